Background: an optimization exercise with open tools, aiming at small area, a short achievable clock period and few clock cycles per item. Do not read the settings as production practice. Only simulation tests tie the RTL to the original design; equivalence was not proved. Runs are listed by start time; runs that overlapped did not see each other's results, and the first one shown may already differ from the original design. The series may have gaps, and a smaller design here may also do less where the tests do not look. No activity file was given, so power comes from the tool's default toggle rates.

<file path="design/flow/config.mk">
export PLATFORM = sky130hd
export DESIGN_NAME = matrix_inverse_4x4
export DESIGN_NICKNAME = matrix_inverse_4x4
export VERILOG_FILES = /design/flow/design.v
export SDC_FILE = /design/flow/constraint.sdc
export NUM_CORES = 4
export LEC_CHECK = 0
export CAP_MARGIN = 20
export CORE_MARGIN = 2
export CORE_UTILIZATION = 40
export SLEW_MARGIN = 20
</file>
<file path="design/flow/run.sh">
#!/bin/bash
# synth_recipe.tcl (not shown) runs the flow's synth.tcl, then flattens the netlist and writes it again
# the make line also repeats each setting of config.mk as NAME=value (left out here)
make -C /OpenROAD-flow-scripts/flow DESIGN_CONFIG=/design/flow/config.mk WORK_HOME=/design/flow/orfs CLKGATE_MAP_FILE= SYNTH_SCRIPT=/design/flow/synth_recipe.tcl finish
</file>
<file path="design/flow/constraint.sdc">
create_clock -name core_clock -period 10.0 [get_ports {aclk}]
set_input_delay 2.0000 -clock core_clock [delete_from_list [all_inputs] [get_ports {aclk}]]
set_output_delay 2.0000 -clock core_clock [all_outputs]
set_load 0.01 [all_outputs]
</file>
<file path="design/flow/design.v">
`timescale 1ns / 1ps
package mi4_pkg;
    localparam int NUM_LANES = 4;
    localparam int NUM_TERMS = 6;
    typedef struct packed {
        logic go_minor;
        logic go_det;
        logic go_div;
    } lane_cmd_t;
endpackage
`timescale 1ns / 1ps
import mi4_pkg::*;
module mi4_lane
#(
    parameter int ELEMENT_BITS  = 16,
    parameter int FRACTION_BITS = 8,
    localparam int DW = 4 * ELEMENT_BITS + 2
) (
    input  logic                           aclk,
    input  logic                           aresetn,
    input  mi4_pkg::lane_cmd_t                   cmd,
    input  logic                           cof_neg,
    input  logic [2:0][ELEMENT_BITS-1:0]  m0,
    input  logic [2:0][ELEMENT_BITS-1:0]  m1,
    input  logic [2:0][ELEMENT_BITS-1:0]  m2,
    input  logic signed [ELEMENT_BITS-1:0] pivot,
    input  logic signed [DW-1:0]           det,
    output logic                           done,
    output logic signed [DW-1:0]           prod,
    output logic signed [ELEMENT_BITS-1:0] quot
);
    localparam int E   = ELEMENT_BITS;
    localparam int CW  = 3 * E + 1;
    localparam int NW  = 3 * E + 2 * FRACTION_BITS;
    localparam int BW  = $clog2(E);
    localparam int NCW = $clog2(NW);
    localparam logic [BW-1:0]  BIT_TOP = BW'(E - 1);
    localparam logic [NCW-1:0] CNT_TOP = NCW'(NW - 1);
    localparam logic [E:0]     LIM_POS = (E + 1)'((64'd1 << (E - 1)) - 64'd1);
    localparam logic [E:0]     LIM_NEG = (E + 1)'(64'd1 << (E - 1));
    localparam logic [2:0]     LAST_TERM = 3'(NUM_TERMS - 1);
    function automatic logic [5:0] perm_cols(input logic [2:0] term);
        logic [5:0] cols;
        case (term)
            3'd0: cols = {2'd2, 2'd1, 2'd0};
            3'd1: cols = {2'd1, 2'd2, 2'd0};
            3'd2: cols = {2'd2, 2'd0, 2'd1};
            3'd3: cols = {2'd0, 2'd2, 2'd1};
            3'd4: cols = {2'd1, 2'd0, 2'd2};
            3'd5: cols = {2'd0, 2'd1, 2'd2};
            default: cols = {2'd2, 2'd1, 2'd0};
        endcase
        perm_cols = cols;
    endfunction
    function automatic logic perm_neg(input logic [2:0] term);
        logic neg;
        case (term)
            3'd1, 3'd2, 3'd5: neg = 1'b1;
            default: neg = 1'b0;
        endcase
        perm_neg = neg;
    endfunction
    typedef enum logic [1:0] {L_IDLE, L_MUL, L_ACC, L_DIV} lane_state_t;
    typedef enum logic [1:0] {MP_AB, MP_C, MP_PIVOT} mul_pass_t;
    lane_state_t           state_reg;
    mul_pass_t             pass_reg;
    logic signed [DW-1:0]  x_reg;
    logic [E-1:0]          y_reg;
    logic [BW-1:0]         bit_reg;
    logic signed [DW-1:0]  acc_reg;
    logic [2:0]            term_reg;
    logic signed [CW-1:0]  sum_reg;
    logic signed [CW-1:0]  cof_reg;
    logic [NW-1:0]         num_reg;
    logic [DW-2:0]         den_reg;
    logic [DW-2:0]         rem_reg;
    logic [E:0]            q_reg;
    logic                  ovf_reg;
    logic                  neg_reg;
    logic [NCW-1:0]        cnt_reg;
    logic                  done_reg;
    logic signed [DW-1:0]  prod_reg;
    logic signed [E-1:0]   quot_reg;
    logic signed [DW-1:0]  mul_add;
    logic signed [DW-1:0]  acc_step;
    logic signed [CW-1:0]  term_acc;
    logic [2:0]            term_sel;
    logic [5:0]            cols;
    logic signed [E-1:0]   a_sel;
    logic signed [E-1:0]   b_sel;
    logic signed [E-1:0]   c_sel;
    logic [CW-1:0]         cof_abs;
    logic [DW-1:0]         det_abs;
    logic [DW-1:0]         rem_sh;
    logic                  div_ge;
    logic [DW-1:0]         rem_sub;
    logic [E:0]            q_next;
    logic                  ovf_next;
    logic signed [E-1:0]   quot_sat;
    always_comb begin
        mul_add = y_reg[bit_reg] ? x_reg : '0;
        if (bit_reg == BIT_TOP) begin
            acc_step = y_reg[E-1] ? -x_reg : '0;
        end else begin
            acc_step = (acc_reg <<< 1) + mul_add;
        end
        term_acc = perm_neg(term_reg) ? sum_reg - CW'(acc_reg) : sum_reg + CW'(acc_reg);
        case (state_reg)
            L_IDLE:  term_sel = 3'd0;
            L_ACC:   term_sel = term_reg + 3'd1;
            default: term_sel = term_reg;
        endcase
        cols  = perm_cols(term_sel);
        a_sel = m0[cols[1:0]];
        b_sel = m1[cols[3:2]];
        c_sel = m2[cols[5:4]];
        cof_abs  = cof_reg[CW-1] ? CW'(-cof_reg) : CW'(cof_reg);
        det_abs  = det[DW-1] ? DW'(-det) : DW'(det);
        rem_sh   = {rem_reg, num_reg[NW-1]};
        div_ge   = rem_sh >= {1'b0, den_reg};
        rem_sub  = div_ge ? rem_sh - {1'b0, den_reg} : rem_sh;
        q_next   = {q_reg[E-1:0], div_ge};
        ovf_next = ovf_reg | q_reg[E];
        if (neg_reg) begin
            if (ovf_next || q_next > LIM_NEG) begin
                quot_sat = E'(LIM_NEG);
            end else begin
                quot_sat = -$signed(q_next[E-1:0]);
            end
        end else begin
            if (ovf_next || q_next > LIM_POS) begin
                quot_sat = E'(LIM_POS);
            end else begin
                quot_sat = $signed(q_next[E-1:0]);
            end
        end
    end
    always_ff @(posedge aclk) begin
        if (!aresetn) begin
            state_reg <= L_IDLE;
            done_reg  <= 1'b0;
        end else begin
            done_reg <= 1'b0;
            case (state_reg)
                L_IDLE: begin
                    if (cmd.go_minor) begin
                        sum_reg   <= '0;
                        term_reg  <= 3'd0;
                        x_reg     <= DW'(a_sel);
                        y_reg     <= b_sel;
                        bit_reg   <= BIT_TOP;
                        pass_reg  <= MP_AB;
                        state_reg <= L_MUL;
                    end else if (cmd.go_det) begin
                        x_reg     <= DW'(cof_reg);
                        y_reg     <= pivot;
                        bit_reg   <= BIT_TOP;
                        pass_reg  <= MP_PIVOT;
                        state_reg <= L_MUL;
                    end else if (cmd.go_div) begin
                        num_reg   <= NW'(cof_abs[3*E-1:0]) << (2 * FRACTION_BITS);
                        den_reg   <= det_abs[DW-2:0];
                        rem_reg   <= '0;
                        q_reg     <= '0;
                        ovf_reg   <= 1'b0;
                        neg_reg   <= cof_reg[CW-1] ^ det[DW-1];
                        cnt_reg   <= CNT_TOP;
                        state_reg <= L_DIV;
                    end
                end
                L_MUL: begin
                    acc_reg <= acc_step;
                    bit_reg <= bit_reg - 1'b1;
                    if (bit_reg == '0) begin
                        case (pass_reg)
                            MP_AB: begin
                                x_reg    <= acc_step;
                                y_reg    <= c_sel;
                                bit_reg  <= BIT_TOP;
                                pass_reg <= MP_C;
                            end
                            MP_C: begin
                                state_reg <= L_ACC;
                            end
                            default: begin
                                prod_reg  <= acc_step;
                                done_reg  <= 1'b1;
                                state_reg <= L_IDLE;
                            end
                        endcase
                    end
                end
                L_ACC: begin
                    if (term_reg == LAST_TERM) begin
                        cof_reg   <= cof_neg ? -term_acc : term_acc;
                        done_reg  <= 1'b1;
                        state_reg <= L_IDLE;
                    end else begin
                        sum_reg   <= term_acc;
                        term_reg  <= term_reg + 3'd1;
                        x_reg     <= DW'(a_sel);
                        y_reg     <= b_sel;
                        bit_reg   <= BIT_TOP;
                        pass_reg  <= MP_AB;
                        state_reg <= L_MUL;
                    end
                end
                L_DIV: begin
                    rem_reg <= rem_sub[DW-2:0];
                    num_reg <= num_reg << 1;
                    q_reg   <= q_next;
                    ovf_reg <= ovf_next;
                    cnt_reg <= cnt_reg - 1'b1;
                    if (cnt_reg == '0) begin
                        quot_reg  <= quot_sat;
                        done_reg  <= 1'b1;
                        state_reg <= L_IDLE;
                    end
                end
                default: state_reg <= L_IDLE;
            endcase
        end
    end
    assign done = done_reg;
    assign prod = prod_reg;
    assign quot = quot_reg;
endmodule
`timescale 1ns / 1ps
import mi4_pkg::*;
module matrix_inverse_4x4
#(
    parameter int ELEMENT_BITS  = 16,
    parameter int FRACTION_BITS = 8,
    localparam int TDW = ((4 * ELEMENT_BITS + 7) / 8) * 8
) (
    input  logic           aclk,
    input  logic           aresetn,
    input  logic           s_tvalid,
    output logic           s_tready,
    input  logic [TDW-1:0] s_tdata,    
    output logic           m_tvalid,
    input  logic           m_tready,
    output logic [TDW-1:0] m_tdata,    
    output logic           m_tlast,    
    output logic [0:0]     m_tuser     
);
    localparam int E  = ELEMENT_BITS;
    localparam int DW = 4 * E + 2;
    localparam logic signed [E-1:0] ONE_VAL = (FRACTION_BITS >= E - 1)
        ? E'((64'd1 << (E - 1)) - 64'd1) : E'(64'd1 << FRACTION_BITS);
    typedef enum logic [2:0] {T_IN, T_MINOR, T_DET, T_SUM, T_DIV, T_OUT} top_state_t;
    top_state_t            state_reg;
    logic [1:0]            beat_reg;
    logic [1:0]            row_reg;
    mi4_pkg::lane_cmd_t    cmd_reg;
    logic [3:0][3:0][E-1:0] mat_reg;
    logic signed [DW-1:0]  det_reg;
    logic                  sing_reg;
    logic                  m_tvalid_reg;
    logic [TDW-1:0]        m_tdata_reg;
    logic                  m_tlast_reg;
    logic                  m_tuser_reg;
    logic [3:0]            lane_done;
    logic [3:0][DW-1:0]    lane_prod;
    logic [3:0][E-1:0]     lane_quot;
    logic signed [DW-1:0]  det_sum;
    logic [TDW-1:0]        out_data;
    logic                  out_free;
    logic [3:0][2:0][E-1:0] lane_r0;
    logic [3:0][2:0][E-1:0] lane_r1;
    logic [3:0][2:0][E-1:0] lane_r2;
    for (genvar c = 0; c < NUM_LANES; c++) begin : g_lane
        for (genvar k = 0; k < 3; k++) begin : g_col
            localparam int MC = (k < c) ? k : k + 1;
            assign lane_r0[c][k] = mat_reg[1][MC];
            assign lane_r1[c][k] = mat_reg[2][MC];
            assign lane_r2[c][k] = mat_reg[3][MC];
        end
        mi4_lane #(
            .ELEMENT_BITS  (ELEMENT_BITS),
            .FRACTION_BITS (FRACTION_BITS)
        ) u_lane (
            .aclk    (aclk),
            .aresetn (aresetn),
            .cmd     (cmd_reg),
            .cof_neg (row_reg[0] ^ 1'(c)),
            .m0      (lane_r0[c]),
            .m1      (lane_r1[c]),
            .m2      (lane_r2[c]),
            .pivot   (mat_reg[0][c]),
            .det     (det_reg),
            .done    (lane_done[c]),
            .prod    (lane_prod[c]),
            .quot    (lane_quot[c])
        );
    end
    always_comb begin
        det_sum  = lane_prod[0] + lane_prod[1] + lane_prod[2] + lane_prod[3];
        out_free = !m_tvalid_reg || m_tready;
        out_data = '0;
        for (int c = 0; c < NUM_LANES; c++) begin
            if (sing_reg) begin
                out_data[c*E +: E] = (row_reg == 2'(c)) ? ONE_VAL : '0;
            end else begin
                out_data[c*E +: E] = lane_quot[c];
            end
        end
    end
    always_ff @(posedge aclk) begin
        if (!aresetn) begin
            state_reg    <= T_IN;
            beat_reg     <= 2'd0;
            row_reg      <= 2'd0;
            cmd_reg      <= '0;
            m_tvalid_reg <= 1'b0;
        end else begin
            cmd_reg <= '0;
            if (m_tvalid_reg && m_tready) begin
                m_tvalid_reg <= 1'b0;
            end
            case (state_reg)
                T_IN: begin
                    if (s_tvalid) begin
                        for (int k = 0; k < 4; k++) begin
                            for (int j = 0; j < 3; j++) begin
                                mat_reg[k][j] <= mat_reg[k][j+1];
                            end
                            mat_reg[k][3] <= s_tdata[k*E +: E];
                        end
                        beat_reg <= beat_reg + 2'd1;
                        if (beat_reg == 2'd3) begin
                            row_reg          <= 2'd0;
                            cmd_reg.go_minor <= 1'b1;
                            state_reg        <= T_MINOR;
                        end
                    end
                end
                T_MINOR: begin
                    if (lane_done[0]) begin
                        if (row_reg == 2'd0) begin
                            cmd_reg.go_det <= 1'b1;
                            state_reg      <= T_DET;
                        end else if (sing_reg) begin
                            state_reg <= T_OUT;
                        end else begin
                            cmd_reg.go_div <= 1'b1;
                            state_reg      <= T_DIV;
                        end
                    end
                end
                T_DET: begin
                    if (lane_done[0]) begin
                        state_reg <= T_SUM;
                    end
                end
                T_SUM: begin
                    det_reg  <= det_sum;
                    sing_reg <= (det_sum == '0);
                    if (det_sum == '0) begin
                        state_reg <= T_OUT;
                    end else begin
                        cmd_reg.go_div <= 1'b1;
                        state_reg      <= T_DIV;
                    end
                end
                T_DIV: begin
                    if (lane_done[0]) begin
                        state_reg <= T_OUT;
                    end
                end
                T_OUT: begin
                    if (out_free) begin
                        m_tdata_reg  <= out_data;
                        m_tlast_reg  <= (row_reg == 2'd3);
                        m_tuser_reg  <= sing_reg;
                        m_tvalid_reg <= 1'b1;
                        if (row_reg == 2'd3) begin
                            state_reg <= T_IN;
                        end else begin
                            mat_reg <= {mat_reg[0], mat_reg[3], mat_reg[2], mat_reg[1]};
                            row_reg          <= row_reg + 2'd1;
                            cmd_reg.go_minor <= 1'b1;
                            state_reg        <= T_MINOR;
                        end
                    end
                end
                default: state_reg <= T_IN;
            endcase
        end
    end
    assign s_tready   = (state_reg == T_IN);
    assign m_tvalid   = m_tvalid_reg;
    assign m_tdata    = m_tdata_reg;
    assign m_tlast    = m_tlast_reg;
    assign m_tuser[0] = m_tuser_reg;
endmodule
</file>
==> results of run 1 <==
-- routing by layer --
metal  global-route usage, %  up-vias  part of all wire [%]
met5                       0        -                 0.047
met4                    11.8       34                   4.9
met3                    3.98     1146                   7.7
met2                    42.2     5619                    45
met1                    35.5    69000                    42
li1                        -    65800                     -
-- worst max-delay path, stage by stage (launching register included) --
cell	delay, ns
edfxtp_1	0.44
inv_1	0.13
ha_1	0.18
or3b_2	0.47
nor3_1	0.45
nand2_1	0.13
nor4_1	0.75
nand2_1	0.21
o41ai_1	0.35
xor2_1	0.15
ha_1	0.44
inv_1	0.11
nor3_1	0.58
o21a_1	0.23
nor2b_1	0.06
a211oi_1	0.53
o21ai_0	0.24
a221oi_1	0.43
nand4_1	0.24
nor4_2	0.48
nand3_1	0.29
o41ai_2	0.32
xnor2_1	0.11
-- final timing paths --
kind                                         start                                endpoint  cells after the start
min reg2reg               beat_reg[1]$_SDFFE_PN0P_                beat_reg[1]$_SDFFE_PN0P_                      2
min                       beat_reg[1]$_SDFFE_PN0P_                beat_reg[1]$_SDFFE_PN0P_                      2
max          g_lane[0].u_lane.acc_reg[1]$_DFFE_PP_  g_lane[0].u_lane.cof_reg[48]$_DFFE_PP_                     22
max reg2reg  g_lane[0].u_lane.acc_reg[1]$_DFFE_PP_  g_lane[0].u_lane.cof_reg[48]$_DFFE_PP_                     22
-- layout make-up --
| class | count | area (sq um) |
|---|---|---|
| fillers | 41000 | 240000 |
| multi-input cells | 13900 | 91400 |
| flip-flops and latches | 2565 | 76800 |
| clock buffers | 371 | 8140 |
| well taps | 5710 | 7140 |
| repair buffers | 378 | 3230 |
| inverters | 643 | 2410 |
| clock inverters | 191 | 2260 |
| diodes | 27 | 67.6 |
-- report_power, final --
group          total [mW]  internal, mW  switching (mW)
combinational        23.1          7.93            15.2
clock                11.9          6.91            4.94
sequential           15.0          14.0           0.928
total                49.9          28.9            21.0
-- logic make-up after synthesis --
family	after synthesis
and+or+nand+nor	6160
AOI/OAI and AO/OA	4995
DFF	2565
buffers and inverters	1526
xor gates and xnor gates	1515
adders and majority gates	988
muxes	220
-- through the flow --
step / setup slack, ns / cell area (sq um) / hold WS [ns] / util, %
4_1_cts: 2.36 / 191000 / 0.466 / 44.4
2_1_floorplan: 0.0624 / 173000 / 0.440 / -
3_5_place_dp: 2.42 / 181000 / 0.458 / 42.0
6_report: 2.39 / 191000 / 0.469 / 44.4
3_3_place_gp: 2.45 / 181000 / 0.448 / 42.0
5_1_grt: 1.52 / 191000 / 0.506 / 44.4
-- layout by cell type, fill, tap and decap left out, drive strengths merged, types with 72 or more instances in the layout --
cell type      Yosys  final
and2             499    499
clkdlybuf4s50      0    134
o21bai           154    154
buf               64    244
nor4             140    140
mux2i            174    174
clkinv             3    122
o31ai            202    202
xnor2            831    831
nand2b           142    142
a31oi            149    149
nand2           2544   2544
and3             137    137
clkbuf           817    371
o21a             110    110
a211oi           189    189
o21ai           1113   1113
inv              640    659
ha               846    846
or3              194    194
fa               142    142
nor2            1062   1062
a21o             586    586
nor3             395    395
or2               73     73
a22oi             80     80
xor2             684    684
o211ai            79     79
a221o            159    159
nor2b            172    172
o22ai            174    174
nand3            287    287
a21oi           1449   1449
nand4            215    215
or4              123    123
edfxtp          2545   2545
o41ai             72     72
==> summary.md, run 1 <==
| Metric | Value |
|---|---|
| Antenna violations before repair | `52` |
| Mapped Nets | `19.0k` |
| Drt pass-1 iters | `6` |
| Vias in the first global route | `133k` |
| Hold Path Class | `flop to flop` |
| IO Pins | `136` |
| Largest net degree at the start of global routing | `163` |
| Crit share post-route | `76.1%` |
| Pwr dens | `261 nW/um^2` |
| CTS root buffer | `clkbuf_16` |
| Xor/xnor cell area share of the yosys netlist | `7.66%` |
| Fin. max-slew vios | `0` |
| Max-slew headroom | `11.2%` |
| Tmin final | `7.61 ns` |
| TritonCTS clock tree | `built` |
| Row count | `241` |
| CTS Buf Count | `312` |
| Complex-gate fraction of the synthesized area | `18.5%` |
| Setup total negative slack | `0 ns` |
| Maximum clock path buffer count | `4` |
| Syn_area_per_cell | `9.64 sq um` |
| Final hold violation count | `0` |
| Residual overflow from global routing | `0` |
| Synth Instances | `18.0k` |
| Via density | `5.96` |
| Share of synthesized area spent on multiplexers | `1.43%` |
| CTS resizes | `0` |
| Critical Path AT | `8.31 ns` |
| Adder-cell area share of the yosys netlist | `7.75%` |
| Outcome | `timing/DRC/antenna clean` |
| Peak VDD IR | `0.227 mV` |
| Initial Util | `40.2%` |
| Worst Path Max Fanout | `8` |
| Most frequent cell after synthesis | `edfxtp_1` |
| Die width | `662 um` |
| GPL Wtd Cong | `0.971` |
| Synth-to-layout area growth | `10.5%` |
| F_max | `131 MHz` |
| Detail Placement HPWL | `440 mm` |
| Share of layout cells above drive strength 1 | `5.93%` |
| Iter 0 DRT Violations | `15.7k` |
| Commonest cells in the netlist | `edfxtp_1, nand2_1, a21oi_1` |
| DRC errors left | `0` |
| Leak pwr | `71.8 nW` |
| Vias | `142k` |
| Hold-fix buffers, CTS | `0` |
| Main combinational cell family by area after synthesis | `compound AO/OA/AOI/OAI gates` |
| Max-cap check violation count | `0` |
| Final setup vio count | `0` |
| Mapped Area | `173000 sq um` |
| Wire length of the first global-routing pass | `879 mm` |
| Dpl cells | `23.2k` |
| Clk slew on worst S/H paths | `0.06 ns` |
| Nets@finish | `18.8k` |
| Post-synth EDFFs | `2545` |
| Syn. warnings | `2` |
| FFs w/ async S/R, synth | `0%` |
| Setup slack, reg-to-reg | `2.39 ns` |
| Full die area | `438000 sq um` |
| H-Tree Depth | `5` |
| WS Path Type | `flop to flop` |
| Final std cells w/o fill | `23.8k` |
| Worst-Skew Late Latency | `1.00 ns` |
| Clk sink count | `2565` |
| Worst Skew | `0.0930 ns` |
| RSZ-0062 raised after global routing | `false` |
| Routed wire per std cell | `25.2 um` |
| CP startpoint kind | `flop` |
| Post-route ant nets | `0` |
| Ys flop type | `edfxtp_1` |
| Synth cell types | `130` |
| # port buffers | `135` |
| Synth area leaders | `edfxtp_1, ha_1, nand2_1` |
| Synth Register Bits | `2565` |
| Yosys top cell area share | `44.1%` |
| Core ar. | `431000 sq um` |
| GRT Total Usage | `26.4%` |
| Pwr Total | `49.9 mW` |
| Least-Margin Pin Slew | `1.33 ns` |
| Sequential share of the synthesized area | `44.3%` |
| Simple-gate share of the synthesized area | `17.0%` |
| CP Capture Type | `flop` |
| Yosys top cell by area | `edfxtp_1` |
| CP required | `10.70 ns` |
| Setup repair bufs after CTS | `0` |
| Final wirelength | `598 mm` |
| Die height | `662 um` |
Testbench counts, summed over its fixed seeds: cycles 103,160, items 96.
==> inputs of run 2 (changes only) <==
==> design/flow/design.v (replaced) <==
`timescale 1ns / 1ps
package mi4_pkg;
    localparam int NUM_LANES = 4;
endpackage
`timescale 1ns / 1ps
module mi4_lane
#(
    parameter int AW = 50,      
    parameter int MW = 32       
) (
    input  logic                 aclk,
    input  logic                 mac_en,
    input  logic                 mac_first,
    input  logic [MW-1:0]        m1,
    input  logic [MW-1:0]        m2,
    input  logic [MW-1:0]        m3,
    input  logic [2:0]           w1,      
    input  logic [2:0]           w2,
    input  logic [2:0]           w3,
    input  logic                 f1,      
    input  logic                 f2,
    input  logic                 f3,
    output logic [AW-1:0]        acc,
    output logic [31:0]          accn,    
    input  logic                 div_load,
    input  logic                 div_step,
    input  logic [65:0]          dx,      
    input  logic                 dcin,
    output logic [47:0]          rmag,    
    output logic                 rsgn,
    output logic [15:0]          qbits    
);
    localparam int PW = MW + 1;
    logic [AW-1:0] acc_reg;
    logic [63:0]   r_reg;
    logic          sgn_reg;
    logic [15:0]   q_reg;
    function automatic logic [AW-1:0] booth_pp(input logic [MW-1:0] m,
                                               input logic [2:0] w,
                                               input logic f);
        logic one, two, neg;
        logic [PW-1:0] sel;
        one = w[1] ^ w[0];
        two = (w[2] & ~w[1] & ~w[0]) | (~w[2] & w[1] & w[0]);
        neg = w[2] ^ f;
        sel = ({PW{one}} & {m[MW-1], m}) | ({PW{two}} & {m, 1'b0});
        sel = sel ^ {PW{neg}};
        booth_pp = {{(AW-PW){sel[PW-1]}}, sel};
    endfunction
    function automatic logic booth_neg(input logic [2:0] w, input logic f);
        booth_neg = w[2] ^ f;
    endfunction
    logic [AW-1:0] x0, x1, x2, x3, s1, c1, s2, c2, acc_next;
    always_comb begin
        x0 = mac_first ? '0 : {acc_reg[AW-3:0], 2'b00};
        x0[0] = booth_neg(w1, f1);
        x1 = booth_pp(m1, w1, f1);
        x2 = booth_pp(m2, w2, f2);
        x3 = booth_pp(m3, w3, f3);
        s1 = x0 ^ x1 ^ x2;
        c1 = {((x0[AW-2:0] & x1[AW-2:0]) | (x0[AW-2:0] & x2[AW-2:0]) | (x1[AW-2:0] & x2[AW-2:0])), booth_neg(w2, f2)};
        s2 = s1 ^ c1 ^ x3;
        c2 = {((s1[AW-2:0] & c1[AW-2:0]) | (s1[AW-2:0] & x3[AW-2:0]) | (c1[AW-2:0] & x3[AW-2:0])), booth_neg(w3, f3)};
        acc_next = s2 + c2;
    end
    logic [65:0] t;
    logic        ge;
    logic [48:0] c49;
    logic [47:0] cmag;
    always_comb begin
        t    = {1'b0, r_reg, 1'b0} + dx + {65'd0, dcin};
        ge   = ~t[65];
        c49  = acc_reg[48:0];
        cmag = c49[48] ? 48'(-c49) : c49[47:0];
    end
    always_ff @(posedge aclk) begin
        if (mac_en) acc_reg <= acc_next;
        if (div_load) begin
            r_reg   <= {16'd0, cmag};
            sgn_reg <= c49[48];
        end else if (div_step) begin
            r_reg <= ge ? t[63:0] : {r_reg[62:0], 1'b0};
            q_reg <= {q_reg[14:0], ge};
        end
    end
    assign acc   = acc_reg;
    assign accn  = acc_next[31:0];
    assign rmag  = r_reg[47:0];
    assign rsgn  = sgn_reg;
    assign qbits = q_reg;
endmodule
`timescale 1ns / 1ps
import mi4_pkg::*;
module matrix_inverse_4x4
#(
    parameter int ELEMENT_BITS  = 16,
    parameter int FRACTION_BITS = 8,
    localparam int TDW = ((4 * ELEMENT_BITS + 7) / 8) * 8
) (
    input  logic           aclk,
    input  logic           aresetn,
    input  logic           s_tvalid,
    output logic           s_tready,
    input  logic [TDW-1:0] s_tdata,    
    output logic           m_tvalid,
    input  logic           m_tready,
    output logic [TDW-1:0] m_tdata,    
    output logic           m_tlast,    
    output logic [0:0]     m_tuser     
);
    typedef enum logic [2:0] {P_IN, P_MIN, P_COF0, P_LOADR, P_DET, P_DSUM, P_RUN} phase_t;
    phase_t               phase_reg;
    logic [1:0]           beat_reg;
    logic [2:0]           p_reg;        
    logic [1:0]           rnd_reg;      
    logic                 mac_busy;     
    logic [1:0]           drow_reg;     
    logic [3:0]           dcnt_reg;
    logic                 dwait_reg;    
    logic [3:0][3:0][15:0] a;           
    logic [5:0][31:0]      smin;        
    logic [5:0][31:0]      cmin;        
    logic [65:0]           dx_reg;
    logic                  dcin_reg;
    logic                  dsgn_reg;
    logic                  sing_reg;
    logic                  m_tvalid_reg;
    logic [63:0]           m_tdata_reg;
    logic                  m_tlast_reg;
    logic                  m_tuser_reg;
    logic        mac_en, mac_first, div_load, div_step;
    logic [65:0] acc0;
    logic [63:0] acc1;
    logic [49:0] acc2, acc3;
    logic [3:0][47:0] rmag;
    logic [3:0]       rsgn;
    logic [3:0][15:0] qbits;
    logic [3:0][31:0] accn;
    logic [3:0][2:0][2:0] wd;
    logic [48:0] m01, m02, m03, m11, m12, m13;
    logic [31:0] m21, m22, m23, m31, m32, m33;
    logic [15:0] d01, d02, d03, d11, d12, d13, d21, d22, d23, d31, d32, d33;
    logic        f01, f02, f03, f11, f12, f13, f21, f22, f23, f31, f32, f33;
    function automatic logic [2:0] win(input logic [15:0] e, input logic [2:0] p);
        logic [16:0] ext;
        ext = {e, 1'b0};
        win = 3'(ext >> {p, 1'b0});
    endfunction
    function automatic logic [48:0] sx16(input logic [15:0] v);
        sx16 = {{33{v[15]}}, v};
    endfunction
    function automatic logic [31:0] sx16w(input logic [15:0] v);
        sx16w = {{16{v[15]}}, v};
    endfunction
    function automatic logic [48:0] sx32(input logic [31:0] v);
        sx32 = {{17{v[31]}}, v};
    endfunction
    mi4_lane #(.AW(66), .MW(49)) u_lane0 (
        .aclk(aclk), .mac_en(mac_en), .mac_first(mac_first),
        .m1(m01), .m2(m02), .m3(m03),
        .w1(wd[0][0]), .w2(wd[0][1]), .w3(wd[0][2]),
        .f1(f01), .f2(f02), .f3(f03), .acc(acc0), .accn(accn[0]),
        .div_load(div_load), .div_step(div_step), .dx(dx_reg), .dcin(dcin_reg),
        .rmag(rmag[0]), .rsgn(rsgn[0]), .qbits(qbits[0]));
    mi4_lane #(.AW(64), .MW(49)) u_lane1 (
        .aclk(aclk), .mac_en(mac_en), .mac_first(mac_first),
        .m1(m11), .m2(m12), .m3(m13),
        .w1(wd[1][0]), .w2(wd[1][1]), .w3(wd[1][2]),
        .f1(f11), .f2(f12), .f3(f13), .acc(acc1), .accn(accn[1]),
        .div_load(div_load), .div_step(div_step), .dx(dx_reg), .dcin(dcin_reg),
        .rmag(rmag[1]), .rsgn(rsgn[1]), .qbits(qbits[1]));
    mi4_lane #(.AW(50), .MW(32)) u_lane2 (
        .aclk(aclk), .mac_en(mac_en), .mac_first(mac_first),
        .m1(m21), .m2(m22), .m3(m23),
        .w1(wd[2][0]), .w2(wd[2][1]), .w3(wd[2][2]),
        .f1(f21), .f2(f22), .f3(f23), .acc(acc2), .accn(accn[2]),
        .div_load(div_load), .div_step(div_step), .dx(dx_reg), .dcin(dcin_reg),
        .rmag(rmag[2]), .rsgn(rsgn[2]), .qbits(qbits[2]));
    mi4_lane #(.AW(50), .MW(32)) u_lane3 (
        .aclk(aclk), .mac_en(mac_en), .mac_first(mac_first),
        .m1(m31), .m2(m32), .m3(m33),
        .w1(wd[3][0]), .w2(wd[3][1]), .w3(wd[3][2]),
        .f1(f31), .f2(f32), .f3(f33), .acc(acc3), .accn(accn[3]),
        .div_load(div_load), .div_step(div_step), .dx(dx_reg), .dcin(dcin_reg),
        .rmag(rmag[3]), .rsgn(rsgn[3]), .qbits(qbits[3]));
    logic        k_min, k_cof, k_det;
    logic [1:0]  cj;               
    logic [31:0] cx1, cx2, cx3;    
    logic [31:0] sx1, sx2, sx3;    
    logic [1:0]  ck, cl, cm;       
    logic        fodd;
    always_comb begin
        k_min = (phase_reg == P_MIN);
        k_det = (phase_reg == P_DET);
        k_cof = !k_min && !k_det;
        cj    = rnd_reg;
        fodd  = cj[0];
        ck = (cj == 2'd0) ? 2'd1 : 2'd0;
        cl = (cj <= 2'd1) ? 2'd2 : 2'd1;
        cm = (cj <= 2'd2) ? 2'd3 : 2'd2;
        case (cj)
            2'd0: begin cx1 = cmin[5]; cx2 = cmin[4]; cx3 = cmin[3];
                        sx1 = smin[5]; sx2 = smin[4]; sx3 = smin[3]; end
            2'd1: begin cx1 = cmin[5]; cx2 = cmin[2]; cx3 = cmin[1];
                        sx1 = smin[5]; sx2 = smin[2]; sx3 = smin[1]; end
            2'd2: begin cx1 = cmin[4]; cx2 = cmin[2]; cx3 = cmin[0];
                        sx1 = smin[4]; sx2 = smin[2]; sx3 = smin[0]; end
            default: begin cx1 = cmin[3]; cx2 = cmin[1]; cx3 = cmin[0];
                        sx1 = smin[3]; sx2 = smin[1]; sx3 = smin[0]; end
        endcase
        m01 = sx32(cx1); d01 = a[1][ck]; f01 = fodd;
        m02 = sx32(cx2); d02 = a[1][cl]; f02 = ~fodd;
        m03 = sx32(cx3); d03 = a[1][cm]; f03 = fodd;
        m11 = sx32(cx1); d11 = a[0][ck]; f11 = ~fodd;
        m12 = sx32(cx2); d12 = a[0][cl]; f12 = fodd;
        m13 = sx32(cx3); d13 = a[0][cm]; f13 = ~fodd;
        m21 = sx1; d21 = a[3][ck]; f21 = fodd;
        m22 = sx2; d22 = a[3][cl]; f22 = ~fodd;
        m23 = sx3; d23 = a[3][cm]; f23 = fodd;
        m31 = sx1; d31 = a[2][ck]; f31 = ~fodd;
        m32 = sx2; d32 = a[2][cl]; f32 = fodd;
        m33 = sx3; d33 = a[2][cm]; f33 = ~fodd;
        if (k_min) begin
            m01 = sx16(a[0][0]);          d01 = a[1][rnd_reg + 2'd1]; f01 = 1'b0;
            m02 = sx16(a[0][rnd_reg + 2'd1]); d02 = a[1][0];          f02 = 1'b1;
            m03 = '0;                     d03 = '0;                   f03 = 1'b0;
            case (rnd_reg)
                2'd0: begin
                    m11 = sx16(a[1][2]); d11 = a[0][1]; m12 = sx16(a[1][1]); d12 = a[0][2];
                    m31 = sx16w(a[3][2]); d31 = a[2][1]; m32 = sx16w(a[3][1]); d32 = a[2][2];
                end
                2'd1: begin
                    m11 = sx16(a[1][3]); d11 = a[0][1]; m12 = sx16(a[1][1]); d12 = a[0][3];
                    m31 = sx16w(a[3][3]); d31 = a[2][1]; m32 = sx16w(a[3][1]); d32 = a[2][3];
                end
                default: begin
                    m11 = sx16(a[1][3]); d11 = a[0][2]; m12 = sx16(a[1][2]); d12 = a[0][3];
                    m31 = sx16w(a[3][3]); d31 = a[2][2]; m32 = sx16w(a[3][2]); d32 = a[2][3];
                end
            endcase
            f11 = 1'b0; f12 = 1'b1; m13 = '0; d13 = '0; f13 = 1'b0;
            f31 = 1'b0; f32 = 1'b1; m33 = '0; d33 = '0; f33 = 1'b0;
            m21 = sx16w(a[2][0]);             d21 = a[3][rnd_reg + 2'd1]; f21 = 1'b0;
            m22 = sx16w(a[2][rnd_reg + 2'd1]); d22 = a[3][0];           f22 = 1'b1;
            m23 = '0; d23 = '0; f23 = 1'b0;
        end else if (k_det) begin
            m01 = {1'b0, rmag[1]}; d01 = a[1][0]; f01 = rsgn[1];
            m02 = {1'b0, rmag[2]}; d02 = a[2][0]; f02 = rsgn[2];
            m03 = {1'b0, rmag[3]}; d03 = a[3][0]; f03 = rsgn[3];
            m11 = {1'b0, rmag[0]}; d11 = a[0][0]; f11 = rsgn[0];
            m12 = '0; d12 = '0; f12 = 1'b0;
            m13 = '0; d13 = '0; f13 = 1'b0;
        end
    end
    always_comb begin
        wd[0][0] = win(d01, p_reg); wd[0][1] = win(d02, p_reg); wd[0][2] = win(d03, p_reg);
        wd[1][0] = win(d11, p_reg); wd[1][1] = win(d12, p_reg); wd[1][2] = win(d13, p_reg);
        wd[2][0] = win(d21, p_reg); wd[2][1] = win(d22, p_reg); wd[2][2] = win(d23, p_reg);
        wd[3][0] = win(d31, p_reg); wd[3][1] = win(d32, p_reg); wd[3][2] = win(d33, p_reg);
    end
    function automatic logic [15:0] quot_val(input logic [15:0] q, input logic ng);
        logic [15:0] v;
        if (q[15]) v = ng ? 16'h8000 : 16'h7fff;
        else       v = ng ? 16'(-{1'b0, q[14:0]}) : {1'b0, q[14:0]};
        quot_val = v;
    endfunction
    logic [65:0] det_sum;
    logic        out_free;
    logic [63:0] out_data;
    always_comb begin
        det_sum  = acc0 + {{2{acc1[63]}}, acc1};
        out_free = !m_tvalid_reg || m_tready;
        for (int c = 0; c < 4; c++) begin
            out_data[c*16 +: 16] = sing_reg ? ((drow_reg == 2'(c)) ? 16'h0100 : 16'h0000)
                                            : quot_val(qbits[c], rsgn[c] ^ dsgn_reg);
        end
    end
    logic out_go;
    always_comb begin
        mac_en    = (phase_reg == P_MIN) || (phase_reg == P_COF0) || (phase_reg == P_DET)
                 || (phase_reg == P_RUN && mac_busy);
        mac_first = (p_reg == 3'd7);
        out_go    = (phase_reg == P_RUN) && dwait_reg && out_free
                 && (drow_reg == 2'd3 || !mac_busy);
        div_load  = (phase_reg == P_LOADR) || (out_go && drow_reg != 2'd3);
        div_step  = (phase_reg == P_RUN) && !dwait_reg;
    end
    always_ff @(posedge aclk) begin
        if (!aresetn) begin
            phase_reg    <= P_IN;
            beat_reg     <= 2'd0;
            m_tvalid_reg <= 1'b0;
            mac_busy     <= 1'b0;
            dwait_reg    <= 1'b0;
            p_reg        <= 3'd7;
            rnd_reg      <= 2'd0;
        end else begin
            if (m_tvalid_reg && m_tready) m_tvalid_reg <= 1'b0;
            if (mac_en) p_reg <= p_reg - 3'd1;
            case (phase_reg)
                P_IN: begin
                    if (s_tvalid) begin
                        beat_reg <= beat_reg + 2'd1;
                        if (beat_reg == 2'd3) begin
                            phase_reg <= P_MIN;
                            rnd_reg   <= 2'd0;
                            p_reg     <= 3'd7;
                        end
                    end
                end
                P_MIN: begin
                    if (p_reg == 3'd0) begin
                        rnd_reg <= rnd_reg + 2'd1;
                        if (rnd_reg == 2'd2) begin
                            rnd_reg   <= 2'd0;
                            phase_reg <= P_COF0;
                        end
                    end
                end
                P_COF0: begin
                    if (p_reg == 3'd0) phase_reg <= P_LOADR;
                end
                P_LOADR: begin
                    phase_reg <= P_DET;
                end
                P_DET: begin
                    if (p_reg == 3'd0) phase_reg <= P_DSUM;
                end
                P_DSUM: begin
                    phase_reg <= P_RUN;
                    mac_busy  <= 1'b1;
                    rnd_reg   <= 2'd1;
                    drow_reg  <= 2'd0;
                    dcnt_reg  <= 4'd15;
                    dwait_reg <= 1'b0;
                end
                P_RUN: begin
                    if (mac_busy && p_reg == 3'd0) mac_busy <= 1'b0;
                    if (div_step) begin
                        dcnt_reg <= dcnt_reg - 4'd1;
                        if (dcnt_reg == 4'd0) dwait_reg <= 1'b1;
                    end
                    if (out_go) begin
                        m_tvalid_reg <= 1'b1;
                        if (drow_reg == 2'd3) begin
                            phase_reg <= P_IN;
                        end else begin
                            drow_reg  <= drow_reg + 2'd1;
                            dcnt_reg  <= 4'd15;
                            dwait_reg <= 1'b0;
                            if (drow_reg != 2'd2) begin
                                mac_busy <= 1'b1;
                                rnd_reg  <= drow_reg + 2'd2;
                            end
                        end
                    end
                end
                default: phase_reg <= P_IN;
            endcase
        end
    end
    always_ff @(posedge aclk) begin
        if (phase_reg == P_IN && s_tvalid) begin
            for (int c = 0; c < 4; c++) a[beat_reg][c] <= s_tdata[c*16 +: 16];
        end
        if (phase_reg == P_MIN && p_reg == 3'd0) begin
            case (rnd_reg)
                2'd0: begin smin[0] <= accn[0]; smin[3] <= accn[1];
                            cmin[0] <= accn[2]; cmin[3] <= accn[3]; end
                2'd1: begin smin[1] <= accn[0]; smin[4] <= accn[1];
                            cmin[1] <= accn[2]; cmin[4] <= accn[3]; end
                default: begin smin[2] <= accn[0]; smin[5] <= accn[1];
                            cmin[2] <= accn[2]; cmin[5] <= accn[3]; end
            endcase
        end
        if (phase_reg == P_DSUM) begin
            dx_reg   <= det_sum ^ {66{~det_sum[65]}};
            dcin_reg <= ~det_sum[65];
            dsgn_reg <= det_sum[65];
            sing_reg <= (det_sum == 66'd0);
        end
        if (out_go) begin
            m_tdata_reg  <= out_data;
            m_tlast_reg  <= (drow_reg == 2'd3);
            m_tuser_reg  <= sing_reg;
        end
    end
    assign s_tready   = (phase_reg == P_IN);
    assign m_tvalid   = m_tvalid_reg;
    assign m_tdata    = m_tdata_reg;
    assign m_tlast    = m_tlast_reg;
    assign m_tuser[0] = m_tuser_reg;
endmodule
==> summary.md, run 2 <==
| Metric | Value |
|---|---|
| Nets@finish | `14.0k (-26%)` |
| Share of synthesized area spent on multiplexers | `3.29% (+1.9 points)` |
| Commonest non-fill, non-tap cells in the layout | `nand2_1, edfxtp_1, a21oi_1` |
| CP required | `10.58 ns (-0.12 ns)` |
| FFs w/ async S/R, synth | `0% (unchanged)` |
| Least-Margin Pin Slew | `1.44 ns (+0.115 ns)` |
| Complex-gate fraction of the synthesized area | `22.5% (+4.0 points)` |
| Residual overflow from global routing | `0 (unchanged)` |
| CP startpoint kind | `flop` |
| CP peak stage delay | `0.56 ns (-0.19 ns)` |
| Post-route ant nets | `0 (unchanged)` |
| Full die area | `300000 sq um (-32%)` |
| Maximum clock path buffer count | `4 (unchanged)` |
| Max-slew headroom | `3.85% (-7.4 points)` |
| Drt pass-1 iters | `9 (+3)` |
| Routed wire per std cell | `29.1 um (+16%)` |
| Row count | `199 (-17%)` |
| Mapped Nets | `14.1k (-26%)` |
| Die width | `548 um (-17%)` |
| WS Path Type | `flop to flop` |
| Synth cell types | `98 (-25%)` |
| Slowest CP cell | `fa_1` |
| Crit-path most repeated cell | `o21ai_0` |
| Final setup vio count | `0 (unchanged)` |
| FF-to-FF path depth | `32 (+45%)` |
| Largest Register | `a` |
| Clk sink count | `1345 (-48%)` |
| Multi-input gate area | `73000 sq um (-20%)` |
| TritonCTS clock tree | `built` |
| Antenna violations before repair | `44 (-15%)` |
| Iter 0 DRT Violations | `15.8k (+0.67%)` |
| F_max | `104 MHz (-21%)` |
| Hold-fix buffers, CTS | `0 (unchanged)` |
| Syn. warnings | `4 (+2)` |
| Commonest cells in the netlist | `nand2_1, edfxtp_1, a21oi_1` |
| Fin. max-slew vios | `0 (unchanged)` |
| Finished Cell Area | `131000 sq um (-32%)` |
| CTS Buf Count | `169 (-46%)` |
| Commonest non-fill, non-tap cell in the layout | `nand2_1` |
| IO Pins | `136 (unchanged)` |
| Wire length of the first global-routing pass | `705 mm (-20%)` |
| Xor/xnor cell area share of the yosys netlist | `9.38% (+1.7 points)` |
| Hold Path Class | `flop to flop` |
| Initial Util | `40.2% (+0.061 points)` |
| Largest net degree at the start of global routing | `174 (+6.7%)` |
| Mapped Area | `118000 sq um (-32%)` |
| Hold path depth | `0 (-2)` |
| Setup slack, reg-to-reg | `0.36 ns (-2.03 ns)` |
| Die height | `548 um (-17%)` |
| Vias | `106k (-25%)` |
| H-Tree Depth | `4 (-1)` |
| Yosys top cell area share | `32.2% (-12 points)` |
| Most frequent cell after synthesis | `nand2_1` |
| Worst-Skew Late Latency | `0.91 ns (-0.09 ns)` |
| Ys flop type | `edfxtp_1` |
| Adder-cell area share of the yosys netlist | `13.7% (+6.0 points)` |
| Sequential cell area | `39600 sq um (-48%)` |
| Yosys top cell by area | `edfxtp_1` |
| Vias in the first global route | `98.2k (-26%)` |
| CTS root buffer | `clkbuf_16` |
| Tmin final | `9.64 ns (+2.03 ns)` |
| Synth-to-layout area growth | `10.7%` |
| Placement Cell Area | `125000 sq um (-31%)` |
| Worst Skew | `0.0934 ns (+0.000441 ns)` |
| Detail Placement HPWL | `385 mm (-12%)` |
| Post-synth EDFFs | `1268 (-50%)` |
| Reg2reg end | `u_lane2.acc_reg[43]$_DFFE_PN_` |
| Final hold violation count | `0 (unchanged)` |
| Worst Path Max Fanout | `25 (+17)` |
| Worst Hold End | `u_lane2.q_reg[13]$_DFFE_PP_` |
| Fillers | `28.6k (-30%)` |
| DRC errors left | `0 (unchanged)` |
| Share of layout cells above drive strength 1 | `7.01% (+1.1 points)` |
| Syn_area_per_cell | `9.08 sq um (-5.8%)` |
| Synth Register Bits | `1345 (-48%)` |
| # port buffers | `135 (unchanged)` |
| Critical Path AT | `10.21 ns (+1.90 ns)` |
| Sequential share of the synthesized area | `33.5% (-11 points)` |
| Synth Instances | `13.0k (-27%)` |
| Max-cap check violation count | `0 (unchanged)` |
| Hold Crit Start | `u_lane2.q_reg[12]$_DFFE_PP_` |
| Main combinational cell family by area after synthesis | `compound AO/OA/AOI/OAI gates` |
| Simple-gate share of the synthesized area | `12.2% (-4.8 points)` |
| Synth area leaders | `edfxtp_1, fa_1, ha_1` |
| CP Capture Type | `flop` |
| Critical R2R Launch | `rnd_reg[1]$_SDFFE_PN0P_` |
| Final wirelength | `495 mm (-17%)` |
| GRT Total Usage | `31.9% (+5.5 points)` |
| GPL Wtd Cong | `1.06 (+9.0%)` |
| Max reg flops | `256` |
| Crit share post-route | `96.4% (+20 points)` |
| Outcome | `timing/DRC/antenna clean` |
| Via density | `6.23 (+4.5%)` |
| Clk slew on worst S/H paths | `0.06 ns (about the same)` |
| Core ar. | `294000 sq um (-32%)` |
## run 2: worst max-delay path by stage
stage | depth (start not counted) | start | slack (ns) | end
2_1_floorplan | 10 | phase_reg[2]$_SDFFE_PN0P_ | -1.87 | cmin[0]$_DFFE_PP_
3_3_place_gp | 36 | rnd_reg[1]$_SDFFE_PN0P_ | 0.05 | u_lane1.acc_reg[58]$_DFFE_PN_
3_5_place_dp | 36 | rnd_reg[1]$_SDFFE_PN0P_ | 0.006 | u_lane1.acc_reg[58]$_DFFE_PN_
4_1_cts | 29 | rnd_reg[1]$_SDFFE_PN0P_ | 0.1 | u_lane2.acc_reg[43]$_DFFE_PN_
5_1_grt | 36 | rnd_reg[1]$_SDFFE_PN0P_ | -0.0002 | u_lane1.acc_reg[58]$_DFFE_PN_
6_report | 32 | rnd_reg[1]$_SDFFE_PN0P_ | 0.36 | u_lane2.acc_reg[43]$_DFFE_PN_
## run 2: logic make-up after synthesis
group,count (synthesis)
xor gates and xnor gates,1267
muxes,245
and+or+nand+nor,3193
adders and majority gates,1029
buffers and inverters,1724
DFF,1345
AOI/OAI and AO/OA,4225
## run 2: critical path: cells and delay by family (launching register included)
family	cells	cell delay (ns)
adder cells (fa/ha/maj)	4	1.51
XOR/XNOR	2	0.36
buffers and inverters	4	0.93
AO/OA/AOI/OAI	15	4.02
multiplexers	1	0.49
flip-flops	1	0.39
AND/OR/NAND/NOR	6	1.55
## run 2: area by class of cell
| type | count | share of cell area, % |
|---|---|---|
| antenna | 30 | 0.0573 |
| inverter | 975 | 2.81 |
| tap | 3919 | 3.74 |
| clock buffer | 203 | 3.50 |
| sequential | 1345 | 30.2 |
| multi-input combinational | 9959 | 55.7 |
| clock inverter | 103 | 0.692 |
| timing repair buffer | 485 | 3.24 |
## run 2: per-layer routing
layer | part of all wire, % | GRT usage, %
met1 | 43 | 46.1
met2 | 39 | 43.6
met3 | 14 | 10.9
met4 | 4.2 | 11.8
met5 | 0.056 | 0.380
## run 2: what timing repair did
| item | in CTS | in global routing |
|---|---|---|
| resized for setup | 2 | 12 |
| setup endpoints to repair | 1 | 15 |
| pin swaps | 0 | 2 |
| setup buffers | 0 | 2 |
## run 2: through the flow
stage	setup TNS [ns]	std cells	hold WS [ns]	utilization, %	setup slack [ns]
5_1_grt	-0.000200	17000	0.489	44.5	-0.000200
4_1_cts	0	17000	0.473	44.5	0.0993
3_5_place_dp	0	16700	0.462	42.6	0.00576
3_3_place_gp	0	16700	0.454	42.6	0.0476
2_1_floorplan	-477.90	13000	0.440	-	-1.87
6_report	0	17000	0.476	44.6	0.364
Testbench counts for the RTL of run 2, summed over its fixed seeds: cycles 10,952, items 96.
Power of run 2 is not shown: default switching activity piles up to over one toggle a cycle in this logic, so the estimate is an artifact.
==> inputs of run 3 (changes only) <==
==> design/flow/design.v (replaced) <==
`timescale 1ns / 1ps
package mi4_pkg;
    localparam int NUM_LANES = 4;
endpackage
`timescale 1ns / 1ps
module mi4_lane
#(
    parameter int AW = 50,      
    parameter int MW = 32       
) (
    input  logic                 aclk,
    input  logic                 mac_en,
    input  logic                 mac_first,
    input  logic [MW-1:0]        m1,
    input  logic [MW-1:0]        m2,
    input  logic [MW-1:0]        m3,
    input  logic [2:0]           g1,      
    input  logic [2:0]           g2,
    input  logic [2:0]           g3,
    output logic [AW-1:0]        acc_s,   
    output logic [AW-1:0]        acc_c,
    output logic [48:0]          accr,    
    input  logic                 div_load,
    input  logic                 div_step,
    input  logic [65:0]          dx,      
    input  logic                 dcin,
    input  logic [66:0]          nd3,     
    output logic [47:0]          rmag,    
    output logic                 rsgn,
    output logic [15:0]          qbits    
);
    localparam int PW = MW + 1;
    logic [AW-1:0] s_reg, c_reg;
    logic [63:0]   r_reg;
    logic          sgn_reg;
    logic [15:0]   q_reg;
    function automatic logic [AW-1:0] booth_pp(input logic [MW-1:0] m,
                                               input logic [2:0] g);
        logic [PW-1:0] sel;
        sel = ({PW{g[0]}} & {m[MW-1], m}) | ({PW{g[1]}} & {m, 1'b0});
        sel = sel ^ {PW{g[2]}};
        booth_pp = {{(AW-PW){sel[PW-1]}}, sel};
    endfunction
    function automatic logic [AW-1:0] maj(input logic [AW-1:0] a, input logic [AW-1:0] b,
                                          input logic [AW-1:0] c);
        maj = (a & b) | (a & c) | (b & c);
    endfunction
    logic [AW-1:0] x0, x1, x2, x3, x4, s1, c1, s2, c2, s3, c3;
    always_comb begin
        x0 = mac_first ? '0 : {s_reg[AW-3:0], 2'b00};
        x1 = mac_first ? '0 : {c_reg[AW-3:0], 2'b00};
        x0[0] = g1[2];
        x1[0] = g2[2];
        x2 = booth_pp(m1, g1);
        x3 = booth_pp(m2, g2);
        x4 = booth_pp(m3, g3);
        s1 = x0 ^ x1 ^ x2;
        c1 = {maj(x0, x1, x2)}; c1 = {c1[AW-2:0], g3[2]};
        s2 = s1 ^ c1 ^ x3;
        c2 = maj(s1, c1, x3);   c2 = {c2[AW-2:0], 1'b0};
        s3 = s2 ^ c2 ^ x4;
        c3 = maj(s2, c2, x4);   c3 = {c3[AW-2:0], 1'b0};
    end
    logic [66:0] r4, t1, t2, t3;
    logic        ge1, ge2, ge3;
    logic [48:0] c49;
    logic [47:0] cmag;
    always_comb begin
        r4   = {1'b0, r_reg, 2'b00};
        t1   = r4 + {dx[65], dx} + {66'd0, dcin};
        t2   = r4 + {dx, dcin} + {66'd0, dcin};
        t3   = r4 + nd3 + {66'd0, dcin};
        ge1  = ~t1[66];
        ge2  = ~t2[66];
        ge3  = ~t3[66];
        c49  = s_reg[48:0] + c_reg[48:0];
        cmag = c49[48] ? 48'(-c49) : c49[47:0];
    end
    always_ff @(posedge aclk) begin
        if (mac_en) begin
            s_reg <= s3;
            c_reg <= c3;
        end
        if (div_load) begin
            r_reg   <= {16'd0, cmag};
            sgn_reg <= c49[48];
        end else if (div_step) begin
            r_reg <= ge3 ? t3[63:0] : ge2 ? t2[63:0] : ge1 ? t1[63:0] : {r_reg[61:0], 2'b00};
            q_reg <= {q_reg[13:0], ge2, ge3 | (ge1 & ~ge2)};
        end
    end
    assign acc_s = s_reg;
    assign acc_c = c_reg;
    assign accr  = c49;
    assign rmag  = r_reg[47:0];
    assign rsgn  = sgn_reg;
    assign qbits = q_reg;
endmodule
`timescale 1ns / 1ps
import mi4_pkg::*;
module matrix_inverse_4x4
#(
    parameter int ELEMENT_BITS  = 16,
    parameter int FRACTION_BITS = 8,
    localparam int TDW = ((4 * ELEMENT_BITS + 7) / 8) * 8
) (
    input  logic           aclk,
    input  logic           aresetn,
    input  logic           s_tvalid,
    output logic           s_tready,
    input  logic [TDW-1:0] s_tdata,    
    output logic           m_tvalid,
    input  logic           m_tready,
    output logic [TDW-1:0] m_tdata,    
    output logic           m_tlast,    
    output logic [0:0]     m_tuser     
);
    typedef enum logic [3:0] {P_IN, P_WAITA, P_MIN, P_COF0, P_LOADR, P_DET,
                              P_DS1, P_DS2, P_COF, P_WAITC} phase_t;
    typedef enum logic [1:0] {D_IDLE, D_RUN, D_OUT} dphase_t;
    phase_t               phase_reg, phase_n;
    dphase_t              dphase_reg;
    logic [1:0]           beat_reg;
    logic [2:0]           p_reg, p_n;       
    logic [1:0]           rnd_reg, rnd_n;   
    logic [2:0]           ri_reg;           
    logic                 acc_full;         
    logic [1:0]           drow_reg;         
    logic [2:0]           dcnt_reg;
    logic                 mac_en_reg;
    logic                 cap_reg;          
    logic [1:0]           caprnd_reg;
    logic [3:0][3:0][15:0] a;               
    logic [5:0][31:0]      smin;            
    logic [5:0][31:0]      cmin;            
    logic [65:0]           dx_reg;
    logic                  dcin_reg;
    logic [66:0]           nd3_reg;         
    logic                  dsgn_reg;
    logic                  sing_reg;
    logic                  m_tvalid_reg;
    logic [63:0]           m_tdata_reg;
    logic                  m_tlast_reg;
    logic                  m_tuser_reg;
    logic        div_load, div_step;
    logic [65:0] acc0s, acc0c, acc1s, acc1c;
    logic [49:0] acc2s, acc2c, acc3s, acc3c;
    logic [3:0][48:0] accr;
    logic [3:0][47:0] rmag;
    logic [3:0]       rsgn;
    logic [3:0][15:0] qbits;
    logic [3:0][2:0][2:0] g_reg;            
    logic [48:0] m01, m02, m03, m11;
    logic [31:0] m12, m13, m21, m22, m23, m31, m32, m33;
    mi4_lane #(.AW(66), .MW(49)) u_lane0 (
        .aclk(aclk), .mac_en(mac_en_reg), .mac_first(p_reg == 3'd7),
        .m1(m01), .m2(m02), .m3(m03),
        .g1(g_reg[0][0]), .g2(g_reg[0][1]), .g3(g_reg[0][2]),
        .acc_s(acc0s), .acc_c(acc0c), .accr(accr[0]),
        .div_load(div_load), .div_step(div_step), .dx(dx_reg), .dcin(dcin_reg), .nd3(nd3_reg),
        .rmag(rmag[0]), .rsgn(rsgn[0]), .qbits(qbits[0]));
    mi4_lane #(.AW(66), .MW(49)) u_lane1 (
        .aclk(aclk), .mac_en(mac_en_reg), .mac_first(p_reg == 3'd7),
        .m1(m11), .m2({{17{m12[31]}}, m12}), .m3({{17{m13[31]}}, m13}),
        .g1(g_reg[1][0]), .g2(g_reg[1][1]), .g3(g_reg[1][2]),
        .acc_s(acc1s), .acc_c(acc1c), .accr(accr[1]),
        .div_load(div_load), .div_step(div_step), .dx(dx_reg), .dcin(dcin_reg), .nd3(nd3_reg),
        .rmag(rmag[1]), .rsgn(rsgn[1]), .qbits(qbits[1]));
    mi4_lane #(.AW(50), .MW(32)) u_lane2 (
        .aclk(aclk), .mac_en(mac_en_reg), .mac_first(p_reg == 3'd7),
        .m1(m21), .m2(m22), .m3(m23),
        .g1(g_reg[2][0]), .g2(g_reg[2][1]), .g3(g_reg[2][2]),
        .acc_s(acc2s), .acc_c(acc2c), .accr(accr[2]),
        .div_load(div_load), .div_step(div_step), .dx(dx_reg), .dcin(dcin_reg), .nd3(nd3_reg),
        .rmag(rmag[2]), .rsgn(rsgn[2]), .qbits(qbits[2]));
    mi4_lane #(.AW(50), .MW(32)) u_lane3 (
        .aclk(aclk), .mac_en(mac_en_reg), .mac_first(p_reg == 3'd7),
        .m1(m31), .m2(m32), .m3(m33),
        .g1(g_reg[3][0]), .g2(g_reg[3][1]), .g3(g_reg[3][2]),
        .acc_s(acc3s), .acc_c(acc3c), .accr(accr[3]),
        .div_load(div_load), .div_step(div_step), .dx(dx_reg), .dcin(dcin_reg), .nd3(nd3_reg),
        .rmag(rmag[3]), .rsgn(rsgn[3]), .qbits(qbits[3]));
    function automatic logic [31:0] sx16(input logic [15:0] v);
        sx16 = {{16{v[15]}}, v};
    endfunction
    function automatic logic [48:0] sx32(input logic [31:0] v);
        sx32 = {{17{v[31]}}, v};
    endfunction
    function automatic logic [31:0] and32(input logic c, input logic [31:0] v);
        and32 = {32{c}} & v;
    endfunction
    function automatic logic [2:0] booth_dec(input logic [15:0] e, input logic [2:0] p,
                                             input logic f);
        logic [16:0] ext;
        logic [2:0]  w;
        ext = {e, 1'b0};
        w   = 3'(ext >> {p, 1'b0});
        booth_dec = {w[2] ^ f,
                     (w[2] & ~w[1] & ~w[0]) | (~w[2] & w[1] & w[0]),
                     w[1] ^ w[0]};
    endfunction
    logic [2:0] smr;        
    logic       smr12;      
    logic [3:0] scr;        
    logic       scr01, scr12, scr23;
    logic       sdt;        
    logic [31:0] cx1, cx2, cx3;    
    logic [31:0] sx1, sx2, sx3;    
    always_comb begin
        cx1 = and32(scr01, cmin[5]) | and32(scr[2], cmin[4]) | and32(scr[3], cmin[3]);
        cx2 = and32(scr[0], cmin[4]) | and32(scr12, cmin[2]) | and32(scr[3], cmin[1]);
        cx3 = and32(scr[0], cmin[3]) | and32(scr[1], cmin[1]) | and32(scr23, cmin[0]);
        sx1 = and32(scr01, smin[5]) | and32(scr[2], smin[4]) | and32(scr[3], smin[3]);
        sx2 = and32(scr[0], smin[4]) | and32(scr12, smin[2]) | and32(scr[3], smin[1]);
        sx3 = and32(scr[0], smin[3]) | and32(scr[1], smin[1]) | and32(scr23, smin[0]);
        m01 = sx32(cx1 | and32(smr[0], sx16(a[0][1])) | and32(smr12, sx16(a[0][0])))
            | {1'b0, {48{sdt}} & rmag[1]};
        m02 = sx32(cx2 | and32(smr[0] | smr[2], sx16(a[0][2])) | and32(smr[1], sx16(a[0][1])))
            | {1'b0, {48{sdt}} & rmag[2]};
        m03 = sx32(cx3) | {1'b0, {48{sdt}} & rmag[3]};
        m11 = sx32(cx1 | and32(smr[0] | smr12, sx16(a[1][3])))
            | {1'b0, {48{sdt}} & rmag[0]};
        m12 = cx2 | and32(smr[0], sx16(a[1][1])) | and32(smr[1], sx16(a[1][2]))
                  | and32(smr[2], sx16(a[1][0]));
        m13 = cx3;
        m21 = sx1 | and32(smr[0] | smr[2], sx16(a[3][2])) | and32(smr[1], sx16(a[3][1]));
        m22 = sx2 | and32(smr[0], sx16(a[3][1])) | and32(smr12, sx16(a[3][0]));
        m23 = sx3;
        m31 = sx1 | and32(smr[0] | smr12, sx16(a[3][3]));
        m32 = sx2 | and32(smr[0], sx16(a[3][1])) | and32(smr[1], sx16(a[3][2]))
                  | and32(smr[2], sx16(a[3][0]));
        m33 = sx3;
    end
    logic [2:0]            rsel, psel;
    logic [3:0][2:0][15:0] de;     
    logic [3:0][2:0]       df;     
    logic [1:0]            nj, nk, nl, nm;
    logic                  nodd;
    logic [3:0]            dsg;    
    always_comb begin
        rsel = (mac_en_reg && p_reg == 3'd0) ? ri_reg + 3'd1 : ri_reg;
        psel = (mac_en_reg && p_reg != 3'd0) ? p_reg - 3'd1 : 3'd7;
        nj   = (rsel == 3'd3) ? 2'd0 : 2'(rsel - 3'd4);
        nodd = nj[0];
        nk = (nj == 2'd0) ? 2'd1 : 2'd0;
        nl = (nj <= 2'd1) ? 2'd2 : 2'd1;
        nm = (nj <= 2'd2) ? 2'd3 : 2'd2;
        for (int i = 0; i < 4; i++) dsg[i] = (phase_reg == P_LOADR) ? accr[i][48] : rsgn[i];
        de[0][0] = a[1][nk]; de[0][1] = a[1][nl]; de[0][2] = a[1][nm];
        de[1][0] = a[0][nk]; de[1][1] = a[0][nl]; de[1][2] = a[0][nm];
        de[2][0] = a[3][nk]; de[2][1] = a[3][nl]; de[2][2] = a[3][nm];
        de[3][0] = a[2][nk]; de[3][1] = a[2][nl]; de[3][2] = a[2][nm];
        df[0] = {nodd, ~nodd, nodd};
        df[1] = {~nodd, nodd, ~nodd};
        df[2] = {nodd, ~nodd, nodd};
        df[3] = {~nodd, nodd, ~nodd};
        if (rsel <= 3'd2) begin
            case (rsel)
                3'd0: begin
                    de[0][0] = a[1][2]; de[0][1] = a[1][1];
                    de[1][0] = a[0][1]; de[1][1] = a[0][3];
                    de[2][0] = a[2][1]; de[2][1] = a[2][2];
                    de[3][0] = a[2][1]; de[3][1] = a[2][3];
                end
                3'd1: begin
                    de[0][0] = a[1][1]; de[0][1] = a[1][0];
                    de[1][0] = a[0][2]; de[1][1] = a[0][3];
                    de[2][0] = a[2][0]; de[2][1] = a[2][1];
                    de[3][0] = a[2][2]; de[3][1] = a[2][3];
                end
                default: begin
                    de[0][0] = a[1][2]; de[0][1] = a[1][0];
                    de[1][0] = a[0][0]; de[1][1] = a[0][3];
                    de[2][0] = a[2][0]; de[2][1] = a[2][2];
                    de[3][0] = a[2][0]; de[3][1] = a[2][3];
                end
            endcase
            for (int i = 0; i < 4; i++) begin
                de[i][2] = '0;
                df[i]    = 3'b010;
            end
        end else if (rsel == 3'd4) begin
            de[0][0] = a[1][0]; de[0][1] = a[2][0]; de[0][2] = a[3][0];
            de[1][0] = a[0][0]; de[1][1] = '0;      de[1][2] = '0;
            df[0] = {dsg[3], dsg[2], dsg[1]};
            df[1] = {2'b00, dsg[0]};
        end
    end
    function automatic logic [15:0] quot_val(input logic [15:0] q, input logic ng);
        logic [15:0] v;
        if (q[15]) v = ng ? 16'h8000 : 16'h7fff;
        else       v = ng ? 16'(-{1'b0, q[14:0]}) : {1'b0, q[14:0]};
        quot_val = v;
    endfunction
    logic [65:0] det_sum;
    logic [63:0] out_data;
    always_comb begin
        det_sum = acc0s + acc0c + acc1s + acc1c;
        for (int c = 0; c < 4; c++) begin
            out_data[c*16 +: 16] = sing_reg ? ((drow_reg == 2'(c)) ? 16'h0100 : 16'h0000)
                                            : quot_val(qbits[c], rsgn[c] ^ dsgn_reg);
        end
    end
    logic out_go;
    logic d_idle;
    logic beat_go;
    logic acc_free;      
    always_comb begin
        d_idle   = (dphase_reg == D_IDLE);
        out_go   = (dphase_reg == D_OUT) && !m_tvalid_reg && (drow_reg == 2'd3 || acc_full);
        div_load = (phase_reg == P_LOADR && d_idle) || (out_go && drow_reg != 2'd3);
        div_step = (dphase_reg == D_RUN);
        acc_free = !acc_full || (out_go && drow_reg != 2'd3);
        s_tready = (phase_reg == P_IN)
                || (phase_reg == P_COF && rnd_reg == 2'd3 && p_reg <= 3'd1);
        beat_go  = s_tready && s_tvalid;
        phase_n = phase_reg;
        rnd_n   = rnd_reg;
        p_n     = mac_en_reg ? p_reg - 3'd1 : p_reg;
        case (phase_reg)
            P_IN:    if (beat_go && beat_reg == 2'd3) begin
                         phase_n = acc_free ? P_MIN : P_WAITA;
                         rnd_n   = 2'd0;
                     end
            P_WAITA: if (acc_free) phase_n = P_MIN;
            P_MIN: begin
                if (p_reg == 3'd0) begin
                    rnd_n = rnd_reg + 2'd1;
                    if (rnd_reg == 2'd2) begin
                        rnd_n   = 2'd0;
                        phase_n = P_COF0;
                    end
                end
            end
            P_COF0:  if (p_reg == 3'd0) phase_n = P_LOADR;
            P_LOADR: if (d_idle) phase_n = P_DET;
            P_DET:   if (p_reg == 3'd0) phase_n = P_DS1;
            P_DS1:   phase_n = P_DS2;
            P_DS2:   begin phase_n = P_COF; rnd_n = 2'd1; end
            P_COF:   if (p_reg == 3'd0) phase_n = (rnd_reg == 2'd3) ? P_IN : P_WAITC;
            P_WAITC: if (acc_free) begin phase_n = P_COF; rnd_n = rnd_reg + 2'd1; end
            default: phase_n = P_IN;
        endcase
    end
    always_ff @(posedge aclk) begin
        if (!aresetn) begin
            phase_reg    <= P_IN;
            dphase_reg   <= D_IDLE;
            beat_reg     <= 2'd0;
            m_tvalid_reg <= 1'b0;
            acc_full     <= 1'b0;
            p_reg        <= 3'd7;
            rnd_reg      <= 2'd0;
            ri_reg       <= 3'd0;
            mac_en_reg   <= 1'b0;
            cap_reg      <= 1'b0;
            smr          <= 3'd0;
            smr12        <= 1'b0;
            scr          <= 4'd0;
            scr01        <= 1'b0;
            scr12        <= 1'b0;
            scr23        <= 1'b0;
            sdt          <= 1'b0;
        end else begin
            phase_reg  <= phase_n;
            rnd_reg    <= rnd_n;
            p_reg      <= p_n;
            mac_en_reg <= (phase_n == P_MIN) || (phase_n == P_COF0) || (phase_n == P_DET)
                       || (phase_n == P_COF);
            for (int k = 0; k < 3; k++) smr[k] <= (phase_n == P_MIN) && (rnd_n == 2'(k));
            smr12 <= (phase_n == P_MIN) && (rnd_n == 2'd1 || rnd_n == 2'd2);
            for (int k = 0; k < 4; k++)
                scr[k] <= (phase_n == P_COF0 || phase_n == P_COF) && (rnd_n == 2'(k));
            scr01 <= (phase_n == P_COF0 || phase_n == P_COF) && (rnd_n == 2'd0 || rnd_n == 2'd1);
            scr12 <= (phase_n == P_COF0 || phase_n == P_COF) && (rnd_n == 2'd1 || rnd_n == 2'd2);
            scr23 <= (phase_n == P_COF0 || phase_n == P_COF) && (rnd_n == 2'd2 || rnd_n == 2'd3);
            sdt   <= (phase_n == P_DET);
            if (mac_en_reg && p_reg == 3'd0) ri_reg <= ri_reg + 3'd1;
            cap_reg    <= (phase_reg == P_MIN) && (p_reg == 3'd0);
            caprnd_reg <= rnd_reg;
            if (beat_go) beat_reg <= beat_reg + 2'd1;
            if (m_tvalid_reg && m_tready) m_tvalid_reg <= 1'b0;
            if (phase_reg == P_COF && p_reg == 3'd0) acc_full <= 1'b1;
            case (dphase_reg)
                D_RUN: begin
                    dcnt_reg <= dcnt_reg - 3'd1;
                    if (dcnt_reg == 3'd0) dphase_reg <= D_OUT;
                end
                D_OUT: begin
                    if (out_go) begin
                        m_tvalid_reg <= 1'b1;
                        if (drow_reg == 2'd3) begin
                            dphase_reg <= D_IDLE;
                        end else begin
                            acc_full   <= 1'b0;
                            drow_reg   <= drow_reg + 2'd1;
                            dcnt_reg   <= 3'd7;
                            dphase_reg <= D_RUN;
                        end
                    end
                end
                default: begin
                    if (phase_reg == P_DS2) begin
                        drow_reg   <= 2'd0;
                        dcnt_reg   <= 3'd7;
                        dphase_reg <= D_RUN;
                    end
                end
            endcase
        end
    end
    always_ff @(posedge aclk) begin
        if (beat_go) begin
            for (int c = 0; c < 4; c++) a[beat_reg][c] <= s_tdata[c*16 +: 16];
        end
        for (int i = 0; i < 4; i++) begin
            for (int t = 0; t < 3; t++) begin
                g_reg[i][t] <= booth_dec(de[i][t], psel, df[i][t]);
            end
        end
        if (cap_reg) begin
            case (caprnd_reg)
                2'd0: begin smin[3] <= accr[0][31:0]; smin[4] <= accr[1][31:0];
                            cmin[3] <= accr[2][31:0]; cmin[4] <= accr[3][31:0]; end
                2'd1: begin smin[0] <= accr[0][31:0]; smin[5] <= accr[1][31:0];
                            cmin[0] <= accr[2][31:0]; cmin[5] <= accr[3][31:0]; end
                default: begin smin[1] <= accr[0][31:0]; smin[2] <= accr[1][31:0];
                            cmin[1] <= accr[2][31:0]; cmin[2] <= accr[3][31:0]; end
            endcase
        end
        if (phase_reg == P_DS1) begin
            dx_reg   <= det_sum ^ {66{~det_sum[65]}};
            dcin_reg <= ~det_sum[65];
            dsgn_reg <= det_sum[65];
        end
        if (phase_reg == P_DS2) begin
            nd3_reg  <= {dx_reg[65], dx_reg} + {dx_reg, 1'b0} + {65'd0, dcin_reg, 1'b0};
        end
        if (dphase_reg == D_RUN && drow_reg == 2'd0 && dcnt_reg == 3'd7) begin
            sing_reg <= dcin_reg && (&dx_reg);
        end
        if (out_go) begin
            m_tdata_reg  <= out_data;
            m_tlast_reg  <= (drow_reg == 2'd3);
            m_tuser_reg  <= sing_reg;
        end
    end
    assign m_tvalid   = m_tvalid_reg;
    assign m_tdata    = m_tdata_reg;
    assign m_tlast    = m_tlast_reg;
    assign m_tuser[0] = m_tuser_reg;
endmodule
--- a/design/flow/config.mk
+++ b/design/flow/config.mk
@@ -6,6 +6,8 @@
 export NUM_CORES = 4
 export LEC_CHECK = 0
+export ABC_CLOCK_PERIOD_IN_PS = 3000
 export CAP_MARGIN = 20
 export CORE_MARGIN = 2
 export CORE_UTILIZATION = 40
+export SETUP_SLACK_MARGIN = 5
 export SLEW_MARGIN = 20
==> summary.md, run 3 <==
| Metric | Value |
|---|---|
| # port buffers | `135 (unchanged)` |
| CTS Buf Count | `218 (+29%)` |
| Syn. warnings | `3 (-1)` |
| Largest net degree at the start of global routing | `185 (+6.3%)` |
| Tmin final | `5.34 ns (-4.30 ns)` |
| Largest Register | `a` |
| GPL Wtd Cong | `1.09 (+3.4%)` |
| Drt pass-1 iters | `13 (+4)` |
| Syn_area_per_cell | `8.69 sq um (-4.3%)` |
| Fin. max-slew vios | `0 (unchanged)` |
| Mapped Area | `174000 sq um (+47%)` |
| Synth Register Bits | `1696 (+26%)` |
| CP peak stage delay | `0.56 ns (about the same)` |
| IO Pins | `136 (unchanged)` |
| Max-cap check violation count | `0 (unchanged)` |
| Hold Path Class | `flop to flop` |
| CTS root buffer | `clkbuf_16` |
| Yosys top cell area share | `27.0% (-5.1 points)` |
| Routed wire per std cell | `32.1 um (+10%)` |
| Share of layout cells above drive strength 1 | `10.6% (+3.6 points)` |
| Ys flop type | `edfxtp_1` |
| Post-synth EDFFs | `1564 (+23%)` |
| Synth area leaders | `edfxtp_1, fa_1, ha_1` |
| Iter 0 DRT Violations | `22.0k (+39%)` |
| Worst Path Max Fanout | `6 (-76%)` |
| Worst Skew | `0.131 ns (+0.0376 ns)` |
| Finished Cell Area | `199000 sq um (+52%)` |
| Hold-fix buffers, CTS | `0 (unchanged)` |
| Synth-to-layout area growth | `14.8%` |
| Max reg flops | `256 (unchanged)` |
| Detail Placement HPWL | `650 mm (+69%)` |
| FFs w/ async S/R, synth | `0% (unchanged)` |
| RSZ-0062 raised after global routing | `true` |
| Max-slew headroom | `11.3% (+7.4 points)` |
| Vias | `168k (+58%)` |
| WS Path Type | `flop to flop` |
| F_max | `187 MHz (+81%)` |
| Fillers | `42.1k (+47%)` |
| Least-Margin Pin Slew | `1.33 ns (-0.112 ns)` |
| Clk sink count | `1696 (+26%)` |
| CP required | `10.67 ns (+0.09 ns)` |
| Wire length of the first global-routing pass | `1160 mm (+65%)` |
| Commonest non-fill, non-tap cells in the layout | `nand2_1, a21oi_1, inv_1` |
| Pwr Total | `33.3 mW` |
| DRC errors left | `0 (unchanged)` |
| Via density | `6.44 (+3.5%)` |
| Most frequent cell after synthesis | `nand2_1` |
| CP startpoint kind | `flop` |
| Setup total negative slack | `0 ns (unchanged)` |
| Mapped Nets | `22.0k (+56%)` |
| GRT Total Usage | `36.2% (+4.2 points)` |
| Outcome | `timing/DRC/antenna clean` |
| Pwr dens | `167 nW/um^2` |
| Nets@finish | `22.2k (+58%)` |
| Final setup vio count | `0 (unchanged)` |
| Synth cell types | `101 (+3.1%)` |
| Post-route ant nets | `0 (unchanged)` |
| Synth Instances | `20.0k (+53%)` |
| Final hold violation count | `0 (unchanged)` |
| Core ar. | `432000 sq um (+47%)` |
| CP Capture Type | `flop` |
| Crit share post-route | `53.4% (-43 points)` |
| Peak VDD IR | `0.172 mV` |
| Critical Path AT | `6.01 ns (-4.20 ns)` |
| Antenna violations before repair | `87 (+98%)` |
| Maximum clock path buffer count | `4 (unchanged)` |
| Final wirelength | `836 mm (+69%)` |
| Row count | `241 (+21%)` |
| Die height | `663 um (+21%)` |
| TritonCTS clock tree | `built` |
| Sequential share of the synthesized area | `28.6% (-4.9 points)` |
| Commonest cells in the netlist | `nand2_1, a21oi_1, inv_1` |
| Residual overflow from global routing | `0 (unchanged)` |
| H-Tree Depth | `4 (unchanged)` |
| Final core utilization | `46.2% (+1.6 points)` |
| Placement Cell Area | `182000 sq um (+46%)` |
| Clk slew on worst S/H paths | `0.06 ns (about the same)` |
| Leak pwr | `80.3 nW` |
| Worst-Skew Late Latency | `1.03 ns (+0.12 ns)` |
| Full die area | `440000 sq um (+46%)` |
| Slowest CP cell | `or3_4` |
| Vias in the first global route | `159k (+61%)` |
| Yosys top cell by area | `edfxtp_1` |
| Initial Util | `40.3% (about the same)` |
| Critical-path cell list | `ha_1 -> a211oi_2 -> nor2_1 -> o31ai_1 -> nand3_2 -> or3_4 -> or4_4 -> nor4_4 -> nand2_1 -> and3b_4 -> nand3_4 -> buf_6 -> o31ai_4 -> xor2_2 -> o22ai_1` |
| Commonest non-fill, non-tap cell in the layout | `nand2_1` |
| Die width | `663 um (+21%)` |
-- run 3: cell count changes in the layout (fill, tap and decap cells not counted), moves of 290 or more --
cell,delta
a21o_1,+306
fa_1,+334
ha_1,+545
buf_4,+348
nand2_1,+670
inv_1,+737
o22ai_1,-290
edfxtp_1,+296
o21ai_0,+310
a21oi_1,+666
-- run 3: worst paths after layout --
kind / startpoint / to / slack [ns] / cells past startpoint
setup / recovery: u_lane0.s_reg[2]$_DFFE_PP_ / u_lane0.r_reg[41]$_DFFE_PP_ / 4.66 / 15
hold / removal: m_tvalid_reg$_SDFF_PN0_ / m_tvalid_reg$_SDFF_PN0_ / 0.49 / 2
setup reg to reg: u_lane0.s_reg[2]$_DFFE_PP_ / u_lane0.r_reg[41]$_DFFE_PP_ / 4.66 / 15
hold reg to reg: m_tvalid_reg$_SDFF_PN0_ / m_tvalid_reg$_SDFF_PN0_ / 0.49 / 2
-- run 3: layout make-up --
class,count,area (sq um),share of cell area [%]
Multi-Input combinational cell,15500,120000,60.2
Sequential cell,1696,49700,24.9
Timing Repair Buffer,939,8610,4.32
Tap cell,5710,7140,3.58
Inverter,1719,6550,3.28
Clock buffer,273,5820,2.92
Clock inverter,128,1400,0.704
Antenna cell,72,180,0.0904
Timing Repair inverter,3,25.0,0.0126
-- run 3: per-layer routing --
layer / track usage (%) / vias to the layer above / routed length, um
li1: - / 72900 / -
met1: 44.4 / 82300 / 310000
met2: 53.4 / 10100 / 348000
met3: 10.1 / 2589 / 96100
met4: 28.5 / 40 / 81500
met5: 0 / - / 449
-- run 3: cell families (layout without fill, tap and decap cells) --
family / count (synthesis) / in the layout / share of synthesized area, %
compound gates: 6655 / 6657 / 24.9
xor+xnor: 1756 / 1756 / 8.85
fa+ha+maj: 1991 / 1991 / 17.8
buf+inv: 2774 / 3062 / 6.00
flops: 1696 / 1696 / 28.6
mux: 84 / 84 / 0.587
other cells: 0 / 72 / 0
simple gates: 5029 / 5032 / 13.4
-- run 3: where the power goes --
| group | switching, mW | leakage, nW | total [mW] | internal [mW] |
|---|---|---|---|---|
| Clock | 3.60 | 3.49 | 8.34 | 4.74 |
| Combinational | 9.71 | 61.3 | 15.3 | 5.62 |
| Sequential | 0.928 | 15.5 | 9.62 | 8.69 |
-- run 3: worst max-delay path: cells and delay by family, from the launching register on --
kind | cells | cell delay (ns)
compound gates | 4 | 1.01
buf+inv | 1 | 0.19
simple gates | 8 | 2.63
fa+ha+maj | 1 | 0.37
xor+xnor | 1 | 0.31
flops | 1 | 0.46
-- run 3: timing repair --
| action | 4_1_cts | 5_1_grt |
|---|---|---|
| cloned | 15 | 12 |
| setup endpoints to repair | 502 | 375 |
| setup buffers | 194 | 187 |
| gates resized for setup | 691 | 460 |
| pin swaps | 148 | 220 |
-- run 3: per-stage QoR --
| step | setup slack, ns | hold WS, ns | instances |
|---|---|---|---|
| floorplan | 3.22 | 0.451 | 20000 |
| global placement | 1.92 | 0.473 | 25200 |
| detailed placement | 2.95 | 0.481 | 25200 |
| CTS | 4.72 | 0.491 | 25800 |
| global route | 4.54 | 0.520 | 26000 |
| finish | 4.66 | 0.493 | 26100 |
Testbench counts for the RTL of run 3, summed over its fixed seeds: cycles 6,920, items 96.
==> inputs of run 4 (changes only) <==
==> design/flow/design.v (replaced) <==
`timescale 1ns / 1ps
package mi4_pkg;
    localparam int NUM_LANES = 4;
endpackage
`timescale 1ns / 1ps
module mi4_lane
#(
    parameter int AW = 50,      
    parameter int MW = 32       
) (
    input  logic                 aclk,
    input  logic                 mac_en,
    input  logic                 mac_first,
    input  logic                 h_cap,      
    input  logic [MW-1:0]        m1,
    input  logic [MW-1:0]        m2,
    input  logic [MW-1:0]        m3,
    input  logic [2:0]           g1,      
    input  logic [2:0]           g2,
    input  logic [2:0]           g3,
    output logic [AW-1:0]        acc_s,   
    output logic [AW-1:0]        acc_c,
    output logic [48:0]          accr,    
    output logic [48:0]          hval,    
    input  logic                 div_load,
    input  logic                 div_step,
    input  logic [65:0]          dx,      
    input  logic                 dcin,
    input  logic [66:0]          nd3,     
    output logic [47:0]          rmag,    
    output logic                 rsgn,
    output logic [15:0]          qbits    
);
    localparam int PW = MW + 1;
    logic [AW-1:0] s_reg, c_reg;
    logic [63:0]   r_reg;
    logic          sgn_reg;
    logic [15:0]   q_reg;
    logic [48:0]   h_reg;       
    function automatic logic [AW-1:0] booth_pp(input logic [MW-1:0] m,
                                               input logic [2:0] g);
        logic [PW-1:0] sel;
        sel = ({PW{g[0]}} & {m[MW-1], m}) | ({PW{g[1]}} & {m, 1'b0});
        sel = sel ^ {PW{g[2]}};
        booth_pp = {{(AW-PW){sel[PW-1]}}, sel};
    endfunction
    function automatic logic [AW-1:0] maj(input logic [AW-1:0] a, input logic [AW-1:0] b,
                                          input logic [AW-1:0] c);
        maj = (a & b) | (a & c) | (b & c);
    endfunction
    logic [AW-1:0] x0, x1, x2, x3, x4, s1, c1, s2, c2, s3, c3;
    always_comb begin
        x0 = mac_first ? '0 : {s_reg[AW-3:0], 2'b00};
        x1 = mac_first ? '0 : {c_reg[AW-3:0], 2'b00};
        x0[0] = g1[2];
        x1[0] = g2[2];
        x2 = booth_pp(m1, g1);
        x3 = booth_pp(m2, g2);
        x4 = booth_pp(m3, g3);
        s1 = x0 ^ x1 ^ x2;
        c1 = {maj(x0, x1, x2)}; c1 = {c1[AW-2:0], g3[2]};
        s2 = s1 ^ c1 ^ x3;
        c2 = maj(s1, c1, x3);   c2 = {c2[AW-2:0], 1'b0};
        s3 = s2 ^ c2 ^ x4;
        c3 = maj(s2, c2, x4);   c3 = {c3[AW-2:0], 1'b0};
    end
    logic [66:0] r4, t1, t2, t3;
    logic        ge1, ge2, ge3;
    logic [48:0] c49;
    logic [47:0] cmag;
    always_comb begin
        r4   = {1'b0, r_reg, 2'b00};
        t1   = r4 + {dx[65], dx} + {66'd0, dcin};
        t2   = r4 + {dx, dcin} + {66'd0, dcin};
        t3   = r4 + nd3 + {66'd0, dcin};
        ge1  = ~t1[66];
        ge2  = ~t2[66];
        ge3  = ~t3[66];
        c49  = s_reg[48:0] + c_reg[48:0];
        cmag = h_reg[48] ? 48'(-h_reg) : h_reg[47:0];
    end
    always_ff @(posedge aclk) begin
        if (mac_en) begin
            s_reg <= s3;
            c_reg <= c3;
        end
        if (h_cap) h_reg <= c49;
        if (div_load) begin
            r_reg   <= {16'd0, cmag};
            sgn_reg <= h_reg[48];
        end else if (div_step) begin
            r_reg <= ge3 ? t3[63:0] : ge2 ? t2[63:0] : ge1 ? t1[63:0] : {r_reg[61:0], 2'b00};
        end
        if (div_step) q_reg <= {q_reg[13:0], ge2, ge3 | (ge1 & ~ge2)};
    end
    assign acc_s = s_reg;
    assign acc_c = c_reg;
    assign accr  = c49;
    assign hval  = h_reg;
    assign rmag  = r_reg[47:0];
    assign rsgn  = sgn_reg;
    assign qbits = q_reg;
endmodule
module mi4_minor (
    input  logic        aclk,
    input  logic        first,
    input  logic [15:0] m1,
    input  logic [15:0] m2,
    input  logic [2:0]  g1,      
    input  logic [2:0]  g2,
    output logic [32:0] accn     
);
    logic [32:0] acc_reg;
    logic [32:0] x0, x1, x2, s1, c1;
    function automatic logic [32:0] booth_pp(input logic [15:0] m, input logic [2:0] g);
        logic [16:0] sel;
        sel = ({17{g[0]}} & {m[15], m}) | ({17{g[1]}} & {m, 1'b0});
        sel = sel ^ {17{g[2]}};
        booth_pp = {{16{sel[16]}}, sel};
    endfunction
    always_comb begin
        x0 = first ? '0 : {acc_reg[30:0], 2'b00};
        x0[0] = g1[2];
        x1 = booth_pp(m1, g1);
        x2 = booth_pp(m2, g2);
        s1 = x0 ^ x1 ^ x2;
        c1 = (x0 & x1) | (x0 & x2) | (x1 & x2);
        c1 = {c1[31:0], g2[2]};
        accn = s1 + c1;
    end
    always_ff @(posedge aclk) begin
        acc_reg <= accn;
    end
endmodule
`timescale 1ns / 1ps
import mi4_pkg::*;
module matrix_inverse_4x4
#(
    parameter int ELEMENT_BITS  = 16,
    parameter int FRACTION_BITS = 8,
    localparam int TDW = ((4 * ELEMENT_BITS + 7) / 8) * 8
) (
    input  logic           aclk,
    input  logic           aresetn,
    input  logic           s_tvalid,
    output logic           s_tready,
    input  logic [TDW-1:0] s_tdata,    
    output logic           m_tvalid,
    input  logic           m_tready,
    output logic [TDW-1:0] m_tdata,    
    output logic           m_tlast,    
    output logic [0:0]     m_tuser     
);
    function automatic logic [31:0] sx16(input logic [15:0] v);
        sx16 = {{16{v[15]}}, v};
    endfunction
    function automatic logic [48:0] sx32(input logic [31:0] v);
        sx32 = {{17{v[31]}}, v};
    endfunction
    function automatic logic [31:0] and32(input logic c, input logic [31:0] v);
        and32 = {32{c}} & v;
    endfunction
    function automatic logic [2:0] booth_dec(input logic [15:0] e, input logic [2:0] p,
                                             input logic f);
        logic [16:0] ext;
        logic [2:0]  w;
        ext = {e, 1'b0};
        w   = 3'(ext >> {p, 1'b0});
        booth_dec = {w[2] ^ f,
                     (w[2] & ~w[1] & ~w[0]) | (~w[2] & w[1] & w[0]),
                     w[1] ^ w[0]};
    endfunction
    typedef enum logic [2:0] {A_IN, A_WX, A_X, A_WY, A_Y, A_Z, A_WC} aphase_t;
    aphase_t               aphase_reg;
    logic [1:0]            abeat_reg;
    logic [2:0]            ap_reg;          
    logic                  a_rdy;           
    logic                  a_copied;        
    logic [3:0][3:0][15:0] aa;              
    logic                  ax_reg, ay_reg, az_reg;    
    logic [3:0][1:0][2:0]  mg_reg;          
    logic [3:0][32:0]      mu_accn;
    logic [3:0][15:0]      mu_m1, mu_m2;
    logic [5:0][31:0]      smin;            
    logic [5:0][31:0]      cmin;            
    logic                  b_pre2, b_pre3;  
    logic                  x_now, y_now;    
    for (genvar k = 0; k < 4; k++) begin : g_mu
        mi4_minor u_minor (
            .aclk(aclk), .first(ap_reg == 3'd7),
            .m1(mu_m1[k]), .m2(mu_m2[k]), .g1(mg_reg[k][0]), .g2(mg_reg[k][1]),
            .accn(mu_accn[k]));
    end
    always_comb begin
        mu_m1[0] = az_reg ? aa[0][0] : aa[0][1];
        mu_m2[0] = ax_reg ? aa[0][3] : (ay_reg ? aa[0][2] : aa[0][1]);
        mu_m1[1] = az_reg ? aa[2][0] : aa[2][1];
        mu_m2[1] = ax_reg ? aa[2][3] : (ay_reg ? aa[2][2] : aa[2][1]);
        mu_m1[2] = ax_reg ? aa[0][2] : aa[0][0];
        mu_m2[2] = ay_reg ? aa[0][2] : aa[0][3];
        mu_m1[3] = ax_reg ? aa[2][2] : aa[2][0];
        mu_m2[3] = ay_reg ? aa[2][2] : aa[2][3];
    end
    logic       a_run;
    logic [1:0] arsel;
    logic [2:0] apsel;
    logic [3:0][1:0][15:0] mde;
    logic       x_go, y_go;
    logic [1:0] acr;
    logic       wx_q;    
    always_comb begin
        x_go  = !a_rdy && (!b_pre2 || x_now);
        y_go  = !b_pre3 || y_now;
        a_run = (aphase_reg == A_X) || (aphase_reg == A_Y) || (aphase_reg == A_Z)
             || (aphase_reg == A_WX && x_go && wx_q) || (aphase_reg == A_WY && y_go);
        apsel = (a_run && ap_reg != 3'd0) ? ap_reg - 3'd1 : 3'd7;
        acr   = ay_reg ? 2'd1 : (az_reg ? 2'd2 : 2'd0);
        if (a_run && ap_reg == 3'd0)
            arsel = (acr == 2'd2) ? 2'd0 : acr + 2'd1;
        else
            arsel = acr;
        case (arsel)
            2'd0: begin
                mde[0][0] = aa[1][3]; mde[0][1] = aa[1][1];
                mde[1][0] = aa[3][3]; mde[1][1] = aa[3][1];
                mde[2][0] = aa[1][3]; mde[2][1] = aa[1][2];
                mde[3][0] = aa[3][3]; mde[3][1] = aa[3][2];
            end
            2'd1: begin
                mde[0][0] = aa[1][2]; mde[0][1] = aa[1][1];
                mde[1][0] = aa[3][2]; mde[1][1] = aa[3][1];
                mde[2][0] = aa[1][2]; mde[2][1] = aa[1][0];
                mde[3][0] = aa[3][2]; mde[3][1] = aa[3][0];
            end
            default: begin
                mde[0][0] = aa[1][1]; mde[0][1] = aa[1][0];
                mde[1][0] = aa[3][1]; mde[1][1] = aa[3][0];
                mde[2][0] = aa[1][3]; mde[2][1] = aa[1][0];
                mde[3][0] = aa[3][3]; mde[3][1] = aa[3][0];
            end
        endcase
    end
    typedef enum logic [2:0] {P_WAIT, P_COF0, P_CAP0, P_DET, P_WD, P_COF, P_CAP} phase_t;
    phase_t               phase_reg, phase_n;
    logic [2:0]           p_reg, p_n;       
    logic [1:0]           rnd_reg, rnd_n;   
    logic [2:0]           ri_reg;           
    logic                 h_full;           
    logic [1:0]           hcol_reg;         
    logic                 r_loaded;         
    logic [1:0]           rcol_reg;         
    logic                 drun;             
    logic [2:0]           dcnt_reg;
    logic [1:0]           drow_reg;         
    logic                 r_ready;          
    logic [1:0]           qrow_reg;         
    logic [3:0]           nq_reg;           
    logic                 qsing_reg;        
    logic                 det_ready;        
    logic                 c0_ld;            
    logic                 b_post2, b_post3;
    logic                 mac_en_reg;
    logic                 mac_go;           
    logic                 b_loaded, b_loaded_q;    
    logic                 ds1_reg, ds2_reg;  
    logic [3:0][3:0][15:0] a;               
    logic [65:0]           dx_reg;
    logic                  dcin_reg;
    logic [66:0]           nd3_reg;         
    logic                  dsgn_reg;
    logic                  sing_reg;
    logic        div_load, div_step;
    logic [65:0] acc0s, acc0c, acc1s, acc1c;
    logic [49:0] acc2s, acc2c, acc3s, acc3c;
    logic [3:0][48:0] accr;
    logic [3:0][48:0] hval;
    logic             h_cap;
    logic [3:0][47:0] rmag;
    logic [3:0]       rsgn;
    logic [3:0][15:0] qbits;
    logic [3:0][2:0][2:0] g_reg;            
    logic [48:0] m01, m02, m03, m11;
    logic [31:0] m12, m13, m21, m22, m23, m31, m32, m33;
    mi4_lane #(.AW(66), .MW(49)) u_lane0 (
        .aclk(aclk), .mac_en(mac_go), .mac_first(p_reg == 3'd7), .h_cap(h_cap),
        .m1(m01), .m2(m02), .m3(m03),
        .g1(g_reg[0][0]), .g2(g_reg[0][1]), .g3(g_reg[0][2]),
        .acc_s(acc0s), .acc_c(acc0c), .accr(accr[0]), .hval(hval[0]),
        .div_load(div_load), .div_step(div_step), .dx(dx_reg), .dcin(dcin_reg), .nd3(nd3_reg),
        .rmag(rmag[0]), .rsgn(rsgn[0]), .qbits(qbits[0]));
    mi4_lane #(.AW(66), .MW(49)) u_lane1 (
        .aclk(aclk), .mac_en(mac_go), .mac_first(p_reg == 3'd7), .h_cap(h_cap),
        .m1(m11), .m2({{17{m12[31]}}, m12}), .m3({{17{m13[31]}}, m13}),
        .g1(g_reg[1][0]), .g2(g_reg[1][1]), .g3(g_reg[1][2]),
        .acc_s(acc1s), .acc_c(acc1c), .accr(accr[1]), .hval(hval[1]),
        .div_load(div_load), .div_step(div_step), .dx(dx_reg), .dcin(dcin_reg), .nd3(nd3_reg),
        .rmag(rmag[1]), .rsgn(rsgn[1]), .qbits(qbits[1]));
    mi4_lane #(.AW(50), .MW(32)) u_lane2 (
        .aclk(aclk), .mac_en(mac_go), .mac_first(p_reg == 3'd7), .h_cap(h_cap),
        .m1(m21), .m2(m22), .m3(m23),
        .g1(g_reg[2][0]), .g2(g_reg[2][1]), .g3(g_reg[2][2]),
        .acc_s(acc2s), .acc_c(acc2c), .accr(accr[2]), .hval(hval[2]),
        .div_load(div_load), .div_step(div_step), .dx(dx_reg), .dcin(dcin_reg), .nd3(nd3_reg),
        .rmag(rmag[2]), .rsgn(rsgn[2]), .qbits(qbits[2]));
    mi4_lane #(.AW(50), .MW(32)) u_lane3 (
        .aclk(aclk), .mac_en(mac_go), .mac_first(p_reg == 3'd7), .h_cap(h_cap),
        .m1(m31), .m2(m32), .m3(m33),
        .g1(g_reg[3][0]), .g2(g_reg[3][1]), .g3(g_reg[3][2]),
        .acc_s(acc3s), .acc_c(acc3c), .accr(accr[3]), .hval(hval[3]),
        .div_load(div_load), .div_step(div_step), .dx(dx_reg), .dcin(dcin_reg), .nd3(nd3_reg),
        .rmag(rmag[3]), .rsgn(rsgn[3]), .qbits(qbits[3]));
    logic [3:0] scr;        
    logic       scr01, scr12, scr23;
    logic       sdt;        
    logic [31:0] cx1, cx2, cx3;    
    logic [31:0] sx1, sx2, sx3;    
    always_comb begin
        cx1 = and32(scr01, cmin[5]) | and32(scr[2], cmin[4]) | and32(scr[3], cmin[3]);
        cx2 = and32(scr[0], cmin[4]) | and32(scr12, cmin[2]) | and32(scr[3], cmin[1]);
        cx3 = and32(scr[0], cmin[3]) | and32(scr[1], cmin[1]) | and32(scr23, cmin[0]);
        sx1 = and32(scr01, smin[5]) | and32(scr[2], smin[4]) | and32(scr[3], smin[3]);
        sx2 = and32(scr[0], smin[4]) | and32(scr12, smin[2]) | and32(scr[3], smin[1]);
        sx3 = and32(scr[0], smin[3]) | and32(scr[1], smin[1]) | and32(scr23, smin[0]);
        m01 = sx32(cx1) | ({49{sdt}} & hval[1]);
        m02 = sx32(cx2) | ({49{sdt}} & hval[2]);
        m03 = sx32(cx3) | ({49{sdt}} & hval[3]);
        m11 = sx32(cx1) | ({49{sdt}} & hval[0]);
        m12 = cx2;
        m13 = cx3;
        m21 = sx1;
        m22 = sx2;
        m23 = sx3;
        m31 = sx1;
        m32 = sx2;
        m33 = sx3;
    end
    logic [2:0]            rsel, psel;
    logic [3:0][2:0][15:0] de;     
    logic [3:0][2:0]       df;     
    logic [1:0]            nj, nk, nl, nm;
    logic                  nodd;
    always_comb begin
        rsel = (mac_go && p_reg == 3'd0) ? ((ri_reg == 3'd4) ? 3'd0 : ri_reg + 3'd1) : ri_reg;
        psel = (mac_go && p_reg != 3'd0) ? p_reg - 3'd1 : 3'd7;
        nj   = (rsel == 3'd0) ? 2'd0 : 2'(rsel - 3'd1);
        nodd = nj[0];
        nk = (nj == 2'd0) ? 2'd1 : 2'd0;
        nl = (nj <= 2'd1) ? 2'd2 : 2'd1;
        nm = (nj <= 2'd2) ? 2'd3 : 2'd2;
        de[0][0] = a[1][nk]; de[0][1] = a[1][nl]; de[0][2] = a[1][nm];
        de[1][0] = a[0][nk]; de[1][1] = a[0][nl]; de[1][2] = a[0][nm];
        de[2][0] = a[3][nk]; de[2][1] = a[3][nl]; de[2][2] = a[3][nm];
        de[3][0] = a[2][nk]; de[3][1] = a[2][nl]; de[3][2] = a[2][nm];
        df[0] = {nodd, ~nodd, nodd};
        df[1] = {~nodd, nodd, ~nodd};
        df[2] = {nodd, ~nodd, nodd};
        df[3] = {~nodd, nodd, ~nodd};
        if (rsel == 3'd1) begin
            de[0][0] = a[1][0]; de[0][1] = a[2][0]; de[0][2] = a[3][0];
            de[1][0] = a[0][0]; de[1][1] = '0;      de[1][2] = '0;
            df[0] = 3'b000;
            df[1] = 3'b000;
        end
    end
    function automatic logic [15:0] quot_val(input logic [15:0] q, input logic ng);
        logic [15:0] v;
        if (q[15]) v = ng ? 16'h8000 : 16'h7fff;
        else       v = ng ? 16'(-{1'b0, q[14:0]}) : {1'b0, q[14:0]};
        quot_val = v;
    endfunction
    logic [65:0] det_sum;
    logic [63:0] out_data;
    always_comb begin
        det_sum = acc0s + acc0c + acc1s + acc1c;
        for (int c = 0; c < 4; c++) begin
            out_data[c*16 +: 16] = qsing_reg ? ((qrow_reg == 2'(c)) ? 16'h0100 : 16'h0000)
                                             : quot_val(qbits[c], nq_reg[c]);
        end
    end
    logic out_go;        
    logic ld_go;         
    logic st_go;         
    logic h_free;        
    logic b_start;       
    logic copy_go;       
    logic beat_go;
    logic       scof;    
    logic [1:0] scol;
    always_comb begin
        out_go   = r_ready && m_tready;
        ld_go    = h_full && !r_loaded && (!drun || dcnt_reg == 3'd0);
        st_go    = r_loaded && !drun && (!r_ready || out_go) && (rcol_reg != 2'd0 || det_ready);
        div_load = ld_go;
        div_step = drun || st_go;
        h_free   = !h_full || ld_go;
        h_cap    = ((phase_reg == P_CAP0) || (phase_reg == P_CAP)) && h_free;
        x_now    = (phase_reg == P_CAP) && (rnd_reg == 2'd1) && h_free;
        y_now    = (phase_reg == P_CAP) && (rnd_reg == 2'd2) && h_free;
        b_start  = ((phase_reg == P_WAIT) || (phase_reg == P_CAP && rnd_reg == 2'd3 && h_free))
                && b_loaded && b_loaded_q && a_rdy;
        mac_go   = mac_en_reg || b_start || (phase_reg == P_CAP && rnd_reg != 2'd3 && h_free);
        copy_go  = !b_loaded && !a_copied && (aphase_reg != A_IN)
                && ((phase_reg == P_WAIT) || (phase_reg == P_CAP && rnd_reg == 2'd3)
                    || (phase_reg == P_COF && rnd_reg == 2'd3 && p_reg <= 3'd1));
        s_tready = (aphase_reg == A_IN);
        beat_go  = s_tready && s_tvalid;
        phase_n = phase_reg;
        rnd_n   = rnd_reg;
        p_n     = mac_go ? p_reg - 3'd1 : p_reg;
        case (phase_reg)
            P_WAIT:  if (b_start) begin phase_n = P_COF0; rnd_n = 2'd0; end
            P_COF0:  if (p_reg == 3'd0) phase_n = P_CAP0;
            P_CAP0:  if (h_free) phase_n = P_DET;
            P_DET:   if (p_reg == 3'd0) begin
                         phase_n = (c0_ld || (ld_go && hcol_reg == 2'd0)) ? P_COF : P_WD;
                         rnd_n   = 2'd1;
                     end
            P_WD:    if (c0_ld) phase_n = P_COF;
            P_COF:   if (p_reg == 3'd0) phase_n = P_CAP;
            P_CAP: begin
                if (h_free) begin
                    if (rnd_reg != 2'd3) begin
                        phase_n = P_COF; rnd_n = rnd_reg + 2'd1;
                    end else if (b_start) begin
                        phase_n = P_COF0; rnd_n = 2'd0;
                    end else begin
                        phase_n = P_WAIT;
                    end
                end
            end
            default: phase_n = P_WAIT;
        endcase
        scof = (phase_n == P_COF0) || (phase_n == P_COF) || (phase_n == P_CAP)
            || (phase_n == P_WAIT);
        scol = (phase_n == P_CAP) ? ((rnd_n == 2'd3) ? 2'd0 : rnd_n + 2'd1)
             : ((phase_n == P_WAIT) ? 2'd0 : rnd_n);
    end
    always_ff @(posedge aclk) begin
        if (!aresetn) begin
            aphase_reg   <= A_IN;
            abeat_reg    <= 2'd0;
            ap_reg       <= 3'd7;
            a_rdy        <= 1'b0;
            a_copied     <= 1'b0;
            ax_reg       <= 1'b0;
            wx_q         <= 1'b0;
            ay_reg       <= 1'b0;
            az_reg       <= 1'b0;
            b_pre2       <= 1'b0;
            b_pre3       <= 1'b0;
            phase_reg    <= P_WAIT;
            h_full       <= 1'b0;
            r_loaded     <= 1'b0;
            drun         <= 1'b0;
            r_ready      <= 1'b0;
            det_ready    <= 1'b0;
            c0_ld        <= 1'b0;
            p_reg        <= 3'd7;
            rnd_reg      <= 2'd0;
            ri_reg       <= 3'd0;
            mac_en_reg   <= 1'b0;
            b_loaded     <= 1'b0;
            b_loaded_q   <= 1'b0;
            ds1_reg      <= 1'b0;
            ds2_reg      <= 1'b0;
            scr          <= 4'd0;
            scr01        <= 1'b0;
            scr12        <= 1'b0;
            scr23        <= 1'b0;
            sdt          <= 1'b0;
        end else begin
            if (beat_go) abeat_reg <= abeat_reg + 2'd1;
            wx_q <= (aphase_reg == A_WX);
            if (a_run) ap_reg <= ap_reg - 3'd1;
            case (aphase_reg)
                A_IN: if (beat_go && abeat_reg == 2'd3) begin aphase_reg <= A_WX; ax_reg <= 1'b1; end
                A_WX: if (x_go) aphase_reg <= A_X;
                A_X:  if (ap_reg == 3'd0) begin aphase_reg <= A_WY; ax_reg <= 1'b0; ay_reg <= 1'b1; end
                A_WY: if (y_go) aphase_reg <= A_Y;
                A_Y:  if (ap_reg == 3'd0) begin
                          aphase_reg <= A_Z; ay_reg <= 1'b0; az_reg <= 1'b1; a_rdy <= 1'b1;
                      end
                A_Z:  if (ap_reg == 3'd0) begin
                          az_reg <= 1'b0;
                          aphase_reg <= (a_copied || copy_go) ? A_IN : A_WC;
                          a_copied <= 1'b0;
                      end
                A_WC: if (a_copied) begin aphase_reg <= A_IN; a_copied <= 1'b0; end
                default: aphase_reg <= A_IN;
            endcase
            if (copy_go && !(aphase_reg == A_Z && ap_reg == 3'd0)) a_copied <= 1'b1;
            phase_reg  <= phase_n;
            rnd_reg    <= rnd_n;
            p_reg      <= p_n;
            mac_en_reg <= (phase_n == P_COF0) || (phase_n == P_DET) || (phase_n == P_COF);
            for (int k = 0; k < 4; k++) scr[k] <= scof && (scol == 2'(k));
            scr01 <= scof && (scol == 2'd0 || scol == 2'd1);
            scr12 <= scof && (scol == 2'd1 || scol == 2'd2);
            scr23 <= scof && (scol == 2'd2 || scol == 2'd3);
            sdt   <= (phase_n == P_DET);
            if (mac_go && p_reg == 3'd0) ri_reg <= (ri_reg == 3'd4) ? 3'd0 : ri_reg + 3'd1;
            ds1_reg    <= (phase_n == P_COF) && (rnd_n == 2'd1) && (phase_reg != P_COF);
            ds2_reg    <= ds1_reg;
            if (copy_go) b_loaded <= 1'b1;
            b_loaded_q <= b_loaded && !b_start;
            if (b_start) begin
                b_loaded   <= 1'b0;
                b_loaded_q <= 1'b0;
                a_rdy      <= 1'b0;
                b_pre2     <= 1'b1;
                b_pre3     <= 1'b1;
            end
            if (x_now) b_pre2 <= 1'b0;
            if (y_now) b_pre3 <= 1'b0;
            if (h_cap) begin
                h_full   <= 1'b1;
                hcol_reg <= (phase_reg == P_CAP0) ? 2'd0 : rnd_reg;
            end else if (ld_go) begin
                h_full   <= 1'b0;
            end
            if (out_go) r_ready <= 1'b0;
            if (ld_go) begin
                r_loaded <= 1'b1;
                rcol_reg <= hcol_reg;
                if (hcol_reg == 2'd0) c0_ld <= 1'b1;
            end
            if (ds2_reg) det_ready <= 1'b1;
            if (st_go) begin
                r_loaded <= 1'b0;
                drun     <= 1'b1;
                dcnt_reg <= 3'd6;
                drow_reg <= rcol_reg;
                if (rcol_reg == 2'd0) begin det_ready <= 1'b0; c0_ld <= 1'b0; end
            end else if (drun) begin
                dcnt_reg <= dcnt_reg - 3'd1;
                if (dcnt_reg == 3'd0) begin
                    drun      <= 1'b0;
                    r_ready   <= 1'b1;
                    qrow_reg  <= drow_reg;
                    qsing_reg <= sing_reg;
                    for (int c = 0; c < 4; c++) nq_reg[c] <= rsgn[c] ^ dsgn_reg;
                end
            end
        end
    end
    always_ff @(posedge aclk) begin
        if (beat_go) begin
            for (int c = 0; c < 4; c++) aa[abeat_reg][c] <= s_tdata[c*16 +: 16];
        end
        if (copy_go) a <= aa;
        for (int k = 0; k < 4; k++) begin
            mg_reg[k][0] <= booth_dec(mde[k][0], apsel, 1'b0);
            mg_reg[k][1] <= booth_dec(mde[k][1], apsel, 1'b1);
        end
        if (a_run && ap_reg == 3'd0) begin
            if (ax_reg) begin
                smin[4] <= mu_accn[0][31:0]; cmin[4] <= mu_accn[1][31:0];
                smin[5] <= mu_accn[2][31:0]; cmin[5] <= mu_accn[3][31:0];
            end
            if (ay_reg) begin
                smin[3] <= mu_accn[0][31:0]; cmin[3] <= mu_accn[1][31:0];
                smin[1] <= mu_accn[2][31:0]; cmin[1] <= mu_accn[3][31:0];
            end
            if (az_reg) begin
                smin[0] <= mu_accn[0][31:0]; cmin[0] <= mu_accn[1][31:0];
                smin[2] <= mu_accn[2][31:0]; cmin[2] <= mu_accn[3][31:0];
            end
        end
        for (int i = 0; i < 4; i++) begin
            for (int t = 0; t < 3; t++) begin
                g_reg[i][t] <= booth_dec(de[i][t], psel, df[i][t]);
            end
        end
        if (ds1_reg) begin
            dx_reg   <= det_sum;
        end
        if (ds2_reg) begin
            dx_reg   <= dx_reg ^ {66{~dx_reg[65]}};
            nd3_reg  <= ({dx_reg[65], dx_reg} + {dx_reg, 1'b0}) ^ {67{~dx_reg[65]}};
            dcin_reg <= ~dx_reg[65];
            dsgn_reg <= dx_reg[65];
        end
        if (ds2_reg) sing_reg <= (dx_reg == 66'd0);
    end
    assign m_tvalid   = r_ready;
    assign m_tdata    = out_data;
    assign m_tlast    = (qrow_reg == 2'd3);
    assign m_tuser[0] = qsing_reg;
endmodule
==> summary.md, run 4 <==
| Metric | Value |
|---|---|
| Syn_area_per_cell | `9.24 sq um (+6.3%)` |
| Hold Crit Start | `rcol_reg[1]$_DFFE_PP_` |
| Final wirelength | `764 mm (-8.6%)` |
| Most frequent cell after synthesis | `nand2_1` |
| CTS root buffer | `clkbuf_16` |
| Clk sink count | `2250 (+33%)` |
| Worst Hold End | `drow_reg[1]$_DFFE_PP_` |
| Commonest non-fill, non-tap cells in the layout | `nand2_1, edfxtp_1, a21oi_1` |
| Sequential share of the synthesized area | `32.6% (+4.0 points)` |
| H-Tree Depth | `5 (+1)` |
| Core ar. | `494000 sq um (+15%)` |
| Crit share post-route | `54.1% (+0.72 points)` |
| RSZ-0062 raised after global routing | `true` |
| Max-cap check violation count | `0 (unchanged)` |
| Critical R2R Launch | `u_lane0.s_reg[3]$_DFFE_PN_` |
| CP required | `10.69 ns (+0.02 ns)` |
| Full die area | `502000 sq um (+14%)` |
| Share of layout cells above drive strength 1 | `10.1% (-0.53 points)` |
| Nets@finish | `23.9k (+7.9%)` |
| Drt pass-1 iters | `7 (-6)` |
| Mapped Nets | `23.8k (+7.8%)` |
| Commonest non-fill, non-tap cell in the layout | `nand2_1` |
| Initial Util | `40.2% (-0.067 points)` |
| CP startpoint kind | `flop` |
| Syn. warnings | `4 (+1)` |
| CTS Buf Count | `285 (+31%)` |
| Iter 0 DRT Violations | `18.9k (-14%)` |
| Sequential cell area | `64700 sq um (+30%)` |
| Final hold violation count | `0 (unchanged)` |
| Routed wire per std cell | `26.8 um (-16%)` |
| Peak VDD IR | `0.610 mV (+250%)` |
| Pwr dens | `308 nW/um^2 (+85%)` |
| Commonest cells in the netlist | `nand2_1, edfxtp_1, a21oi_1` |
| Crit path from | `u_lane0.s_reg[3]$_DFFE_PN_` |
| TritonCTS clock tree | `built` |
| Post-route ant nets | `0 (unchanged)` |
| Setup slack, reg-to-reg | `4.59 ns (-0.07 ns)` |
| Multi-input gate area | `130000 sq um (+8.0%)` |
| Global-route met2 utilization | `46.1% (-7.3 points)` |
| Via density | `6.03 (-6.4%)` |
| Post-synth EDFFs | `1960 (+25%)` |
| Antenna violations before repair | `35 (-60%)` |
| Largest net degree at the start of global routing | `165 (-11%)` |
| Yosys top cell area share | `29.6% (+2.6 points)` |
| Maximum clock path buffer count | `4 (unchanged)` |
| F_max | `185 MHz (-1.3%)` |
| Least-Margin Pin Slew | `1.19 ns (-0.140 ns)` |
| Met3 global-route usage | `4.96% (-5.1 points)` |
| Vias | `172k (+2.4%)` |
| Hold path depth | `0 (-2)` |
| Die height | `709 um (+6.9%)` |
| Synth cell types | `102 (+0.99%)` |
| Yosys top cell by area | `edfxtp_1` |
| GR Util met1 | `38.2% (-6.2 points)` |
| Worst-Skew Late Latency | `0.98 ns (-0.05 ns)` |
| Final setup vio count | `0 (unchanged)` |
| IO Pins | `136 (unchanged)` |
| Wire length of the first global-routing pass | `1090 mm (-5.9%)` |
| Hold_ws | `0.430 ns (-0.0633 ns)` |
| Residual overflow from global routing | `0 (unchanged)` |
| Mapped Area | `199000 sq um (+14%)` |
| Synth-to-layout area growth | `13.8%` |
| DRC errors left | `0 (unchanged)` |
| Clk slew on worst S/H paths | `0.06 ns (about the same)` |
| Die width | `709 um (+6.9%)` |
| Row count | `258 (+7.1%)` |
| CP Capture Type | `flop` |
| Hold-fix buffers, CTS | `0 (unchanged)` |
| GRT Total Usage | `29.0% (-7.2 points)` |
| Tmin final | `5.41 ns (+0.0716 ns)` |
| WS Path Type | `flop to flop` |
| GPL Wtd Cong | `0.974 (-11%)` |
| Worst Skew | `0.0890 ns (-0.0421 ns)` |
| Setup total negative slack | `0 ns (unchanged)` |
| Detail Placement HPWL | `573 mm (-12%)` |
| Ys flop type | `edfxtp_1` |
| Leak pwr | `90.5 nW (+13%)` |
| Synth area leaders | `edfxtp_1, fa_1, ha_1` |
| Synth Instances | `21.5k (+7.6%)` |
| Outcome | `timing/DRC/antenna clean` |
| Reg2reg end | `dx_reg[62]$_DFFE_PP_` |
| Vias in the first global route | `165k (+4.2%)` |
| # port buffers | `135 (unchanged)` |
| Synth Register Bits | `2250 (+33%)` |
| Hold Path Class | `flop to flop` |
| Fillers | `46.8k (+11%)` |
| Critical Path AT | `6.10 ns (+0.09 ns)` |
| Busiest grt layer | `met2` |
| FFs w/ async S/R, synth | `0% (unchanged)` |
| Fin. max-slew vios | `0 (unchanged)` |
| Worst Path Max Fanout | `4 (-2)` |
| FF-to-FF path depth | `21 (+6)` |
| Max-slew headroom | `20.1% (+8.8 points)` |
run 4: logic make-up after synthesis:
| kind of cell | synth area share, % |
|---|---|
| compound gates | 21.3 |
| xor+xnor | 9.19 |
| fa+ha+maj | 17.4 |
| buf+inv | 4.82 |
| flops | 32.6 |
| mux | 1.52 |
| simple gates | 13.3 |
run 4: worst max path at each step:
stage / depth (start not counted) / to / slack (ns)
2_1_floorplan: 9 / aphase_reg[1]$_SDFFE_PN0P_ / -0.04
3_3_place_gp: 17 / u_lane2.r_reg[44]$_DFFE_PP_ / 2.57
3_5_place_dp: 17 / u_lane2.r_reg[44]$_DFFE_PP_ / 2.51
4_1_cts: 22 / dx_reg[62]$_DFFE_PP_ / 4.62
5_1_grt: 22 / dx_reg[62]$_DFFE_PP_ / 4.45
6_report: 21 / dx_reg[62]$_DFFE_PP_ / 4.59
run 4: routing by layer:
layer / wire (um) / part of all wire (%) / vias to the layer above
li1: - / - / 77700
met3: 69300 / 9.1 / 1505
met1: 307000 / 40 / 84600
met5: 89 / 0.012 / -
met4: 44100 / 5.8 / 14
met2: 344000 / 45 / 8109
run 4: power breakdown:
part / leakage (nW) / switching (mW) / internal [mW]
Clock: 4.55 / 4.59 / 6.16
Combinational: 65.7 / 26.4 / 14.9
Sequential: 20.3 / 1.41 / 16.2
Total: 90.5 / 32.4 / 37.3
run 4: timing repair:
| item | in CTS | in global routing |
|---|---|---|
| endpoints found under the hold margin | 0 | 0 |
| setup buffers | 219 | 158 |
| endpoints found under the setup margin | 783 | 642 |
| pin swaps | 150 | 255 |
| cloned | 22 | 13 |
| gates resized for setup | 815 | 607 |
run 4: worst max-delay path, stage by stage (launching register included):
cell and delay (ns):
edfxtp_1 0.43, fa_1 0.52, fa_1 0.58, inv_1 0.10, fa_2 0.41, nor2b_2 0.13
o31a_1 0.26, o41ai_4 0.12, a21oi_2 0.30, o211ai_1 0.12, buf_4 0.16, a21oi_2 0.13
buf_6 0.14, o21bai_4 0.11, a2111oi_4 0.44, buf_4 0.21, o2111ai_4 0.11, and3_4 0.23
nor2_4 0.13, a41o_1 0.25, o2111ai_1 0.13, o211a_1 0.15
run 4: cell type report:
class / count / area share [%]
Multi-Input combinational cell: 16700 / 57.3
Inverter: 1488 / 2.51
Clock inverter: 158 / 0.772
Timing Repair Buffer: 888 / 3.68
Sequential cell: 2250 / 28.6
Tap cell: 6630 / 3.67
Clock buffer: 358 / 3.37
Timing Repair inverter: 1 / 0.00388
Antenna cell: 15 / 0.0166
run 4: stage by stage:
step	power (mW)	cell area, sq um	std cells	utilization (%)	worst slack, ns
6_report	69.7	226000	28500	45.7	4.59
5_1_grt	73.4	226000	28500	45.7	4.45
4_1_cts	67.4	222000	28300	44.9	4.62
3_5_place_dp	54.2	208000	27600	42.0	2.51
3_3_place_gp	53.7	207000	27600	42.0	2.57
2_1_floorplan	39.7	199000	21500	-	-0.0441
Testbench counts for the RTL of run 4, summed over its fixed seeds: cycles 4,192, items 96.
==> inputs of run 5 (changes only) <==
--- a/design/flow/design.v
+++ b/design/flow/design.v
@@ -133,4 +133,52 @@
     end
 endmodule
+module mi4_det (
+    input  logic             aclk,
+    input  logic             en,
+    input  logic             first,
+    input  logic [3:0][48:0] m,
+    input  logic [3:0][2:0]  g,       
+    output logic [65:0]      acc_s,
+    output logic [65:0]      acc_c
+);
+    logic [65:0] s_reg, c_reg;
+    logic [65:0] x0, x1, p0, p1, p2, p3, sa, ca, sb, cb, sc, cc, sd, cd;
+    function automatic logic [65:0] booth_pp(input logic [48:0] v, input logic [2:0] d);
+        logic [49:0] sel;
+        sel = ({50{d[0]}} & {v[48], v}) | ({50{d[1]}} & {v, 1'b0});
+        sel = sel ^ {50{d[2]}};
+        booth_pp = {{16{sel[49]}}, sel};
+    endfunction
+    function automatic logic [65:0] maj(input logic [65:0] a, input logic [65:0] b,
+                                        input logic [65:0] c);
+        maj = (a & b) | (a & c) | (b & c);
+    endfunction
+    always_comb begin
+        x0 = first ? '0 : {s_reg[63:0], 2'b00};
+        x1 = first ? '0 : {c_reg[63:0], 2'b00};
+        x0[0] = g[0][2];
+        x1[0] = g[1][2];
+        p0 = booth_pp(m[0], g[0]);
+        p1 = booth_pp(m[1], g[1]);
+        p2 = booth_pp(m[2], g[2]);
+        p3 = booth_pp(m[3], g[3]);
+        sa = x0 ^ x1 ^ p0;
+        ca = maj(x0, x1, p0); ca = {ca[64:0], g[2][2]};
+        sb = p1 ^ p2 ^ p3;
+        cb = maj(p1, p2, p3); cb = {cb[64:0], g[3][2]};
+        sc = sa ^ ca ^ sb;
+        cc = maj(sa, ca, sb); cc = {cc[64:0], 1'b0};
+        sd = sc ^ cc ^ cb;
+        cd = maj(sc, cc, cb); cd = {cd[64:0], 1'b0};
+    end
+    always_ff @(posedge aclk) begin
+        if (en) begin
+            s_reg <= sd;
+            c_reg <= cd;
+        end
+    end
+    assign acc_s = s_reg;
+    assign acc_c = c_reg;
+endmodule
 `timescale 1ns / 1ps
 import mi4_pkg::*;
@@ -193,8 +241,8 @@
     end
     always_comb begin
-        mu_m1[0] = az_reg ? aa[0][0] : aa[0][1];
-        mu_m2[0] = ax_reg ? aa[0][3] : (ay_reg ? aa[0][2] : aa[0][1]);
-        mu_m1[1] = az_reg ? aa[2][0] : aa[2][1];
-        mu_m2[1] = ax_reg ? aa[2][3] : (ay_reg ? aa[2][2] : aa[2][1]);
+        mu_m1[0] = aa[0][1];
+        mu_m2[0] = aa[1][1];
+        mu_m1[1] = aa[2][1];
+        mu_m2[1] = aa[3][1];
         mu_m1[2] = ax_reg ? aa[0][2] : aa[0][0];
         mu_m2[2] = ay_reg ? aa[0][2] : aa[0][3];
@@ -222,18 +270,18 @@
         case (arsel)
             2'd0: begin
-                mde[0][0] = aa[1][3]; mde[0][1] = aa[1][1];
-                mde[1][0] = aa[3][3]; mde[1][1] = aa[3][1];
+                mde[0][0] = aa[1][3]; mde[0][1] = aa[0][3];
+                mde[1][0] = aa[3][3]; mde[1][1] = aa[2][3];
                 mde[2][0] = aa[1][3]; mde[2][1] = aa[1][2];
                 mde[3][0] = aa[3][3]; mde[3][1] = aa[3][2];
             end
             2'd1: begin
-                mde[0][0] = aa[1][2]; mde[0][1] = aa[1][1];
-                mde[1][0] = aa[3][2]; mde[1][1] = aa[3][1];
+                mde[0][0] = aa[1][2]; mde[0][1] = aa[0][2];
+                mde[1][0] = aa[3][2]; mde[1][1] = aa[2][2];
                 mde[2][0] = aa[1][2]; mde[2][1] = aa[1][0];
                 mde[3][0] = aa[3][2]; mde[3][1] = aa[3][0];
             end
             default: begin
-                mde[0][0] = aa[1][1]; mde[0][1] = aa[1][0];
-                mde[1][0] = aa[3][1]; mde[1][1] = aa[3][0];
+                mde[0][0] = aa[1][0]; mde[0][1] = aa[0][0];
+                mde[1][0] = aa[3][0]; mde[1][1] = aa[2][0];
                 mde[2][0] = aa[1][3]; mde[2][1] = aa[1][0];
                 mde[3][0] = aa[3][3]; mde[3][1] = aa[3][0];
@@ -241,5 +289,5 @@
         endcase
     end
-    typedef enum logic [2:0] {P_WAIT, P_COF0, P_CAP0, P_DET, P_WD, P_COF, P_CAP} phase_t;
+    typedef enum logic [2:0] {P_WAIT, P_COF0, P_CAP0, P_COF, P_CAP} phase_t;
     phase_t               phase_reg, phase_n;
     logic [2:0]           p_reg, p_n;       
@@ -264,4 +312,8 @@
     logic                 b_loaded, b_loaded_q;    
     logic                 ds1_reg, ds2_reg;  
+    logic                 dt_run;           
+    logic [2:0]           dt_p;             
+    logic                 dt_done;          
+    logic [3:0][2:0]      dtg_reg;          
     logic [3:0][3:0][15:0] a;               
     logic [65:0]           dx_reg;
@@ -270,7 +322,11 @@
     logic                  dsgn_reg;
     logic                  sing_reg;
+    logic                  m_tvalid_reg;
+    logic [63:0]           m_tdata_reg;
+    logic                  m_tlast_reg;
+    logic                  m_tuser_reg;
     logic        div_load, div_step;
-    logic [65:0] acc0s, acc0c, acc1s, acc1c;
-    logic [49:0] acc2s, acc2c, acc3s, acc3c;
+    logic [49:0] acc0s, acc0c, acc1s, acc1c, acc2s, acc2c, acc3s, acc3c;
+    logic [65:0] dts, dtc;
     logic [3:0][48:0] accr;
     logic [3:0][48:0] hval;
@@ -280,7 +336,6 @@
     logic [3:0][15:0] qbits;
     logic [3:0][2:0][2:0] g_reg;            
-    logic [48:0] m01, m02, m03, m11;
-    logic [31:0] m12, m13, m21, m22, m23, m31, m32, m33;
-    mi4_lane #(.AW(66), .MW(49)) u_lane0 (
+    logic [31:0] m01, m02, m03, m11, m12, m13, m21, m22, m23, m31, m32, m33;
+    mi4_lane #(.AW(50), .MW(32)) u_lane0 (
         .aclk(aclk), .mac_en(mac_go), .mac_first(p_reg == 3'd7), .h_cap(h_cap),
         .m1(m01), .m2(m02), .m3(m03),
@@ -289,7 +344,7 @@
         .div_load(div_load), .div_step(div_step), .dx(dx_reg), .dcin(dcin_reg), .nd3(nd3_reg),
         .rmag(rmag[0]), .rsgn(rsgn[0]), .qbits(qbits[0]));
-    mi4_lane #(.AW(66), .MW(49)) u_lane1 (
+    mi4_lane #(.AW(50), .MW(32)) u_lane1 (
         .aclk(aclk), .mac_en(mac_go), .mac_first(p_reg == 3'd7), .h_cap(h_cap),
-        .m1(m11), .m2({{17{m12[31]}}, m12}), .m3({{17{m13[31]}}, m13}),
+        .m1(m11), .m2(m12), .m3(m13),
         .g1(g_reg[1][0]), .g2(g_reg[1][1]), .g3(g_reg[1][2]),
         .acc_s(acc1s), .acc_c(acc1c), .accr(accr[1]), .hval(hval[1]),
@@ -310,20 +365,21 @@
         .div_load(div_load), .div_step(div_step), .dx(dx_reg), .dcin(dcin_reg), .nd3(nd3_reg),
         .rmag(rmag[3]), .rsgn(rsgn[3]), .qbits(qbits[3]));
-    logic [3:0] scr;        
-    logic       scr01, scr12, scr23;
-    logic       sdt;        
+    mi4_det u_det (
+        .aclk(aclk), .en(dt_run), .first(dt_p == 3'd7), .m(hval), .g(dtg_reg),
+        .acc_s(dts), .acc_c(dtc));
+    logic       scr01, scr23, scr02, scr13, scr03, scr12;
     logic [31:0] cx1, cx2, cx3;    
     logic [31:0] sx1, sx2, sx3;    
     always_comb begin
-        cx1 = and32(scr01, cmin[5]) | and32(scr[2], cmin[4]) | and32(scr[3], cmin[3]);
-        cx2 = and32(scr[0], cmin[4]) | and32(scr12, cmin[2]) | and32(scr[3], cmin[1]);
-        cx3 = and32(scr[0], cmin[3]) | and32(scr[1], cmin[1]) | and32(scr23, cmin[0]);
-        sx1 = and32(scr01, smin[5]) | and32(scr[2], smin[4]) | and32(scr[3], smin[3]);
-        sx2 = and32(scr[0], smin[4]) | and32(scr12, smin[2]) | and32(scr[3], smin[1]);
-        sx3 = and32(scr[0], smin[3]) | and32(scr[1], smin[1]) | and32(scr23, smin[0]);
-        m01 = sx32(cx1) | ({49{sdt}} & hval[1]);
-        m02 = sx32(cx2) | ({49{sdt}} & hval[2]);
-        m03 = sx32(cx3) | ({49{sdt}} & hval[3]);
-        m11 = sx32(cx1) | ({49{sdt}} & hval[0]);
+        cx1 = and32(scr01, cmin[5]) | and32(scr23, cmin[0]);
+        cx2 = and32(scr02, cmin[4]) | and32(scr13, cmin[1]);
+        cx3 = and32(scr03, cmin[3]) | and32(scr12, cmin[2]);
+        sx1 = and32(scr01, smin[5]) | and32(scr23, smin[0]);
+        sx2 = and32(scr02, smin[4]) | and32(scr13, smin[1]);
+        sx3 = and32(scr03, smin[3]) | and32(scr12, smin[2]);
+        m01 = cx1;
+        m02 = cx2;
+        m03 = cx3;
+        m11 = cx1;
         m12 = cx2;
         m13 = cx3;
@@ -339,27 +395,19 @@
     logic [3:0][2:0]       df;     
     logic [1:0]            nj, nk, nl, nm;
-    logic                  nodd;
     always_comb begin
-        rsel = (mac_go && p_reg == 3'd0) ? ((ri_reg == 3'd4) ? 3'd0 : ri_reg + 3'd1) : ri_reg;
+        rsel = (mac_go && p_reg == 3'd0) ? ((ri_reg == 3'd3) ? 3'd0 : ri_reg + 3'd1) : ri_reg;
         psel = (mac_go && p_reg != 3'd0) ? p_reg - 3'd1 : 3'd7;
-        nj   = (rsel == 3'd0) ? 2'd0 : 2'(rsel - 3'd1);
-        nodd = nj[0];
-        nk = (nj == 2'd0) ? 2'd1 : 2'd0;
-        nl = (nj <= 2'd1) ? 2'd2 : 2'd1;
-        nm = (nj <= 2'd2) ? 2'd3 : 2'd2;
+        nj   = rsel[1:0];
+        nk = nj ^ 2'd1;
+        nl = nj ^ 2'd2;
+        nm = nj ^ 2'd3;
         de[0][0] = a[1][nk]; de[0][1] = a[1][nl]; de[0][2] = a[1][nm];
         de[1][0] = a[0][nk]; de[1][1] = a[0][nl]; de[1][2] = a[0][nm];
         de[2][0] = a[3][nk]; de[2][1] = a[3][nl]; de[2][2] = a[3][nm];
         de[3][0] = a[2][nk]; de[3][1] = a[2][nl]; de[3][2] = a[2][nm];
-        df[0] = {nodd, ~nodd, nodd};
-        df[1] = {~nodd, nodd, ~nodd};
-        df[2] = {nodd, ~nodd, nodd};
-        df[3] = {~nodd, nodd, ~nodd};
-        if (rsel == 3'd1) begin
-            de[0][0] = a[1][0]; de[0][1] = a[2][0]; de[0][2] = a[3][0];
-            de[1][0] = a[0][0]; de[1][1] = '0;      de[1][2] = '0;
-            df[0] = 3'b000;
-            df[1] = 3'b000;
-        end
+        df[0] = {nj[1], ~nj[1], nj[0]};
+        df[1] = {~nj[1], nj[1], ~nj[0]};
+        df[2] = {nj[1], ~nj[1], nj[0]};
+        df[3] = {~nj[1], nj[1], ~nj[0]};
     end
     function automatic logic [15:0] quot_val(input logic [15:0] q, input logic ng);
@@ -369,8 +417,8 @@
         quot_val = v;
     endfunction
-    logic [65:0] det_sum;
+    logic [2:0]  dt_pos;
     logic [63:0] out_data;
     always_comb begin
-        det_sum = acc0s + acc0c + acc1s + acc1c;
+        dt_pos = (dt_run && dt_p != 3'd0) ? dt_p - 3'd1 : 3'd7;
         for (int c = 0; c < 4; c++) begin
             out_data[c*16 +: 16] = qsing_reg ? ((qrow_reg == 2'(c)) ? 16'h0100 : 16'h0000)
@@ -388,5 +436,5 @@
     logic [1:0] scol;
     always_comb begin
-        out_go   = r_ready && m_tready;
+        out_go   = r_ready && !m_tvalid_reg;
         ld_go    = h_full && !r_loaded && (!drun || dcnt_reg == 3'd0);
         st_go    = r_loaded && !drun && (!r_ready || out_go) && (rcol_reg != 2'd0 || det_ready);
@@ -399,5 +447,6 @@
         b_start  = ((phase_reg == P_WAIT) || (phase_reg == P_CAP && rnd_reg == 2'd3 && h_free))
                 && b_loaded && b_loaded_q && a_rdy;
-        mac_go   = mac_en_reg || b_start || (phase_reg == P_CAP && rnd_reg != 2'd3 && h_free);
+        mac_go   = mac_en_reg || b_start || (phase_reg == P_CAP && rnd_reg != 2'd3 && h_free)
+                || (phase_reg == P_CAP0 && h_free);
         copy_go  = !b_loaded && !a_copied && (aphase_reg != A_IN)
                 && ((phase_reg == P_WAIT) || (phase_reg == P_CAP && rnd_reg == 2'd3)
@@ -411,10 +460,5 @@
             P_WAIT:  if (b_start) begin phase_n = P_COF0; rnd_n = 2'd0; end
             P_COF0:  if (p_reg == 3'd0) phase_n = P_CAP0;
-            P_CAP0:  if (h_free) phase_n = P_DET;
-            P_DET:   if (p_reg == 3'd0) begin
-                         phase_n = (c0_ld || (ld_go && hcol_reg == 2'd0)) ? P_COF : P_WD;
-                         rnd_n   = 2'd1;
-                     end
-            P_WD:    if (c0_ld) phase_n = P_COF;
+            P_CAP0:  if (h_free) begin phase_n = P_COF; rnd_n = 2'd1; end
             P_COF:   if (p_reg == 3'd0) phase_n = P_CAP;
             P_CAP: begin
@@ -432,7 +476,7 @@
         endcase
         scof = (phase_n == P_COF0) || (phase_n == P_COF) || (phase_n == P_CAP)
-            || (phase_n == P_WAIT);
+            || (phase_n == P_WAIT) || (phase_n == P_CAP0);
         scol = (phase_n == P_CAP) ? ((rnd_n == 2'd3) ? 2'd0 : rnd_n + 2'd1)
-             : ((phase_n == P_WAIT) ? 2'd0 : rnd_n);
+             : ((phase_n == P_WAIT) ? 2'd0 : ((phase_n == P_CAP0) ? 2'd1 : rnd_n));
     end
     always_ff @(posedge aclk) begin
@@ -450,4 +494,5 @@
             b_pre3       <= 1'b0;
             phase_reg    <= P_WAIT;
+            m_tvalid_reg <= 1'b0;
             h_full       <= 1'b0;
             r_loaded     <= 1'b0;
@@ -464,9 +509,13 @@
             ds1_reg      <= 1'b0;
             ds2_reg      <= 1'b0;
-            scr          <= 4'd0;
+            dt_run       <= 1'b0;
+            dt_done      <= 1'b0;
+            dt_p         <= 3'd7;
             scr01        <= 1'b0;
-            scr12        <= 1'b0;
             scr23        <= 1'b0;
-            sdt          <= 1'b0;
+            scr02        <= 1'b0;
+            scr13        <= 1'b0;
+            scr03        <= 1'b0;
+            scr12        <= 1'b0;
         end else begin
             if (beat_go) abeat_reg <= abeat_reg + 2'd1;
@@ -493,13 +542,25 @@
             rnd_reg    <= rnd_n;
             p_reg      <= p_n;
-            mac_en_reg <= (phase_n == P_COF0) || (phase_n == P_DET) || (phase_n == P_COF);
-            for (int k = 0; k < 4; k++) scr[k] <= scof && (scol == 2'(k));
+            mac_en_reg <= (phase_n == P_COF0) || (phase_n == P_COF);
             scr01 <= scof && (scol == 2'd0 || scol == 2'd1);
-            scr12 <= scof && (scol == 2'd1 || scol == 2'd2);
             scr23 <= scof && (scol == 2'd2 || scol == 2'd3);
-            sdt   <= (phase_n == P_DET);
-            if (mac_go && p_reg == 3'd0) ri_reg <= (ri_reg == 3'd4) ? 3'd0 : ri_reg + 3'd1;
-            ds1_reg    <= (phase_n == P_COF) && (rnd_n == 2'd1) && (phase_reg != P_COF);
-            ds2_reg    <= ds1_reg;
+            scr02 <= scof && (scol == 2'd0 || scol == 2'd2);
+            scr13 <= scof && (scol == 2'd1 || scol == 2'd3);
+            scr03 <= scof && (scol == 2'd0 || scol == 2'd3);
+            scr12 <= scof && (scol == 2'd1 || scol == 2'd2);
+            if (mac_go && p_reg == 3'd0) ri_reg <= (ri_reg == 3'd3) ? 3'd0 : ri_reg + 3'd1;
+            if (phase_reg == P_CAP0 && h_free) begin
+                dt_run <= 1'b1;
+                dt_p   <= 3'd7;
+            end else if (dt_run) begin
+                dt_p <= dt_p - 3'd1;
+                if (dt_p == 3'd0) begin
+                    dt_run  <= 1'b0;
+                    dt_done <= 1'b1;
+                end
+            end
+            ds1_reg <= dt_done && c0_ld && !ds1_reg;
+            if (ds1_reg) dt_done <= 1'b0;
+            ds2_reg <= ds1_reg;
             if (copy_go) b_loaded <= 1'b1;
             b_loaded_q <= b_loaded && !b_start;
@@ -519,5 +580,9 @@
                 h_full   <= 1'b0;
             end
-            if (out_go) r_ready <= 1'b0;
+            if (m_tvalid_reg && m_tready) m_tvalid_reg <= 1'b0;
+            if (out_go) begin
+                m_tvalid_reg <= 1'b1;
+                r_ready      <= 1'b0;
+            end
             if (ld_go) begin
                 r_loaded <= 1'b1;
@@ -550,6 +615,6 @@
         if (copy_go) a <= aa;
         for (int k = 0; k < 4; k++) begin
-            mg_reg[k][0] <= booth_dec(mde[k][0], apsel, 1'b0);
-            mg_reg[k][1] <= booth_dec(mde[k][1], apsel, 1'b1);
+            mg_reg[k][0] <= booth_dec(mde[k][0], apsel, k < 2 && arsel == 2'd2);
+            mg_reg[k][1] <= booth_dec(mde[k][1], apsel, !(k < 2 && arsel == 2'd2));
         end
         if (a_run && ap_reg == 3'd0) begin
@@ -572,6 +637,7 @@
             end
         end
+        for (int i = 0; i < 4; i++) dtg_reg[i] <= booth_dec(a[i][0], dt_pos, 1'b0);
         if (ds1_reg) begin
-            dx_reg   <= det_sum;
+            dx_reg   <= dts + dtc;
         end
         if (ds2_reg) begin
@@ -582,8 +648,13 @@
         end
         if (ds2_reg) sing_reg <= (dx_reg == 66'd0);
+        if (out_go) begin
+            m_tdata_reg  <= out_data;
+            m_tlast_reg  <= (qrow_reg == 2'd3);
+            m_tuser_reg  <= qsing_reg;
+        end
     end
-    assign m_tvalid   = r_ready;
-    assign m_tdata    = out_data;
-    assign m_tlast    = (qrow_reg == 2'd3);
-    assign m_tuser[0] = qsing_reg;
+    assign m_tvalid   = m_tvalid_reg;
+    assign m_tdata    = m_tdata_reg;
+    assign m_tlast    = m_tlast_reg;
+    assign m_tuser[0] = m_tuser_reg;
 endmodule
==> summary.md, run 5 <==
| Metric | Value |
|---|---|
| Outcome | `timing/DRC/antenna clean` |
| Synth Instances | `21.9k (+2.0%)` |
| RSZ-0062 raised after global routing | `true` |
| Sequential cell area | `68900 sq um (+6.5%)` |
| GRT Total Usage | `29.9% (+0.89 points)` |
| Yosys top cell area share | `30.3% (+0.63 points)` |
| Via density | `6.05 (+0.28%)` |
| Die width | `724 um (+2.1%)` |
| Clk slew on worst S/H paths | `0.06 ns (about the same)` |
| Yosys top cell by area | `edfxtp_1` |
| FF-to-FF path depth | `23 (+9.5%)` |
| Fillers | `49.3k (+5.3%)` |
| CTS Buf Count | `294 (+3.2%)` |
| # port buffers | `135 (unchanged)` |
| Synth area leaders | `edfxtp_1, fa_1, ha_1` |
| Die height | `724 um (+2.1%)` |
| Post-route ant nets | `0 (unchanged)` |
| CP peak stage delay | `0.49 ns (-0.09 ns)` |
| CP required | `10.72 ns (+0.03 ns)` |
| CP Capture Type | `flop` |
| Hold-fix buffers, CTS | `0 (unchanged)` |
| H-Tree Depth | `5 (unchanged)` |
| Worst Skew | `0.0832 ns (-0.00576 ns)` |
| Synth-to-layout area growth | `12.6%` |
| Multi-input gate area | `132000 sq um (+1.6%)` |
| Mapped Nets | `24.2k (+1.9%)` |
| Ys flop type | `edfxtp_1` |
| Final hold violation count | `0 (unchanged)` |
| Synth Register Bits | `2395 (+6.4%)` |
| Crit share post-route | `50.5% (-3.6 points)` |
| Wire length of the first global-routing pass | `1160 mm (+6.0%)` |
| Final core utilization | `45.2% (-0.57 points)` |
| Setup total negative slack | `0 ns (unchanged)` |
| TritonCTS clock tree | `built` |
| Worst-Skew Late Latency | `1.00 ns (+0.02 ns)` |
| Worst Path Max Fanout | `12 (+8)` |
| Maximum clock path buffer count | `4 (unchanged)` |
| DRC errors left | `0 (unchanged)` |
| Max-cap check violation count | `0 (unchanged)` |
| Crit path buf inv count | `5 (+1)` |
| Full die area | `524000 sq um (+4.3%)` |
| Max-slew headroom | `12.9% (-7.2 points)` |
| Vias | `176k (+2.2%)` |
| Post-synth EDFFs | `2089 (+6.6%)` |
| Syn. warnings | `4 (unchanged)` |
| Most frequent cell after synthesis | `edfxtp_1` |
| Share of layout cells above drive strength 1 | `8.63% (-1.4 points)` |
| Clk sink count | `2395 (+6.4%)` |
| Least-Margin Pin Slew | `1.31 ns (+0.117 ns)` |
| Commonest non-fill, non-tap cell in the layout | `edfxtp_1` |
| Antenna violations before repair | `37 (+5.7%)` |
| IO Pins | `136 (unchanged)` |
| Mapped Area | `207000 sq um (+4.4%)` |
| Nets@finish | `24.2k (+1.1%)` |
| Final setup vio count | `0 (unchanged)` |
| Synth cell types | `95 (-6.9%)` |
| GPL Wtd Cong | `1.04 (+7.1%)` |
| Drt pass-1 iters | `7 (unchanged)` |
| Critical Path AT | `5.77 ns (-0.33 ns)` |
| FFs w/ async S/R, synth | `0% (unchanged)` |
| Commonest cells in the netlist | `edfxtp_1, nand2_1, inv_1` |
| CTS root buffer | `clkbuf_16` |
| Hold path depth | `0 (unchanged)` |
| Slowest CP cell | `fa_1` |
| F_max | `198 MHz (+7.1%)` |
| Commonest non-fill, non-tap cells in the layout | `edfxtp_1, nand2_1, inv_1` |
| Peak VDD IR | `0.557 mV (-8.7%)` |
| Pwr Total | `70.9 mW (+1.8%)` |
| Iter 0 DRT Violations | `19.3k (+2.0%)` |
| CP startpoint kind | `flop` |
| Cell depth of the worst setup path | `23 (+9.5%)` |
| Final wirelength | `818 mm (+7.0%)` |
| Largest net degree at the start of global routing | `181 (+9.7%)` |
| Row count | `264 (+2.3%)` |
| Tmin final | `5.05 ns (-0.360 ns)` |
| Syn_area_per_cell | `9.45 sq um (+2.3%)` |
| Core ar. | `517000 sq um (+4.5%)` |
| Vias in the first global route | `168k (+1.7%)` |
| Routed wire per std cell | `28.1 um (+4.9%)` |
| Leak pwr | `93.0 nW (+2.7%)` |
| Initial Util | `40.1% (-0.061 points)` |
| Sequential share of the synthesized area | `33.2% (+0.66 points)` |
| Crit path max-delay family | `compound AO/OA/AOI/OAI gates` |
| Residual overflow from global routing | `0 (unchanged)` |
| WS Path Type | `flop to flop` |
| Detail Placement HPWL | `616 mm (+7.5%)` |
| Hold Path Class | `flop to flop` |
| Critical-path cell list | `buf_6 -> ha_4 -> nand2_8 -> buf_4 -> buf_6 -> buf_6 -> bufbuf_16 -> and2_1 -> fa_1 -> ha_2 -> a21o_1 -> a21oi_2 -> o21ai_1 -> a221oi_2 -> a21oi_2 -> o22ai_2 -> o21ai_2 -> o211ai_1 -> nand3_1 -> or4_4 -> a31o_2 -> a21oi_2 -> xnor2_2` |
| Pwr dens | `304 nW/um^2 (-1.4%)` |
| Fin. max-slew vios | `0 (unchanged)` |
-- run 5: cell count changes after synthesis, moves of 62 or more --
cell      previous run  this run
o21ai_0           1385      1464
a22o_1              61       197
nand2_1           2315      1831
xor2_1             683       874
edfxtp_1          1960      2089
mux4_2              18       101
inv_1             1484      1681
and2_1             577       639
-- run 5: cells by family (layout without fill, tap and decap cells) --
family          after synthesis  count (layout)  share of synthesized area, %
compound gates             6688            6689                          20.8
xor+xnor                   2283            2283                          9.65
fa+ha+maj                  2221            2221                          16.7
buf+inv                    2784            2976                          5.09
flops                      2395            2395                          33.2
mux                         372             373                          2.42
other cells                   0              29                             0
simple gates               5188            5192                          12.0
-- run 5: final cells by class --
type,count,share of cell area (%)
Timing Repair Buffer,751,3.21
Inverter,1684,2.74
Multi-Input combinational cell,16800,56.4
Clock inverter,157,0.843
Sequential cell,2395,29.5
Tap cell,6916,3.71
Clock buffer,384,3.51
Antenna cell,29,0.0311
-- run 5: through the flow --
step | instance area, sq um | hold WS, ns | instances | setup WS, ns
floorplan | 207000 | 0.400 | 21900 | 0.0167
global placement | 216000 | 0.410 | 28200 | 2.90
detailed placement | 217000 | 0.415 | 28200 | 2.89
CTS | 230000 | 0.429 | 28900 | 4.90
global route | 233000 | 0.455 | 29100 | 4.77
finish | 233000 | 0.424 | 29100 | 4.95
-- run 5: path summary, 6_finish.rpt --
check | slack (ns) | endpoint | startpoint
min reg2reg | 0.42 | qsing_reg$_DFFE_PP_ | sing_reg$_DFFE_PP_
min | 0.42 | qsing_reg$_DFFE_PP_ | sing_reg$_DFFE_PP_
max | 4.95 | smin[95]$_DFFE_PP_ | ap_reg[0]$_SDFFE_PN1N_
max reg2reg | 4.95 | smin[95]$_DFFE_PP_ | ap_reg[0]$_SDFFE_PN1N_
-- run 5: repair_timing --
item | in CTS | in global routing
hold endpoints to repair | 0 | 0
setup buffers | 141 | 95
pin swaps | 51 | 125
endpoints found under the setup margin | 772 | 461
cloned | 20 | 15
gates resized for setup | 401 | 422
-- run 5: power breakdown --
group / internal (mW) / switching [mW] / leakage, nW / total [mW]
registers: 17.2 / 1.60 / 21.6 / 18.8
clock network: 6.73 / 4.80 / 4.92 / 11.5
logic: 14.9 / 25.7 / 66.5 / 40.6
-- run 5: routing by layer --
| metal | GRT usage (%) | vias up | part of all wire, % |
|---|---|---|---|
| met1 | 37.8 | 86400 | 39 |
| met3 | 6.00 | 2050 | 9.1 |
| met4 | 21.0 | 10 | 8.8 |
| met2 | 45.9 | 8336 | 43 |
| met5 | 0 | - | 0.0083 |
| li1 | - | 79000 | - |
Testbench counts for the RTL of run 5, summed over its fixed seeds: cycles 3,680, items 96.
==> inputs of run 6 (changes only) <==
--- a/design/flow/config.mk
+++ b/design/flow/config.mk
@@ -7,7 +7,7 @@
 export LEC_CHECK = 0
 export ABC_CLOCK_PERIOD_IN_PS = 3000
-export CAP_MARGIN = 20
+export CAP_MARGIN = 10
 export CORE_MARGIN = 2
-export CORE_UTILIZATION = 40
+export CORE_UTILIZATION = 55
 export SETUP_SLACK_MARGIN = 5
-export SLEW_MARGIN = 20
+export SLEW_MARGIN = 10
==> summary.md, run 6 <==
| Metric | Value |
|---|---|
| Worst Path Max Fanout | `16 (+4)` |
| Cell depth of the worst setup path | `17 (-26%)` |
| Drt pass-1 iters | `8 (+1)` |
| Synth-to-layout area growth | `11.1%` |
| Dpl ws | `2.84 ns (-0.0506 ns)` |
| Slowest CP cell | `o41ai_4` |
| Sw frac | `45.6% (+0.40 points)` |
| P_int | `38.6 mW (-0.63%)` |
| Final setup vio count | `0 (unchanged)` |
| Max-slew headroom | `14.4% (+1.5 points)` |
| Nets@finish | `24.1k (-0.19%)` |
| Synth Instances | `21.9k (unchanged)` |
| Peak VDD IR | `0.971 mV (+74%)` |
| Syn_area_per_cell | `9.45 sq um (unchanged)` |
| CTS root buffer | `clkbuf_16` |
| FFs w/ async S/R, synth | `0% (unchanged)` |
| Routed wire per std cell | `29.2 um (+3.7%)` |
| Crit path buf inv count | `2 (-3)` |
| Worst Hold End | `qsing_reg$_DFFE_PP_` |
| Die height | `618 um (-15%)` |
| Reg2reg end | `cmin[95]$_DFFE_PP_` |
| Hold-fix buffers, CTS | `0 (unchanged)` |
| WS Path Type | `flop to flop` |
| Full die area | `382000 sq um (-27%)` |
| Synth area leaders | `edfxtp_1, fa_1, ha_1` |
| Leak pwr | `92.7 nW (-0.31%)` |
| Yosys top cell by area | `edfxtp_1` |
| Crit-path most repeated cell | `xnor2_1` |
| Via density | `6.50 (+7.4%)` |
| Outcome | `timing/DRC/antenna clean` |
| Sw Pwr | `32.4 mW (+1.0%)` |
| CP peak stage delay | `0.64 ns (+0.15 ns)` |
| Worst Slack Setup Final | `4.85 ns (-0.106 ns)` |
| CTS Buf Count | `295 (+0.34%)` |
| Mapped Area | `207000 sq um (unchanged)` |
| CP required | `10.74 ns (+0.02 ns)` |
| Least-Margin Pin Slew | `1.28 ns (-0.0272 ns)` |
| Detail Placement HPWL | `596 mm (-3.2%)` |
| CP startpoint kind | `flop` |
| Core ar. | `375000 sq um (-27%)` |
| Clk sink count | `2395 (unchanged)` |
| Ys flop type | `edfxtp_1` |
| Vias | `176k (+0.12%)` |
| Iter 0 DRT Violations | `19.9k (+3.4%)` |
| Fin. max-slew vios | `0 (unchanged)` |
| Residual overflow from global routing | `0 (unchanged)` |
| Syn. warnings | `4 (unchanged)` |
| TritonCTS clock tree | `built` |
| Clk slew on worst S/H paths | `0.06 ns (about the same)` |
| Synth Register Bits | `2395 (unchanged)` |
| DRC errors left | `0 (unchanged)` |
| Commonest cells in the netlist | `edfxtp_1, nand2_1, inv_1` |
| Die width | `618 um (-15%)` |
| Synth cell types | `95 (unchanged)` |
| Crit path max-delay family | `compound AO/OA/AOI/OAI gates` |
| Most frequent cell after synthesis | `edfxtp_1` |
| Worst Skew | `0.0766 ns (-0.00663 ns)` |
| Pwr Total | `71.0 mW (+0.11%)` |
| Maximum clock path buffer count | `4 (unchanged)` |
| Final std cells w/o fill | `27.1k (-6.8%)` |
| Commonest non-fill, non-tap cells in the layout | `edfxtp_1, nand2_1, inv_1` |
| Hold Path Class | `flop to flop` |
| Antenna violations before repair | `43 (+16%)` |
| Critical-path cell list | `clkbuf_16 -> buf_12 -> o21ai_0 -> a22oi_1 -> xnor2_1 -> fa_1 -> ha_1 -> o21a_1 -> a2111oi_4 -> o41ai_4 -> a21oi_2 -> o21ai_2 -> a41oi_2 -> a211oi_2 -> a21o_1 -> a21oi_1 -> xnor2_1` |
| # port buffers | `135 (unchanged)` |
| Seq pwr share | `26.5% (about the same)` |
| Largest net degree at the start of global routing | `209 (+15%)` |
| Initial Util | `55.2% (+15 points)` |
| IO Pins | `136 (unchanged)` |
| Sequential share of the synthesized area | `33.2% (unchanged)` |
| Mapped Nets | `24.2k (unchanged)` |
| Hold_ws | `0.423 ns (-0.000267 ns)` |
| Share of layout cells above drive strength 1 | `8.35% (-0.28 points)` |
| Critical Path AT | `5.89 ns (+0.12 ns)` |
| FF-to-FF path depth | `17 (-26%)` |
| H-Tree Depth | `5 (unchanged)` |
| Tmin final | `5.15 ns (+0.106 ns)` |
| Final wirelength | `790 mm (-3.4%)` |
| Crit share post-route | `51.5% (+1.1 points)` |
| Final hold violation count | `0 (unchanged)` |
| RSZ-0062 raised after global routing | `true` |
| Critical R2R Launch | `ax_reg$_SDFFE_PN0P_` |
| Hold Crit Start | `sing_reg$_DFFE_PP_` |
| Row count | `225 (-15%)` |
| Dpl cells | `26.3k (-6.9%)` |
| GPL Wtd Cong | `1.01 (-3.4%)` |
| Setup total negative slack | `0 ns (unchanged)` |
| CP Capture Type | `flop` |
| F_max | `194 MHz (-2.0%)` |
| Worst-Skew Late Latency | `0.95 ns (-0.05 ns)` |
| Setup slack, reg-to-reg | `4.85 ns (-0.11 ns)` |
| Comb pwr share | `57.4% (about the same)` |
| Pwr dens | `308 nW/um^2 (+1.4%)` |
| Post-route ant nets | `0 (unchanged)` |
| Wire length of the first global-routing pass | `1120 mm (-3.1%)` |
| Max-cap check violation count | `0 (unchanged)` |
| GRT Total Usage | `39.8% (+9.9 points)` |
| Post-synth EDFFs | `2089 (unchanged)` |
| Commonest non-fill, non-tap cell in the layout | `edfxtp_1` |
| Fillers | `32.0k (-35%)` |
| Hold path depth | `0 (unchanged)` |
| Clk network pwr share | `16.1% (-0.2 points)` |
| Vias in the first global route | `169k (+0.59%)` |
| Yosys top cell area share | `30.3% (unchanged)` |
## run 6: cell counts after synthesis
Identical to the previous run, type by type.
## run 6: cell type report
| cell class | count | area, sq um | share of cell area (%) |
|---|---|---|---|
| Sequential cell | 2395 | 69000 | 29.9 |
| Timing Repair Buffer | 706 | 7150 | 3.10 |
| Antenna cell | 23 | 57.6 | 0.0250 |
| Inverter | 1684 | 6390 | 2.77 |
| Multi-Input combinational cell | 16800 | 131000 | 57.1 |
| Tap cell | 4994 | 6250 | 2.71 |
| Clock inverter | 160 | 2000 | 0.867 |
| Clock buffer | 375 | 8050 | 3.49 |
## run 6: power by group through the flow
stage               Sequential (mW)  Combinational [mW]  Clock, mW
floorplan                      18.0                24.8          0
global placement               18.9                35.8          0
detailed placement             18.9                36.5          0
CTS                            18.8                38.5       11.5
global route                   18.9                44.3       11.8
finish                         18.8                40.8       11.4
## run 6: kinds of logic (layout without fill, tap and decap cells)
group                    count (synthesis)  count (layout)  synth area share (%)
multiplexers                           372             372                  2.42
adder cells (fa/ha/maj)               2221            2221                  16.7
other                                    0              23                     0
buffers and inverters                 2784            2925                  5.09
AND/OR/NAND/NOR                       5188            5192                  12.0
AO/OA/AOI/OAI                         6688            6689                  20.8
XOR/XNOR                              2283            2283                  9.65
flip-flops                            2395            2395                  33.2
## run 6: worst max path at each step
stage | start | endpoint | slack (ns)
detailed placement | dcin_reg$_DFFE_PP_ | u_lane0.r_reg[36]$_DFFE_PP_ | 2.84
floorplan | p_reg[1]$_SDFFE_PN1P_ | aphase_reg[2]$_SDFFE_PN0P_ | 0.02
finish | ax_reg$_SDFFE_PN0P_ | cmin[95]$_DFFE_PP_ | 4.85
global placement | dx_reg[0]$_DFFE_PP_ | u_lane0.r_reg[26]$_DFFE_PP_ | 2.91
CTS | dcnt_reg[0]$_SDFFCE_PP0P_ | g_reg[24]$_DFF_P_ | 4.81
global route | ay_reg$_SDFFE_PN0P_ | smin[62]$_DFFE_PP_ | 4.76
## run 6: worst register-to-register path: cells and delay by family, from the launching register on
| family | cells | cell delay, ns |
|---|---|---|
| buffers and inverters | 2 | 0.37 |
| AOI/OAI and AO/OA | 11 | 2.60 |
| DFF | 1 | 0.41 |
| adders and majority gates | 2 | 0.90 |
| xor gates and xnor gates | 2 | 0.66 |
## run 6: metal layers
| metal | part of all wire [%] | routed length, um | track usage [%] |
|---|---|---|---|
| met2 | 46 | 364000 | 64.4 |
| met3 | 9.0 | 71300 | 6.93 |
| met5 | 0.016 | 126 | 0 |
| met4 | 8.3 | 65600 | 26.9 |
| met1 | 37 | 289000 | 48.6 |
## run 6: timing repair
action                     in CTS  in global routing
pin swaps                      65                128
setup endpoints to repair     825                602
gates resized for setup       489                349
setup buffers                 122                 81
cloned                         22                 15
## run 6: through the flow
| step | cell area (sq um) | util, % |
|---|---|---|
| after floorplan | 207000 | - |
| after global routing | 230000 | 61.4 |
| final | 230000 | 61.4 |
| after detailed placement | 214000 | 57.0 |
| after CTS | 228000 | 60.7 |
| after global placement | 214000 | 57.0 |
==> inputs of run 7 (changes only) <==
--- a/design/flow/design.v
+++ b/design/flow/design.v
@@ -223,4 +223,5 @@
     logic [1:0]            abeat_reg;
     logic [2:0]            ap_reg;          
+    logic                  ap_first;        
     logic                  a_rdy;           
     logic                  a_copied;        
@@ -236,5 +237,5 @@
     for (genvar k = 0; k < 4; k++) begin : g_mu
         mi4_minor u_minor (
-            .aclk(aclk), .first(ap_reg == 3'd7),
+            .aclk(aclk), .first(ap_first),
             .m1(mu_m1[k]), .m2(mu_m2[k]), .g1(mg_reg[k][0]), .g2(mg_reg[k][1]),
             .accn(mu_accn[k]));
@@ -251,4 +252,5 @@
     end
     logic       a_run;
+    logic       a_runst;     
     logic [1:0] arsel;
     logic [2:0] apsel;
@@ -260,9 +262,9 @@
         x_go  = !a_rdy && (!b_pre2 || x_now);
         y_go  = !b_pre3 || y_now;
-        a_run = (aphase_reg == A_X) || (aphase_reg == A_Y) || (aphase_reg == A_Z)
-             || (aphase_reg == A_WX && x_go && wx_q) || (aphase_reg == A_WY && y_go);
-        apsel = (a_run && ap_reg != 3'd0) ? ap_reg - 3'd1 : 3'd7;
+        a_runst = (aphase_reg == A_X) || (aphase_reg == A_Y) || (aphase_reg == A_Z);
+        a_run = a_runst || (aphase_reg == A_WX && x_go && wx_q) || (aphase_reg == A_WY && y_go);
+        apsel = (ap_reg != 3'd0) ? ap_reg - 3'd1 : 3'd7;
         acr   = ay_reg ? 2'd1 : (az_reg ? 2'd2 : 2'd0);
-        if (a_run && ap_reg == 3'd0)
+        if (a_runst && ap_reg == 3'd0)
             arsel = (acr == 2'd2) ? 2'd0 : acr + 2'd1;
         else
@@ -292,4 +294,5 @@
     phase_t               phase_reg, phase_n;
     logic [2:0]           p_reg, p_n;       
+    logic                 p_first;          
     logic [1:0]           rnd_reg, rnd_n;   
     logic [2:0]           ri_reg;           
@@ -311,7 +314,9 @@
     logic                 mac_go;           
     logic                 b_loaded, b_loaded_q;    
-    logic                 ds1_reg, ds2_reg;  
+    logic                 ds1_go, ds2_reg;   
+    logic [65:0]          det_val;
     logic                 dt_run;           
     logic [2:0]           dt_p;             
+    logic                 dt_first;         
     logic                 dt_done;          
     logic [3:0][2:0]      dtg_reg;          
@@ -338,5 +343,5 @@
     logic [31:0] m01, m02, m03, m11, m12, m13, m21, m22, m23, m31, m32, m33;
     mi4_lane #(.AW(50), .MW(32)) u_lane0 (
-        .aclk(aclk), .mac_en(mac_go), .mac_first(p_reg == 3'd7), .h_cap(h_cap),
+        .aclk(aclk), .mac_en(mac_go), .mac_first(p_first), .h_cap(h_cap),
         .m1(m01), .m2(m02), .m3(m03),
         .g1(g_reg[0][0]), .g2(g_reg[0][1]), .g3(g_reg[0][2]),
@@ -345,5 +350,5 @@
         .rmag(rmag[0]), .rsgn(rsgn[0]), .qbits(qbits[0]));
     mi4_lane #(.AW(50), .MW(32)) u_lane1 (
-        .aclk(aclk), .mac_en(mac_go), .mac_first(p_reg == 3'd7), .h_cap(h_cap),
+        .aclk(aclk), .mac_en(mac_go), .mac_first(p_first), .h_cap(h_cap),
         .m1(m11), .m2(m12), .m3(m13),
         .g1(g_reg[1][0]), .g2(g_reg[1][1]), .g3(g_reg[1][2]),
@@ -352,5 +357,5 @@
         .rmag(rmag[1]), .rsgn(rsgn[1]), .qbits(qbits[1]));
     mi4_lane #(.AW(50), .MW(32)) u_lane2 (
-        .aclk(aclk), .mac_en(mac_go), .mac_first(p_reg == 3'd7), .h_cap(h_cap),
+        .aclk(aclk), .mac_en(mac_go), .mac_first(p_first), .h_cap(h_cap),
         .m1(m21), .m2(m22), .m3(m23),
         .g1(g_reg[2][0]), .g2(g_reg[2][1]), .g3(g_reg[2][2]),
@@ -359,5 +364,5 @@
         .rmag(rmag[2]), .rsgn(rsgn[2]), .qbits(qbits[2]));
     mi4_lane #(.AW(50), .MW(32)) u_lane3 (
-        .aclk(aclk), .mac_en(mac_go), .mac_first(p_reg == 3'd7), .h_cap(h_cap),
+        .aclk(aclk), .mac_en(mac_go), .mac_first(p_first), .h_cap(h_cap),
         .m1(m31), .m2(m32), .m3(m33),
         .g1(g_reg[3][0]), .g2(g_reg[3][1]), .g3(g_reg[3][2]),
@@ -366,5 +371,5 @@
         .rmag(rmag[3]), .rsgn(rsgn[3]), .qbits(qbits[3]));
     mi4_det u_det (
-        .aclk(aclk), .en(dt_run), .first(dt_p == 3'd7), .m(hval), .g(dtg_reg),
+        .aclk(aclk), .en(dt_run), .first(dt_first), .m(hval), .g(dtg_reg),
         .acc_s(dts), .acc_c(dtc));
     logic       scr01, scr23, scr02, scr13, scr03, scr12;
@@ -396,6 +401,6 @@
     logic [1:0]            nj, nk, nl, nm;
     always_comb begin
-        rsel = (mac_go && p_reg == 3'd0) ? ((ri_reg == 3'd3) ? 3'd0 : ri_reg + 3'd1) : ri_reg;
-        psel = (mac_go && p_reg != 3'd0) ? p_reg - 3'd1 : 3'd7;
+        rsel = (mac_en_reg && p_reg == 3'd0) ? ((ri_reg == 3'd3) ? 3'd0 : ri_reg + 3'd1) : ri_reg;
+        psel = (p_reg != 3'd0) ? p_reg - 3'd1 : 3'd7;
         nj   = rsel[1:0];
         nk = nj ^ 2'd1;
@@ -439,4 +444,6 @@
         ld_go    = h_full && !r_loaded && (!drun || dcnt_reg == 3'd0);
         st_go    = r_loaded && !drun && (!r_ready || out_go) && (rcol_reg != 2'd0 || det_ready);
+        ds1_go   = dt_done && c0_ld;
+        det_val  = dts + dtc;
         div_load = ld_go;
         div_step = drun || st_go;
@@ -485,4 +492,5 @@
             abeat_reg    <= 2'd0;
             ap_reg       <= 3'd7;
+            ap_first     <= 1'b1;
             a_rdy        <= 1'b0;
             a_copied     <= 1'b0;
@@ -502,4 +510,5 @@
             c0_ld        <= 1'b0;
             p_reg        <= 3'd7;
+            p_first      <= 1'b1;
             rnd_reg      <= 2'd0;
             ri_reg       <= 3'd0;
@@ -507,9 +516,9 @@
             b_loaded     <= 1'b0;
             b_loaded_q   <= 1'b0;
-            ds1_reg      <= 1'b0;
             ds2_reg      <= 1'b0;
             dt_run       <= 1'b0;
             dt_done      <= 1'b0;
             dt_p         <= 3'd7;
+            dt_first     <= 1'b1;
             scr01        <= 1'b0;
             scr23        <= 1'b0;
@@ -522,4 +531,5 @@
             wx_q <= (aphase_reg == A_WX);
             if (a_run) ap_reg <= ap_reg - 3'd1;
+            ap_first <= a_run ? (ap_reg == 3'd0) : (ap_reg == 3'd7);
             case (aphase_reg)
                 A_IN: if (beat_go && abeat_reg == 2'd3) begin aphase_reg <= A_WX; ax_reg <= 1'b1; end
@@ -542,4 +552,5 @@
             rnd_reg    <= rnd_n;
             p_reg      <= p_n;
+            p_first    <= (p_n == 3'd7);
             mac_en_reg <= (phase_n == P_COF0) || (phase_n == P_COF);
             scr01 <= scof && (scol == 2'd0 || scol == 2'd1);
@@ -550,4 +561,5 @@
             scr12 <= scof && (scol == 2'd1 || scol == 2'd2);
             if (mac_go && p_reg == 3'd0) ri_reg <= (ri_reg == 3'd3) ? 3'd0 : ri_reg + 3'd1;
+            dt_first <= !dt_run || (dt_p == 3'd0) || (phase_reg == P_CAP0 && h_free);
             if (phase_reg == P_CAP0 && h_free) begin
                 dt_run <= 1'b1;
@@ -560,7 +572,6 @@
                 end
             end
-            ds1_reg <= dt_done && c0_ld && !ds1_reg;
-            if (ds1_reg) dt_done <= 1'b0;
-            ds2_reg <= ds1_reg;
+            if (ds1_go) dt_done <= 1'b0;
+            ds2_reg <= ds1_go;
             if (copy_go) b_loaded <= 1'b1;
             b_loaded_q <= b_loaded && !b_start;
@@ -590,5 +601,5 @@
                 if (hcol_reg == 2'd0) c0_ld <= 1'b1;
             end
-            if (ds2_reg) det_ready <= 1'b1;
+            if (ds1_go) det_ready <= 1'b1;
             if (st_go) begin
                 r_loaded <= 1'b0;
@@ -615,6 +626,11 @@
         if (copy_go) a <= aa;
         for (int k = 0; k < 4; k++) begin
-            mg_reg[k][0] <= booth_dec(mde[k][0], apsel, k < 2 && arsel == 2'd2);
-            mg_reg[k][1] <= booth_dec(mde[k][1], apsel, !(k < 2 && arsel == 2'd2));
+            if (a_runst) begin
+                mg_reg[k][0] <= booth_dec(mde[k][0], apsel, k < 2 && arsel == 2'd2);
+                mg_reg[k][1] <= booth_dec(mde[k][1], apsel, !(k < 2 && arsel == 2'd2));
+            end else begin
+                mg_reg[k][0] <= booth_dec(mde[k][0], a_run ? 3'd6 : 3'd7, k < 2 && arsel == 2'd2);
+                mg_reg[k][1] <= booth_dec(mde[k][1], a_run ? 3'd6 : 3'd7, !(k < 2 && arsel == 2'd2));
+            end
         end
         if (a_run && ap_reg == 3'd0) begin
@@ -634,18 +650,19 @@
         for (int i = 0; i < 4; i++) begin
             for (int t = 0; t < 3; t++) begin
-                g_reg[i][t] <= booth_dec(de[i][t], psel, df[i][t]);
+                if (mac_en_reg) g_reg[i][t] <= booth_dec(de[i][t], psel, df[i][t]);
+                else g_reg[i][t] <= booth_dec(de[i][t], mac_go ? 3'd6 : 3'd7, df[i][t]);
             end
         end
         for (int i = 0; i < 4; i++) dtg_reg[i] <= booth_dec(a[i][0], dt_pos, 1'b0);
-        if (ds1_reg) begin
-            dx_reg   <= dts + dtc;
+        if (ds1_go) begin
+            dx_reg   <= det_val ^ {66{~det_val[65]}};
+            dcin_reg <= ~det_val[65];
+            dsgn_reg <= det_val[65];
+            nd3_reg  <= {1'b1, 66'd0};
         end
         if (ds2_reg) begin
-            dx_reg   <= dx_reg ^ {66{~dx_reg[65]}};
-            nd3_reg  <= ({dx_reg[65], dx_reg} + {dx_reg, 1'b0}) ^ {67{~dx_reg[65]}};
-            dcin_reg <= ~dx_reg[65];
-            dsgn_reg <= dx_reg[65];
+            nd3_reg  <= {dx_reg[65], dx_reg} + {dx_reg, 1'b0} + {65'd0, dcin_reg, 1'b0};
+            sing_reg <= dcin_reg && (&dx_reg);
         end
-        if (ds2_reg) sing_reg <= (dx_reg == 66'd0);
         if (out_go) begin
             m_tdata_reg  <= out_data;
==> summary.md, run 7 <==
| Metric | Value |
|---|---|
| Outcome | `timing/DRC/antenna clean` |
| Hold-fix buffers, CTS | `0 (unchanged)` |
| Final wirelength | `782 mm (-0.97%)` |
| Wire length of the first global-routing pass | `1120 mm (-0.64%)` |
| Max-cap check violation count | `0 (unchanged)` |
| Vias | `177k (+0.50%)` |
| Final setup vio count | `0 (unchanged)` |
| CP required | `10.69 ns (-0.05 ns)` |
| CTS Buf Count | `295 (unchanged)` |
| Post-synth EDFFs | `2088 (-0.048%)` |
| Largest net degree at the start of global routing | `177 (-15%)` |
| RSZ-0062 raised after global routing | `true` |
| Clk sink count | `2396 (+0.042%)` |
| Synth cell types | `95 (unchanged)` |
| CP startpoint kind | `flop` |
| Synth area leaders | `edfxtp_1, fa_1, ha_1` |
| WS Path Type | `flop to flop` |
| Simple-gate share of the synthesized area | `12.3% (+0.30 points)` |
| Slowest CP cell | `fa_1` |
| Synth Instances | `22.1k (+0.85%)` |
| DRC errors left | `0 (unchanged)` |
| Residual overflow from global routing | `0 (unchanged)` |
| Critical-path cell list | `buf_6 -> buf_12 -> buf_12 -> o21ai_4 -> a22oi_2 -> xnor2_2 -> fa_1 -> ha_4 -> a2111oi_4 -> nand2_1 -> a211oi_2 -> buf_4 -> o32ai_4 -> o41a_1 -> a41o_1 -> o41ai_4 -> o21ba_2 -> o21bai_2 -> xor2_2` |
| Xor/xnor cell area share of the yosys netlist | `9.26% (-0.39 points)` |
| IO Pins | `136 (unchanged)` |
| Routed wire per std cell | `28.8 um (-1.3%)` |
| Dpl cells | `26.4k (+0.37%)` |
| Least-Margin Pin Slew | `1.33 ns (+0.0508 ns)` |
| Most frequent cell after synthesis | `edfxtp_1` |
| Initial Util | `55.2% (about the same)` |
| Drt pass-1 iters | `6 (-2)` |
| Worst Slack Setup Final | `4.80 ns (-0.0492 ns)` |
| Finished Cell Area | `230000 sq um (-0.24%)` |
| Worst-Skew Late Latency | `0.98 ns (+0.03 ns)` |
| Die height | `620 um (+0.42%)` |
| Nets@finish | `24.2k (+0.37%)` |
| CP peak stage delay | `0.60 ns (-0.04 ns)` |
| Peak VDD IR | `1.12 mV (+15%)` |
| # port buffers | `135 (unchanged)` |
| Share of synthesized area spent on multiplexers | `2.80% (+0.37 points)` |
| GRT Total Usage | `39.1% (-0.65 points)` |
| Commonest cells in the netlist | `edfxtp_1, nand2_1, inv_1` |
| Maximum clock path buffer count | `4 (unchanged)` |
| Tmin final | `5.20 ns (+0.0492 ns)` |
| Complex-gate fraction of the synthesized area | `20.9% (about the same)` |
| Syn. warnings | `4 (unchanged)` |
| Crit share post-route | `52.0% (+0.49 points)` |
| Worst Path Max Fanout | `8 (-8)` |
| Iter 0 DRT Violations | `19.1k (-4.0%)` |
| Critical Path AT | `5.89 ns (about the same)` |
| Hold Path Class | `flop to flop` |
| Adder-cell area share of the yosys netlist | `16.8% (about the same)` |
| Share of layout cells above drive strength 1 | `7.42% (-0.93 points)` |
| Commonest non-fill, non-tap cells in the layout | `edfxtp_1, nand2_1, inv_1` |
| Commonest non-fill, non-tap cell in the layout | `edfxtp_1` |
| Dpl ws | `3.22 ns (+0.373 ns)` |
| Final std cells w/o fill | `27.2k (+0.30%)` |
| Final hold violation count | `0 (unchanged)` |
| CP Capture Type | `flop` |
| CTS root buffer | `clkbuf_16` |
| Row count | `226 (+0.44%)` |
| Ys flop type | `edfxtp_1` |
| Synth Register Bits | `2396 (+0.042%)` |
| Setup total negative slack | `0 ns (unchanged)` |
| Detail Placement HPWL | `593 mm (-0.50%)` |
| Worst Skew | `0.0847 ns (+0.00810 ns)` |
| Core ar. | `379000 sq um (+0.90%)` |
| Vias in the first global route | `170k (+0.86%)` |
| Sequential share of the synthesized area | `32.9% (-0.27 points)` |
| TritonCTS clock tree | `built` |
| Antenna violations before repair | `42 (-2.3%)` |
| Full die area | `385000 sq um (+0.83%)` |
| Post-route ant nets | `0 (unchanged)` |
| Mapped Nets | `24.4k (+0.88%)` |
| Crit-path most repeated cell | `buf_12` |
| F_max | `192 MHz (-0.95%)` |
| Pwr Total | `69.6 mW (-1.9%)` |
| Pwr dens | `303 nW/um^2 (-1.7%)` |
| Yosys top cell area share | `30.0% (-0.27 points)` |
| Mapped Area | `209000 sq um (+0.84%)` |
| Main combinational cell family by area after synthesis | `compound AO/OA/AOI/OAI gates` |
| Fin. max-slew vios | `0 (unchanged)` |
| H-Tree Depth | `5 (unchanged)` |
| GPL Wtd Cong | `1.00 (-0.29%)` |
| Yosys top cell by area | `edfxtp_1` |
| Synth-to-layout area growth | `9.93%` |
| Leak pwr | `91.5 nW (-1.3%)` |
| Max-slew headroom | `10.5% (-3.9 points)` |
| FFs w/ async S/R, synth | `0% (unchanged)` |
| Die width | `620 um (+0.42%)` |
| Placement Cell Area | `215000 sq um (+0.63%)` |
| Syn_area_per_cell | `9.45 sq um (about the same)` |
| Clk slew on worst S/H paths | `0.06 ns (about the same)` |
| Via density | `6.51 (+0.20%)` |
[run 7: cell count changes after synthesis, sizes merged, moves of 82 or more]
| cell | before | now |
|---|---|---|
| and2 | 642 | 136 |
| a211oi | 222 | 327 |
| nor2b | 212 | 780 |
| mux2i | 245 | 350 |
| xnor2 | 1408 | 1326 |
| nand2 | 1831 | 1655 |
[run 7: where the power goes]
| group | switching [mW] | leakage, nW | internal, mW |
|---|---|---|---|
| clock network | 4.80 | 4.82 | 6.50 |
| logic | 25.5 | 65.2 | 14.5 |
| registers | 1.49 | 21.5 | 16.9 |
[run 7: per-stage QoR]
step	utilization, %	hold WS (ns)
2_1_floorplan	-	0.400
3_3_place_gp	56.8	0.403
3_5_place_dp	56.8	0.406
4_1_cts	60.0	0.436
5_1_grt	60.7	0.437
6_report	60.7	0.434
[run 7: repair_timing]
action,in CTS,in global routing
setup buffers,91,116
endpoints found under the setup margin,592,433
pin swaps,39,96
gates resized for setup,283,282
gates cloned,11,12
[run 7: worst paths after layout]
check / cells after the start / slack [ns] / end / from
setup / recovery: 19 / 4.80 / cmin[60]$_DFFE_PP_ / ay_reg$_SDFFE_PN0P_
hold / removal: 0 / 0.43 / a[180]$_DFFE_PP_ / aa[180]$_DFFE_PP_
setup reg to reg: 19 / 4.80 / cmin[60]$_DFFE_PP_ / ay_reg$_SDFFE_PN0P_
hold reg to reg: 0 / 0.43 / a[180]$_DFFE_PP_ / aa[180]$_DFFE_PP_
[run 7: metal layers]
metal / GRT usage [%] / part of all wire [%]
met4: 27.0 / 8.3
met3: 5.93 / 8.3
met1: 48.2 / 37
met5: 0 / 0.017
met2: 63.3 / 46
[run 7: logic make-up after synthesis]
logic type,Yosys count
muxes,480
buffers and inverters,2799
adders and majority gates,2246
DFF,2396
and+or+nand+nor,5285
AOI/OAI and AO/OA,6704
xor gates and xnor gates,2208
[run 7: cell type report]
class,instances,area (sq um)
tap,5016,6280
inverter,1628,6180
antenna,18,45.0
multi-input combinational,16900,132000
timing repair buffer,651,6190
clock inverter,169,2110
sequential,2396,69000
clock buffer,367,7820
fill,32800,149000
[run 7: critical path: cells and delay by family, from the launching register on]
kind	cells	cell delay, ns
AOI/OAI and AO/OA	10	2.51
adders and majority gates	2	0.82
buffers and inverters	4	0.64
xor gates and xnor gates	2	0.40
DFF	1	0.39
and+or+nand+nor	1	0.13
Testbench counts for the RTL of run 7, summed over its fixed seeds: cycles 3,488, items 96.
==> inputs of run 8 (changes only) <==
--- a/design/flow/config.mk
+++ b/design/flow/config.mk
@@ -7,7 +7,7 @@
 export LEC_CHECK = 0
 export ABC_CLOCK_PERIOD_IN_PS = 3000
-export CAP_MARGIN = 10
+export CAP_MARGIN = 20
 export CORE_MARGIN = 2
-export CORE_UTILIZATION = 55
+export CORE_UTILIZATION = 40
 export SETUP_SLACK_MARGIN = 5
-export SLEW_MARGIN = 10
+export SLEW_MARGIN = 20
==> summary.md, run 8 <==
| Metric | Value |
|---|---|
| Outcome | `timing/DRC/antenna clean` |
| Critical-path cell list | `buf_8 -> buf_12 -> buf_16 -> o21ai_4 -> a22oi_2 -> xnor2_2 -> fa_1 -> ha_4 -> a21o_1 -> a21oi_2 -> nor2b_1 -> o21a_1 -> o41a_1 -> a41o_4 -> a31oi_4 -> o21ai_2 -> o41a_1 -> a31oi_4 -> o21bai_1 -> a21oi_1 -> xnor2_1` |
| Vias in the first global route | `170k (-0.092%)` |
| Core ar. | `521000 sq um (+37%)` |
| Most frequent cell after synthesis | `edfxtp_1` |
| CTS root buffer | `clkbuf_16` |
| Synth cell types | `95 (unchanged)` |
| H-Tree Depth | `5 (unchanged)` |
| Via density | `5.98 (-8.2%)` |
| Post-route ant nets | `0 (unchanged)` |
| Maximum clock path buffer count | `4 (unchanged)` |
| Final wirelength | `804 mm (+2.8%)` |
| Yosys top cell by area | `edfxtp_1` |
| Worst Skew | `0.107 ns (+0.0220 ns)` |
| Clk sink count | `2396 (unchanged)` |
| GR Util met1 | `36.1% (-12 points)` |
| Routed wire per std cell | `27.6 um (-4.2%)` |
| Yosys top cell area share | `30.0% (unchanged)` |
| Global-route met2 utilization | `47.3% (-16 points)` |
| Post-synth EDFFs | `2088 (unchanged)` |
| Max-cap check violation count | `0 (unchanged)` |
| DRC errors left | `0 (unchanged)` |
| # port buffers | `135 (unchanged)` |
| CP required | `10.71 ns (+0.02 ns)` |
| Antenna violations before repair | `40 (-4.8%)` |
| Final hold violation count | `0 (unchanged)` |
| Met3 global-route usage | `4.74% (-1.2 points)` |
| CTS Buf Count | `307 (+4.1%)` |
| Share of layout cells above drive strength 1 | `7.94% (+0.52 points)` |
| CP peak stage delay | `0.60 ns (about the same)` |
| Ys flop type | `edfxtp_1` |
| Detail Placement HPWL | `621 mm (+4.8%)` |
| Initial Util | `40.2% (-15 points)` |
| Least-Margin Pin Slew | `1.21 ns (-0.120 ns)` |
| Syn_area_per_cell | `9.45 sq um (unchanged)` |
| Final setup vio count | `0 (unchanged)` |
| Worst Slack Setup Final | `4.88 ns (+0.0823 ns)` |
| Max-slew headroom | `19.0% (+8.5 points)` |
| GRT Total Usage | `29.3% (-9.8 points)` |
| Worst-Skew Late Latency | `1.08 ns (+0.10 ns)` |
| Iter 0 DRT Violations | `17.0k (-11%)` |
| Crit path max-delay family | `compound AO/OA/AOI/OAI gates` |
| Crit share post-route | `51.2% (-0.82 points)` |
| F_max | `195 MHz (+1.6%)` |
| Mapped Area | `209000 sq um (unchanged)` |
| Die width | `727 um (+17%)` |
| Die height | `727 um (+17%)` |
| Largest net degree at the start of global routing | `163 (-7.9%)` |
| GPL Wtd Cong | `0.975 (-2.9%)` |
| Final core utilization | `44.9% (-16 points)` |
| Vias | `174k (-1.4%)` |
| Dpl ws | `3.35 ns (+0.137 ns)` |
| Hold Path Class | `flop to flop` |
| FFs w/ async S/R, synth | `0% (unchanged)` |
| Wire length of the first global-routing pass | `1160 mm (+3.8%)` |
| Commonest non-fill, non-tap cell in the layout | `edfxtp_1` |
| Commonest cells in the netlist | `edfxtp_1, nand2_1, inv_1` |
| Residual overflow from global routing | `0 (unchanged)` |
| Clk slew on worst S/H paths | `0.06 ns (about the same)` |
| Mapped Nets | `24.4k (unchanged)` |
| CP startpoint kind | `flop` |
| Worst Path Max Fanout | `6 (-2)` |
| RSZ-0062 raised after global routing | `true` |
| Pwr dens | `296 nW/um^2 (-2.2%)` |
| Syn. warnings | `4 (unchanged)` |
| Synth-to-layout area growth | `11.7%` |
| Nets@finish | `24.3k (+0.25%)` |
| WS Path Type | `flop to flop` |
| Drt pass-1 iters | `7 (+1)` |
| TritonCTS clock tree | `built` |
| IO Pins | `136 (unchanged)` |
| Tmin final | `5.12 ns (-0.0823 ns)` |
| Sequential share of the synthesized area | `32.9% (unchanged)` |
| Synth Instances | `22.1k (unchanged)` |
| Commonest non-fill, non-tap cells in the layout | `edfxtp_1, nand2_1, inv_1` |
| Full die area | `528000 sq um (+37%)` |
| Slowest CP cell | `fa_1` |
| Synth area leaders | `edfxtp_1, fa_1, ha_1` |
| Row count | `265 (+17%)` |
| Busiest grt layer | `met2` |
| Crit path buf inv count | `3 (-1)` |
| Peak VDD IR | `0.699 mV (-38%)` |
| Synth Register Bits | `2396 (unchanged)` |
| CP Capture Type | `flop` |
| Fin. max-slew vios | `0 (unchanged)` |
| Setup total negative slack | `0 ns (unchanged)` |
| Leak pwr | `92.0 nW (+0.56%)` |
| Critical Path AT | `5.83 ns (-0.06 ns)` |
| Hold_ws | `0.415 ns (-0.0193 ns)` |
==> run 8: cell counts after synthesis <==
No cell type changed its count.
==> run 8: cells by family (layout without fill, tap and decap cells) <==
| kind of cell | after synthesis | after routing | synth area share, % |
|---|---|---|---|
| simple gates | 5285 | 5288 | 12.3 |
| fa+ha+maj | 2246 | 2246 | 16.8 |
| xor+xnor | 2208 | 2208 | 9.26 |
| compound gates | 6704 | 6705 | 20.9 |
| mux | 480 | 480 | 2.80 |
| flops | 2396 | 2396 | 32.9 |
| other cells | 0 | 16 | 0 |
| buf+inv | 2799 | 2894 | 5.05 |
==> run 8: cell type report <==
type,count,area (sq um)
Fill cell,49900,287000
Multi-Input combinational cell,16900,132000
Sequential cell,2396,69000
Tap cell,6942,8690
Clock buffer,383,8270
Timing Repair Buffer,703,6780
Inverter,1628,6190
Clock inverter,180,2240
Antenna cell,16,40.0
==> run 8: power by group <==
group | switching (mW) | internal [mW]
Sequential | 1.52 | 16.8
Combinational | 24.2 | 14.8
Clock | 4.95 | 6.89
Total | 30.6 | 38.6
==> run 8: final timing paths <==
check	slack, ns	depth (start not counted)	from	endpoint
worst min-delay path	0.41	0	sing_reg$_DFFE_PP_	qsing_reg$_DFFE_PP_
worst min register to register	0.41	0	sing_reg$_DFFE_PP_	qsing_reg$_DFFE_PP_
worst max-delay path	4.88	21	ay_reg$_SDFFE_PN0P_	smin[92]$_DFFE_PP_
worst max register to register	4.88	21	ay_reg$_SDFFE_PN0P_	smin[92]$_DFFE_PP_
==> run 8: through the flow <==
step / instance area, sq um / instances / total power, mW
after CTS: 231000 / 29100 / 67.2
final: 233000 / 29200 / 69.2
after global routing: 233000 / 29200 / 73.8
after global placement: 218000 / 28400 / 53.3
after detailed placement: 218000 / 28400 / 53.9
after floorplan: 209000 / 22100 / 42.4
==> run 8: layer usage <==
metal	part of all wire, %	routed length [um]
met5	0.016	130
met4	8.2	65900
met3	7.3	58600
met2	45	363000
met1	39	317000
==> run 8: repair_timing <==
action	4_1_cts	5_1_grt
endpoints found under the setup margin	714	691
gates resized for setup	243	351
gates cloned	10	14
setup buffers	126	73
hold buffers	0	0
pin swaps	36	127
==> inputs of run 9 (changes only) <==
--- a/design/flow/config.mk
+++ b/design/flow/config.mk
@@ -10,4 +10,7 @@
 export CORE_MARGIN = 2
 export CORE_UTILIZATION = 40
+export CTS_BUF_LIST = sky130_fd_sc_hd__clkbuf_8
+export CTS_CLUSTER_DIAMETER = 35
+export CTS_CLUSTER_SIZE = 12
 export SETUP_SLACK_MARGIN = 5
 export SLEW_MARGIN = 20
==> summary.md, run 9 <==
| Metric | Value |
|---|---|
| Crit share post-route | `51.2% (about the same)` |
| Residual overflow from global routing | `0 (unchanged)` |
| Die height | `727 um (unchanged)` |
| Hold Path Class | `flop to flop` |
| Synth Register Bits | `2396 (unchanged)` |
| CP required | `10.98 ns (+0.27 ns)` |
| FFs w/ async S/R, synth | `0% (unchanged)` |
| Yosys top cell by area | `edfxtp_1` |
| Clk slew on worst S/H paths | `0.07 ns (about the same)` |
| GRT Total Usage | `29.4% (+0.077 points)` |
| Commonest non-fill, non-tap cells in the layout | `edfxtp_1, inv_1, nand2_1` |
| Core ar. | `521000 sq um (unchanged)` |
| Iter 0 DRT Violations | `16.6k (-2.3%)` |
| Vias in the first global route | `173k (+1.7%)` |
| Synth area leaders | `edfxtp_1, fa_1, ha_1` |
| Peak VDD IR | `0.701 mV (+0.28%)` |
| Worst Slack Setup Final | `4.88 ns (-0.000130 ns)` |
| Full die area | `528000 sq um (unchanged)` |
| Hold_ws | `0.422 ns (+0.00678 ns)` |
| Post-synth EDFFs | `2088 (unchanged)` |
| Syn_area_per_cell | `9.45 sq um (unchanged)` |
| Finished Cell Area | `235000 sq um (+0.79%)` |
| Maximum clock path buffer count | `4 (unchanged)` |
| CP Capture Type | `flop` |
| DRC errors left | `0 (unchanged)` |
| Final hold violation count | `0 (unchanged)` |
| Die width | `727 um (unchanged)` |
| Synth cell types | `95 (unchanged)` |
| Worst Path Max Fanout | `10 (+4)` |
| Antenna violations before repair | `48 (+20%)` |
| Dpl ws | `3.35 ns (unchanged)` |
| Share of layout cells above drive strength 1 | `9.65% (+1.7 points)` |
| Critical Path AT | `6.10 ns (+0.27 ns)` |
| Max-slew headroom | `16.0% (-3.0 points)` |
| Synth Instances | `22.1k (unchanged)` |
| Hold-fix buffers, CTS | `0 (unchanged)` |
| CTS root buffer | `clkbuf_8` |
| TritonCTS clock tree | `built` |
| IO Pins | `136 (unchanged)` |
| Detail Placement HPWL | `621 mm (unchanged)` |
| Mapped Area | `209000 sq um (unchanged)` |
| Pwr dens | `298 nW/um^2 (+0.62%)` |
| Wire length of the first global-routing pass | `1160 mm (+0.44%)` |
| # port buffers | `135 (unchanged)` |
| Synth-to-layout area growth | `12.6%` |
| Mapped Nets | `24.4k (unchanged)` |
| Final setup vio count | `0 (unchanged)` |
| Final std cells w/o fill | `29.7k (+1.7%)` |
| Drt pass-1 iters | `6 (-1)` |
| Initial Util | `40.2% (unchanged)` |
| CP startpoint kind | `flop` |
| Via density | `5.94 (-0.56%)` |
| Row count | `265 (unchanged)` |
| WS Path Type | `flop to flop` |
| Routed wire per std cell | `27.2 um (-1.3%)` |
| Nets@finish | `24.5k (+1.1%)` |
| Syn. warnings | `4 (unchanged)` |
| Dpl cells | `28.4k (unchanged)` |
| Yosys top cell area share | `30.0% (unchanged)` |
| Setup total negative slack | `0 ns (unchanged)` |
| Placement Cell Area | `218000 sq um (unchanged)` |
| F_max | `195 MHz (about the same)` |
| Sequential share of the synthesized area | `32.9% (unchanged)` |
| Max-cap check violation count | `0 (unchanged)` |
| Ys flop type | `edfxtp_1` |
| Post-route ant nets | `0 (unchanged)` |
| Worst-Skew Late Latency | `1.32 ns (+0.24 ns)` |
| Fin. max-slew vios | `0 (unchanged)` |
| Most frequent cell after synthesis | `edfxtp_1` |
| GPL Wtd Cong | `0.975 (unchanged)` |
| Commonest non-fill, non-tap cell in the layout | `edfxtp_1` |
| Clk sink count | `2396 (unchanged)` |
| Vias | `176k (+1.1%)` |
| RSZ-0062 raised after global routing | `true` |
| Tmin final | `5.12 ns (+0.000130 ns)` |
| Least-Margin Pin Slew | `1.26 ns (+0.0449 ns)` |
| Final wirelength | `807 mm (+0.34%)` |
| Worst Skew | `0.151 ns (+0.0440 ns)` |
| H-Tree Depth | `6 (+1)` |
| Commonest cells in the netlist | `edfxtp_1, nand2_1, inv_1` |
| Fillers | `50.0k (+0.21%)` |
| CTS Buf Count | `564 (+84%)` |
| Outcome | `timing/DRC/antenna clean` |
| Largest net degree at the start of global routing | `163 (unchanged)` |
| Leak pwr | `93.4 nW (+1.5%)` |
==> run 9: cell counts after synthesis <==
Identical to the previous run, type by type.
==> run 9: report_power, final <==
group | total (mW) | switching (mW) | leakage (nW) | internal, mW
sequential | 18.4 | 1.52 | 21.5 | 16.8
clock | 12.8 | 5.77 | 6.45 | 7.01
combinational | 39.0 | 24.2 | 65.5 | 14.8
total | 70.2 | 31.5 | 93.4 | 38.7
==> run 9: per-layer routing <==
metal | track usage [%] | wire (um) | vias up
met2 | 47.2 | 364000 | 7308
met4 | 20.3 | 66800 | 28
met1 | 36.1 | 317000 | 86500
li1 | - | - | 80500
met5 | 0 | 201 | -
met3 | 4.96 | 59400 | 1981
==> run 9: final timing paths <==
| path | from | to | slack [ns] | cells past startpoint |
|---|---|---|---|---|
| setup / recovery | ax_reg$_SDFFE_PN0P_ | cmin[60]$_DFFE_PP_ | 4.88 | 19 |
| hold / removal | sing_reg$_DFFE_PP_ | qsing_reg$_DFFE_PP_ | 0.42 | 0 |
| setup reg to reg | ax_reg$_SDFFE_PN0P_ | cmin[60]$_DFFE_PP_ | 4.88 | 19 |
| hold reg to reg | sing_reg$_DFFE_PP_ | qsing_reg$_DFFE_PP_ | 0.42 | 0 |
==> run 9: kinds of logic (layout without fill, tap and decap cells) <==
kind of cell | after synthesis | count (layout) | synth area share [%]
AO/OA/AOI/OAI | 6704 | 6705 | 20.9
AND/OR/NAND/NOR | 5285 | 5288 | 12.3
buffers and inverters | 2799 | 3371 | 5.05
flip-flops | 2396 | 2396 | 32.9
adder cells (fa/ha/maj) | 2246 | 2246 | 16.8
XOR/XNOR | 2208 | 2208 | 9.26
multiplexers | 480 | 480 | 2.80
other | 0 | 22 | 0
==> run 9: cell type report <==
cell class	count	area (sq um)	share of cell area, %
Multi-Input combinational cell	16900	132000	56.2
Sequential cell	2396	69000	29.3
Tap cell	6942	8690	3.69
Clock buffer	587	8080	3.43
Timing Repair Buffer	704	6770	2.88
Inverter	1628	6190	2.63
Clock inverter	452	4380	1.86
Antenna cell	22	55.1	0.0234
==> run 9: repair_timing <==
item,in CTS,in global routing
gates cloned,10,14
resized for setup,249,311
pin swaps,46,107
setup buffers,130,70
endpoints found under the setup margin,711,628
==> run 9: worst max-delay path: stages, from the launching register on <==
cell and delay, ns:
dfxtp_4 0.36, buf_12 0.15, clkbuf_16 0.18, buf_4 0.14, o21ai_1 0.19, a22oi_1 0.12, xnor2_1 0.25, fa_1 0.47
ha_2 0.35, a2111oi_4 0.41, nand2_1 0.15, a211oi_4 0.26, buf_12 0.15, o32ai_4 0.11, o41a_1 0.37, a41o_1 0.24
o41ai_4 0.40, o21ba_2 0.19, o21bai_1 0.07, xor2_1 0.20
==> run 9: stage by stage <==
stage	util (%)	power, mW
global route	45.2	74.8
finish	45.2	70.2
global placement	41.9	53.3
floorplan	-	42.4
CTS	44.8	68.3
detailed placement	41.9	53.9
==> inputs of run 10 (changes only) <==
--- a/design/flow/design.v
+++ b/design/flow/design.v
@@ -109,26 +109,28 @@
     input  logic [2:0]  g1,      
     input  logic [2:0]  g2,
-    output logic [32:0] accn     
+    output logic [31:0] accn     
 );
-    logic [32:0] acc_reg;
-    logic [32:0] x0, x1, x2, s1, c1;
-    function automatic logic [32:0] booth_pp(input logic [15:0] m, input logic [2:0] g);
+    logic [18:0] hi_reg;
+    logic [15:0] lo_reg;
+    logic [18:0] x0, x1, x2, s1, c1, t;
+    function automatic logic [18:0] booth_pp(input logic [15:0] m, input logic [2:0] g);
         logic [16:0] sel;
         sel = ({17{g[0]}} & {m[15], m}) | ({17{g[1]}} & {m, 1'b0});
         sel = sel ^ {17{g[2]}};
-        booth_pp = {{16{sel[16]}}, sel};
+        booth_pp = {{2{sel[16]}}, sel};
     endfunction
     always_comb begin
-        x0 = first ? '0 : {acc_reg[30:0], 2'b00};
-        x0[0] = g1[2];
+        x0 = first ? '0 : hi_reg;
         x1 = booth_pp(m1, g1);
         x2 = booth_pp(m2, g2);
         s1 = x0 ^ x1 ^ x2;
         c1 = (x0 & x1) | (x0 & x2) | (x1 & x2);
-        c1 = {c1[31:0], g2[2]};
-        accn = s1 + c1;
+        c1 = {c1[17:0], g1[2]};
+        t  = s1 + c1 + {18'd0, g2[2]};
+        accn = {t[17:0], lo_reg[15:2]};
     end
     always_ff @(posedge aclk) begin
-        acc_reg <= accn;
+        hi_reg <= {{2{t[18]}}, t[18:2]};
+        lo_reg <= {t[1:0], lo_reg[15:2]};
     end
 endmodule
@@ -229,5 +231,5 @@
     logic                  ax_reg, ay_reg, az_reg;    
     logic [3:0][1:0][2:0]  mg_reg;          
-    logic [3:0][32:0]      mu_accn;
+    logic [3:0][31:0]      mu_accn;
     logic [3:0][15:0]      mu_m1, mu_m2;
     logic [5:0][31:0]      smin;            
@@ -627,9 +629,9 @@
         for (int k = 0; k < 4; k++) begin
             if (a_runst) begin
-                mg_reg[k][0] <= booth_dec(mde[k][0], apsel, k < 2 && arsel == 2'd2);
-                mg_reg[k][1] <= booth_dec(mde[k][1], apsel, !(k < 2 && arsel == 2'd2));
+                mg_reg[k][0] <= booth_dec(mde[k][0], 3'd7 - apsel, k < 2 && arsel == 2'd2);
+                mg_reg[k][1] <= booth_dec(mde[k][1], 3'd7 - apsel, !(k < 2 && arsel == 2'd2));
             end else begin
-                mg_reg[k][0] <= booth_dec(mde[k][0], a_run ? 3'd6 : 3'd7, k < 2 && arsel == 2'd2);
-                mg_reg[k][1] <= booth_dec(mde[k][1], a_run ? 3'd6 : 3'd7, !(k < 2 && arsel == 2'd2));
+                mg_reg[k][0] <= booth_dec(mde[k][0], a_run ? 3'd1 : 3'd0, k < 2 && arsel == 2'd2);
+                mg_reg[k][1] <= booth_dec(mde[k][1], a_run ? 3'd1 : 3'd0, !(k < 2 && arsel == 2'd2));
             end
         end
--- a/design/flow/config.mk
+++ b/design/flow/config.mk
@@ -10,7 +10,4 @@
 export CORE_MARGIN = 2
 export CORE_UTILIZATION = 40
-export CTS_BUF_LIST = sky130_fd_sc_hd__clkbuf_8
-export CTS_CLUSTER_DIAMETER = 35
-export CTS_CLUSTER_SIZE = 12
 export SETUP_SLACK_MARGIN = 5
 export SLEW_MARGIN = 20
==> summary.md, run 10 <==
| Metric | Value |
|---|---|
| Detail Placement HPWL | `637 mm (+2.6%)` |
| Nets@finish | `23.9k (-2.6%)` |
| TritonCTS clock tree | `built` |
| CP required | `10.81 ns (-0.17 ns)` |
| Outcome | `timing/DRC/antenna clean` |
| F_max | `197 MHz (+0.87%)` |
| Via density | `6.09 (+2.5%)` |
| Commonest non-fill, non-tap cells in the layout | `edfxtp_1, nand2_1, inv_1` |
| Tmin final | `5.08 ns (-0.0441 ns)` |
| Maximum clock path buffer count | `4 (unchanged)` |
| Clk network pwr share | `19.5% (+1.3 points)` |
| Die height | `722 um (-0.71%)` |
| CP startpoint kind | `flop` |
| Final core utilization | `44.5% (-0.73 points)` |
| Ys flop type | `edfxtp_1` |
| Worst Skew | `0.0955 ns (-0.0552 ns)` |
| Vias | `175k (-0.83%)` |
| Largest net degree at the start of global routing | `180 (+10%)` |
| Yosys top cell by area | `edfxtp_1` |
| WS Path Type | `flop to flop` |
| Core ar. | `513000 sq um (-1.5%)` |
| Share of layout cells above drive strength 1 | `7.00% (-2.7 points)` |
| Commonest cells in the netlist | `edfxtp_1, nand2_1, inv_1` |
| CP Capture Type | `flop` |
| Peak VDD IR | `0.386 mV (-45%)` |
| Wire length of the first global-routing pass | `1170 mm (+1.0%)` |
| Worst Path Max Fanout | `27 (+17)` |
| Most frequent cell after synthesis | `edfxtp_1` |
| Synth Register Bits | `2400 (+0.17%)` |
| Residual overflow from global routing | `0 (unchanged)` |
| Antenna violations before repair | `51 (+6.3%)` |
| CTS root buffer | `clkbuf_16` |
| Mapped Nets | `24.2k (-1.1%)` |
| GRT Total Usage | `30.4% (+1.1 points)` |
| FFs w/ async S/R, synth | `0% (unchanged)` |
| Iter 0 DRT Violations | `17.9k (+7.8%)` |
| GPL Wtd Cong | `1.01 (+3.5%)` |
| Row count | `263 (-0.75%)` |
| Post-route ant nets | `0 (unchanged)` |
| Syn_area_per_cell | `9.39 sq um (-0.64%)` |
| H-Tree Depth | `5 (-1)` |
| Syn. warnings | `4 (unchanged)` |
| Sw frac | `43.8% (-1.1 points)` |
| Synth area leaders | `edfxtp_1, fa_1, ha_1` |
| Hold Path Class | `flop to flop` |
| DRC errors left | `0 (unchanged)` |
| Fillers | `49.2k (-1.5%)` |
| Full die area | `521000 sq um (-1.4%)` |
| Vias in the first global route | `168k (-2.9%)` |
| Max-slew headroom | `20.6% (+4.6 points)` |
| Setup total negative slack | `0 ns (unchanged)` |
| Routed wire per std cell | `28.6 um (+5.2%)` |
| Post-synth EDFFs | `2088 (unchanged)` |
| Clk slew on worst S/H paths | `0.06 ns (about the same)` |
| Least-Margin Pin Slew | `1.19 ns (-0.0653 ns)` |
| CTS Buf Count | `297 (-47%)` |
| Pwr Total | `58.5 mW (-17%)` |
| Hold-fix buffers, CTS | `0 (unchanged)` |
| Comb pwr share | `51.0% (-4.6 points)` |
| Synth Instances | `21.9k (-0.78%)` |
| Die width | `722 um (-0.71%)` |
| Leak pwr | `89.9 nW (-3.8%)` |
| # port buffers | `135 (unchanged)` |
| Mapped Area | `206000 sq um (-1.4%)` |
| Yosys top cell area share | `30.4% (+0.43 points)` |
| Max-cap check violation count | `0 (unchanged)` |
| Initial Util | `40.2% (about the same)` |
| Pwr dens | `256 nW/um^2 (-14%)` |
| Sw Pwr | `25.6 mW (-19%)` |
| Final setup vio count | `0 (unchanged)` |
| Final hold violation count | `0 (unchanged)` |
| Synth cell types | `93 (-2.1%)` |
| Clk sink count | `2400 (+0.17%)` |
| Synth-to-layout area growth | `10.7%` |
| Crit share post-route | `50.8% (-0.44 points)` |
| IO Pins | `136 (unchanged)` |
| Sequential share of the synthesized area | `33.5% (+0.51 points)` |
| Commonest non-fill, non-tap cell in the layout | `edfxtp_1` |
| P_int | `32.8 mW (-15%)` |
| Worst-Skew Late Latency | `1.03 ns (-0.29 ns)` |
| Drt pass-1 iters | `6 (unchanged)` |
| Final wirelength | `822 mm (+1.8%)` |
| Critical Path AT | `5.89 ns (-0.21 ns)` |
| Fin. max-slew vios | `0 (unchanged)` |
| RSZ-0062 raised after global routing | `true` |
| Seq pwr share | `29.5% (+3.3 points)` |
[run 10: layout make-up]
type | count | area [sq um] | area share [%]
repair buffers | 631 | 5980 | 2.62
clock buffers | 365 | 7990 | 3.50
multi-input cells | 16700 | 129000 | 56.3
flip-flops and latches | 2400 | 69100 | 30.3
inverters | 1607 | 6060 | 2.65
diodes | 16 | 40.0 | 0.0175
clock inverters | 180 | 2100 | 0.921
well taps | 6757 | 8450 | 3.71
[run 10: path summary, 6_finish.rpt]
path | start | to | slack [ns] | cells past startpoint
max | dt_p[0]$_SDFFE_PP1P_ | dtg_reg[3]$_DFF_P_ | 4.92 | 10
min | g_mu[2].u_minor.lo_reg[6]$_DFF_P_ | g_mu[2].u_minor.lo_reg[4]$_DFF_P_ | 0.35 | 0
max reg2reg | dt_p[0]$_SDFFE_PP1P_ | dtg_reg[3]$_DFF_P_ | 4.92 | 10
min reg2reg | g_mu[2].u_minor.lo_reg[6]$_DFF_P_ | g_mu[2].u_minor.lo_reg[4]$_DFF_P_ | 0.35 | 0
[run 10: layer usage]
| layer | routed length (um) | up-vias | global-route usage, % |
|---|---|---|---|
| li1 | - | 79100 | - |
| met1 | 318000 | 85900 | 37.3 |
| met2 | 362000 | 7731 | 47.4 |
| met3 | 64800 | 2028 | 5.62 |
| met4 | 77100 | 46 | 23.5 |
| met5 | 291 | - | 0 |
[run 10: stage by stage]
step / area [sq um] / setup slack (ns) / hold slack (ns) / cells
final: 228000 / 4.92 / 0.351 / 28700
after global routing: 228000 / 4.94 / 0.368 / 28700
after CTS: 227000 / 5.00 / 0.351 / 28600
after detailed placement: 215000 / 2.92 / 0.376 / 28000
after global placement: 215000 / 3.17 / 0.379 / 28000
after floorplan: 206000 / 3.97 / 0.355 / 21900
[run 10: power by group through the flow]
stage / clock network, mW / logic, mW / registers, mW
detailed placement: 0 / 28.5 / 17.4
CTS: 11.5 / 29.0 / 17.2
finish: 11.4 / 29.8 / 17.2
global placement: 0 / 27.8 / 17.4
floorplan: 0 / 19.2 / 16.4
global route: 11.9 / 32.8 / 17.3
[run 10: what timing repair did]
item / 4_1_cts / 5_1_grt
gates resized for setup: 224 / 165
setup endpoints to repair: 534 / 622
gates cloned: 3 / 5
pin swaps: 18 / 27
setup buffers: 72 / 77
[run 10: logic make-up (layout without fill, tap and decap cells)]
family	Yosys count	in the layout	share of synthesized area, %
xor+xnor	2127	2127	9.05
flops	2400	2400	33.5
buf+inv	2800	2783	5.11
fa+ha+maj	2142	2142	16.2
simple gates	5412	5412	12.6
other cells	0	16	0
compound gates	6644	6645	21.1
mux	420	420	2.45
[run 10: critical path, stage by stage (launching register included)]
cell	delay [ns]
dfxtp_1	0.31
buf_4	0.47
inv_1	0.55
ha_1	0.40
ha_1	0.27
buf_4	0.36
and2_2	0.80
mux4_2	0.59
mux2i_1	0.17
buf_4	0.24
xor2_1	0.67
Testbench counts for the RTL of run 10, summed over its fixed seeds: cycles 3,488, items 96.
==> inputs of run 11 (changes only) <==
--- a/design/flow/design.v
+++ b/design/flow/design.v
@@ -226,4 +226,5 @@
     logic [2:0]            ap_reg;          
     logic                  ap_first;        
+    logic [2:0]            amp_reg;         
     logic                  a_rdy;           
     logic                  a_copied;        
@@ -266,5 +267,5 @@
         a_runst = (aphase_reg == A_X) || (aphase_reg == A_Y) || (aphase_reg == A_Z);
         a_run = a_runst || (aphase_reg == A_WX && x_go && wx_q) || (aphase_reg == A_WY && y_go);
-        apsel = (ap_reg != 3'd0) ? ap_reg - 3'd1 : 3'd7;
+        apsel = amp_reg;
         acr   = ay_reg ? 2'd1 : (az_reg ? 2'd2 : 2'd0);
         if (a_runst && ap_reg == 3'd0)
@@ -297,4 +298,5 @@
     logic [2:0]           p_reg, p_n;       
     logic                 p_first;          
+    logic [2:0]           pm_reg;           
     logic [1:0]           rnd_reg, rnd_n;   
     logic [2:0]           ri_reg;           
@@ -404,5 +406,5 @@
     always_comb begin
         rsel = (mac_en_reg && p_reg == 3'd0) ? ((ri_reg == 3'd3) ? 3'd0 : ri_reg + 3'd1) : ri_reg;
-        psel = (p_reg != 3'd0) ? p_reg - 3'd1 : 3'd7;
+        psel = pm_reg;
         nj   = rsel[1:0];
         nk = nj ^ 2'd1;
@@ -495,4 +497,5 @@
             ap_reg       <= 3'd7;
             ap_first     <= 1'b1;
+            amp_reg      <= 3'd1;
             a_rdy        <= 1'b0;
             a_copied     <= 1'b0;
@@ -513,4 +516,5 @@
             p_reg        <= 3'd7;
             p_first      <= 1'b1;
+            pm_reg       <= 3'd6;
             rnd_reg      <= 2'd0;
             ri_reg       <= 3'd0;
@@ -534,4 +538,6 @@
             if (a_run) ap_reg <= ap_reg - 3'd1;
             ap_first <= a_run ? (ap_reg == 3'd0) : (ap_reg == 3'd7);
+            if (a_run) amp_reg <= (ap_reg == 3'd1) ? 3'd0 : 3'd0 - ap_reg + 3'd1;
+            else       amp_reg <= (ap_reg == 3'd0) ? 3'd0 : 3'd0 - ap_reg;
             case (aphase_reg)
                 A_IN: if (beat_go && abeat_reg == 2'd3) begin aphase_reg <= A_WX; ax_reg <= 1'b1; end
@@ -555,4 +561,5 @@
             p_reg      <= p_n;
             p_first    <= (p_n == 3'd7);
+            pm_reg     <= (p_n != 3'd0) ? p_n - 3'd1 : 3'd7;
             mac_en_reg <= (phase_n == P_COF0) || (phase_n == P_COF);
             scr01 <= scof && (scol == 2'd0 || scol == 2'd1);
@@ -629,6 +636,6 @@
         for (int k = 0; k < 4; k++) begin
             if (a_runst) begin
-                mg_reg[k][0] <= booth_dec(mde[k][0], 3'd7 - apsel, k < 2 && arsel == 2'd2);
-                mg_reg[k][1] <= booth_dec(mde[k][1], 3'd7 - apsel, !(k < 2 && arsel == 2'd2));
+                mg_reg[k][0] <= booth_dec(mde[k][0], apsel, k < 2 && arsel == 2'd2);
+                mg_reg[k][1] <= booth_dec(mde[k][1], apsel, !(k < 2 && arsel == 2'd2));
             end else begin
                 mg_reg[k][0] <= booth_dec(mde[k][0], a_run ? 3'd1 : 3'd0, k < 2 && arsel == 2'd2);
==> summary.md, run 11 <==
| Metric | Value |
|---|---|
| Post-synth EDFFs | `2088 (unchanged)` |
| Synth-to-layout area growth | `10.6%` |
| Placement Cell Area | `213000 sq um (-0.80%)` |
| Share of synthesized area spent on multiplexers | `3.61% (+1.2 points)` |
| Worst Slack Setup Final | `4.97 ns (+0.0489 ns)` |
| Crit path buf inv count | `5 (+1)` |
| Final core utilization | `44.4% (-0.051 points)` |
| Xor/xnor cell area share of the yosys netlist | `9.13% (+0.078 points)` |
| Hold Path Class | `flop to flop` |
| Dpl ws | `2.74 ns (-0.184 ns)` |
| Vias | `169k (-3.6%)` |
| CP Capture Type | `flop` |
| Busiest grt layer | `met2` |
| Final std cells w/o fill | `28.1k (-2.0%)` |
| Synth area leaders | `edfxtp_1, fa_1, ha_1` |
| Synth Register Bits | `2406 (+0.25%)` |
| Commonest non-fill, non-tap cell in the layout | `edfxtp_1` |
| F_max | `199 MHz (+0.97%)` |
| Pwr dens | `165 nW/um^2 (-36%)` |
| Leak pwr | `88.0 nW (-2.0%)` |
| Nets@finish | `23.3k (-2.4%)` |
| Met3 global-route usage | `4.20% (-1.4 points)` |
| Fin. max-slew vios | `4 (+4)` |
| Critical-path cell list | `buf_4 -> bufbuf_16 -> inv_2 -> buf_4 -> nand2_2 -> buf_8 -> o22ai_1 -> nor2_2 -> mux4_2 -> mux2i_1 -> a21oi_1 -> xnor2_1` |
| Final wirelength | `775 mm (-5.7%)` |
| Largest net degree at the start of global routing | `214 (+19%)` |
| Adder-cell area share of the yosys netlist | `16.4% (+0.14 points)` |
| Wire length of the first global-routing pass | `1110 mm (-5.1%)` |
| Residual overflow from global routing | `0 (unchanged)` |
| WS Path Type | `flop to flop` |
| Syn. warnings | `4 (unchanged)` |
| FFs w/ async S/R, synth | `0% (unchanged)` |
| Worst-Skew Late Latency | `1.07 ns (+0.04 ns)` |
| Most frequent cell after synthesis | `edfxtp_1` |
| GR Util met1 | `35.8% (-1.5 points)` |
| Mapped Nets | `23.5k (-2.5%)` |
| Clk slew on worst S/H paths | `0.07 ns (about the same)` |
| Commonest cells in the netlist | `edfxtp_1, inv_1, nand2_1` |
| IO Pins | `136 (unchanged)` |
| GRT Total Usage | `28.7% (-1.7 points)` |
| Maximum clock path buffer count | `4 (unchanged)` |
| H-Tree Depth | `5 (unchanged)` |
| Critical Path AT | `5.90 ns (about the same)` |
| Sequential share of the synthesized area | `33.8% (+0.31 points)` |
| Global-route met2 utilization | `45.6% (-1.8 points)` |
| Tmin final | `5.03 ns (-0.0489 ns)` |
| Multi-input gate area | `127000 sq um (-1.2%)` |
| Peak VDD IR | `0.331 mV (-14%)` |
| Finished Cell Area | `226000 sq um (-0.88%)` |
| Die width | `719 um (-0.37%)` |
| Mapped Area | `205000 sq um (-0.74%)` |
| RSZ-0062 raised after global routing | `true` |
| DRC errors left | `0 (unchanged)` |
| Crit-path most repeated cell | `buf_4` |
| Routed wire per std cell | `27.6 um (-3.7%)` |
| Synth cell types | `93 (unchanged)` |
| Crit path max-delay family | `buffers and inverters` |
| Post-route ant nets | `0 (unchanged)` |
| Worst Skew | `0.144 ns (+0.0488 ns)` |
| GPL Wtd Cong | `0.991 (-1.9%)` |
| Sequential cell area | `69200 sq um (+0.17%)` |
| Simple-gate share of the synthesized area | `11.6% (-1.0 points)` |
| Syn_area_per_cell | `9.59 sq um (+2.1%)` |
| Complex-gate fraction of the synthesized area | `20.5% (-0.60 points)` |
| Hold-fix buffers, CTS | `0 (unchanged)` |
| Least-Margin Pin Slew | `1.63 ns (+0.440 ns)` |
| Outcome | `complete, but fails checks` |
| Ys flop type | `edfxtp_1` |
| Main combinational cell family by area after synthesis | `compound AO/OA/AOI/OAI gates` |
| Share of layout cells above drive strength 1 | `7.07% (+0.078 points)` |
| CP peak stage delay | `0.58 ns (-0.22 ns)` |
| CP required | `10.87 ns (+0.06 ns)` |
| Full die area | `517000 sq um (-0.73%)` |
| Via density | `6.00 (-1.5%)` |
| TritonCTS clock tree | `built` |
| Iter 0 DRT Violations | `17.1k (-4.7%)` |
| Final setup vio count | `0 (unchanged)` |
| Crit share post-route | `50.3% (-0.49 points)` |
| Synth Instances | `21.3k (-2.8%)` |
| Slowest CP cell | `xnor2_1` |
| Setup total negative slack | `0 ns (unchanged)` |
| # port buffers | `135 (unchanged)` |
| CTS Buf Count | `304 (+2.4%)` |
| CTS root buffer | `clkbuf_16` |
| Yosys top cell area share | `30.7% (+0.23 points)` |
| Core ar. | `509000 sq um (-0.76%)` |
| Row count | `262 (-0.38%)` |
| Max-cap check violation count | `1 (+1)` |
| Detail Placement HPWL | `596 mm (-6.5%)` |
| Drt pass-1 iters | `6 (unchanged)` |
| Final hold violation count | `0 (unchanged)` |
| Worst Path Max Fanout | `63 (+130%)` |
| Clk sink count | `2406 (+0.25%)` |
| Dpl cells | `27.4k (-2.1%)` |
| CP startpoint kind | `flop` |
| SO Viols | `max-capacitance violations, max-slew violations` |
| Die height | `719 um (-0.37%)` |
| Max-slew headroom | `-9.86% (-30 points)` |
| Yosys top cell by area | `edfxtp_1` |
| Initial Util | `40.2% (about the same)` |
| Fillers | `48.7k (-0.98%)` |
| Vias in the first global route | `163k (-3.1%)` |
| Antenna violations before repair | `41 (-20%)` |
| Commonest non-fill, non-tap cells in the layout | `edfxtp_1, inv_1, nand2_1` |
[run 11: worst paths after layout]
| path | from | end | slack [ns] | cells after the start |
|---|---|---|---|---|
| setup / recovery | ay_reg$_SDFFE_PN0P_ | mg_reg[8]$_DFF_P_ | 4.97 | 12 |
| hold / removal | g_mu[3].u_minor.lo_reg[10]$_DFF_P_ | g_mu[3].u_minor.lo_reg[8]$_DFF_P_ | 0.37 | 0 |
| setup reg to reg | ay_reg$_SDFFE_PN0P_ | mg_reg[8]$_DFF_P_ | 4.97 | 12 |
| hold reg to reg | g_mu[3].u_minor.lo_reg[10]$_DFF_P_ | g_mu[3].u_minor.lo_reg[8]$_DFF_P_ | 0.37 | 0 |
[run 11: metal layers]
| layer | vias to the layer above | wire length, um |
|---|---|---|
| met5 | - | 118 |
| met3 | 1755 | 56600 |
| met2 | 7113 | 346000 |
| met1 | 82800 | 305000 |
| met4 | 18 | 68100 |
| li1 | 76900 | - |
[run 11: cell families after synthesis]
group,after synthesis
buf+inv,2738
mux,567
simple gates,4902
xor+xnor,2133
compound gates,6439
fa+ha+maj,2146
flops,2406
[run 11: repair_timing]
| item | in CTS | in global routing |
|---|---|---|
| pin swaps | 14 | 33 |
| endpoints found under the setup margin | 543 | 642 |
| gates resized for setup | 191 | 224 |
| setup buffers | 59 | 56 |
| cloned | 8 | 11 |
[run 11: where the power goes]
group | internal [mW] | leakage [nW] | switching [mW]
clock network | 6.41 | 4.82 | 4.88
registers | 12.5 | 21.6 | 0.703
logic | 4.81 | 61.7 | 8.02
[run 11: area by class of cell]
type                       instances  share of cell area (%)
multi-input combinational      16200                    56.1
sequential                      2406                    30.6
tap                             6732                    3.72
clock buffer                     394                    3.64
inverter                        1629                    2.72
timing repair buffer             561                    2.41
clock inverter                   164                   0.755
antenna                           35                  0.0387
[run 11: through the flow]
step,hold slack [ns],power [mW]
finish,0.366,37.3
floorplan,0.355,21.5
global placement,0.374,25.1
CTS,0.362,36.8
detailed placement,0.375,25.2
global route,0.380,39.1
Testbench counts for the RTL of run 11, summed over its fixed seeds: cycles 3,488, items 96.

## afterwards: timing with drivers on the ports
In the flow no input, the clock included, has a driving cell. The finished layouts below were timed again as built, in two steps. Step 1: set_driving_cell puts a clkbuf_16 on aclk and a buf_2 on each other input, an assumption about the parent block. Step 2 times the ports against the registers' clock, not the clock port: input delays grow and output delays shrink by t, the midpoint of the rising clock arrivals with the driver on. a / b / c = no drivers / after step 1 / after step 2; a / b = the first two.
run | t (ns) | setup WS [ns] | worst setup path after step 2 | slew at the worst register clock pin (ns) | cell pins on the clock port's net
run 1 | 1.073 | 2.390 / 2.390 / 2.390 | register to register | 0.07 / 0.07 | 1
run 2 | 0.961 | 0.364 / 0.364 / 0.364 | register to register | 0.08 / 0.08 | 1
run 3 | 1.087 | 4.664 / 4.664 / 4.664 | register to register | 0.07 / 0.07 | 1
run 4 | 1.057 | 4.592 / 4.592 / 4.198 | input to register | 0.07 / 0.07 | 1
run 5 | 1.077 | 4.952 / 4.952 / 4.952 | register to register | 0.07 / 0.07 | 1
run 6 | 1.039 | 4.847 / 4.847 / 4.847 | register to register | 0.07 / 0.07 | 1
run 7 | 1.054 | 4.797 / 4.797 / 4.767 | input to register | 0.07 / 0.07 | 1
run 8 | 1.120 | 4.880 / 4.880 / 4.880 | register to register | 0.07 / 0.07 | 1
run 9 | 1.380 | 4.880 / 4.880 / 4.880 | register to register | 0.08 / 0.08 | 1
run 10 | 1.095 | 4.924 / 4.924 / 4.876 | input to register | 0.07 / 0.07 | 1
run 11 | 1.115 | 4.973 / 4.973 / 4.973 | register to register | 0.07 / 0.07 | 1
The setup slack of run 4, which loses most, moves by 0.000 ns with the drivers and by -0.394 ns with both steps.
